Source: an optimization exercise on an open RTL-to-GDS flow (aim: small area and a short achievable clock period). Production flows keep margins and buffers that such runs may drop. Where RTL was checked, it was by simulation tests only, not by an equivalence proof against the original. Order is by start time. A run may have started before the one above it ended, and the first run may already hold edits. Not every run is shown, and edits may drop behaviour that the tests do not exercise. Function not checked in runs 2, 25 and 26: the RTL went through the layout flow alone. Power is estimated from default activity; no workload was simulated.

==> flow/config.mk <==
export PLATFORM = sky130hd
export DESIGN_NAME = pam4_link
export DESIGN_NICKNAME = pam4_link
export VERILOG_FILES = /design/flow/design.v
export SDC_FILE = /design/flow/constraint.sdc
export NUM_CORES = 4
export LEC_CHECK = 0
export CAP_MARGIN = 20
export CORE_MARGIN = 2
export CORE_UTILIZATION = 40
export SLEW_MARGIN = 20
==> flow/constraint.sdc <==
create_clock -name core_clock -period 13.0 [get_ports {clk}]
set_input_delay 2.6000 -clock core_clock [delete_from_list [all_inputs] [get_ports {clk}]]
set_output_delay 2.6000 -clock core_clock [all_outputs]
set_load 0.01 [all_outputs]
==> flow/design.v <==
package pam4_pkg;
    typedef logic [1:0] symbol_t;
    typedef logic signed [8-1:0] sample_t;
    typedef logic signed [6-1:0] noise_t;
    typedef logic signed [8+1:0] residual_t;
    typedef logic [2*(8+2)-1:0] error_sq_t;
    typedef struct packed {
        logic    valid;
        symbol_t symbol;
    } symbol_beat_t;
    typedef struct packed {
        logic    valid;
        sample_t level;
    } sample_beat_t;
    function automatic sample_t level_of(input symbol_t sym);
        integer lvl;
        lvl = ((2 * $signed({30'd0, sym})) - 3) * 48 / 2;
        level_of = lvl[8-1:0];
    endfunction
    function automatic sample_t isi_of(input symbol_t sym);
        sample_t lvl;
        lvl = level_of(sym);
        isi_of = lvl >>> 1;
    endfunction
endpackage
`timescale 1ns/100ps
module isi_channel (
    input  logic                    clk,
    input  logic                    rstn,
    input  pam4_pkg::symbol_beat_t  symbol_in,
    input  pam4_pkg::noise_t        noise_in,
    output pam4_pkg::sample_beat_t  sample
);
    typedef logic signed [8+1:0] level_sum_t;
    localparam level_sum_t sat_max = level_sum_t'((1 << (8 - 1)) - 1);
    localparam level_sum_t sat_min = level_sum_t'(-(1 << (8 - 1)));
    pam4_pkg::symbol_t  prev_symbol;
    level_sum_t         level_sum;
    pam4_pkg::sample_t  level_sat;
    logic               sample_valid;
    pam4_pkg::sample_t  sample_level;
    always_comb begin
        level_sum = level_sum_t'(pam4_pkg::level_of(symbol_in.symbol))
                  + level_sum_t'(pam4_pkg::isi_of(prev_symbol))
                  + level_sum_t'(noise_in);
    end
    always_comb begin
        if (level_sum > sat_max) begin
            level_sat = pam4_pkg::sample_t'(sat_max);
        end else if (level_sum < sat_min) begin
            level_sat = pam4_pkg::sample_t'(sat_min);
        end else begin
            level_sat = pam4_pkg::sample_t'(level_sum);
        end
    end
    always_ff @(posedge clk) begin
        if (!rstn) begin
            sample_valid <= 1'b0;
            prev_symbol  <= pam4_pkg::symbol_t'(1);
        end else begin
            sample_valid <= symbol_in.valid;
            if (symbol_in.valid) begin
                prev_symbol <= symbol_in.symbol;
            end
        end
    end
    always_ff @(posedge clk) begin
        if (symbol_in.valid) begin
            sample_level <= level_sat;
        end
    end
    assign sample = {sample_valid, sample_level};
endmodule
`timescale 1ns/100ps
module dfe_detector (
    input  logic                    clk,
    input  logic                    rstn,
    input  pam4_pkg::sample_beat_t  sample,
    output pam4_pkg::symbol_beat_t  decision
);
    pam4_pkg::symbol_t    prev_decision;
    pam4_pkg::residual_t  residual;
    pam4_pkg::residual_t  err [4];
    pam4_pkg::error_sq_t  err_sq [4];
    pam4_pkg::symbol_t    best_symbol;
    pam4_pkg::error_sq_t  best_err_sq;
    logic                 decision_valid;
    pam4_pkg::symbol_t    decision_symbol;
    always_comb begin
        residual = pam4_pkg::residual_t'(sample.level)
                 - pam4_pkg::residual_t'(pam4_pkg::isi_of(prev_decision));
    end
    always_comb begin
        for (int i = 0; i < 4; i++) begin
            err[i]    = residual
                      - pam4_pkg::residual_t'(pam4_pkg::level_of(pam4_pkg::symbol_t'(i)));
            err_sq[i] = err[i] * err[i];
        end
    end
    always_comb begin
        best_symbol = pam4_pkg::symbol_t'(0);
        best_err_sq = err_sq[0];
        for (int i = 1; i < 4; i++) begin
            if (err_sq[i] < best_err_sq) begin
                best_symbol = pam4_pkg::symbol_t'(i);
                best_err_sq = err_sq[i];
            end
        end
    end
    always_ff @(posedge clk) begin
        if (!rstn) begin
            decision_valid <= 1'b0;
            prev_decision  <= pam4_pkg::symbol_t'(1);
        end else begin
            decision_valid <= sample.valid;
            if (sample.valid) begin
                prev_decision <= best_symbol;
            end
        end
    end
    always_ff @(posedge clk) begin
        if (sample.valid) begin
            decision_symbol <= best_symbol;
        end
    end
    assign decision = {decision_valid, decision_symbol};
endmodule
`timescale 1ns/100ps
module pam4_link (
    input  logic        clk,
    input  logic        rstn,
    input  logic        symbol_valid,
    input  logic [1:0]  symbol,
    input  logic [5:0]  noise,
    output logic        sample_valid,
    output logic [7:0]  sample_level,
    output logic        decision_valid,
    output logic [1:0]  decision_symbol
);
    pam4_pkg::symbol_beat_t symbol_in;
    pam4_pkg::noise_t       noise_in;
    pam4_pkg::symbol_beat_t decision;
    assign symbol_in = {symbol_valid, symbol};
    assign noise_in  = noise;
    pam4_pkg::sample_beat_t channel_sample;
    isi_channel i_isi_channel (
        .clk       (clk),
        .rstn      (rstn),
        .symbol_in (symbol_in),
        .noise_in  (noise_in),
        .sample    (channel_sample)
    );
    dfe_detector i_dfe_detector (
        .clk      (clk),
        .rstn     (rstn),
        .sample   (channel_sample),
        .decision (decision)
    );
    assign sample_valid    = channel_sample.valid;
    assign sample_level    = channel_sample.level;
    assign decision_valid  = decision.valid;
    assign decision_symbol = decision.symbol;
endmodule
==> flow/run.sh <==
#!/bin/bash
# synth_recipe.tcl (not shown) runs the flow's synth.tcl, then flattens the netlist and writes it again
# the make line also repeats each setting of config.mk as NAME=value (left out here)
make -C /OpenROAD-flow-scripts/flow DESIGN_CONFIG=/design/flow/config.mk WORK_HOME=/design/flow/orfs CLKGATE_MAP_FILE= SYNTH_SCRIPT=/design/flow/synth_recipe.tcl finish
==> run summary, run 1 <==
status timing/DRC/antenna clean; Setup-failing EPs final 0; CTS max path bufs 2; CTS Sinks 16; cell taking the most area after synthesis fa_1; root buffer cell clkbuf_16; diode count 0; # port buffers 22; DR vias/cell 5.039; CP top delay family adder cells; fraction of layout cells with a size suffix above 1 0.06327; minimum hold slack 0.5247 ns; first-pass GRT wire length 69.28 mm; Setup CP Type register to register; Startpoint Class register; Reg clk slew, reported paths 0.05 ns; post-synthesis mux area share 0.004289; simple-gate portion of the synthesized area 0.09985; fin crit share 0.9526; fin crit period 12.38 ns; DP Worst Slack -0.2374 ns; Worst Tran Pin Value 1.024 ns; row cnt 74; largest family of logic cells by synthesized area adder cells; worst rel slew slack 0.3125; Initial Util 0.4063; Compound-Gate Fraction of Synth Area 0.1061; fin. max-slew vios 0; Synth Net Count 2487; DP HPWL 36.40 mm; Yosys warnings 4; IO Pins 23; CP required 13.17 ns; Die Span X 207.9 um; global routing usage on met3 0.01479; critical path's most frequent cell ha_1; CTS tree built; gpl congestion 0.9022; crit-path max FO 12; die height 207.9 um; WP data arrival 12.56 ns; syn_area_per_cell 8.724 um2; top_reg_cell synth edfxtp_1; Mapped Area 0.01663 mm2; register area 422.9 um2; crit-path max cell delay 0.55 ns; # fillers 4066; top cells by count, synth inv_1 (512), fa_1 (320), ha_1 (250), nor2_1 (121), nand2_1 (120); Vias 12560; adder-cell area share of the yosys netlist 0.5740; Slowest-stage cell, CP fa_1; flops & latches, synth 16; CTS Buf Count 3; WL per Instance 16.71 um; vias in the first global route 13390; Post-synth EDFFs 10; setup_tns 0 ns; final WL 41.64 mm; Async SR Flop Fraction 0; Final Skew 0.005738 ns; number of nets in the layout 2542; htree depth 1; Worst Hold Class register to register; Setup WS post-layout 0.6162 ns; fmax 0.08075 GHz; DRC Markers 0; hold buffers post-CTS 0; global routing usage on met1 0.2779; CP Capture Type register; Total GRT Usage 0.1966; post-synthesis xor/xnor area fraction 0.06479; Synth Instances 1906; ANT nets after route 0; top-area cell type share of the netlist area 0.3853; DRT iter0 DRCs 618; Die ar. 0.04322 mm2; core area 0.04092 mm2; buffers plus inverters on the worst setup path 10; top cells by area, synth fa_1 (39%), ha_1 (19%), inv_1 (12%), xnor2_1 (5.2%), a21oi_1 (3.2%); most common cell in the netlist inv_1; Layout area overhead 9.481%; Netlist cell types 66; Initial DRT Pass Iterations 5; final hold vios 0; pin count of the biggest net entering global routing 29; post-synthesis sequential area ratio 0.02528; Max-Cap Viols 0; Clock Latency Late Sink 0.25 ns; GR peak layer met2; GRT overflow 0; M2 GR Usage 0.3349; initial antenna violation count 0; Multi-input gate area 0.01438 mm2
[through the flow]
step / instance area, um2 / cells / util
2_1_floorplan: 16630 / 1906 / -
3_3_place_gp: 17700 / 2469 / 0.4324
3_5_place_dp: 17700 / 2469 / 0.4324
4_1_cts: 17810 / 2473 / 0.4352
5_1_grt: 18210 / 2492 / 0.4448
6_report: 18210 / 2492 / 0.4448
[sequential cells by signal, summed over array words and instances, names as in the netlist]
register	cells
i_dfe_detector.decision_valid	1
i_dfe_detector.decision_symbol	2
i_isi_channel.sample_valid	1
i_isi_channel.sample_level	8
i_dfe_detector.prev_decision	2
i_isi_channel.prev_symbol	2
[kinds of logic after synthesis]
| group | count (synthesis) |
|---|---|
| fa+ha+maj | 571 |
| buf+inv | 552 |
| simple gates | 362 |
| compound gates | 275 |
| xor+xnor | 123 |
| flops | 16 |
| mux | 7 |
[final cells by class]
type	count	share of cell area
repair buffers	83	0.03849
flip-flops and latches	16	0.02323
inverters	519	0.1074
multi-input cells	1338	0.7900
well taps	532	0.03656
clock buffers	4	0.004330
[what timing repair did]
action                     CTS  global route
setup buffers                0            19
setup endpoints to repair    4             4
pin swaps                    0            21
gates resized for setup      6            56
hold endpoints to repair     0             0
cloned                       0             0
[placed cells by master (no fill, tap or decap), types with 13 or more instances in the layout]
master | netlist | routed
buf_4 | 2 | 56
a21o_1 | 31 | 31
inv_1 | 512 | 509
o21a_1 | 13 | 13
a21oi_1 | 106 | 98
nor3_1 | 18 | 16
clkdlybuf4s50_1 | 0 | 22
nand2_1 | 120 | 120
xor2_1 | 24 | 24
nor2_1 | 121 | 113
o21ai_0 | 34 | 32
and2_1 | 20 | 20
nand3_1 | 18 | 18
a211oi_1 | 18 | 17
fa_1 | 320 | 320
ha_1 | 250 | 247
xnor2_1 | 99 | 89
[final timing paths]
kind                                                      start  slack [ns]  cells after the start                               to
worst min-delay path            i_dfe_detector.prev_decision[1]        0.52                      1  i_dfe_detector.prev_decision[1]
worst min register to register  i_dfe_detector.prev_decision[1]        0.52                      1  i_dfe_detector.prev_decision[1]
worst max register to register  i_dfe_detector.prev_decision[1]        0.62                     59  i_dfe_detector.prev_decision[0]
worst max-delay path            i_dfe_detector.prev_decision[1]        0.62                     59  i_dfe_detector.prev_decision[0]
[routing by layer]
metal,part of all wire,vias up,wire (um)
met5,0,-,0
met2,0.47,264,19610
met3,0.037,48,1556
li1,-,6031,-
met1,0.47,6213,19630
met4,0.020,0,853
[worst register-to-register path, delay by kind of cell, from the launching register on]
family / cells / cell delay [ns]
xor gates and xnor gates: 4 / 0.63
buffers and inverters: 10 / 1.22
DFF: 1 / 0.36
and+or+nand+nor: 9 / 1.20
adders and majority gates: 12 / 4.86
AOI/OAI and AO/OA: 23 / 3.82
muxes: 1 / 0.21
Power of run 1 is left out: the tool's default activity adds up to more than one toggle a clock period on the data nets, which glitch-free logic cannot reach.
==> run 2, diff against run 1 <==
==> flow/design.v (replaced) <==
package pam4_pkg;
    typedef logic [1:0] symbol_t;
    typedef logic signed [8-1:0] sample_t;
    typedef logic signed [6-1:0] noise_t;
endpackage
`timescale 1ns/100ps
module chan_comb (
    input  logic s0,
    input  logic s1,
    input  logic p0,
    input  logic p1,
    input  logic n0,
    input  logic n1,
    input  logic n2,
    input  logic n3,
    input  logic n4,
    input  logic n5,
    output logic x0,
    output logic x1,
    output logic x2,
    output logic x3,
    output logic x4,
    output logic x5,
    output logic x6,
    output logic x7
);
    logic new_n19, new_n20, new_n21, new_n22, new_n23, new_n24, new_n25, new_n26, new_n27, new_n28, new_n29, new_n30, new_n31, new_n32, new_n33, new_n35, new_n37, new_n38, new_n39, new_n40, new_n41, new_n42, new_n44, new_n45, new_n46, new_n48, new_n49, new_n50, new_n51, new_n52, new_n53, new_n54, new_n55, new_n56, new_n57, new_n58, new_n59, new_n60, new_n61, new_n62, new_n64, new_n65, new_n66, new_n67, new_n68, new_n69, new_n70, new_n71, new_n72, new_n73, new_n74, new_n75, new_n76, new_n77, new_n78, new_n79, new_n80, new_n81, new_n82, new_n83, new_n84, new_n85, new_n86, new_n87, new_n88, new_n89, new_n90, new_n91, new_n92, new_n93, new_n95, new_n96, new_n97, new_n98, new_n99, new_n100, new_n101, new_n102, new_n103, new_n104, new_n105, new_n106, new_n107, new_n108, new_n109, new_n110, new_n111, new_n112, new_n114, new_n115;
    assign new_n19 = n2 & n3;
    assign new_n20 = ~p0 & ~new_n19;
    assign new_n21 = ~s0 & ~p1;
    assign new_n22 = ~s1 & n5;
    assign new_n23 = ~n4 & new_n22;
    assign new_n24 = new_n21 & new_n23;
    assign new_n25 = new_n20 & new_n24;
    assign new_n26 = n0 & ~new_n25;
    assign new_n27 = s1 & ~n5;
    assign new_n28 = s0 & p1;
    assign new_n29 = new_n27 & new_n28;
    assign new_n30 = ~n2 & ~n3;
    assign new_n31 = p0 & ~new_n30;
    assign new_n32 = n4 & new_n31;
    assign new_n33 = new_n29 & new_n32;
    assign x0 = new_n26 | new_n33;
    assign new_n35 = n1 & ~new_n25;
    assign x1 = new_n33 | new_n35;
    assign new_n37 = n4 & new_n29;
    assign new_n38 = n2 & ~new_n37;
    assign new_n39 = p0 & ~new_n38;
    assign new_n40 = ~p0 & ~new_n24;
    assign new_n41 = ~new_n37 & ~new_n40;
    assign new_n42 = ~n2 & ~new_n41;
    assign x2 = new_n39 | new_n42;
    assign new_n44 = ~new_n19 & ~new_n30;
    assign new_n45 = p0 & ~new_n44;
    assign new_n46 = ~new_n41 & new_n44;
    assign x3 = new_n45 | new_n46;
    assign new_n48 = ~new_n20 & ~new_n31;
    assign new_n49 = ~n4 & new_n48;
    assign new_n50 = n4 & ~new_n48;
    assign new_n51 = ~new_n49 & ~new_n50;
    assign new_n52 = ~new_n21 & ~new_n28;
    assign new_n53 = n4 & ~new_n21;
    assign new_n54 = ~s1 & new_n31;
    assign new_n55 = ~new_n22 & ~new_n27;
    assign new_n56 = ~new_n20 & ~new_n55;
    assign new_n57 = ~new_n54 & new_n56;
    assign new_n58 = new_n53 & new_n57;
    assign new_n59 = ~new_n52 & ~new_n58;
    assign new_n60 = ~new_n51 & ~new_n59;
    assign new_n61 = ~new_n25 & ~new_n52;
    assign new_n62 = new_n51 & new_n61;
    assign x4 = new_n60 | new_n62;
    assign new_n64 = new_n21 & new_n55;
    assign new_n65 = ~new_n21 & ~new_n55;
    assign new_n66 = new_n32 & ~new_n64;
    assign new_n67 = ~new_n65 & new_n66;
    assign new_n68 = ~n4 & new_n20;
    assign new_n69 = ~new_n31 & ~new_n68;
    assign new_n70 = new_n64 & new_n69;
    assign new_n71 = new_n49 & new_n65;
    assign new_n72 = p1 & new_n23;
    assign new_n73 = ~s1 & new_n52;
    assign new_n74 = ~new_n21 & new_n27;
    assign new_n75 = ~new_n72 & ~new_n74;
    assign new_n76 = ~new_n73 & new_n75;
    assign new_n77 = new_n31 & ~new_n76;
    assign new_n78 = ~new_n57 & ~new_n77;
    assign new_n79 = new_n28 & ~new_n78;
    assign new_n80 = ~new_n28 & new_n55;
    assign new_n81 = ~new_n22 & ~new_n29;
    assign new_n82 = new_n68 & new_n81;
    assign new_n83 = ~new_n80 & new_n82;
    assign new_n84 = ~new_n53 & ~new_n73;
    assign new_n85 = new_n20 & ~new_n55;
    assign new_n86 = ~new_n84 & new_n85;
    assign new_n87 = ~new_n20 & new_n80;
    assign new_n88 = new_n51 & new_n87;
    assign new_n89 = ~new_n67 & ~new_n70;
    assign new_n90 = ~new_n71 & ~new_n83;
    assign new_n91 = ~new_n86 & new_n90;
    assign new_n92 = ~new_n88 & new_n89;
    assign new_n93 = new_n91 & new_n92;
    assign x5 = new_n79 | ~new_n93;
    assign new_n95 = s1 & n5;
    assign new_n96 = new_n68 & ~new_n95;
    assign new_n97 = n5 & new_n69;
    assign new_n98 = ~new_n96 & ~new_n97;
    assign new_n99 = new_n28 & ~new_n98;
    assign new_n100 = new_n21 & ~new_n32;
    assign new_n101 = ~s1 & ~new_n28;
    assign new_n102 = new_n55 & new_n101;
    assign new_n103 = ~new_n100 & new_n102;
    assign new_n104 = new_n28 & ~new_n68;
    assign new_n105 = ~n5 & ~new_n68;
    assign new_n106 = ~new_n32 & ~new_n105;
    assign new_n107 = new_n21 & new_n106;
    assign new_n108 = ~new_n104 & ~new_n107;
    assign new_n109 = s1 & ~new_n108;
    assign new_n110 = ~new_n58 & ~new_n103;
    assign new_n111 = ~new_n77 & new_n110;
    assign new_n112 = ~new_n99 & new_n111;
    assign x6 = new_n109 | ~new_n112;
    assign new_n114 = s1 & ~new_n21;
    assign new_n115 = new_n106 & ~new_n114;
    assign x7 = new_n101 | new_n115;
endmodule
module isi_channel (
    input  logic                clk,
    input  logic                rstn,
    input  logic                symbol_valid,
    input  pam4_pkg::symbol_t   symbol,
    input  pam4_pkg::noise_t    noise,
    output logic                sample_valid,
    output pam4_pkg::sample_t   sample_level
);
    pam4_pkg::symbol_t prev_symbol;
    pam4_pkg::sample_t level_sat;
    chan_comb i_chan_comb (
        .s0 (symbol[0]), .s1 (symbol[1]), .p0 (prev_symbol[0]), .p1 (prev_symbol[1]),
        .n0 (noise[0]), .n1 (noise[1]), .n2 (noise[2]), .n3 (noise[3]), .n4 (noise[4]), .n5 (noise[5]),
        .x0 (level_sat[0]), .x1 (level_sat[1]), .x2 (level_sat[2]), .x3 (level_sat[3]),
        .x4 (level_sat[4]), .x5 (level_sat[5]), .x6 (level_sat[6]), .x7 (level_sat[7])
    );
    always_ff @(posedge clk) begin
        sample_valid <= rstn & symbol_valid;
        if (!rstn) begin
            prev_symbol <= 2'd1;
        end else if (symbol_valid) begin
            prev_symbol <= symbol;
        end
    end
    always_ff @(posedge clk) begin
        if (symbol_valid) begin
            sample_level <= level_sat;
        end
    end
endmodule
`timescale 1ns/100ps
module dfe_comb (
    input  logic x0,
    input  logic x1,
    input  logic x2,
    input  logic x3,
    input  logic x4,
    input  logic x5,
    input  logic x6,
    input  logic x7,
    input  logic d0,
    input  logic d1,
    output logic y0,
    output logic y1
);
    logic new_n13, new_n14, new_n15, new_n16, new_n17, new_n18, new_n19, new_n20, new_n21, new_n22, new_n23, new_n24, new_n25, new_n26, new_n27, new_n28, new_n29, new_n30, new_n31, new_n32, new_n33, new_n34, new_n35, new_n36, new_n37, new_n38, new_n39, new_n40, new_n41, new_n42, new_n43, new_n44, new_n45, new_n46, new_n47, new_n48, new_n49, new_n50, new_n51, new_n52, new_n53, new_n54, new_n55, new_n56, new_n57, new_n58, new_n59, new_n60, new_n62, new_n63;
    assign new_n13 = ~x0 & ~x1;
    assign new_n14 = x2 & ~new_n13;
    assign new_n15 = x3 & new_n14;
    assign new_n16 = x5 & ~d0;
    assign new_n17 = x4 & new_n16;
    assign new_n18 = new_n15 & new_n17;
    assign new_n19 = ~x5 & d0;
    assign new_n20 = ~d0 & new_n15;
    assign new_n21 = ~x5 & ~new_n20;
    assign new_n22 = ~x3 & d0;
    assign new_n23 = ~new_n14 & new_n22;
    assign new_n24 = ~new_n21 & ~new_n23;
    assign new_n25 = ~x4 & ~new_n24;
    assign new_n26 = ~new_n19 & ~new_n25;
    assign new_n27 = ~x6 & d1;
    assign new_n28 = ~new_n26 & new_n27;
    assign new_n29 = ~x5 & new_n28;
    assign new_n30 = ~d1 & new_n26;
    assign new_n31 = x4 & ~new_n23;
    assign new_n32 = new_n19 & ~new_n31;
    assign new_n33 = x6 & ~new_n32;
    assign new_n34 = x6 & ~d1;
    assign new_n35 = ~new_n18 & ~new_n34;
    assign new_n36 = ~new_n33 & new_n35;
    assign new_n37 = ~new_n30 & new_n36;
    assign new_n38 = ~new_n29 & new_n37;
    assign new_n39 = ~x7 & ~new_n38;
    assign new_n40 = x4 & new_n21;
    assign new_n41 = ~x4 & ~new_n16;
    assign new_n42 = ~x5 & new_n23;
    assign new_n43 = new_n41 & ~new_n42;
    assign new_n44 = ~new_n40 & ~new_n43;
    assign new_n45 = new_n34 & ~new_n44;
    assign new_n46 = ~x4 & ~x7;
    assign new_n47 = d1 & new_n46;
    assign new_n48 = ~new_n34 & ~new_n47;
    assign new_n49 = x5 & new_n23;
    assign new_n50 = ~new_n48 & new_n49;
    assign new_n51 = ~x4 & ~new_n15;
    assign new_n52 = ~x6 & ~d1;
    assign new_n53 = new_n16 & new_n52;
    assign new_n54 = ~new_n51 & new_n53;
    assign new_n55 = new_n24 & ~new_n41;
    assign new_n56 = x6 & d1;
    assign new_n57 = new_n55 & new_n56;
    assign new_n58 = ~new_n50 & ~new_n54;
    assign new_n59 = ~new_n45 & new_n58;
    assign new_n60 = ~new_n57 & new_n59;
    assign y0 = new_n39 | ~new_n60;
    assign new_n62 = ~x7 & ~new_n28;
    assign new_n63 = new_n34 & new_n55;
    assign y1 = new_n62 | new_n63;
endmodule
module dfe_detector (
    input  logic                clk,
    input  logic                rstn,
    input  logic                sample_valid,
    input  pam4_pkg::sample_t   sample_level,
    output logic                decision_valid,
    output pam4_pkg::symbol_t   decision_symbol
);
    logic [1:0] dec;
    dfe_comb i_dfe_comb (
        .x0 (sample_level[0]), .x1 (sample_level[1]), .x2 (sample_level[2]), .x3 (sample_level[3]),
        .x4 (sample_level[4]), .x5 (sample_level[5]), .x6 (sample_level[6]), .x7 (sample_level[7]),
        .d0 (decision_symbol[0]), .d1 (decision_symbol[1]),
        .y0 (dec[0]), .y1 (dec[1])
    );
    always_ff @(posedge clk) begin
        decision_valid <= rstn & sample_valid;
        if (!rstn) begin
            decision_symbol <= 2'd1;
        end else if (sample_valid) begin
            decision_symbol <= dec;
        end
    end
endmodule
`timescale 1ns/100ps
module pam4_link (
    input  logic        clk,
    input  logic        rstn,
    input  logic        symbol_valid,
    input  logic [1:0]  symbol,
    input  logic [5:0]  noise,
    output logic        sample_valid,
    output logic [7:0]  sample_level,
    output logic        decision_valid,
    output logic [1:0]  decision_symbol
);
    isi_channel i_isi_channel (
        .clk          (clk),
        .rstn         (rstn),
        .symbol_valid (symbol_valid),
        .symbol       (symbol),
        .noise        (noise),
        .sample_valid (sample_valid),
        .sample_level (sample_level)
    );
    dfe_detector i_dfe_detector (
        .clk             (clk),
        .rstn            (rstn),
        .sample_valid    (sample_valid),
        .sample_level    (sample_level),
        .decision_valid  (decision_valid),
        .decision_symbol (decision_symbol)
    );
endmodule
==> flow/flow/run.sh (new file) <==
#!/bin/bash
# The standard layout with two changes:
#  - the port buffers are plain buf cells instead of the delay buffers buffer_ports picks by default
#  - synthesis leaves adders to abc (no half/full adder cell extraction)
set -euo pipefail
export BUFFER_PORTS_ARGS="-inputs -outputs -buffer_cell sky130_fd_sc_hd__buf_1"
bash standard.sh ADDER_MAP_FILE= finish > make_finish.log 2>&1
==> flow/standard.sh (new file) <==
#!/bin/bash
# synth_recipe.tcl (not shown) runs the flow's synth.tcl, then flattens the netlist and writes it again
# the make line also repeats each setting of config.mk as NAME=value (left out here)
make -C /OpenROAD-flow-scripts/flow DESIGN_CONFIG=/design/flow/config.mk WORK_HOME=/design/flow/orfs CLKGATE_MAP_FILE= SYNTH_SCRIPT=/design/flow/synth_recipe.tcl "${@:-finish}"
--- a/flow/config.mk
+++ b/flow/config.mk
@@ -5,6 +5,7 @@
 export SDC_FILE = /design/flow/constraint.sdc
 export NUM_CORES = 4
 export LEC_CHECK = 0
+export ABC_AREA = 1
 export CAP_MARGIN = 20
 export CORE_MARGIN = 2
 export CORE_UTILIZATION = 40
removed: flow/run.sh
==> run summary, run 2 <==
top-area cell type share of the netlist area 0.2174; vias in the first global route 1040; row cnt 19; register area 360.3 um2; diode count 0; DR vias/cell 5.214; cell taking the most area after synthesis edfxtp_1; Setup-failing EPs final 0; post-placement cell area 0.001151 mm2; Placed Cells 211; Int Pwr 74.41 uW; DRT iter0 DRCs 34; most common cell in the netlist nand2_1; Layout Cells excl Fill 215; commonest non-fill, non-tap cell in the layout nand2_1; Initial DRT Pass Iterations 4; DRC Markers 0; CTS Buf Count 3; Largest regs i_isi_channel.sample_level: 8 flops, i_dfe_detector.decision_symbol: 2 flops, i_isi_channel.prev_symbol: 2 flops; die height 56.56 um; Slowest-stage cell, CP buf_1; Reg clk slew, reported paths 0.08 ns; CP Capture Type register; WL per Instance 11.01 um; Yosys warnings 2; Worst Tran Pin Value 0.5793 ns; Layout area overhead 6.569%; most frequent cells in the layout nand2_1 (42), buf_1 (22), nor2_1 (18); CP Launch Point noise[5]; peak supply drop 0.03779 mV; Post-synth EDFFs 8; Worst Hold Class register to register; post-cts gate resize count 0; number of flip-flops under the largest register name 8; pwr/cell area 96.51 mW/mm2; Initial Util 0.4113; root buffer cell clkbuf_4; top_reg_cell synth edfxtp_1; crit-path max cell delay 0.28 ns; adder-cell area share of the yosys netlist 0; # fillers 288; fin crit period 3.735 ns; status timing/DRC/antenna clean; final hold vios 0; number of nets in the layout 196; Util after Layout 0.4383; Reg2Reg Depth 6; simple-gate portion of the synthesized area 0.3398; Worst setup endpoint i_isi_channel.sample_level[5]; crit-path max FO 7; WP data arrival 3.73 ns; hold buffers post-CTS 0; worst rel slew slack 0.6138; R2R Path End i_isi_channel.sample_level[5]; Synth Instances 168; GRT overflow 0; Die Span X 56.56 um; fin crit share 0.2873; Sw Share 0.3451; post-synthesis sequential area ratio 0.3262; Max-Cap Viols 0; Total GRT Usage 0.1591; Async SR Flop Fraction 0; CP required 13.00 ns; Mapped Area 0.001105 mm2; pin count of the biggest net entering global routing 14; final WL 2.367 mm; CTS tree built; Die ar. 0.003198 mm2; Power, Total 113.6 uW; CTS max path bufs 2; Sequential Power Share 0.486; Synth Net Count 179; largest family of logic cells by synthesized area simple AND/OR/NAND/NOR gates; setup_tns 0 ns; IO Pins 23; Clock Latency Late Sink 0.27 ns; Vias 1121; fin. max-slew vios 0; syn_area_per_cell 6.576 um2; Final Cell Area 0.001177 mm2; CTS Sinks 14; Reg2Reg Launch Point i_isi_channel.prev_symbol[0]; ANT nets after route 0; Biggest register i_isi_channel.sample_level; Netlist cell types 25; Post-CTS Setup Bufs 0; P_sw 39.21 uW; unrepaired setup endpoints after global routing no; Multi-input gate area 571.8 um2; clock share of power 0.214; Setup CP Type primary input to register; post-synthesis xor/xnor area fraction 0.007928; fmax 0.2677 GHz; top cells by area, synth edfxtp_1 (22%), nand2_1 (14%), dfxtp_1 (11%), buf_4 (6.8%), nor2_1 (6.1%); DP HPWL 1.935 mm; top cells by count, synth nand2_1 (42), nor2_1 (18), inv_1 (16), a21oi_1 (11); Compound-Gate Fraction of Synth Area 0.1699; fraction of layout cells with a size suffix above 1 0.1250; first-pass GRT wire length 4.153 mm; gpl congestion 0.9264; Startpoint Class primary input; # port buffers 22; flops & latches, synth 14; R2R setup slack 11.47 ns; LEAKAGE 0.5332 nW; Final Skew 0.004266 ns; core area 0.002686 mm2; combinational fraction of design power 0.300; initial antenna violation count 0; htree depth 1; post-synthesis mux area share 0; CP Cell Sequence buf_1 > inv_2 > nor2_2 > nor2_2 > inv_2 > nand2_1 > nand3_1 > o21ai_1 > nor2_1 > nand4_1
[run 2: cell types whose count changed after synthesis, moves of 23 or more]
cell and delta:
clkbuf_1 -23, nor2_1 -103, fa_1 -320, nand2_1 -78
xor2_1 -23, xnor2_1 -99, a21o_1 -31, a21oi_1 -95
o21ai_0 -30, ha_1 -250, inv_1 -496
[run 2: kinds of logic (layout without fill, tap and decap cells)]
kind of cell / after synthesis / in the layout
AO/OA/AOI/OAI: 32 / 32
XOR/XNOR: 1 / 1
buffers and inverters: 36 / 52
flip-flops: 14 / 14
AND/OR/NAND/NOR: 85 / 85
[run 2: layout make-up]
| class | count | share of cell area |
|---|---|---|
| Timing Repair Buffer | 22 | 0.07014 |
| Clock buffer | 4 | 0.02232 |
| Tap cell | 31 | 0.03294 |
| Inverter | 26 | 0.08289 |
| Sequential cell | 14 | 0.3061 |
| Multi-Input combinational cell | 118 | 0.4857 |
[run 2: worst min path at each step]
stage	start	to	slack, ns	cells past startpoint
6_report	i_isi_channel.sample_valid	i_dfe_detector.decision_valid	0.50	2
5_1_grt	i_isi_channel.sample_valid	i_dfe_detector.decision_valid	0.52	2
4_1_cts	i_isi_channel.sample_valid	i_dfe_detector.decision_valid	0.50	2
3_5_place_dp	i_isi_channel.sample_valid	i_dfe_detector.decision_valid	0.49	2
3_3_place_gp	i_isi_channel.sample_valid	i_dfe_detector.decision_valid	0.48	2
2_1_floorplan	i_isi_channel.sample_valid	i_dfe_detector.decision_valid	0.50	2
[run 2: power groups by stage]
stage | combinational, mW | sequential (mW) | clock, mW
CTS | 0.0338 | 0.0552 | 0.0254
finish | 0.0341 | 0.0552 | 0.0243
floorplan | 0.0277 | 0.0553 | 0
global placement | 0.0332 | 0.0560 | 0
global route | 0.0395 | 0.0559 | 0.0280
detailed placement | 0.0337 | 0.0562 | 0
[run 2: worst max-delay path: cells and delay by family]
kind | cells | cell delay, ns
AOI/OAI and AO/OA | 1 | 0.06
buffers and inverters | 3 | 0.43
and+or+nand+nor | 6 | 0.63
[run 2: through the flow]
step | setup slack (ns) | hold WS (ns)
6_report | 9.265 | 0.5012
5_1_grt | 9.114 | 0.5158
4_1_cts | 9.287 | 0.5032
3_5_place_dp | 8.999 | 0.4909
3_3_place_gp | 9.046 | 0.4792
2_1_floorplan | 9.366 | 0.4950
[run 2: routing by layer]
metal  vias up  global-route usage  wire, um
met1       499              0.1945      1043
met5         -                   0         0
met2        36              0.2674      1162
li1        578                   -         -
met4         0             0.08844        63
met3         8             0.02074        97
==> run 3, diff against run 2 <==
==> flow/design.v (replaced) <==
package pam4_pkg;
    typedef logic [1:0] symbol_t;
    typedef logic signed [8-1:0] sample_t;
    typedef logic signed [6-1:0] noise_t;
endpackage
`timescale 1ns/100ps
module chan_comb (
    input  logic s0,
    input  logic s1,
    input  logic p0,
    input  logic p1,
    input  logic n0,
    input  logic n1,
    input  logic n2,
    input  logic n3,
    input  logic n4,
    input  logic n5,
    output logic x0,
    output logic x1,
    output logic x2,
    output logic x3,
    output logic x4,
    output logic x5,
    output logic x6,
    output logic x7
);
    logic new_n19, new_n20, new_n21, new_n22, new_n23, new_n24, new_n25, new_n26, new_n27, new_n28, new_n29, new_n30, new_n31, new_n32, new_n33, new_n35, new_n37, new_n39, new_n40, new_n41, new_n42, new_n43, new_n44, new_n45, new_n46, new_n48, new_n49, new_n50, new_n51, new_n52, new_n53, new_n55, new_n56, new_n57, new_n58, new_n59, new_n60, new_n61, new_n62, new_n63, new_n64, new_n65, new_n67, new_n68, new_n69, new_n70, new_n71, new_n72, new_n73, new_n74, new_n75, new_n76, new_n77, new_n78, new_n79, new_n80, new_n81, new_n82;
    assign new_n19 = ~n2 & ~n3;
    assign new_n20 = s0 & p1;
    assign new_n21 = s1 & ~n5;
    assign new_n22 = p0 & n4;
    assign new_n23 = new_n21 & new_n22;
    assign new_n24 = new_n20 & new_n23;
    assign new_n25 = ~new_n19 & new_n24;
    assign new_n26 = n2 & n3;
    assign new_n27 = ~s0 & ~p1;
    assign new_n28 = ~s1 & n5;
    assign new_n29 = ~p0 & ~n4;
    assign new_n30 = new_n28 & new_n29;
    assign new_n31 = new_n27 & new_n30;
    assign new_n32 = ~new_n26 & new_n31;
    assign new_n33 = n0 & ~new_n32;
    assign x0 = new_n25 | new_n33;
    assign new_n35 = n1 & ~new_n32;
    assign x1 = new_n25 | new_n35;
    assign new_n37 = n2 & ~new_n24;
    assign x2 = ~new_n31 & ~new_n37;
    assign new_n39 = ~p0 & ~new_n26;
    assign new_n40 = ~new_n31 & new_n39;
    assign new_n41 = ~new_n19 & new_n40;
    assign new_n42 = p0 & ~new_n19;
    assign new_n43 = ~new_n40 & ~new_n42;
    assign new_n44 = ~new_n24 & ~new_n43;
    assign new_n45 = ~new_n26 & new_n44;
    assign new_n46 = p0 & ~new_n45;
    assign x3 = new_n41 | new_n46;
    assign new_n48 = ~new_n20 & ~new_n27;
    assign new_n49 = ~n4 & ~new_n48;
    assign new_n50 = n4 & new_n48;
    assign new_n51 = ~new_n49 & ~new_n50;
    assign new_n52 = new_n43 & ~new_n51;
    assign new_n53 = new_n44 & new_n51;
    assign x4 = ~new_n52 & ~new_n53;
    assign new_n55 = ~new_n21 & ~new_n28;
    assign new_n56 = n4 & ~new_n39;
    assign new_n57 = ~new_n42 & ~new_n56;
    assign new_n58 = new_n55 & new_n57;
    assign new_n59 = ~new_n55 & ~new_n57;
    assign new_n60 = ~new_n58 & ~new_n59;
    assign new_n61 = new_n20 & x4;
    assign new_n62 = new_n27 & ~x4;
    assign new_n63 = ~new_n61 & ~new_n62;
    assign new_n64 = new_n60 & ~new_n63;
    assign new_n65 = ~new_n60 & new_n63;
    assign x5 = ~new_n64 & ~new_n65;
    assign new_n67 = ~s1 & ~new_n20;
    assign new_n68 = s1 & ~new_n27;
    assign new_n69 = ~new_n67 & ~new_n68;
    assign new_n70 = ~n5 & ~new_n39;
    assign new_n71 = n5 & ~new_n42;
    assign new_n72 = n4 & ~new_n71;
    assign new_n73 = ~new_n70 & ~new_n72;
    assign new_n74 = ~new_n69 & ~new_n73;
    assign new_n75 = s1 & ~new_n20;
    assign new_n76 = ~new_n27 & ~new_n75;
    assign new_n77 = new_n73 & new_n76;
    assign new_n78 = ~new_n74 & ~new_n77;
    assign new_n79 = ~x5 & ~new_n78;
    assign new_n80 = new_n69 & new_n73;
    assign new_n81 = new_n74 & new_n76;
    assign new_n82 = ~new_n80 & ~new_n81;
    assign x6 = new_n79 | ~new_n82;
    assign x7 = new_n67 | new_n80;
endmodule
module isi_channel (
    input  logic                clk,
    input  logic                rstn,
    input  logic                symbol_valid,
    input  pam4_pkg::symbol_t   symbol,
    input  pam4_pkg::noise_t    noise,
    output logic                sample_valid,
    output pam4_pkg::sample_t   sample_level
);
    pam4_pkg::symbol_t prev_symbol;
    pam4_pkg::sample_t level_sat;
    chan_comb i_chan_comb (
        .s0 (symbol[0]), .s1 (symbol[1]), .p0 (prev_symbol[0]), .p1 (prev_symbol[1]),
        .n0 (noise[0]), .n1 (noise[1]), .n2 (noise[2]), .n3 (noise[3]), .n4 (noise[4]), .n5 (noise[5]),
        .x0 (level_sat[0]), .x1 (level_sat[1]), .x2 (level_sat[2]), .x3 (level_sat[3]),
        .x4 (level_sat[4]), .x5 (level_sat[5]), .x6 (level_sat[6]), .x7 (level_sat[7])
    );
    always_ff @(posedge clk) begin
        sample_valid <= rstn & symbol_valid;
        if (!rstn) begin
            prev_symbol <= 2'd1;
        end else if (symbol_valid) begin
            prev_symbol <= symbol;
        end
    end
    always_ff @(posedge clk) begin
        if (symbol_valid) begin
            sample_level <= level_sat;
        end
    end
endmodule
`timescale 1ns/100ps
module dfe_comb (
    input  logic x0,
    input  logic x1,
    input  logic x2,
    input  logic x3,
    input  logic x4,
    input  logic x5,
    input  logic x6,
    input  logic x7,
    input  logic d0,
    input  logic d1,
    output logic y0,
    output logic y1
);
    logic new_n13, new_n14, new_n15, new_n16, new_n17, new_n18, new_n19, new_n20, new_n21, new_n22, new_n23, new_n24, new_n25, new_n26, new_n27, new_n28, new_n29, new_n30, new_n31, new_n32, new_n33, new_n34, new_n35, new_n36, new_n37, new_n38, new_n39, new_n40, new_n41, new_n42, new_n43, new_n44, new_n45, new_n47;
    assign new_n13 = ~x0 & ~x1;
    assign new_n14 = x2 & ~new_n13;
    assign new_n15 = ~x3 & d0;
    assign new_n16 = ~new_n14 & new_n15;
    assign new_n17 = ~x4 & new_n16;
    assign new_n18 = x5 & ~new_n17;
    assign new_n19 = x3 & new_n14;
    assign new_n20 = ~x4 & ~new_n19;
    assign new_n21 = ~d0 & ~new_n20;
    assign new_n22 = ~x6 & ~new_n21;
    assign new_n23 = ~new_n18 & new_n22;
    assign new_n24 = d1 & new_n23;
    assign new_n25 = ~d1 & ~new_n23;
    assign new_n26 = x4 & ~d0;
    assign new_n27 = new_n19 & new_n26;
    assign new_n28 = ~x6 & ~new_n27;
    assign new_n29 = x5 & ~new_n28;
    assign new_n30 = ~x4 & d0;
    assign new_n31 = x6 & ~new_n30;
    assign new_n32 = ~new_n16 & new_n31;
    assign new_n33 = ~new_n29 & ~new_n32;
    assign new_n34 = ~new_n25 & new_n33;
    assign new_n35 = ~new_n24 & new_n34;
    assign new_n36 = ~x7 & ~new_n35;
    assign new_n37 = x6 & ~new_n17;
    assign new_n38 = x5 & ~new_n22;
    assign new_n39 = ~new_n37 & ~new_n38;
    assign new_n40 = ~x5 & ~new_n27;
    assign new_n41 = new_n32 & ~new_n40;
    assign new_n42 = d1 & ~new_n41;
    assign new_n43 = ~d1 & new_n41;
    assign new_n44 = ~new_n42 & ~new_n43;
    assign new_n45 = ~new_n39 & new_n44;
    assign y0 = new_n36 | new_n45;
    assign new_n47 = x7 & ~new_n43;
    assign y1 = ~new_n24 & ~new_n47;
endmodule
module dfe_detector (
    input  logic                clk,
    input  logic                rstn,
    input  logic                sample_valid,
    input  pam4_pkg::sample_t   sample_level,
    output logic                decision_valid,
    output pam4_pkg::symbol_t   decision_symbol
);
    logic [1:0] dec;
    dfe_comb i_dfe_comb (
        .x0 (sample_level[0]), .x1 (sample_level[1]), .x2 (sample_level[2]), .x3 (sample_level[3]),
        .x4 (sample_level[4]), .x5 (sample_level[5]), .x6 (sample_level[6]), .x7 (sample_level[7]),
        .d0 (decision_symbol[0]), .d1 (decision_symbol[1]),
        .y0 (dec[0]), .y1 (dec[1])
    );
    always_ff @(posedge clk) begin
        decision_valid <= rstn & sample_valid;
        if (!rstn) begin
            decision_symbol <= 2'd1;
        end else if (sample_valid) begin
            decision_symbol <= dec;
        end
    end
endmodule
`timescale 1ns/100ps
module pam4_link (
    input  logic        clk,
    input  logic        rstn,
    input  logic        symbol_valid,
    input  logic [1:0]  symbol,
    input  logic [5:0]  noise,
    output logic        sample_valid,
    output logic [7:0]  sample_level,
    output logic        decision_valid,
    output logic [1:0]  decision_symbol
);
    isi_channel i_isi_channel (
        .clk          (clk),
        .rstn         (rstn),
        .symbol_valid (symbol_valid),
        .symbol       (symbol),
        .noise        (noise),
        .sample_valid (sample_valid),
        .sample_level (sample_level)
    );
    dfe_detector i_dfe_detector (
        .clk             (clk),
        .rstn            (rstn),
        .sample_valid    (sample_valid),
        .sample_level    (sample_level),
        .decision_valid  (decision_valid),
        .decision_symbol (decision_symbol)
    );
endmodule
==> flow/flow/run.sh (replaced) <==
#!/bin/bash
# Own layout flow: the standard flow (standard.sh) with three changes.
#  1. The technology-mapping abc call of the standard synthesis script uses flow/map.abc,
#     an area-oriented mapping script, instead of ORFS's abc script. Everything else in
#     synthesis (registers, their names and cells, flattening, renaming) is the standard flow's own.
#  2. No half/full adder cell extraction: abc maps all combinational logic.
#  3. Port buffers are plain buf_1 cells rather than the delay cells buffer_ports picks.
# The make output goes to make_finish.log; ORFS keeps each tool's log under orfs/logs.
set -euo pipefail
WORK=$(pwd)
FLOWDIR=$(cd "$(dirname "${BASH_SOURCE[0]}")" && pwd)
export OWN_ABC_SCRIPT=$FLOWDIR/map.abc
{
  echo 'proc abc {args} {'
  echo '  set i [lsearch -exact $args -script]'
  echo '  if {$i >= 0} { lset args [expr {$i + 1}] $::env(OWN_ABC_SCRIPT) }'
  echo '  yosys abc {*}$args'
  echo '}'
  cat "$WORK/synth_recipe.tcl"
} > "$WORK/own_synth.tcl"
export BUFFER_PORTS_ARGS="-inputs -outputs -buffer_cell sky130_fd_sc_hd__buf_1"
bash standard.sh SYNTH_SCRIPT="$WORK/own_synth.tcl" ADDER_MAP_FILE= finish > make_finish.log 2>&1
==> flow/flow/map.abc (new file) <==
strash
dch
map -a
topo
--- a/flow/config.mk
+++ b/flow/config.mk
@@ -5,7 +5,6 @@
 export SDC_FILE = /design/flow/constraint.sdc
 export NUM_CORES = 4
 export LEC_CHECK = 0
-export ABC_AREA = 1
 export CAP_MARGIN = 20
 export CORE_MARGIN = 2
 export CORE_UTILIZATION = 40
==> run summary, run 3 <==
post-cts gate resize count 0; final hold vios 0; Power, Total 107.0 uW; top cells by count, synth clkinv_1 (27), nor2_1 (15), nand2_1 (14), o21ai_0 (11); root buffer cell clkbuf_4; most common cell in the netlist clkinv_1; CTS tree built; DRC Markers 0; Worst Tran Pin Value 0.5939 ns; WP data arrival 4.45 ns; syn_area_per_cell 7.383 um2; Crit path depth 12; DR vias/cell 4.818; Final Skew 0.002921 ns; Placed Cells 161; Reg2Reg Depth 11; fin. max-slew vios 0; CTS max path bufs 2; ANT nets after route 0; critical path's most frequent cell nand2_1; pin count of the biggest net entering global routing 14; Synth Net Count 132; crit-path max cell delay 0.41 ns; fmax 0.2256 GHz; top_reg_cell synth edfxtp_1; gpl congestion 0.8412; Synth Instances 121; Post-CTS Setup Bufs 0; top-area cell type share of the netlist area 0.2689; Netlist cell types 22; GRT overflow 0; IO Pins 23; Layout Cells excl Fill 165; CP top delay family simple AND/OR/NAND/NOR gates; core area 0.002170 mm2; Die Span X 51.26 um; Initial Util 0.4118; flops & latches, synth 14; CP Cell Sequence buf_1 > nor2_1 > clkinv_1 > nor4_1 > clkinv_1 > nand2_1 > a21oi_1 > nand2_1 > nand2_1 > o21ai_0 > xnor2_1 > o221ai_1; buffers plus inverters on the worst setup path 3; global routing usage on met3 0.008772; peak supply drop 0.04741 mV; Post-synth EDFFs 8; Worst Hold Class register to register; pwr/cell area 111.3 mW/mm2; number of flip-flops under the largest register name 8; Mapped Area 893.4 um2; M2 GR Usage 0.2359; unrepaired setup endpoints after global routing no; LEAKAGE 0.3339 nW; status timing/DRC/antenna clean; vias in the first global route 700; fraction of layout cells with a size suffix above 1 0.02920; htree depth 1; fin crit period 4.433 ns; Hold Path Depth 2; Clock Latency Late Sink 0.27 ns; hold buffers post-CTS 0; # fillers 252; Biggest register i_isi_channel.sample_level; Die ar. 0.002628 mm2; worst rel slew slack 0.6041; Reg clk slew, reported paths 0.08 ns; Slowest-stage cell, CP nor4_1; initial antenna violation count 0; DP HPWL 1.375 mm; Async SR Flop Fraction 0; global routing usage on met1 0.1703; GR peak layer met2; Total GRT Usage 0.1370; DRT iter0 DRCs 6; # port buffers 22; diode count 0; top cells by area, synth edfxtp_1 (27%), dfxtp_1 (13%), clkinv_1 (11%), buf_4 (8.4%), nor2_1 (6.3%); first-pass GRT wire length 2.760 mm; Layout area overhead 7.703%; fin crit share 0.3410; Setup CP Type primary input to register; die height 51.26 um; CP required 13.01 ns; Largest regs i_isi_channel.sample_level: 8 flops, i_dfe_detector.decision_symbol: 2 flops, i_isi_channel.prev_symbol: 2 flops; WL per Instance 9.921 um; post-synthesis sequential area ratio 0.4034; CTS Buf Count 3; Max-Cap Viols 0; final WL 1.637 mm; Vias 795; crit-path max FO 4; most frequent cells in the layout clkinv_1 (27), buf_1 (22), nor2_1 (15); cell taking the most area after synthesis edfxtp_1; Yosys warnings 2; commonest non-fill, non-tap cell in the layout clkinv_1; CTS Sinks 14; Initial DRT Pass Iterations 4; Setup-failing EPs final 0; Startpoint Class primary input; setup_tns 0 ns; number of nets in the layout 149; row cnt 17; CP Capture Type register
run 3: cells by family after synthesis:
| logic type | count (synthesis) | synth area share |
|---|---|---|
| flip-flops | 14 | 0.4034 |
| buffers and inverters | 37 | 0.1975 |
| AND/OR/NAND/NOR | 35 | 0.1625 |
| AO/OA/AOI/OAI | 32 | 0.2073 |
| XOR/XNOR | 3 | 0.02942 |
run 3: per-layer routing:
layer	wire length (um)	up-vias
met1	768	353
met2	798	14
met3	43	4
met4	27	0
li1	-	424
met5	0	-
run 3: area by class of cell:
cell class              count  area, um2  share of cell area
clock buffers               4      26.28             0.02731
inverters                  27      101.3              0.1053
multi-input cells          70      356.6              0.3706
flip-flops and latches     14      360.3              0.3745
well taps                  28      35.03             0.03641
repair buffers             22      82.58             0.08583
run 3: path summary, 6_finish.rpt:
kind	slack (ns)	to	start
worst min register to register	0.50	i_dfe_detector.decision_valid	i_isi_channel.sample_valid
worst min-delay path	0.50	i_dfe_detector.decision_valid	i_isi_channel.sample_valid
worst max register to register	10.70	i_isi_channel.sample_level[6]	i_isi_channel.prev_symbol[1]
worst max-delay path	8.57	i_isi_channel.sample_level[6]	symbol[0]
run 3: where the power goes:
part | internal [mW] | switching, mW | total [mW]
combinational | 0.0103 | 0.0170 | 0.0272
sequential | 0.0519 | 0.00340 | 0.0553
clock | 0.0119 | 0.0126 | 0.0245
total | 0.0741 | 0.0330 | 0.107
run 3: worst register-to-register path, cell delays in order, from the launching register on:
cell and delay (ns):
dfxtp_1 0.32, nor2_1 0.13, clkinv_1 0.14, nor4_1 0.41, clkinv_1 0.17, nand2_1 0.13
a21oi_1 0.09, nand2_1 0.08, nand2_1 0.08, o21ai_0 0.20, xnor2_1 0.17, o221ai_1 0.12
run 3: through the flow:
stage / hold WS [ns] / instance area [um2] / util / setup slack (ns)
2_1_floorplan: 0.4909 / 893.4 / - / 8.707
3_3_place_gp: 0.4738 / 935.9 / 0.4314 / 8.457
3_5_place_dp: 0.4859 / 935.9 / 0.4314 / 8.294
4_1_cts: 0.4972 / 962.2 / 0.4435 / 8.586
5_1_grt: 0.5284 / 962.2 / 0.4435 / 8.293
6_report: 0.4953 / 962.2 / 0.4435 / 8.567
==> run 4, diff against run 3 <==
--- a/flow/flow/run.sh
+++ b/flow/flow/run.sh
@@ -19,4 +19,4 @@
   cat "$WORK/synth_recipe.tcl"
 } > "$WORK/own_synth.tcl"
 export BUFFER_PORTS_ARGS="-inputs -outputs -buffer_cell sky130_fd_sc_hd__buf_1"
-bash standard.sh SYNTH_SCRIPT="$WORK/own_synth.tcl" ADDER_MAP_FILE= finish > make_finish.log 2>&1
+bash standard.sh SYNTH_SCRIPT="$WORK/own_synth.tcl" ADDER_MAP_FILE= SETUP_SLACK_MARGIN=9.6 finish > make_finish.log 2>&1
==> flow/flow/map.abc (replaced) <==
strash
dch
amap
topo
==> run summary, run 4 <==
status timing/DRC/antenna clean; Reg clk slew, reported paths 0.09 ns; R2R Path End i_isi_channel.sample_level[5]; combinational fraction of design power 0.356; vias in the first global route 797; Worst Tran Pin Value 0.5804 ns; number of nets in the layout 159; LEAKAGE 0.5282 nW; HP Start i_isi_channel.sample_valid; Multi-input gate area 488.0 um2; first-pass GRT wire length 3.194 mm; fin. max-slew vios 0; top cells by count, synth nor2_1 (19), clkinv_1 (16), a21oi_1 (10), buf_4 (10), o21ai_0 (9); fin crit period 4.072 ns; Die Span X 50.26 um; final WL 2.276 mm; Initial DRT Pass Iterations 4; Reg2Reg Depth 13; setup_tns 0 ns; top-area cell type share of the netlist area 0.2807; CTS Sinks 14; DRT iter0 DRCs 14; diode count 0; Die ar. 0.002526 mm2; clock share of power 0.233; Async SR Flop Fraction 0; Final Skew 0.005540 ns; GRT overflow 0; Initial Util 0.4318; P_sw 39.61 uW; WP data arrival 4.09 ns; Layout area overhead 53.22%; Final Cell Area 0.001311 mm2; Setup-failing EPs final 0; CTS tree built; unrepaired setup endpoints after global routing yes; worst rel slew slack 0.6131; Post-synth EDFFs 8; DR vias/cell 5.184; fmax 0.2456 GHz; hold buffers post-CTS 0; CP required 13.02 ns; root buffer cell clkbuf_4; Clock Latency Late Sink 0.27 ns; most frequent cells in the layout buf_4 (21), clkinv_1 (12), nor2_1 (9); register area 364.1 um2; gpl congestion 0.8148; Worst setup endpoint i_isi_channel.sample_level[6]; flops & latches, synth 14; peak supply drop 0.04801 mV; Util after Layout 0.6616; Setup CP Type primary input to register; Startpoint Class primary input; pin count of the biggest net entering global routing 14; top_reg_cell synth edfxtp_1; number of flip-flops under the largest register name 8; ANT nets after route 0; Synth Net Count 119; final hold vios 0; CTS max path bufs 2; post-synthesis sequential area ratio 0.4211; # port buffers 22; most common cell in the netlist nor2_1; Netlist cell types 23; Yosys warnings 2; R2R setup slack 10.92 ns; # fillers 169; initial antenna violation count 0; cell taking the most area after synthesis edfxtp_1; Largest regs i_isi_channel.sample_level: 8 flops, i_dfe_detector.decision_symbol: 2 flops, i_isi_channel.prev_symbol: 2 flops; Int Pwr 91.23 uW; pwr/cell area 99.78 mW/mm2; htree depth 1; Sw Share 0.3027; Worst Hold Class register to register; top cells by area, synth edfxtp_1 (28%), dfxtp_1 (14%), buf_4 (8.8%), nor2_1 (8.3%), clkinv_1 (7.0%); Vias 902; DP HPWL 1.361 mm; row cnt 16; Mapped Area 855.8 um2; crit-path max FO 4; WL per Instance 13.08 um; Synth Instances 108; Total GRT Usage 0.1676; core area 0.001982 mm2; Reg2Reg Launch Point i_isi_channel.prev_symbol[1]; Biggest register i_isi_channel.sample_level; fin crit share 0.3132; die height 50.26 um; syn_area_per_cell 7.924 um2; CP Capture Type register; post-placement cell area 960.9 um2; DRC Markers 0; fraction of layout cells with a size suffix above 1 0.4830; IO Pins 23; commonest non-fill, non-tap cell in the layout buf_4; CTS Buf Count 3; CP Launch Point symbol[1]; Sequential Power Share 0.412; Max-Cap Viols 0
[run 4: logic make-up after synthesis]
| logic type | after synthesis | share of synthesized area |
|---|---|---|
| buffers and inverters | 26 | 0.1579 |
| AOI/OAI and AO/OA | 34 | 0.2442 |
| DFF | 14 | 0.4211 |
| and+or+nand+nor | 34 | 0.1769 |
[run 4: stage by stage]
| step | power (mW) | worst slack [ns] | hold WS [ns] | std cells |
|---|---|---|---|---|
| 5_1_grt | 0.1378 | 8.816 | 0.5259 | 174 |
| 3_3_place_gp | 0.08081 | 8.402 | 0.4816 | 147 |
| 2_1_floorplan | 0.07693 | 8.887 | 0.4743 | 108 |
| 3_5_place_dp | 0.08160 | 8.358 | 0.4922 | 147 |
| 6_report | 0.1308 | 8.928 | 0.4944 | 174 |
| 4_1_cts | 0.1194 | 8.942 | 0.5021 | 163 |
[run 4: worst min path at each step]
stage / to / cells after the start
3_5_place_dp: i_dfe_detector.decision_valid / 2
6_report: i_dfe_detector.decision_valid / 2
3_3_place_gp: i_dfe_detector.decision_valid / 2
5_1_grt: i_dfe_detector.decision_valid / 2
2_1_floorplan: i_dfe_detector.decision_symbol[1] / 2
4_1_cts: i_dfe_detector.decision_valid / 2
[run 4: layout make-up]
class                      count  area share
tap                           27     0.02576
multi-input combinational     68      0.3721
clock buffer                   4     0.02767
timing repair buffer          45      0.2376
sequential                    14      0.2777
inverter                      16     0.05916
[run 4: per-layer routing]
metal,GRT usage,share of wire,up-vias
met4,0.1065,0.025,0
met3,0.03274,0.032,6
met1,0.1620,0.39,420
li1,-,-,451
met5,0,0,-
met2,0.3180,0.56,25
[run 4: what timing repair did]
item                                    in CTS  in global routing
setup buffers                               12                 11
hold endpoints to repair                     0                  0
endpoints found under the setup margin      18                 18
cloned                                       0                  0
gates resized for setup                     28                 29
pin swaps                                   12                  8
[run 4: power by group through the flow]
stage          clock network [mW]  registers (mW)  logic, mW
5_1_grt                    0.0335          0.0543     0.0500
3_3_place_gp                    0          0.0550     0.0258
6_report                   0.0304          0.0539     0.0465
2_1_floorplan                   0          0.0548     0.0222
4_1_cts                    0.0304          0.0536     0.0354
3_5_place_dp                    0          0.0553     0.0263
[run 4: critical path, cell delays in order]
cell and delay, ns:
buf_8 0.11, nor2_4 0.11, nand4_1 0.13, a21oi_2 0.20
nand2b_4 0.16, nor2_4 0.04, a21oi_4 0.16, nor2_2 0.05
a21oi_2 0.14, nor2_1 0.08, a21oi_2 0.16, o221ai_2 0.13
==> run 5, diff against run 4 <==
--- a/flow/flow/run.sh
+++ b/flow/flow/run.sh
@@ -18,5 +18,6 @@
   echo '}'
   cat "$WORK/synth_recipe.tcl"
 } > "$WORK/own_synth.tcl"
+export CTS_ARGS="-sink_clustering_enable -repair_clock_nets -dont_use_dummy_load -sink_clustering_size 30 -buf_list sky130_fd_sc_hd__clkbuf_4 -root_buf sky130_fd_sc_hd__clkbuf_4"
 export BUFFER_PORTS_ARGS="-inputs -outputs -buffer_cell sky130_fd_sc_hd__buf_1"
-bash standard.sh SYNTH_SCRIPT="$WORK/own_synth.tcl" ADDER_MAP_FILE= SETUP_SLACK_MARGIN=9.6 finish > make_finish.log 2>&1
+bash standard.sh SYNTH_SCRIPT="$WORK/own_synth.tcl" ADDER_MAP_FILE= finish > make_finish.log 2>&1
==> run summary, run 5 <==
Initial DRT Pass Iterations 4; LEAKAGE 0.3096 nW; fin crit period 4.488 ns; Mapped Area 855.8 um2; IO Pins 23; CP required 12.99 ns; post-synthesis sequential area ratio 0.4211; syn_area_per_cell 7.924 um2; Post-CTS Setup Bufs 0; R2R Path End i_isi_channel.sample_level[6]; Final Skew 0.01738 ns; Setup CP Type primary input to register; Clock Latency Late Sink 0.27 ns; top cells by count, synth nor2_1 (19), clkinv_1 (16), a21oi_1 (10), buf_4 (10), o21ai_0 (9); DR vias/cell 4.913; peak supply drop 0.05226 mV; first-pass GRT wire length 2.760 mm; post-cts gate resize count 0; Int Pwr 70.99 uW; Largest regs i_isi_channel.sample_level: 8 flops, i_dfe_detector.decision_symbol: 2 flops, i_isi_channel.prev_symbol: 2 flops; top_reg_cell synth edfxtp_1; Post-synth EDFFs 8; crit-path max FO 4; root buffer cell clkbuf_4; gpl congestion 0.8845; Vias 737; Die Span X 50.26 um; pin count of the biggest net entering global routing 14; htree depth 1; Yosys warnings 2; fmax 0.2228 GHz; WP data arrival 4.48 ns; CP Capture Type register; number of flip-flops under the largest register name 8; Initial Util 0.4318; Util after Layout 0.4640; row cnt 16; Die ar. 0.002526 mm2; Synth Instances 108; final hold vios 0; most frequent cells in the layout buf_1 (22), nor2_1 (19), clkinv_1 (16); Setup WS post-layout 8.512 ns; Startpoint Class primary input; flops & latches, synth 14; fin crit share 0.3453; number of nets in the layout 136; Total GRT Usage 0.1403; # fillers 200; DRT iter0 DRCs 9; vias in the first global route 708; HP Start i_isi_channel.sample_valid; Reg2Reg Depth 11; final WL 1.611 mm; DRC Markers 0; Setup-failing EPs final 0; setup_tns 0 ns; die height 50.26 um; Worst Hold Class register to register; status timing/DRC/antenna clean; CTS tree built; CTS max path bufs 2; ANT nets after route 0; DP HPWL 1.356 mm; Worst Tran Pin Value 0.5595 ns; top cells by area, synth edfxtp_1 (28%), dfxtp_1 (14%), buf_4 (8.8%), nor2_1 (8.3%), clkinv_1 (7.0%); P_sw 30.03 uW; Sw Share 0.2972; Biggest register i_isi_channel.sample_level; Max-Cap Viols 0; cell taking the most area after synthesis edfxtp_1; diode count 0; GRT overflow 0; Hold Path Depth 2; Synth Net Count 119; Netlist cell types 23; commonest non-fill, non-tap cell in the layout buf_1; core area 0.001982 mm2; pwr/cell area 109.9 mW/mm2; hold buffers post-CTS 0; Async SR Flop Fraction 0; Reg2Reg Launch Point i_isi_channel.prev_symbol[1]; Layout area overhead 7.456%; fin. max-slew vios 0; CTS Buf Count 3; Reg clk slew, reported paths 0.09 ns; unrepaired setup endpoints after global routing no; R2R setup slack 10.62 ns; most common cell in the netlist nor2_1; # port buffers 22; fraction of layout cells with a size suffix above 1 0.02439; WL per Instance 10.74 um; Min-Delay Endpoint i_dfe_detector.decision_valid; combinational fraction of design power 0.235; worst rel slew slack 0.6270; DP Worst Slack 8.284 ns; clock share of power 0.230; CTS Sinks 14; top-area cell type share of the netlist area 0.2807; Sequential Power Share 0.535; initial antenna violation count 0
-- run 5: worst max-delay path, stage by stage --
cell	delay (ns)
buf_1	0.11
nor2_1	0.25
nand4_1	0.21
a21oi_1	0.23
nand2b_1	0.15
nor2_1	0.05
a21oi_1	0.25
nor2_1	0.07
a21oi_1	0.16
nor2_1	0.06
a21oi_1	0.17
o221ai_1	0.17
-- run 5: layout make-up --
class	count	area (um2)	share of cell area
Sequential cell	14	360.3	0.3918
Timing Repair Buffer	22	82.58	0.08980
Clock buffer	3	22.52	0.02449
Tap cell	27	33.78	0.03673
Multi-Input combinational cell	68	360.3	0.3918
Inverter	16	60.06	0.06531
-- run 5: power groups by stage --
stage / registers (mW) / logic [mW] / clock network, mW
floorplan: 0.0546 / 0.0201 / 0
global route: 0.0547 / 0.0275 / 0.0253
finish: 0.0541 / 0.0237 / 0.0232
global placement: 0.0549 / 0.0232 / 0
detailed placement: 0.0552 / 0.0238 / 0
CTS: 0.0542 / 0.0239 / 0.0241
-- run 5: per-layer routing --
layer,track usage,wire length (um)
met5,0,0
met4,0.09722,37
met3,0.008929,65
met2,0.2456,798
met1,0.1617,709
-- run 5: how the worst max path moves through the flow --
stage                         start                       endpoint  slack, ns  cells past startpoint
after floorplan           symbol[0]  i_isi_channel.sample_level[6]       8.79                     11
after global placement    symbol[0]  i_isi_channel.sample_level[6]       8.39                     12
after CTS                 symbol[0]  i_isi_channel.sample_level[6]       8.56                     12
final                     symbol[0]  i_isi_channel.sample_level[6]       8.51                     12
after detailed placement  symbol[0]  i_isi_channel.sample_level[6]       8.28                     12
after global routing      symbol[0]  i_isi_channel.sample_level[6]       8.20                     12
-- run 5: cells by family after synthesis --
| group | synth area share |
|---|---|
| compound gates | 0.2442 |
| flops | 0.4211 |
| simple gates | 0.1769 |
| buf+inv | 0.1579 |
-- run 5: per-stage QoR --
step	instance area, um2	hold WS, ns	power, mW	cells
4_1_cts	919.6	0.5033	0.1022	150
3_5_place_dp	897.1	0.4907	0.07898	147
6_report	919.6	0.5035	0.1010	150
2_1_floorplan	855.8	0.4743	0.07469	108
5_1_grt	919.6	0.5300	0.1075	150
3_3_place_gp	897.1	0.4858	0.07814	147
==> run 6, diff against run 5 <==
--- a/flow/flow/run.sh
+++ b/flow/flow/run.sh
@@ -18,6 +18,6 @@
   echo '}'
   cat "$WORK/synth_recipe.tcl"
 } > "$WORK/own_synth.tcl"
-export CTS_ARGS="-sink_clustering_enable -repair_clock_nets -dont_use_dummy_load -sink_clustering_size 30 -buf_list sky130_fd_sc_hd__clkbuf_4 -root_buf sky130_fd_sc_hd__clkbuf_4"
+export CTS_ARGS="-sink_clustering_enable -repair_clock_nets -dont_use_dummy_load"
 export BUFFER_PORTS_ARGS="-inputs -outputs -buffer_cell sky130_fd_sc_hd__buf_1"
 bash standard.sh SYNTH_SCRIPT="$WORK/own_synth.tcl" ADDER_MAP_FILE= finish > make_finish.log 2>&1
--- a/flow/config.mk
+++ b/flow/config.mk
@@ -6,6 +6,6 @@
 export NUM_CORES = 4
 export LEC_CHECK = 0
 export CAP_MARGIN = 20
-export CORE_MARGIN = 2
-export CORE_UTILIZATION = 40
+export CORE_AREA = 2.5 2.5 62.5 62.5
+export DIE_AREA = 0 0 65 65
 export SLEW_MARGIN = 20
==> run summary, run 6 <==
Mapped Area 855.8 um2; die height 65 um; unrepaired setup endpoints after global routing no; crit-path max cell delay 0.25 ns; R2R Path End i_isi_channel.sample_level[6]; fin crit share 0.3392; Initial DRT Pass Iterations 5; fraction of layout cells with a size suffix above 1 0.02439; top_reg_cell synth edfxtp_1; hold buffers post-CTS 0; post-synthesis xor/xnor area fraction 0; Worst setup endpoint i_isi_channel.sample_level[6]; Layout area overhead 10.23%; post-synthesis mux area share 0; Total GRT Usage 0.09287; Reg2Reg Depth 11; Reg2Reg Launch Point i_isi_channel.prev_symbol[1]; Die ar. 0.004225 mm2; IO Pins 23; vias in the first global route 755; Final Cell Area 943.4 um2; pin count of the biggest net entering global routing 14; post-synthesis sequential area ratio 0.4211; row cnt 21; Max-Cap Viols 0; pwr/cell area 107.4 mW/mm2; ANT nets after route 0; DRC Markers 0; CTS max path bufs 2; core area 0.003390 mm2; # fillers 373; root buffer cell clkbuf_4; Largest regs i_isi_channel.sample_level: 8 flops, i_dfe_detector.decision_symbol: 2 flops, i_isi_channel.prev_symbol: 2 flops; diode count 0; WL per Instance 10.43 um; initial antenna violation count 0; CP Capture Type register; number of flip-flops under the largest register name 8; worst rel slew slack 0.6126; Worst Tran Pin Value 0.5812 ns; CP top delay family compound AO/OA/AOI/OAI gates; Initial Util 0.2525; R2R setup slack 10.74 ns; Die Span X 65 um; LEAKAGE 0.3096 nW; adder-cell area share of the yosys netlist 0; Multi-input gate area 360.3 um2; largest family of logic cells by synthesized area compound AO/OA/AOI/OAI gates; peak supply drop 0.02783 mV; Biggest register i_isi_channel.sample_level; CTS tree built; register area 360.3 um2; CP Cell Sequence buf_1 > nor2_1 > nand4_1 > a21oi_1 > nand2b_1 > nor2_1 > a21oi_1 > nor2_1 > a21oi_1 > nor2_1 > a21oi_1 > o221ai_1; DRT iter0 DRCs 27; Setup WS post-layout 8.590 ns; CP Launch Point symbol[0]; most common cell in the netlist nor2_1; crit-path max FO 4; fmax 0.2268 GHz; Worst Hold Class register to register; CTS Buf Count 3; Synth Net Count 119; CP required 13.00 ns; setup_tns 0 ns; top-area cell type share of the netlist area 0.2807; simple-gate portion of the synthesized area 0.1769; final WL 1.763 mm; DP HPWL 1.475 mm; first-pass GRT wire length 3.139 mm; WP data arrival 4.41 ns; Clock Latency Late Sink 0.27 ns; gpl congestion 0.8588; Startpoint Class primary input; fin crit period 4.410 ns; top cells by count, synth nor2_1 (19), clkinv_1 (16), a21oi_1 (10), buf_4 (10), o21ai_0 (9); fin. max-slew vios 0; DP Worst Slack 8.357 ns; Yosys warnings 2; syn_area_per_cell 7.924 um2; GRT overflow 0; DR vias/cell 4.710; Final Skew 0.001096 ns; post-cts gate resize count 0; Post-CTS Setup Bufs 0; Reg clk slew, reported paths 0.08 ns; Vias 796; htree depth 1; Async SR Flop Fraction 0; Slowest-stage cell, CP nor2_1; most frequent cells in the layout buf_1 (22), nor2_1 (19), clkinv_1 (16); Synth Instances 108; Setup-failing EPs final 0; Netlist cell types 23; post-placement cell area 920.9 um2; status timing/DRC/antenna clean; buffers plus inverters on the worst setup path 1; commonest non-fill, non-tap cell in the layout buf_1; Crit path depth 12; CTS Sinks 14; flops & latches, synth 14; Setup CP Type primary input to register; number of nets in the layout 136; # port buffers 22; Compound-Gate Fraction of Synth Area 0.2442; Post-synth EDFFs 8; final hold vios 0; cell taking the most area after synthesis edfxtp_1; top cells by area, synth edfxtp_1 (28%), dfxtp_1 (14%), buf_4 (8.8%), nor2_1 (8.3%), clkinv_1 (7.0%)
## run 6: cell counts in the layout (fill, tap and decap cells not counted)
Identical to the previous run, type by type.
## run 6: worst reg2reg max path, stage by stage (launching register included)
cell and delay, ns:
dfxtp_1 0.34, nor2_1 0.22, nand4_1 0.20, a21oi_1 0.19
nand2b_1 0.15, nor2_1 0.04, a21oi_1 0.24, nor2_1 0.07
a21oi_1 0.18, nor2_1 0.06, a21oi_1 0.16, o221ai_1 0.15
## run 6: worst min path at each step
stage	start	to	slack, ns	cells after the start
after global placement	i_isi_channel.sample_valid	i_dfe_detector.decision_valid	0.49	2
after global routing	i_isi_channel.sample_valid	i_dfe_detector.decision_valid	0.55	2
final	i_isi_channel.sample_valid	i_dfe_detector.decision_valid	0.50	2
after floorplan	i_dfe_detector.decision_symbol[1]	i_dfe_detector.decision_symbol[1]	0.47	2
after detailed placement	i_isi_channel.sample_valid	i_dfe_detector.decision_valid	0.49	2
after CTS	i_isi_channel.sample_valid	i_dfe_detector.decision_valid	0.50	2
## run 6: area by class of cell
cell class	count	share of cell area
well taps	46	0.06101
repair buffers	22	0.08753
flip-flops and latches	14	0.3820
clock buffers	3	0.02387
inverters	16	0.06366
multi-input cells	68	0.3820
## run 6: kinds of logic (layout without fill, tap and decap cells)
| logic type | after synthesis | in the layout |
|---|---|---|
| compound gates | 34 | 34 |
| simple gates | 34 | 34 |
| buf+inv | 26 | 41 |
| flops | 14 | 14 |
## run 6: per-layer routing
metal  routed length, um  track usage  vias to the layer above
li1                    -            -                      397
met1                 726       0.1059                      369
met2                 874       0.1624                       28
met5                   0            0                        -
met4                  27      0.05585                        0
met3                 134      0.01389                        2
## run 6: per-stage QoR
step	hold slack [ns]	total power, mW	instances	util
floorplan	0.4743	0.07469	108	-
global placement	0.4852	0.07805	166	0.2717
detailed placement	0.4902	0.07928	166	0.2717
CTS	0.5024	0.1027	169	0.2783
global route	0.5504	0.1086	169	0.2783
finish	0.5035	0.1014	169	0.2783
## run 6: where the power goes
part           internal (mW)  total, mW  switching, mW
clock network         0.0107     0.0228         0.0121
logic                0.00901     0.0244         0.0153
registers             0.0513     0.0542        0.00288
==> run 7, diff against run 6 <==
==> flow/flow/map.abc (replaced) <==
strash
dch
map -D 1000
topo
==> run summary, run 7 <==
Netlist cell types 22; pin count of the biggest net entering global routing 14; R2R Path End i_isi_channel.sample_level[6]; Mapped Area 907.1 um2; Post-synth EDFFs 8; Die Span X 65 um; fmax 0.2440 GHz; final hold vios 0; Max-Cap Viols 0; Sw Share 0.3064; Async SR Flop Fraction 0; Worst Tran Pin Value 0.5546 ns; clock share of power 0.214; most common cell in the netlist nand2_1; pwr/cell area 104.8 mW/mm2; Setup-failing EPs final 0; GRT overflow 0; Largest regs i_isi_channel.sample_level: 8 flops, i_dfe_detector.decision_symbol: 2 flops, i_isi_channel.prev_symbol: 2 flops; top_reg_cell synth edfxtp_1; post-placement cell area 972.2 um2; initial antenna violation count 0; DP HPWL 1.459 mm; R2R setup slack 11.17 ns; number of nets in the layout 151; root buffer cell clkbuf_4; status timing/DRC/antenna clean; Yosys warnings 2; WP data arrival 4.11 ns; CP Launch Point symbol[1]; Sequential Power Share 0.526; hold buffers post-CTS 0; HP Start i_isi_channel.sample_valid; P_sw 31.93 uW; ANT nets after route 0; Initial Util 0.2676; htree depth 1; DP Worst Slack 8.636 ns; peak supply drop 0.02452 mV; cell taking the most area after synthesis edfxtp_1; Vias 801; # fillers 362; number of flip-flops under the largest register name 8; Initial DRT Pass Iterations 4; WL per Instance 9.163 um; fin crit share 0.3152; die height 65 um; Clock Latency Late Sink 0.27 ns; Final Cell Area 994.7 um2; core area 0.003390 mm2; Post-CTS Setup Bufs 0; diode count 0; row cnt 21; worst rel slew slack 0.6303; top-area cell type share of the netlist area 0.2648; minimum hold slack 0.4962 ns; unrepaired setup endpoints after global routing no; Final Skew 0.01372 ns; CTS Sinks 14; Int Pwr 72.29 uW; first-pass GRT wire length 2.960 mm; fin. max-slew vios 0; final WL 1.686 mm; Placed Cells 181; DR vias/cell 4.353; Worst Hold Class register to register; Setup WS post-layout 8.902 ns; Setup CP Type primary input to register; Power, Total 104.2 uW; Startpoint Class primary input; top cells by count, synth nand2_1 (24), clkinv_1 (19), a21oi_1 (11), nor2_1 (11), buf_4 (10); Layout Cells excl Fill 184; CP required 13.01 ns; vias in the first global route 742; Reg2Reg Launch Point i_isi_channel.prev_symbol[1]; Reg clk slew, reported paths 0.08 ns; CTS max path bufs 2; Total GRT Usage 0.09001; commonest non-fill, non-tap cell in the layout nand2_1; Biggest register i_isi_channel.sample_level; combinational fraction of design power 0.261; most frequent cells in the layout nand2_1 (24), buf_1 (22), clkinv_1 (19); CTS tree built; DRT iter0 DRCs 26; Util after Layout 0.2935; fraction of layout cells with a size suffix above 1 0.04348; LEAKAGE 0.3591 nW; DRC Markers 0; register area 360.3 um2; post-cts gate resize count 0; # port buffers 22; Reg2Reg Depth 10; syn_area_per_cell 7.375 um2; Die ar. 0.004225 mm2; flops & latches, synth 14; Layout area overhead 9.655%; Synth Instances 123; Synth Net Count 134; fin crit period 4.098 ns; post-synthesis sequential area ratio 0.3972; CTS Buf Count 3; crit-path max FO 7; setup_tns 0 ns; top cells by area, synth edfxtp_1 (26%), dfxtp_1 (13%), nand2_1 (9.9%), buf_4 (8.3%), clkinv_1 (7.9%); IO Pins 23; Hold Path Depth 2; gpl congestion 0.7793; CP Capture Type register; Min-Delay Endpoint i_dfe_detector.decision_valid; Multi-input gate area 400.4 um2
run 7: cell types whose count changed in the layout (fill, tap and decap cells not counted), moves of 2 or more:
cell,previous run,this run
or2_0,3,0
a31oi_1,0,2
xor2_1,0,3
nand3_1,2,5
nand2_1,4,24
o211ai_1,1,3
clkinv_1,16,19
o221ai_1,2,0
nor2_1,19,11
a211oi_1,4,1
or2_2,0,2
o21a_1,3,0
run 7: layout make-up:
class / instances / area share
inverters: 19 / 0.07170
multi-input cells: 80 / 0.4025
clock buffers: 3 / 0.02264
well taps: 46 / 0.05786
flip-flops and latches: 14 / 0.3623
repair buffers: 22 / 0.08302
run 7: layer usage:
layer  global-route usage  share of wire  routed length [um]
met1               0.1008           0.44                 741
met2               0.1624           0.49                 821
met3              0.01910          0.063                 107
met4              0.03989         0.0083                  14
met5                    0              0                   0
run 7: power groups by stage:
stage | Sequential [mW] | Combinational, mW | Clock (mW)
2_1_floorplan | 0.0551 | 0.0233 | 0
3_3_place_gp | 0.0558 | 0.0274 | 0
3_5_place_dp | 0.0559 | 0.0274 | 0
4_1_cts | 0.0549 | 0.0275 | 0.0235
5_1_grt | 0.0555 | 0.0320 | 0.0261
6_report | 0.0548 | 0.0272 | 0.0223
run 7: critical path, cell delays in order:
cell      delay, ns
buf_1          0.09
clkinv_1       0.17
or2_2          0.33
nor4_1         0.27
a21oi_1        0.11
nand2_1        0.08
nand2_1        0.10
nand2_1        0.08
o211ai_1       0.10
o211ai_1       0.11
nand2_1        0.07
run 7: cell families after synthesis:
group / Yosys count / synth area share
AND/OR/NAND/NOR: 47 / 0.2207
XOR/XNOR: 3 / 0.02897
buffers and inverters: 29 / 0.1614
AO/OA/AOI/OAI: 30 / 0.1917
flip-flops: 14 / 0.3972
run 7: worst max path at each step:
| stage | slack, ns | endpoint |
|---|---|---|
| floorplan | 8.93 | i_isi_channel.sample_level[6] |
| global placement | 8.73 | i_isi_channel.sample_level[6] |
| detailed placement | 8.64 | i_isi_channel.sample_level[6] |
| CTS | 8.91 | i_isi_channel.sample_level[6] |
| global route | 8.71 | i_isi_channel.sample_level[6] |
| finish | 8.90 | i_isi_channel.sample_level[6] |
==> run 8, diff against run 7 <==
--- a/flow/flow/run.sh
+++ b/flow/flow/run.sh
@@ -18,6 +18,6 @@
   echo '}'
   cat "$WORK/synth_recipe.tcl"
 } > "$WORK/own_synth.tcl"
-export CTS_ARGS="-sink_clustering_enable -repair_clock_nets -dont_use_dummy_load"
+export CTS_ARGS="-sink_clustering_enable -repair_clock_nets -dont_use_dummy_load -sink_clustering_size 50 -sink_clustering_max_diameter 500"
 export BUFFER_PORTS_ARGS="-inputs -outputs -buffer_cell sky130_fd_sc_hd__buf_1"
 bash standard.sh SYNTH_SCRIPT="$WORK/own_synth.tcl" ADDER_MAP_FILE= finish > make_finish.log 2>&1
==> flow/flow/map.abc (replaced) <==
strash
dch
map -D 900
topo
==> run summary, run 8 <==
status timing/DRC/antenna clean; Worst Hold Class register to register; WP data arrival 3.90 ns; Total GRT Usage 0.08452; DR WL met3 104 um; WL per Instance 9.404 um; combinational fraction of design power 0.254; final WL 1.721 mm; pwr/cell area 104.9 mW/mm2; Initial Util 0.2665; pin count of the biggest net entering global routing 13; final hold vios 0; row cnt 21; Largest regs i_isi_channel.sample_level: 8 flops, i_dfe_detector.decision_symbol: 2 flops, i_isi_channel.prev_symbol: 2 flops; post-synthesis xor/xnor area fraction 0.009695; unrepaired setup endpoints after global routing no; core area 0.003390 mm2; DR vias/cell 4.475; adder-cell area share of the yosys netlist 0; CP Capture Type register; LEAKAGE 0.3501 nW; ANT nets after route 0; Final Skew 0.01547 ns; DP HPWL 1.460 mm; Mapped Area 903.4 um2; hold buffers post-CTS 0; CTS max path bufs 2; clock share of power 0.221; Layout area overhead 9.695%; P_sw 31.92 uW; minimum hold slack 0.4831 ns; fraction of layout cells with a size suffix above 1 0.02920; Int Pwr 72.02 uW; Reg clk slew, reported paths 0.08 ns; Compound-Gate Fraction of Synth Area 0.2188; Die ar. 0.004225 mm2; fmax 0.2590 GHz; peak supply drop 0.02751 mV; # port buffers 22; Die Span X 65 um; Power, Total 103.9 uW; CTS tree built; Post-synth EDFFs 8; Sw Share 0.3071; Max-Cap Viols 0; vias in the first global route 709; post-cts gate resize count 0; most frequent cells in the layout buf_1 (22), clkinv_1 (20), nand2_1 (19); Sequential Power Share 0.525; setup_tns 0 ns; CP required 13.04 ns; crit-path max FO 5; flops & latches, synth 14; fin crit period 3.861 ns; fin crit share 0.2970; Vias 819; Clock Latency Late Sink 0.28 ns; Setup-failing EPs final 0; Synth Net Count 133; gpl congestion 0.7672; most common cell in the netlist clkinv_1; first-pass GRT wire length 2.787 mm; top cells by count, synth clkinv_1 (20), nand2_1 (19), o21ai_0 (14), nor2_1 (11), buf_4 (10); CTS Sinks 14; M1 WL 773 um; Biggest register i_isi_channel.sample_level; cell taking the most area after synthesis edfxtp_1; Async SR Flop Fraction 0; CTS Buf Count 3; Netlist cell types 20; post-synthesis mux area share 0; top layer in use met4; top_reg_cell synth edfxtp_1; diode count 0; largest family of logic cells by synthesized area compound AO/OA/AOI/OAI gates; Startpoint Class primary input; number of flip-flops under the largest register name 8; commonest non-fill, non-tap cell in the layout buf_1; root buffer cell clkbuf_4; htree depth 1; initial antenna violation count 0; simple-gate portion of the synthesized area 0.2064; Post-CTS Setup Bufs 0; top-area cell type share of the netlist area 0.2659; DRT iter0 DRCs 36; Initial DRT Pass Iterations 4; die height 65 um; DRC Markers 0; GRT overflow 0; routed length on met2 809 um; Yosys warnings 2; Worst Tran Pin Value 0.5738 ns; Synth Instances 122; fin. max-slew vios 0; syn_area_per_cell 7.405 um2; top cells by area, synth edfxtp_1 (27%), dfxtp_1 (13%), buf_4 (8.3%), clkinv_1 (8.3%), nand2_1 (7.9%); number of nets in the layout 150; Setup CP Type primary input to register; post-synthesis sequential area ratio 0.3989; IO Pins 23; worst rel slew slack 0.6175
[run 8: final cells by class]
class	count	area, um2
Clock buffer	3	22.52
Fill cell	379	2399
Inverter	20	75.07
Multi-Input combinational cell	78	392.9
Sequential cell	14	360.3
Tap cell	46	57.56
Timing Repair Buffer	22	82.58
[run 8: final timing paths]
| path | from | to | slack (ns) | cells after the start |
|---|---|---|---|---|
| worst max-delay path | symbol[0] | i_isi_channel.sample_level[6] | 9.14 | 11 |
| worst min-delay path | i_isi_channel.sample_valid | i_dfe_detector.decision_valid | 0.48 | 2 |
| worst max register to register | i_isi_channel.prev_symbol[1] | i_isi_channel.sample_level[6] | 11.25 | 10 |
| worst min register to register | i_isi_channel.sample_valid | i_dfe_detector.decision_valid | 0.48 | 2 |
[run 8: cells by family (layout without fill, tap and decap cells)]
logic type | after synthesis | in the layout
AOI/OAI and AO/OA | 34 | 34
DFF | 14 | 14
xor gates and xnor gates | 1 | 1
buffers and inverters | 30 | 45
and+or+nand+nor | 43 | 43
[run 8: critical path: stages]
cell and delay [ns]:
buf_1 0.10, nor2_1 0.26, nand4_1 0.18, nand2_1 0.14, nand2_1 0.07, nand3_1 0.09
nand2_1 0.12, nand2_1 0.09, o211ai_1 0.09, nand2_1 0.09, o21ai_0 0.07
[run 8: power by group through the flow]
stage               combinational [mW]  sequential [mW]  clock, mW
floorplan                       0.0225           0.0548          0
global placement                0.0262           0.0557          0
detailed placement              0.0266           0.0557          0
CTS                             0.0267           0.0547     0.0243
global route                    0.0303           0.0552     0.0261
finish                          0.0264           0.0546     0.0229
[run 8: routing by layer]
metal | GRT usage | vias up
li1 | - | 443
met1 | 0.09861 | 350
met2 | 0.1430 | 22
met3 | 0.01736 | 4
met4 | 0.04787 | 0
met5 | 0 | -
[run 8: through the flow]
step | instances | setup WS [ns] | utilization | instance area, um2
6_report | 183 | 9.139 | 0.2924 | 991.0
5_1_grt | 183 | 8.954 | 0.2924 | 991.0
4_1_cts | 183 | 9.138 | 0.2924 | 991.0
3_5_place_dp | 180 | 8.828 | 0.2857 | 968.4
3_3_place_gp | 180 | 8.904 | 0.2857 | 968.4
2_1_floorplan | 122 | 9.182 | - | 903.4
==> run 9, diff against run 8 <==
--- a/flow/flow/run.sh
+++ b/flow/flow/run.sh
@@ -18,6 +18,7 @@
   echo '}'
   cat "$WORK/synth_recipe.tcl"
 } > "$WORK/own_synth.tcl"
-export CTS_ARGS="-sink_clustering_enable -repair_clock_nets -dont_use_dummy_load -sink_clustering_size 50 -sink_clustering_max_diameter 500"
+export CTS_ARGS="-sink_clustering_enable -repair_clock_nets -dont_use_dummy_load"
+export POST_GLOBAL_PLACE_TCL=$FLOWDIR/inbuf.tcl
 export BUFFER_PORTS_ARGS="-inputs -outputs -buffer_cell sky130_fd_sc_hd__buf_1"
 bash standard.sh SYNTH_SCRIPT="$WORK/own_synth.tcl" ADDER_MAP_FILE= finish > make_finish.log 2>&1
==> flow/flow/inbuf.tcl (new file) <==
# Input port buffers: buf_2 instead of buf_1 (they drive several gates each).
foreach inst [[ord::get_db_block] getInsts] {
  set name [$inst getName]
  if {[string match "input*" $name] && [[$inst getMaster] getName] eq "sky130_fd_sc_hd__buf_1"} {
    replace_cell [get_cells $name] sky130_fd_sc_hd__buf_2
  }
}
==> run summary, run 9 <==
fin crit share 0.2989; number of flip-flops under the largest register name 8; fraction of layout cells with a size suffix above 1 0.1022; CTS Sinks 14; Die Span X 65 um; Yosys warnings 2; GRT overflow 0; vias in the first global route 678; CTS tree built; peak supply drop 0.02412 mV; Setup-failing EPs final 0; status timing/DRC/antenna clean; Layout area overhead 11.08%; DRT iter0 DRCs 32; LEAKAGE 0.3776 nW; flops & latches, synth 14; most common cell in the netlist clkinv_1; CP top delay family simple AND/OR/NAND/NOR gates; Final Skew 0.01225 ns; Post-synth EDFFs 8; pin count of the biggest net entering global routing 13; Async SR Flop Fraction 0; post-cts gate resize count 0; crit-path max FO 5; Total GRT Usage 0.08309; Reg2Reg Depth 10; IO Pins 23; hold buffers post-CTS 0; Placed Cells 180; Initial Util 0.2665; htree depth 1; Biggest register i_isi_channel.sample_level; CTS max path bufs 2; diode count 0; Final Cell Area 0.001003 mm2; Max-Cap Viols 0; Worst Tran Pin Value 0.4514 ns; cell taking the most area after synthesis edfxtp_1; Hold Path Depth 2; unrepaired setup endpoints after global routing no; buffers plus inverters on the worst setup path 1; Synth Instances 122; most frequent cells in the layout clkinv_1 (20), nand2_1 (19), o21ai_0 (14); crit-path max cell delay 0.25 ns; top_reg_cell synth edfxtp_1; Synth Net Count 133; setup_tns 0 ns; CTS Buf Count 3; Vias 810; Slowest-stage cell, CP nor2_1; Min-Delay Endpoint i_dfe_detector.decision_valid; top cells by area, synth edfxtp_1 (27%), dfxtp_1 (13%), buf_4 (8.3%), clkinv_1 (8.3%), nand2_1 (7.9%); post-synthesis sequential area ratio 0.3989; Die ar. 0.004225 mm2; Util after Layout 0.2961; initial antenna violation count 0; R2R setup slack 11.24 ns; root buffer cell clkbuf_4; final hold vios 0; top-area cell type share of the netlist area 0.2659; CP required 13.02 ns; Clock Latency Late Sink 0.27 ns; Setup CP Type primary input to register; final WL 1.745 mm; commonest non-fill, non-tap cell in the layout clkinv_1; ANT nets after route 0; WL per Instance 9.536 um; worst rel slew slack 0.6959; HP Start i_isi_channel.sample_valid; # port buffers 22; Post-CTS Setup Bufs 0; top cells by count, synth clkinv_1 (20), nand2_1 (19), o21ai_0 (14), nor2_1 (11), buf_4 (10); pwr/cell area 103.4 mW/mm2; R2R Path End i_isi_channel.sample_level[6]; Initial DRT Pass Iterations 4; Layout Cells excl Fill 183; Startpoint Class primary input; DRC Markers 0; post-placement cell area 980.9 um2; syn_area_per_cell 7.405 um2; Netlist cell types 20; critical path's most frequent cell nand2_1; core area 0.003390 mm2; DP HPWL 1.474 mm; Mapped Area 903.4 um2; DR vias/cell 4.426; fin crit period 3.886 ns; fmax 0.2573 GHz; die height 65 um; CP Cell Sequence buf_2 > nor2_1 > nand4_1 > nand2_1 > nand2_1 > nand3_1 > nand2_1 > nand2_1 > o211ai_1 > nand2_1 > o21ai_0; # fillers 365; row cnt 21; Worst Hold Class register to register; CP Capture Type register; Reg2Reg Launch Point i_isi_channel.prev_symbol[1]; fin. max-slew vios 0; Reg clk slew, reported paths 0.08 ns; first-pass GRT wire length 2.794 mm; Largest regs i_isi_channel.sample_level: 8 flops, i_dfe_detector.decision_symbol: 2 flops, i_isi_channel.prev_symbol: 2 flops; WP data arrival 3.91 ns; number of nets in the layout 150
[run 9: cell counts after synthesis]
Identical to the previous run, type by type.
[run 9: layout make-up]
class                      count  area [um2]  area share
timing repair buffer          22       95.09     0.09476
inverter                      20       75.07     0.07481
multi-input combinational     78       392.9      0.3915
sequential                    14       360.3      0.3591
clock buffer                   3       22.52     0.02244
tap                           46       57.56     0.05736
[run 9: stage by stage]
stage	hold slack [ns]	worst slack [ns]	total power, mW
floorplan	0.4919	9.182	0.07739
global placement	0.4723	8.904	0.08187
detailed placement	0.4780	8.829	0.08292
CTS	0.4893	9.125	0.1055
global route	0.5252	8.939	0.1114
finish	0.4835	9.114	0.1038
[run 9: worst min-delay path, delay by kind of cell, from the launching register on]
kind | cells | cell delay (ns)
DFF | 1 | 0.34
and+or+nand+nor | 1 | 0.04
buffers and inverters | 1 | 0.07
[run 9: metal layers]
layer / wire (um) / global-route usage / vias to the layer above
li1: - / - / 440
met1: 831 / 0.09979 / 349
met2: 807 / 0.1456 / 19
met3: 92 / 0.01563 / 2
met4: 14 / 0.03191 / 0
met5: 0 / 0 / -
[run 9: power by group]
| group | switching, mW | internal, mW |
|---|---|---|
| combinational | 0.0167 | 0.0103 |
| clock | 0.0114 | 0.0107 |
| sequential | 0.00326 | 0.0514 |
| total | 0.0314 | 0.0724 |
[run 9: kinds of logic after synthesis]
logic type / share of synthesized area
simple gates: 0.2064
flops: 0.3989
xor+xnor: 0.009697
compound gates: 0.2188
buf+inv: 0.1662
[run 9: how the worst max path moves through the flow]
stage,to,cells past startpoint,slack (ns),from
after floorplan,i_isi_channel.sample_level[6],10,9.18,symbol[0]
after global placement,i_isi_channel.sample_level[6],11,8.90,symbol[0]
after detailed placement,i_isi_channel.sample_level[6],11,8.83,symbol[0]
after CTS,i_isi_channel.sample_level[6],11,9.12,symbol[0]
after global routing,i_isi_channel.sample_level[6],11,8.94,symbol[0]
final,i_isi_channel.sample_level[6],11,9.11,symbol[0]
==> run 10, diff against run 9 <==
--- a/flow/flow/run.sh
+++ b/flow/flow/run.sh
@@ -19,6 +19,5 @@
   cat "$WORK/synth_recipe.tcl"
 } > "$WORK/own_synth.tcl"
 export CTS_ARGS="-sink_clustering_enable -repair_clock_nets -dont_use_dummy_load"
-export POST_GLOBAL_PLACE_TCL=$FLOWDIR/inbuf.tcl
 export BUFFER_PORTS_ARGS="-inputs -outputs -buffer_cell sky130_fd_sc_hd__buf_1"
 bash standard.sh SYNTH_SCRIPT="$WORK/own_synth.tcl" ADDER_MAP_FILE= finish > make_finish.log 2>&1
removed: flow/flow/inbuf.tcl
==> run summary, run 10 <==
HP Start i_isi_channel.sample_valid; row cnt 21; pwr/cell area 104.9 mW/mm2; Sequential Power Share 0.525; core area 0.003390 mm2; post-synthesis sequential area ratio 0.3989; Synth Instances 122; CTS max path bufs 2; Final Skew 0.01547 ns; DP Worst Slack 8.828 ns; fin crit share 0.2970; pin count of the biggest net entering global routing 13; unrepaired setup endpoints after global routing no; commonest non-fill, non-tap cell in the layout buf_1; WP data arrival 3.90 ns; DRT iter0 DRCs 36; GRT overflow 0; Synth Net Count 133; vias in the first global route 709; peak supply drop 0.02751 mV; Clock Latency Late Sink 0.28 ns; fraction of layout cells with a size suffix above 1 0.02920; CP Capture Type register; worst rel slew slack 0.6175; status timing/DRC/antenna clean; Startpoint Class primary input; critical path's most frequent cell nand2_1; die height 65 um; fmax 0.2590 GHz; cell taking the most area after synthesis edfxtp_1; Initial Util 0.2665; Reg clk slew, reported paths 0.08 ns; Largest regs i_isi_channel.sample_level: 8 flops, i_dfe_detector.decision_symbol: 2 flops, i_isi_channel.prev_symbol: 2 flops; Max-Cap Viols 0; IO Pins 23; Async SR Flop Fraction 0; number of nets in the layout 150; number of flip-flops under the largest register name 8; most frequent cells in the layout buf_1 (22), clkinv_1 (20), nand2_1 (19); top cells by count, synth clkinv_1 (20), nand2_1 (19), o21ai_0 (14), nor2_1 (11), buf_4 (10); Die ar. 0.004225 mm2; Post-synth EDFFs 8; Multi-input gate area 392.9 um2; R2R Path End i_isi_channel.sample_level[6]; # fillers 379; final hold vios 0; Total GRT Usage 0.08452; Hold Path Depth 2; buffers plus inverters on the worst setup path 1; diode count 0; WL per Instance 9.404 um; DRC Markers 0; syn_area_per_cell 7.405 um2; Layout area overhead 9.695%; Vias 819; fin. max-slew vios 0; fin crit period 3.861 ns; Die Span X 65 um; top cells by area, synth edfxtp_1 (27%), dfxtp_1 (13%), buf_4 (8.3%), clkinv_1 (8.3%), nand2_1 (7.9%); register area 360.3 um2; Slowest-stage cell, CP nor2_1; flops & latches, synth 14; Sw Share 0.3071; final WL 1.721 mm; R2R setup slack 11.25 ns; most common cell in the netlist clkinv_1; Reg2Reg Launch Point i_isi_channel.prev_symbol[1]; Post-CTS Setup Bufs 0; hold buffers post-CTS 0; CP required 13.04 ns; Mapped Area 903.4 um2; LEAKAGE 0.3501 nW; Min-Delay Endpoint i_dfe_detector.decision_valid; Setup-failing EPs final 0; CTS Buf Count 3; Setup WS post-layout 9.139 ns; DR vias/cell 4.475; Reg2Reg Depth 10; Crit path depth 11; crit-path max cell delay 0.26 ns; # port buffers 22; top-area cell type share of the netlist area 0.2659; Netlist cell types 20; top_reg_cell synth edfxtp_1; Setup CP Type primary input to register; clock share of power 0.221; first-pass GRT wire length 2.787 mm; P_sw 31.92 uW; htree depth 1; ANT nets after route 0; CP Cell Sequence buf_1 > nor2_1 > nand4_1 > nand2_1 > nand2_1 > nand3_1 > nand2_1 > nand2_1 > o211ai_1 > nand2_1 > o21ai_0; gpl congestion 0.7672; Int Pwr 72.02 uW; Worst Hold Class register to register; Worst Tran Pin Value 0.5738 ns; CTS Sinks 14; combinational fraction of design power 0.254; root buffer cell clkbuf_4; Yosys warnings 2; DP HPWL 1.460 mm; Initial DRT Pass Iterations 4; CTS tree built; CP top delay family simple AND/OR/NAND/NOR gates; post-cts gate resize count 0; crit-path max FO 5; initial antenna violation count 0; setup_tns 0 ns; Biggest register i_isi_channel.sample_level
-- run 10: cell counts after synthesis --
No cell type changed its count.
-- run 10: through the flow --
step	instances	hold slack [ns]	utilization	cell area, um2	total power [mW]
after global routing	183	0.5227	0.2924	991.0	0.1117
final	183	0.4831	0.2924	991.0	0.1039
after global placement	180	0.4723	0.2857	968.4	0.08187
after CTS	183	0.4826	0.2924	991.0	0.1056
after floorplan	122	0.4919	-	903.4	0.07739
after detailed placement	180	0.4703	0.2857	968.4	0.08230
-- run 10: routing by layer --
metal / GRT usage / routed length [um] / vias to the layer above
met5: 0 / 0 / -
met4: 0.04787 / 33 / 0
met3: 0.01736 / 104 / 4
met2: 0.1430 / 809 / 22
met1: 0.09861 / 773 / 350
li1: - / - / 443
-- run 10: worst min-delay path: stages (launching register included) --
cell and delay [ns]:
dfxtp_1 0.34, clkinv_1 0.07, nor2_1 0.04
-- run 10: power by group through the flow --
stage | sequential (mW) | combinational (mW) | clock [mW]
2_1_floorplan | 0.0548 | 0.0225 | 0
3_3_place_gp | 0.0557 | 0.0262 | 0
3_5_place_dp | 0.0557 | 0.0266 | 0
4_1_cts | 0.0547 | 0.0267 | 0.0243
5_1_grt | 0.0552 | 0.0303 | 0.0261
6_report | 0.0546 | 0.0264 | 0.0229
-- run 10: worst max-delay path by stage --
| stage | slack (ns) | start | endpoint |
|---|---|---|---|
| floorplan | 9.18 | symbol[0] | i_isi_channel.sample_level[6] |
| global placement | 8.90 | symbol[0] | i_isi_channel.sample_level[6] |
| detailed placement | 8.83 | symbol[0] | i_isi_channel.sample_level[6] |
| CTS | 9.14 | symbol[0] | i_isi_channel.sample_level[6] |
| global route | 8.95 | symbol[0] | i_isi_channel.sample_level[6] |
| finish | 9.14 | symbol[0] | i_isi_channel.sample_level[6] |
-- run 10: layout make-up --
cell class | instances | area share
clock buffer | 3 | 0.02273
inverter | 20 | 0.07576
multi-input combinational | 78 | 0.3965
sequential | 14 | 0.3636
tap | 46 | 0.05808
timing repair buffer | 22 | 0.08333
-- run 10: logic make-up (layout without fill, tap and decap cells) --
group / after synthesis / count (layout) / synth area share
XOR/XNOR: 1 / 1 / 0.009697
buffers and inverters: 30 / 45 / 0.1662
flip-flops: 14 / 14 / 0.3989
AND/OR/NAND/NOR: 43 / 43 / 0.2064
AO/OA/AOI/OAI: 34 / 34 / 0.2188
==> run 11, diff against run 10 <==
==> flow/flow/map.abc (replaced) <==
strash
dch
map -D 900
topo
strash
dch
map -D 900
topo
==> run summary, run 11 <==
number of flip-flops under the largest register name 8; Final Skew 0.005465 ns; # fillers 368; fin. max-slew vios 0; pin count of the biggest net entering global routing 14; fin crit share 0.3010; flops & latches, synth 14; Total GRT Usage 0.08915; Netlist cell types 21; WL per Instance 9.379 um; Synth Instances 121; top cells by count, synth nand2_1 (24), clkinv_1 (16), nor2_1 (11), a21oi_1 (10), buf_4 (10); Reg clk slew, reported paths 0.08 ns; Async SR Flop Fraction 0; most common cell in the netlist nand2_1; final hold vios 0; Synth Net Count 132; DR WL met3 66 um; peak supply drop 0.02376 mV; most frequent cells in the layout nand2_1 (24), buf_1 (22), clkinv_1 (16); hold buffers post-CTS 0; CTS Buf Count 3; Mapped Area 897.1 um2; Min-Delay Endpoint i_dfe_detector.decision_valid; Vias 809; DRT iter0 DRCs 14; die height 65 um; register area 360.3 um2; combinational fraction of design power 0.254; IO Pins 23; Post-synth EDFFs 8; crit-path max FO 6; fraction of layout cells with a size suffix above 1 0.03676; M1 WL 845 um; fmax 0.2555 GHz; Int Pwr 71.87 uW; CTS Sinks 14; top layer in use met4; pwr/cell area 105.0 mW/mm2; top-area cell type share of the netlist area 0.2678; first-pass GRT wire length 2.918 mm; Die Span X 65 um; clock share of power 0.221; diode count 0; vias in the first global route 725; Sequential Power Share 0.525; GRT overflow 0; minimum hold slack 0.4992 ns; Reg2Reg Depth 9; Initial DRT Pass Iterations 4; Multi-input gate area 401.6 um2; Post-CTS Setup Bufs 0; status timing/DRC/antenna clean; post-placement cell area 962.2 um2; root buffer cell clkbuf_4; Worst Tran Pin Value 0.6318 ns; top cells by area, synth edfxtp_1 (27%), dfxtp_1 (13%), nand2_1 (10%), buf_4 (8.4%), clkinv_1 (6.7%); unrepaired setup endpoints after global routing no; Startpoint Class primary input; Sw Share 0.3048; commonest non-fill, non-tap cell in the layout nand2_1; syn_area_per_cell 7.414 um2; Layout area overhead 9.763%; CP Capture Type register; routed length on met2 768 um; Final Cell Area 984.7 um2; cell taking the most area after synthesis edfxtp_1; Initial Util 0.2647; final WL 1.707 mm; setup_tns 0 ns; post-cts gate resize count 0; Setup CP Type primary input to register; LEAKAGE 0.3626 nW; Die ar. 0.004225 mm2; gpl congestion 0.7784; row cnt 21; WP data arrival 3.94 ns; R2R Path End i_isi_channel.sample_level[6]; P_sw 31.51 uW; core area 0.003390 mm2; DR vias/cell 4.445; CP required 13.03 ns; Setup-failing EPs final 0; worst rel slew slack 0.5788; DRC Markers 0; post-synthesis sequential area ratio 0.4017; Reg2Reg Launch Point i_isi_channel.prev_symbol[1]; Biggest register i_isi_channel.sample_level; HP Start i_isi_channel.sample_valid; CTS max path bufs 2; R2R setup slack 11.26 ns; Hold Path Depth 2; Largest regs i_isi_channel.sample_level: 8 flops, i_dfe_detector.decision_symbol: 2 flops, i_isi_channel.prev_symbol: 2 flops; Worst Hold Class register to register; # port buffers 22; initial antenna violation count 0; fin crit period 3.913 ns; ANT nets after route 0; htree depth 1; Max-Cap Viols 0; number of nets in the layout 149; CTS tree built; Clock Latency Late Sink 0.27 ns; Yosys warnings 2; top_reg_cell synth edfxtp_1; DP HPWL 1.443 mm
## run 11: critical path, cell delays in order
cell      delay, ns
buf_1          0.14
o21ai_0        0.37
nand2_1        0.09
nand2_1        0.06
o21ai_0        0.16
and2_2         0.23
o21bai_1       0.15
nand3_1        0.09
nand2_1        0.05
## run 11: cells by family (layout without fill, tap and decap cells)
kind of cell              Yosys count  after routing  synth area share
AOI/OAI and AO/OA                  32             32            0.2134
xor gates and xnor gates            1              1          0.009765
buffers and inverters              26             41            0.1506
DFF                                14             14            0.4017
and+or+nand+nor                    48             48            0.2245
## run 11: final cells by class
class / count / share of cell area
multi-input combinational: 81 / 0.4079
sequential: 14 / 0.3659
timing repair buffer: 22 / 0.08386
inverter: 16 / 0.06099
tap: 46 / 0.05845
clock buffer: 3 / 0.02287
## run 11: metrics by stage
stage               std cells  power, mW  worst slack [ns]    util
CTS                       182     0.1041             9.109  0.2905
finish                    182     0.1034             9.087  0.2905
global placement          179    0.08145             8.820  0.2839
global route              182     0.1104             8.932  0.2905
floorplan                 121    0.07700             9.159       -
detailed placement        179    0.08164             8.812  0.2839
## run 11: worst max-delay path by stage
stage                    from                             to  slack, ns
floorplan           symbol[0]  i_isi_channel.sample_level[6]       9.16
global placement     noise[2]  i_isi_channel.sample_level[6]       8.82
detailed placement   noise[2]  i_isi_channel.sample_level[6]       8.81
CTS                  noise[2]  i_isi_channel.sample_level[6]       9.11
global route        symbol[0]  i_isi_channel.sample_level[6]       8.93
finish               noise[2]  i_isi_channel.sample_level[6]       9.09
## run 11: power groups by stage
stage / logic (mW) / registers [mW] / clock network, mW
after floorplan: 0.0221 / 0.0549 / 0
after global placement: 0.0261 / 0.0553 / 0
after detailed placement: 0.0264 / 0.0553 / 0
after CTS: 0.0265 / 0.0543 / 0.0234
after global routing: 0.0302 / 0.0549 / 0.0253
final: 0.0263 / 0.0543 / 0.0228
## run 11: routing by layer
metal / vias to the layer above / GRT usage
li1: 444 / -
met1: 347 / 0.09925
met2: 16 / 0.1572
met3: 2 / 0.01389
met4: 0 / 0.05585
met5: - / 0
==> run 12, diff against run 11 <==
--- a/flow/flow/run.sh
+++ b/flow/flow/run.sh
@@ -20,4 +20,4 @@
 } > "$WORK/own_synth.tcl"
 export CTS_ARGS="-sink_clustering_enable -repair_clock_nets -dont_use_dummy_load"
 export BUFFER_PORTS_ARGS="-inputs -outputs -buffer_cell sky130_fd_sc_hd__buf_1"
-bash standard.sh SYNTH_SCRIPT="$WORK/own_synth.tcl" ADDER_MAP_FILE= finish > make_finish.log 2>&1
+bash standard.sh SYNTH_SCRIPT="$WORK/own_synth.tcl" ADDER_MAP_FILE= SETUP_SLACK_MARGIN=9.25 finish > make_finish.log 2>&1
==> flow/flow/map.abc (replaced) <==
strash
dch
map -D 900
topo
==> run summary, run 12 <==
status timing/DRC/antenna clean; fin crit period 3.658 ns; syn_area_per_cell 7.405 um2; fin crit share 0.2814; Reg clk slew, reported paths 0.08 ns; crit-path max FO 5; CTS max path bufs 2; Yosys warnings 2; gpl congestion 0.7316; Worst Hold Class register to register; unrepaired setup endpoints after global routing yes; Die ar. 0.004225 mm2; setup_tns 0 ns; flops & latches, synth 14; top-area cell type share of the netlist area 0.2659; Synth Net Count 133; Setup CP Type primary input to register; Min-Delay Endpoint i_dfe_detector.decision_valid; crit-path max cell delay 0.28 ns; top cells by area, synth edfxtp_1 (27%), dfxtp_1 (13%), buf_4 (8.3%), clkinv_1 (8.3%), nand2_1 (7.9%); diode count 0; cell taking the most area after synthesis edfxtp_1; Largest regs i_isi_channel.sample_level: 8 flops, i_dfe_detector.decision_symbol: 2 flops, i_isi_channel.prev_symbol: 2 flops; ANT nets after route 0; Slowest-stage cell, CP a21oi_1; DP Worst Slack 8.900 ns; CP required 13.02 ns; Async SR Flop Fraction 0; Vias 830; core area 0.003390 mm2; Max-Cap Viols 0; fmax 0.2734 GHz; number of flip-flops under the largest register name 8; DR vias/cell 4.462; CTS tree built; top cells by count, synth clkinv_1 (20), nand2_1 (19), o21ai_0 (14), nor2_1 (11), buf_4 (10); row cnt 21; WP data arrival 3.68 ns; Biggest register i_isi_channel.sample_level; top_reg_cell synth edfxtp_1; vias in the first global route 735; Reg2Reg Depth 8; Final Skew 0.006271 ns; Reg2Reg Launch Point i_isi_channel.sample_level[1]; Netlist cell types 20; root buffer cell clkbuf_4; Startpoint Class primary input; CTS Buf Count 3; worst rel slew slack 0.6302; critical path's most frequent cell a21oi_1; R2R setup slack 11.22 ns; Mapped Area 903.4 um2; fin. max-slew vios 0; Initial DRT Pass Iterations 4; CP Cell Sequence buf_1 > a21oi_1 > nor2_1 > a2bb2oi_1 > and2_2 > a21oi_1 > o21ai_2; initial antenna violation count 0; Total GRT Usage 0.09147; R2R Path End i_dfe_detector.decision_symbol[0]; peak supply drop 0.02114 mV; Post-synth EDFFs 8; Die Span X 65 um; # port buffers 22; most frequent cells in the layout clkinv_1 (19), buf_1 (19), nand2_1 (15); post-synthesis sequential area ratio 0.3989; most common cell in the netlist clkinv_1; LEAKAGE 0.3889 nW; htree depth 1; CTS Sinks 14; DP HPWL 1.408 mm; number of nets in the layout 153; DRC Markers 0; pwr/cell area 101.0 mW/mm2; first-pass GRT wire length 3.070 mm; Setup-failing EPs final 0; IO Pins 23; WL per Instance 9.565 um; Synth Instances 122; Layout area overhead 18.56%; Setup WS post-layout 9.342 ns; HP Start i_isi_channel.sample_valid; DRT iter0 DRCs 17; Hold Path Depth 2; fraction of layout cells with a size suffix above 1 0.1500; GRT overflow 0; Worst Tran Pin Value 0.5547 ns; Clock Latency Late Sink 0.27 ns; Initial Util 0.2665; final WL 1.779 mm; CP Capture Type register; final hold vios 0; die height 65 um; pin count of the biggest net entering global routing 13
run 12: layout make-up:
cell class                      count  area (um2)
Clock buffer                        3       22.52
Fill cell                         377        2318
Inverter                           20       75.07
Multi-Input combinational cell     78       436.7
Sequential cell                    14       360.3
Tap cell                           46       57.56
Timing Repair Buffer               25       118.9
run 12: routing by layer:
layer  track usage  up-vias  share of wire  wire [um]
li1              -      449              -          -
met1        0.1083      364           0.48        855
met2        0.1521       15           0.46        827
met3       0.01910        2          0.046         81
met4       0.05319        0         0.0084         15
met5             0        -              0          0
run 12: cell families after synthesis:
| kind of cell | count (synthesis) | share of synthesized area |
|---|---|---|
| xor+xnor | 1 | 0.009697 |
| compound gates | 34 | 0.2188 |
| buf+inv | 30 | 0.1662 |
| simple gates | 43 | 0.2064 |
| flops | 14 | 0.3989 |
run 12: power breakdown:
group          leakage (nW)  internal, mW  switching, mW
registers             0.128        0.0514        0.00341
clock network        0.0138        0.0107         0.0121
logic                 0.247        0.0123         0.0184
run 12: how the worst max path moves through the flow:
stage | start | end | slack [ns] | cells past startpoint
detailed placement | symbol[0] | i_isi_channel.sample_level[6] | 8.90 | 11
CTS | noise[2] | i_isi_channel.sample_level[6] | 9.26 | 8
global route | symbol[0] | i_isi_channel.sample_level[6] | 9.22 | 10
floorplan | symbol[0] | i_isi_channel.sample_level[6] | 9.25 | 10
finish | noise[3] | i_isi_channel.sample_level[6] | 9.34 | 7
global placement | symbol[0] | i_isi_channel.sample_level[6] | 8.92 | 11
run 12: metrics by stage:
stage | util | power (mW) | hold slack (ns) | area [um2] | cells
floorplan | - | 0.07751 | 0.4919 | 905.9 | 122
global placement | 0.2865 | 0.08210 | 0.4731 | 970.9 | 180
detailed placement | 0.2865 | 0.08239 | 0.4731 | 970.9 | 180
CTS | 0.2983 | 0.1058 | 0.4842 | 1011 | 185
global route | 0.3160 | 0.1163 | 0.5283 | 1071 | 186
finish | 0.3160 | 0.1082 | 0.4811 | 1071 | 186
run 12: timing repair:
item | CTS | global route
pin swaps | 2 | 6
resized for setup | 1 | 20
setup buffers | 2 | 1
endpoints found under the setup margin | 2 | 2
hold buffers | 0 | 0
run 12: worst max-delay path: cells and delay by family:
kind | cells | cell delay (ns)
AND/OR/NAND/NOR | 2 | 0.27
AO/OA/AOI/OAI | 4 | 0.68
buffers and inverters | 1 | 0.13
==> run 13, diff against run 12 <==
--- a/flow/flow/run.sh
+++ b/flow/flow/run.sh
@@ -18,6 +18,6 @@
   echo '}'
   cat "$WORK/synth_recipe.tcl"
 } > "$WORK/own_synth.tcl"
-export CTS_ARGS="-sink_clustering_enable -repair_clock_nets -dont_use_dummy_load"
+export CTS_ARGS="-sink_clustering_enable -repair_clock_nets -dont_use_dummy_load -sink_clustering_size 30 -sink_clustering_max_diameter 200 -buf_list sky130_fd_sc_hd__clkbuf_8 -root_buf sky130_fd_sc_hd__clkbuf_8"
 export BUFFER_PORTS_ARGS="-inputs -outputs -buffer_cell sky130_fd_sc_hd__buf_1"
-bash standard.sh SYNTH_SCRIPT="$WORK/own_synth.tcl" ADDER_MAP_FILE= SETUP_SLACK_MARGIN=9.25 finish > make_finish.log 2>&1
+bash standard.sh SYNTH_SCRIPT="$WORK/own_synth.tcl" ADDER_MAP_FILE= finish > make_finish.log 2>&1
==> run summary, run 13 <==
fraction of layout cells with a size suffix above 1 0.02920; Setup-failing EPs final 0; CTS max path bufs 2; Synth Instances 122; first-pass GRT wire length 2.766 mm; top-area cell type share of the netlist area 0.2659; post-synthesis sequential area ratio 0.3989; flops & latches, synth 14; Vias 817; final hold vios 0; setup_tns 0 ns; Reg clk slew, reported paths 0.05 ns; CP Capture Type register; Synth Net Count 133; number of flip-flops under the largest register name 8; initial antenna violation count 0; diode count 0; Slowest-stage cell, CP nor2_1; Async SR Flop Fraction 0; WP data arrival 3.90 ns; largest family of logic cells by synthesized area compound AO/OA/AOI/OAI gates; htree depth 1; commonest non-fill, non-tap cell in the layout buf_1; worst rel slew slack 0.6214; WL per Instance 9.432 um; critical path's most frequent cell nand2_1; Setup CP Type primary input to register; most common cell in the netlist clkinv_1; crit-path max cell delay 0.26 ns; cell taking the most area after synthesis edfxtp_1; Final Skew 0.007169 ns; fin. max-slew vios 0; Netlist cell types 20; hold buffers post-CTS 0; CP required 12.99 ns; final WL 1.726 mm; vias in the first global route 702; Post-CTS Setup Bufs 0; adder-cell area share of the yosys netlist 0; Placed Cells 180; Largest regs i_isi_channel.sample_level: 8 flops, i_dfe_detector.decision_symbol: 2 flops, i_isi_channel.prev_symbol: 2 flops; CTS tree built; DR vias/cell 4.464; number of nets in the layout 150; CTS Buf Count 3; post-placement cell area 968.4 um2; Mapped Area 903.4 um2; Multi-input gate area 392.9 um2; # port buffers 22; Total GRT Usage 0.08233; Biggest register i_isi_channel.sample_level; simple-gate portion of the synthesized area 0.2064; Compound-Gate Fraction of Synth Area 0.2188; fin crit period 3.901 ns; post-synthesis mux area share 0; fin crit share 0.3001; status timing/DRC/antenna clean; CTS Sinks 14; DP HPWL 1.460 mm; Initial DRT Pass Iterations 4; Die ar. 0.004225 mm2; Startpoint Class primary input; die height 65 um; IO Pins 23; fmax 0.2563 GHz; syn_area_per_cell 7.405 um2; Worst Hold Class register to register; # fillers 376; register area 360.3 um2; root buffer cell clkbuf_8; DRT iter0 DRCs 30; DRC Markers 0; Clock Latency Late Sink 0.24 ns; top cells by count, synth clkinv_1 (20), nand2_1 (19), o21ai_0 (14), nor2_1 (11), buf_4 (10); Worst Tran Pin Value 0.5679 ns; Yosys warnings 2; Die Span X 65 um; gpl congestion 0.7672; Post-synth EDFFs 8; Max-Cap Viols 0; CP Cell Sequence buf_1 > nor2_1 > nand4_1 > nand2_1 > nand2_1 > nand3_1 > nand2_1 > nand2_1 > o211ai_1 > nand2_1 > o21ai_0; peak supply drop 0.03110 mV; post-synthesis xor/xnor area fraction 0.009695; pwr/cell area 114.1 mW/mm2; Final Cell Area 0.001010 mm2; pin count of the biggest net entering global routing 13; most frequent cells in the layout buf_1 (22), clkinv_1 (20), nand2_1 (19); row cnt 21; ANT nets after route 0; unrepaired setup endpoints after global routing no; top_reg_cell synth edfxtp_1; GRT overflow 0; LEAKAGE 0.3579 nW; top cells by area, synth edfxtp_1 (27%), dfxtp_1 (13%), buf_4 (8.3%), clkinv_1 (8.3%), nand2_1 (7.9%); Layout Cells excl Fill 183; core area 0.003390 mm2; crit-path max FO 5; post-cts gate resize count 0; Layout area overhead 11.77%; Initial Util 0.2665
==> run 13: layout make-up <==
| class | count | share of cell area |
|---|---|---|
| clock buffer | 3 | 0.04089 |
| inverter | 20 | 0.07435 |
| multi-input combinational | 78 | 0.3891 |
| sequential | 14 | 0.3569 |
| tap | 46 | 0.05700 |
| timing repair buffer | 22 | 0.08178 |
==> run 13: critical path: cells and delay by family <==
family,cells,cell delay [ns]
and+or+nand+nor,8,1.04
buffers and inverters,1,0.09
AOI/OAI and AO/OA,2,0.16
==> run 13: path summary, 6_finish.rpt <==
path | from | slack [ns] | depth (start not counted) | to
worst max-delay path | symbol[0] | 9.10 | 11 | i_isi_channel.sample_level[6]
worst min-delay path | i_isi_channel.sample_valid | 0.48 | 2 | i_dfe_detector.decision_valid
worst max register to register | i_isi_channel.sample_level[1] | 11.24 | 8 | i_dfe_detector.decision_symbol[0]
worst min register to register | i_isi_channel.sample_valid | 0.48 | 2 | i_dfe_detector.decision_valid
==> run 13: logic make-up (layout without fill, tap and decap cells) <==
group,count (synthesis),count (layout)
AOI/OAI and AO/OA,34,34
xor gates and xnor gates,1,1
buffers and inverters,30,45
DFF,14,14
and+or+nand+nor,43,43
==> run 13: power breakdown <==
group / internal, mW / switching [mW]
Clock: 0.0204 / 0.0137
Sequential: 0.0515 / 0.00316
Combinational: 0.00989 / 0.0165
Total: 0.0818 / 0.0334
==> run 13: stage by stage <==
step | setup slack [ns] | total power [mW] | hold slack [ns] | utilization
after floorplan | 9.182 | 0.07739 | 0.4919 | -
after global placement | 8.904 | 0.08187 | 0.4723 | 0.2857
after detailed placement | 8.828 | 0.08230 | 0.4703 | 0.2857
after CTS | 9.095 | 0.1169 | 0.4786 | 0.2979
after global routing | 8.901 | 0.1222 | 0.5178 | 0.2979
final | 9.099 | 0.1152 | 0.4785 | 0.2979
==> run 13: routing by layer <==
layer / wire, um / global-route usage / share of wire / vias up
met5: 0 / 0 / 0 / -
met4: 29 / 0.03191 / 0.017 / 0
met3: 113 / 0.01736 / 0.065 / 3
met2: 813 / 0.1430 / 0.47 / 24
met1: 770 / 0.09861 / 0.45 / 348
li1: - / - / - / 442
==> run 14, diff against run 13 <==
--- a/flow/flow/run.sh
+++ b/flow/flow/run.sh
@@ -18,6 +18,6 @@
   echo '}'
   cat "$WORK/synth_recipe.tcl"
 } > "$WORK/own_synth.tcl"
-export CTS_ARGS="-sink_clustering_enable -repair_clock_nets -dont_use_dummy_load -sink_clustering_size 30 -sink_clustering_max_diameter 200 -buf_list sky130_fd_sc_hd__clkbuf_8 -root_buf sky130_fd_sc_hd__clkbuf_8"
+export CTS_ARGS="-repair_clock_nets -dont_use_dummy_load"
 export BUFFER_PORTS_ARGS="-inputs -outputs -buffer_cell sky130_fd_sc_hd__buf_1"
 bash standard.sh SYNTH_SCRIPT="$WORK/own_synth.tcl" ADDER_MAP_FILE= finish > make_finish.log 2>&1
==> run summary, run 14 <==
status timing/DRC/antenna clean; Clock Latency Late Sink 0.28 ns; core area 0.003390 mm2; CP Capture Type register; crit-path max FO 5; peak supply drop 0.02751 mV; Die Span X 65 um; Biggest register i_isi_channel.sample_level; Max-Cap Viols 0; Initial Util 0.2665; Die ar. 0.004225 mm2; hold buffers post-CTS 0; most frequent cells in the layout buf_1 (22), clkinv_1 (20), nand2_1 (19); Synth Net Count 133; R2R Path End i_isi_channel.sample_level[6]; Reg2Reg Depth 10; crit-path max cell delay 0.26 ns; first-pass GRT wire length 2.787 mm; DR vias/cell 4.475; Placed Cells 180; root buffer cell clkbuf_4; number of flip-flops under the largest register name 8; CTS tree built; Async SR Flop Fraction 0; Startpoint Class primary input; Mapped Area 903.4 um2; Post-synth EDFFs 8; flops & latches, synth 14; diode count 0; pwr/cell area 104.9 mW/mm2; WL per Instance 9.404 um; CTS Sinks 14; DRC Markers 0; Min-Delay Endpoint i_dfe_detector.decision_valid; Setup-failing EPs final 0; Layout area overhead 9.695%; top cells by count, synth clkinv_1 (20), nand2_1 (19), o21ai_0 (14), nor2_1 (11), buf_4 (10); WP data arrival 3.90 ns; post-cts gate resize count 0; htree depth 1; GRT overflow 0; ANT nets after route 0; initial antenna violation count 0; DP Worst Slack 8.828 ns; Final Skew 0.01547 ns; critical path's most frequent cell nand2_1; # port buffers 22; CP Cell Sequence buf_1 > nor2_1 > nand4_1 > nand2_1 > nand2_1 > nand3_1 > nand2_1 > nand2_1 > o211ai_1 > nand2_1 > o21ai_0; gpl congestion 0.7672; final WL 1.721 mm; Total GRT Usage 0.08452; Reg clk slew, reported paths 0.08 ns; die height 65 um; fin crit period 3.861 ns; setup_tns 0 ns; row cnt 21; post-synthesis sequential area ratio 0.3989; Yosys warnings 2; DP HPWL 1.460 mm; Reg2Reg Launch Point i_isi_channel.prev_symbol[1]; Slowest-stage cell, CP nor2_1; Post-CTS Setup Bufs 0; syn_area_per_cell 7.405 um2; R2R setup slack 11.25 ns; commonest non-fill, non-tap cell in the layout buf_1; vias in the first global route 709; Setup CP Type primary input to register; top-area cell type share of the netlist area 0.2659; final hold vios 0; number of nets in the layout 150; cell taking the most area after synthesis edfxtp_1; Setup WS post-layout 9.139 ns; Synth Instances 122; fmax 0.2590 GHz; HP Start i_isi_channel.sample_valid; fin. max-slew vios 0; Worst Tran Pin Value 0.5738 ns; top cells by area, synth edfxtp_1 (27%), dfxtp_1 (13%), buf_4 (8.3%), clkinv_1 (8.3%), nand2_1 (7.9%); DRT iter0 DRCs 36; global routing usage on met3 0.01736; worst rel slew slack 0.6175; fin crit share 0.2970; Hold Path Depth 2; most common cell in the netlist clkinv_1; Worst Hold Class register to register; CTS Buf Count 3; Layout Cells excl Fill 183; IO Pins 23; GR peak layer met2; Vias 819; top_reg_cell synth edfxtp_1; CP required 13.04 ns; unrepaired setup endpoints after global routing no; CTS max path bufs 2; pin count of the biggest net entering global routing 13; Largest regs i_isi_channel.sample_level: 8 flops, i_dfe_detector.decision_symbol: 2 flops, i_isi_channel.prev_symbol: 2 flops; Initial DRT Pass Iterations 4; M2 GR Usage 0.1430; LEAKAGE 0.3501 nW; Netlist cell types 20; global routing usage on met1 0.09861; fraction of layout cells with a size suffix above 1 0.02920
-- run 14: cell counts after synthesis --
Identical to the previous run, type by type.
-- run 14: kinds of logic (layout without fill, tap and decap cells) --
family / count (synthesis) / in the layout / share of synthesized area
flip-flops: 14 / 14 / 0.3989
AO/OA/AOI/OAI: 34 / 34 / 0.2188
AND/OR/NAND/NOR: 43 / 43 / 0.2064
buffers and inverters: 30 / 45 / 0.1662
XOR/XNOR: 1 / 1 / 0.009697
-- run 14: worst max path at each step --
| stage | from | endpoint | slack [ns] | depth (start not counted) |
|---|---|---|---|---|
| 2_1_floorplan | symbol[0] | i_isi_channel.sample_level[6] | 9.18 | 10 |
| 3_3_place_gp | symbol[0] | i_isi_channel.sample_level[6] | 8.90 | 11 |
| 3_5_place_dp | symbol[0] | i_isi_channel.sample_level[6] | 8.83 | 11 |
| 4_1_cts | symbol[0] | i_isi_channel.sample_level[6] | 9.14 | 11 |
| 5_1_grt | symbol[0] | i_isi_channel.sample_level[6] | 8.95 | 10 |
| 6_report | symbol[0] | i_isi_channel.sample_level[6] | 9.14 | 11 |
-- run 14: stage by stage --
step                      total power [mW]  hold slack, ns  utilization  cell area [um2]
final                               0.1039          0.4831       0.2924            991.0
after global routing                0.1117          0.5227       0.2924            991.0
after global placement             0.08187          0.4723       0.2857            968.4
after CTS                           0.1056          0.4826       0.2924            991.0
after floorplan                    0.07739          0.4919            -            903.4
after detailed placement           0.08230          0.4703       0.2857            968.4
-- run 14: final cells by class --
cell class,instances,area (um2)
repair buffers,22,82.58
flip-flops and latches,14,360.3
clock buffers,3,22.52
fillers,379,2399
well taps,46,57.56
multi-input cells,78,392.9
inverters,20,75.07
-- run 14: where the power goes --
group	internal, mW	switching, mW	leakage (nW)
Sequential	0.0514	0.00316	0.128
Clock	0.0107	0.0122	0.0138
Combinational	0.00989	0.0166	0.208
Total	0.0720	0.0319	0.350
-- run 14: critical path, delay by kind of cell --
kind	cells	cell delay, ns
AOI/OAI and AO/OA	2	0.16
and+or+nand+nor	8	1.04
buffers and inverters	1	0.10
-- run 14: per-layer routing --
metal / part of all wire / routed length, um
met2: 0.47 / 809
met4: 0.019 / 33
met1: 0.45 / 773
met5: 0 / 0
met3: 0.060 / 104
==> run 15, diff against run 14 <==
--- a/flow/flow/run.sh
+++ b/flow/flow/run.sh
@@ -18,6 +18,6 @@
   echo '}'
   cat "$WORK/synth_recipe.tcl"
 } > "$WORK/own_synth.tcl"
-export CTS_ARGS="-repair_clock_nets -dont_use_dummy_load"
+export CTS_ARGS="-sink_clustering_enable -repair_clock_nets -dont_use_dummy_load"
 export BUFFER_PORTS_ARGS="-inputs -outputs -buffer_cell sky130_fd_sc_hd__buf_1"
-bash standard.sh SYNTH_SCRIPT="$WORK/own_synth.tcl" ADDER_MAP_FILE= finish > make_finish.log 2>&1
+bash standard.sh SYNTH_SCRIPT="$WORK/own_synth.tcl" ADDER_MAP_FILE= SETUP_SLACK_MARGIN=9.18 finish > make_finish.log 2>&1
==> run summary, run 15 <==
status timing/DRC/antenna clean; top_reg_cell synth edfxtp_1; Synth Net Count 133; Util after Layout 0.3034; unrepaired setup endpoints after global routing no; # fillers 375; fmax 0.2709 GHz; most frequent cells in the layout buf_1 (21), clkinv_1 (19), nand2_1 (18); Netlist cell types 20; number of flip-flops under the largest register name 8; Clock Latency Late Sink 0.28 ns; Total GRT Usage 0.08452; Final Skew 0.01535 ns; top cells by count, synth clkinv_1 (20), nand2_1 (19), o21ai_0 (14), nor2_1 (11), buf_4 (10); worst rel slew slack 0.6161; LEAKAGE 0.3723 nW; crit-path max FO 5; CP required 13.04 ns; Setup CP Type primary input to register; pin count of the biggest net entering global routing 13; Initial DRT Pass Iterations 4; DRC Markers 0; final WL 1.766 mm; Synth Instances 122; Final Cell Area 0.001028 mm2; post-placement cell area 968.4 um2; Mapped Area 903.4 um2; Post-synth EDFFs 8; initial antenna violation count 0; routed length on met2 843 um; core area 0.003390 mm2; DR vias/cell 4.522; syn_area_per_cell 7.405 um2; DP HPWL 1.460 mm; # port buffers 22; hold buffers post-CTS 0; Worst Tran Pin Value 0.5759 ns; WL per Instance 9.495 um; commonest non-fill, non-tap cell in the layout buf_1; GRT overflow 0; flops & latches, synth 14; top-area cell type share of the netlist area 0.2659; Setup WS post-layout 9.308 ns; CTS Sinks 14; diode count 0; Die ar. 0.004225 mm2; Async SR Flop Fraction 0; most common cell in the netlist clkinv_1; Largest regs i_isi_channel.sample_level: 8 flops, i_dfe_detector.decision_symbol: 2 flops, i_isi_channel.prev_symbol: 2 flops; fin crit share 0.2840; die height 65 um; Vias 841; IO Pins 23; fin. max-slew vios 0; M1 WL 781 um; gpl congestion 0.7672; vias in the first global route 709; htree depth 1; top cells by area, synth edfxtp_1 (27%), dfxtp_1 (13%), buf_4 (8.3%), clkinv_1 (8.3%), nand2_1 (7.9%); DP Worst Slack 8.828 ns; fin crit period 3.692 ns; DR WL met3 108 um; Initial Util 0.2665; Reg clk slew, reported paths 0.08 ns; fraction of layout cells with a size suffix above 1 0.08571; setup_tns 0 ns; CTS max path bufs 2; CP Capture Type register; pwr/cell area 102.5 mW/mm2; root buffer cell clkbuf_4; Biggest register i_isi_channel.sample_level; row cnt 21; cell taking the most area after synthesis edfxtp_1; number of nets in the layout 153; Startpoint Class primary input; first-pass GRT wire length 2.787 mm; CTS tree built; Max-Cap Viols 0; ANT nets after route 0; top layer in use met4; Yosys warnings 2; CTS Buf Count 3; final hold vios 0; Layout area overhead 13.85%; Die Span X 65 um; Setup-failing EPs final 0; WP data arrival 3.73 ns; post-synthesis sequential area ratio 0.3989; peak supply drop 0.02877 mV; DRT iter0 DRCs 30; Worst Hold Class register to register
run 15: layout make-up:
class	count	area, um2	area share
clock buffer	3	22.52	0.02190
tap	46	57.56	0.05596
sequential	14	360.3	0.3504
timing repair buffer	25	106.4	0.1034
multi-input combinational	78	406.6	0.3954
inverter	20	75.07	0.07299
run 15: routing by layer:
layer	track usage	vias to the layer above
li1	-	449
met1	0.09861	362
met2	0.1430	26
met3	0.01736	4
met4	0.04787	0
met5	0	-
run 15: cells by family after synthesis:
logic type | synth area share
AO/OA/AOI/OAI | 0.2188
XOR/XNOR | 0.009697
AND/OR/NAND/NOR | 0.2064
buffers and inverters | 0.1662
flip-flops | 0.3989
run 15: worst paths after layout:
| kind | slack (ns) | endpoint | cells past startpoint | from |
|---|---|---|---|---|
| setup / recovery | 9.31 | i_isi_channel.sample_level[6] | 11 | symbol[0] |
| hold / removal | 0.48 | i_dfe_detector.decision_valid | 2 | i_isi_channel.sample_valid |
| setup reg to reg | 11.25 | i_dfe_detector.decision_symbol[0] | 8 | i_isi_channel.sample_level[1] |
| hold reg to reg | 0.48 | i_dfe_detector.decision_valid | 2 | i_isi_channel.sample_valid |
run 15: power breakdown:
part	leakage (nW)	switching [mW]	internal [mW]
registers	0.128	0.00334	0.0514
logic	0.231	0.0170	0.0107
clock network	0.0138	0.0122	0.0107
run 15: worst max-delay path: stages:
cell	delay [ns]
clkbuf_2	0.12
nor2_4	0.14
nand4_1	0.13
nand2_1	0.12
nand2_1	0.07
nand3_1	0.08
nand2_1	0.12
nand2_1	0.09
o211ai_1	0.09
nand2_1	0.09
o21ai_0	0.07
run 15: metrics by stage:
| step | hold slack [ns] | total power [mW] | instances |
|---|---|---|---|
| global route | 0.5227 | 0.1131 | 186 |
| CTS | 0.4826 | 0.1057 | 183 |
| global placement | 0.4723 | 0.08187 | 180 |
| detailed placement | 0.4703 | 0.08230 | 180 |
| floorplan | 0.4919 | 0.07739 | 122 |
| finish | 0.4831 | 0.1054 | 186 |
run 15: timing repair:
item | 4_1_cts | 5_1_grt
setup buffers | 0 | 3
gates resized for setup | 1 | 7
endpoints found under the setup margin | 2 | 2
pin swaps | 0 | 3
==> run 16, diff against run 15 <==
--- a/flow/flow/run.sh
+++ b/flow/flow/run.sh
@@ -20,4 +20,4 @@
 } > "$WORK/own_synth.tcl"
 export CTS_ARGS="-sink_clustering_enable -repair_clock_nets -dont_use_dummy_load"
 export BUFFER_PORTS_ARGS="-inputs -outputs -buffer_cell sky130_fd_sc_hd__buf_1"
-bash standard.sh SYNTH_SCRIPT="$WORK/own_synth.tcl" ADDER_MAP_FILE= SETUP_SLACK_MARGIN=9.18 finish > make_finish.log 2>&1
+bash standard.sh SYNTH_SCRIPT="$WORK/own_synth.tcl" ADDER_MAP_FILE= SETUP_SLACK_MARGIN=9.12 finish > make_finish.log 2>&1
==> run summary, run 16 <==
Min-Delay Endpoint i_dfe_detector.decision_valid; Layout area overhead 10.80%; Die ar. 0.004225 mm2; GRT overflow 0; # port buffers 22; Setup CP Type primary input to register; Yosys warnings 2; hold buffers post-CTS 0; simple-gate portion of the synthesized area 0.2064; Final Skew 0.01409 ns; diode count 0; Netlist cell types 20; post-cts gate resize count 0; pwr/cell area 104.3 mW/mm2; Final Cell Area 0.001001 mm2; CTS Sinks 14; Layout Cells excl Fill 183; status timing/DRC/antenna clean; Synth Net Count 133; Startpoint Class primary input; die height 65 um; initial antenna violation count 0; setup_tns 0 ns; register area 360.3 um2; ANT nets after route 0; R2R setup slack 11.25 ns; Clock Latency Late Sink 0.28 ns; # fillers 379; Compound-Gate Fraction of Synth Area 0.2188; Die Span X 65 um; Worst Tran Pin Value 0.5713 ns; top_reg_cell synth edfxtp_1; htree depth 1; syn_area_per_cell 7.405 um2; first-pass GRT wire length 2.787 mm; crit-path max FO 5; DRT iter0 DRCs 31; R2R Path End i_dfe_detector.decision_symbol[0]; final WL 1.726 mm; Biggest register i_isi_channel.sample_level; Worst Hold Class register to register; Largest regs i_isi_channel.sample_level: 8 flops, i_dfe_detector.decision_symbol: 2 flops, i_isi_channel.prev_symbol: 2 flops; flops & latches, synth 14; fin crit period 3.732 ns; final hold vios 0; most common cell in the netlist clkinv_1; post-synthesis sequential area ratio 0.3989; CTS tree built; Total GRT Usage 0.08452; Reg2Reg Launch Point i_isi_channel.sample_level[1]; post-synthesis xor/xnor area fraction 0.009695; DRC Markers 0; number of flip-flops under the largest register name 8; Initial Util 0.2665; Vias 822; LEAKAGE 0.3519 nW; pin count of the biggest net entering global routing 13; fraction of layout cells with a size suffix above 1 0.04380; HP Start i_isi_channel.sample_valid; number of nets in the layout 150; CP required 13.03 ns; minimum hold slack 0.4825 ns; gpl congestion 0.7672; Post-CTS Setup Bufs 0; CTS max path bufs 2; top cells by area, synth edfxtp_1 (27%), dfxtp_1 (13%), buf_4 (8.3%), clkinv_1 (8.3%), nand2_1 (7.9%); Hold Path Depth 2; Reg clk slew, reported paths 0.08 ns; WL per Instance 9.432 um; Post-synth EDFFs 8; CP Capture Type register; top-area cell type share of the netlist area 0.2659; row cnt 21; DR vias/cell 4.492; Initial DRT Pass Iterations 4; root buffer cell clkbuf_4; fin. max-slew vios 0; cell taking the most area after synthesis edfxtp_1; Placed Cells 180; fin crit share 0.2871; WP data arrival 3.77 ns; unrepaired setup endpoints after global routing no; Synth Instances 122; most frequent cells in the layout buf_1 (22), clkinv_1 (20), nand2_1 (18); Async SR Flop Fraction 0; top cells by count, synth clkinv_1 (20), nand2_1 (19), o21ai_0 (14), nor2_1 (11), buf_4 (10); CTS Buf Count 3; post-synthesis mux area share 0; adder-cell area share of the yosys netlist 0; vias in the first global route 709; Max-Cap Viols 0; Multi-input gate area 402.9 um2; Setup-failing EPs final 0; peak supply drop 0.02855 mV; fmax 0.2680 GHz; commonest non-fill, non-tap cell in the layout buf_1; core area 0.003390 mm2; Reg2Reg Depth 8; largest family of logic cells by synthesized area compound AO/OA/AOI/OAI gates; worst rel slew slack 0.6191; post-placement cell area 968.4 um2; IO Pins 23; DP HPWL 1.460 mm; Mapped Area 903.4 um2
-- run 16: changes by cell type in the layout (fill, tap and decap cells not counted), sizes merged --
| cell | before | now |
|---|---|---|
| inv | 1 | 0 |
| buf | 24 | 22 |
| clkinv | 19 | 20 |
| clkbuf | 4 | 3 |
-- run 16: cell families after synthesis --
| logic type | after synthesis |
|---|---|
| AO/OA/AOI/OAI | 34 |
| XOR/XNOR | 1 |
| buffers and inverters | 30 |
| flip-flops | 14 |
| AND/OR/NAND/NOR | 43 |
-- run 16: report_power, final --
| part | switching, mW | internal, mW |
|---|---|---|
| Combinational | 0.0167 | 0.0101 |
| Sequential | 0.00332 | 0.0514 |
| Clock | 0.0121 | 0.0107 |
-- run 16: how the worst max path moves through the flow --
| stage | endpoint | from | slack [ns] | cells past startpoint |
|---|---|---|---|---|
| 3_3_place_gp | i_isi_channel.sample_level[6] | symbol[0] | 8.90 | 11 |
| 6_report | i_isi_channel.sample_level[6] | symbol[0] | 9.27 | 11 |
| 4_1_cts | i_isi_channel.sample_level[6] | symbol[0] | 9.14 | 11 |
| 2_1_floorplan | i_isi_channel.sample_level[6] | symbol[0] | 9.18 | 10 |
| 3_5_place_dp | i_isi_channel.sample_level[6] | symbol[0] | 8.83 | 11 |
| 5_1_grt | i_isi_channel.sample_level[6] | symbol[0] | 9.12 | 10 |
-- run 16: layout make-up --
cell class	count	share of cell area
Tap cell	46	0.05750
Clock buffer	3	0.02250
Timing Repair Buffer	22	0.08250
Multi-Input combinational cell	78	0.4025
Sequential cell	14	0.3600
Inverter	20	0.07500
-- run 16: worst max-delay path, cell delays in order --
cell and delay [ns]:
buf_1 0.13, nor2_4 0.17, nand4_1 0.13, nand2_1 0.13, nand2_1 0.07, nand3_1 0.08, nand2_1 0.12, nand2_1 0.09
o211ai_1 0.09, nand2_1 0.09, o21ai_0 0.07
-- run 16: metrics by stage --
step | setup slack (ns) | util | power, mW
after floorplan | 9.182 | - | 0.07739
after global placement | 8.904 | 0.2857 | 0.08187
after detailed placement | 8.828 | 0.2857 | 0.08230
after CTS | 9.138 | 0.2924 | 0.1056
after global routing | 9.118 | 0.2953 | 0.1122
final | 9.268 | 0.2953 | 0.1044
-- run 16: metal layers --
metal | wire length, um | GRT usage
met5 | 0 | 0
met3 | 103 | 0.01736
met4 | 33 | 0.04787
met1 | 766 | 0.09861
met2 | 823 | 0.1430
==> run 17, diff against run 16 <==
--- a/flow/flow/run.sh
+++ b/flow/flow/run.sh
@@ -20,4 +20,4 @@
 } > "$WORK/own_synth.tcl"
 export CTS_ARGS="-sink_clustering_enable -repair_clock_nets -dont_use_dummy_load"
 export BUFFER_PORTS_ARGS="-inputs -outputs -buffer_cell sky130_fd_sc_hd__buf_1"
-bash standard.sh SYNTH_SCRIPT="$WORK/own_synth.tcl" ADDER_MAP_FILE= SETUP_SLACK_MARGIN=9.12 finish > make_finish.log 2>&1
+bash standard.sh SYNTH_SCRIPT="$WORK/own_synth.tcl" ADDER_MAP_FILE= SETUP_SLACK_MARGIN=9.15 finish > make_finish.log 2>&1
==> run summary, run 17 <==
DR vias/cell 4.522; fin crit period 3.692 ns; Mapped Area 903.4 um2; post-synthesis sequential area ratio 0.3989; Biggest register i_isi_channel.sample_level; core area 0.003390 mm2; Worst Hold Class register to register; Reg2Reg Depth 8; diode count 0; Setup CP Type primary input to register; Vias 841; Crit path depth 11; minimum hold slack 0.4831 ns; vias in the first global route 709; LEAKAGE 0.3723 nW; first-pass GRT wire length 2.787 mm; # port buffers 22; most common cell in the netlist clkinv_1; pin count of the biggest net entering global routing 13; top-area cell type share of the netlist area 0.2659; initial antenna violation count 0; Clock Latency Late Sink 0.28 ns; number of flip-flops under the largest register name 8; hold buffers post-CTS 0; die height 65 um; root buffer cell clkbuf_4; register area 360.3 um2; worst rel slew slack 0.6161; Hold Path Depth 2; htree depth 1; # fillers 375; CP required 13.04 ns; Final Skew 0.01535 ns; WL per Instance 9.495 um; top_reg_cell synth edfxtp_1; CTS Sinks 14; Yosys warnings 2; Netlist cell types 20; Total GRT Usage 0.08452; IO Pins 23; Multi-input gate area 406.6 um2; Worst Tran Pin Value 0.5759 ns; gpl congestion 0.7672; Worst setup endpoint i_isi_channel.sample_level[6]; Largest regs i_isi_channel.sample_level: 8 flops, i_dfe_detector.decision_symbol: 2 flops, i_isi_channel.prev_symbol: 2 flops; DRC Markers 0; Synth Instances 122; number of nets in the layout 153; Synth Net Count 133; crit-path max cell delay 0.14 ns; Async SR Flop Fraction 0; WP data arrival 3.73 ns; row cnt 21; top cells by count, synth clkinv_1 (20), nand2_1 (19), o21ai_0 (14), nor2_1 (11), buf_4 (10); fmax 0.2709 GHz; Post-synth EDFFs 8; CP Launch Point symbol[0]; Power, Total 105.4 uW; commonest non-fill, non-tap cell in the layout buf_1; critical path's most frequent cell nand2_1; pwr/cell area 102.5 mW/mm2; CTS tree built; CTS max path bufs 2; Die Span X 65 um; ANT nets after route 0; final WL 1.766 mm; CP Cell Sequence clkbuf_2 > nor2_4 > nand4_1 > nand2_1 > nand2_1 > nand3_1 > nand2_1 > nand2_1 > o211ai_1 > nand2_1 > o21ai_0; most frequent cells in the layout buf_1 (21), clkinv_1 (19), nand2_1 (18); DRT iter0 DRCs 30; Max-Cap Viols 0; Setup-failing EPs final 0; CP top delay family simple AND/OR/NAND/NOR gates; crit-path max FO 5; R2R setup slack 11.25 ns; Initial DRT Pass Iterations 4; final hold vios 0; fin. max-slew vios 0; Die ar. 0.004225 mm2; GRT overflow 0; DP HPWL 1.460 mm; peak supply drop 0.02877 mV; R2R Path End i_dfe_detector.decision_symbol[0]; buffers plus inverters on the worst setup path 1; Initial Util 0.2665; top cells by area, synth edfxtp_1 (27%), dfxtp_1 (13%), buf_4 (8.3%), clkinv_1 (8.3%), nand2_1 (7.9%); status timing/DRC/antenna clean; Startpoint Class primary input; CTS Buf Count 3; Layout area overhead 13.85%; setup_tns 0 ns; fraction of layout cells with a size suffix above 1 0.08571; cell taking the most area after synthesis edfxtp_1; unrepaired setup endpoints after global routing no; fin crit share 0.2840; CP Capture Type register; Reg2Reg Launch Point i_isi_channel.sample_level[1]; syn_area_per_cell 7.405 um2; Slowest-stage cell, CP nor2_4; flops & latches, synth 14; Reg clk slew, reported paths 0.08 ns
-- run 17: cell counts after synthesis --
No cell type changed its count.
-- run 17: cell families after synthesis --
| logic type | after synthesis | share of synthesized area |
|---|---|---|
| xor+xnor | 1 | 0.009697 |
| buf+inv | 30 | 0.1662 |
| flops | 14 | 0.3989 |
| simple gates | 43 | 0.2064 |
| compound gates | 34 | 0.2188 |
-- run 17: power breakdown --
part	leakage [nW]	switching, mW	internal (mW)
logic	0.231	0.0170	0.0107
clock network	0.0138	0.0122	0.0107
registers	0.128	0.00334	0.0514
total	0.372	0.0326	0.0728
-- run 17: layer usage --
metal,GRT usage,up-vias,wire length [um]
li1,-,449,-
met1,0.09861,362,781
met2,0.1430,26,843
met3,0.01736,4,108
met4,0.04787,0,33
met5,0,-,0
-- run 17: worst min-delay path by stage --
stage | from | endpoint | slack (ns)
finish | i_isi_channel.sample_valid | i_dfe_detector.decision_valid | 0.48
global route | i_isi_channel.sample_valid | i_dfe_detector.decision_valid | 0.52
CTS | i_isi_channel.sample_valid | i_dfe_detector.decision_valid | 0.48
detailed placement | i_isi_channel.sample_valid | i_dfe_detector.decision_valid | 0.47
global placement | i_isi_channel.sample_valid | i_dfe_detector.decision_valid | 0.47
floorplan | i_isi_channel.prev_symbol[0] | i_isi_channel.prev_symbol[0] | 0.49
-- run 17: repair_timing --
item	CTS	global route
setup buffers	0	3
resized for setup	1	7
pin swaps	0	3
endpoints found under the setup margin	1	2
cloned	0	0
-- run 17: area by class of cell --
type / count / share of cell area
well taps: 46 / 0.05596
repair buffers: 25 / 0.1034
inverters: 20 / 0.07299
clock buffers: 3 / 0.02190
multi-input cells: 78 / 0.3954
flip-flops and latches: 14 / 0.3504
-- run 17: stage by stage --
stage	setup slack, ns	instance area (um2)	std cells	util
6_report	9.308	1028	186	0.3034
5_1_grt	9.179	1028	186	0.3034
4_1_cts	9.211	993.5	183	0.2931
2_1_floorplan	9.182	903.4	122	-
3_5_place_dp	8.828	968.4	180	0.2857
3_3_place_gp	8.904	968.4	180	0.2857
-- run 17: worst register-to-register path, delay by kind of cell, from the launching register on --
kind	cells	cell delay [ns]
and+or+nand+nor	2	0.28
AOI/OAI and AO/OA	5	0.90
buffers and inverters	1	0.09
DFF	1	0.40
==> run 18, diff against run 17 <==
--- a/flow/flow/run.sh
+++ b/flow/flow/run.sh
@@ -20,4 +20,4 @@
 } > "$WORK/own_synth.tcl"
 export CTS_ARGS="-sink_clustering_enable -repair_clock_nets -dont_use_dummy_load"
 export BUFFER_PORTS_ARGS="-inputs -outputs -buffer_cell sky130_fd_sc_hd__buf_1"
-bash standard.sh SYNTH_SCRIPT="$WORK/own_synth.tcl" ADDER_MAP_FILE= SETUP_SLACK_MARGIN=9.15 finish > make_finish.log 2>&1
+bash standard.sh SYNTH_SCRIPT="$WORK/own_synth.tcl" ADDER_MAP_FILE= SETUP_SLACK_MARGIN=9.08 finish > make_finish.log 2>&1
==> run summary, run 18 <==
status timing/DRC/antenna clean; P_sw 32.13 uW; combinational fraction of design power 0.257; cell taking the most area after synthesis edfxtp_1; Worst Hold Class register to register; top_reg_cell synth edfxtp_1; WL per Instance 9.432 um; CTS tree built; diode count 0; Sw Share 0.3079; ANT nets after route 0; gpl congestion 0.7672; initial antenna violation count 0; most frequent cells in the layout buf_1 (22), clkinv_1 (20), nand2_1 (18); unrepaired setup endpoints after global routing no; pwr/cell area 104.3 mW/mm2; Die Span X 65 um; Die ar. 0.004225 mm2; commonest non-fill, non-tap cell in the layout buf_1; Max-Cap Viols 0; Slowest-stage cell, CP nor2_4; Post-synth EDFFs 8; Async SR Flop Fraction 0; Synth Instances 122; Largest regs i_isi_channel.sample_level: 8 flops, i_dfe_detector.decision_symbol: 2 flops, i_isi_channel.prev_symbol: 2 flops; number of flip-flops under the largest register name 8; peak supply drop 0.02855 mV; worst rel slew slack 0.6191; final WL 1.726 mm; post-synthesis sequential area ratio 0.3989; IO Pins 23; first-pass GRT wire length 2.787 mm; final hold vios 0; Int Pwr 72.22 uW; Power, Total 104.4 uW; Initial Util 0.2665; Setup CP Type primary input to register; # fillers 379; Worst Tran Pin Value 0.5713 ns; LEAKAGE 0.3519 nW; Biggest register i_isi_channel.sample_level; row cnt 21; top cells by count, synth clkinv_1 (20), nand2_1 (19), o21ai_0 (14), nor2_1 (11), buf_4 (10); most common cell in the netlist clkinv_1; vias in the first global route 709; Yosys warnings 2; Reg clk slew, reported paths 0.08 ns; number of nets in the layout 150; CP required 13.03 ns; Mapped Area 903.4 um2; fraction of layout cells with a size suffix above 1 0.04380; DRT iter0 DRCs 31; top-area cell type share of the netlist area 0.2659; flops & latches, synth 14; fin. max-slew vios 0; Clock Latency Late Sink 0.28 ns; die height 65 um; WP data arrival 3.77 ns; critical path's most frequent cell nand2_1; Synth Net Count 133; # port buffers 22; Final Skew 0.01409 ns; fmax 0.2680 GHz; Total GRT Usage 0.08452; top cells by area, synth edfxtp_1 (27%), dfxtp_1 (13%), buf_4 (8.3%), clkinv_1 (8.3%), nand2_1 (7.9%); Vias 822; fin crit share 0.2871; DP HPWL 1.460 mm; GRT overflow 0; clock share of power 0.219; setup_tns 0 ns; CP Capture Type register; Initial DRT Pass Iterations 4; Netlist cell types 20; DRC Markers 0; DR vias/cell 4.492; htree depth 1; fin crit period 3.732 ns; Layout area overhead 10.80%; crit-path max FO 5; CTS max path bufs 2; core area 0.003390 mm2; Startpoint Class primary input; CTS Sinks 14; Setup-failing EPs final 0; syn_area_per_cell 7.405 um2; pin count of the biggest net entering global routing 13; CTS Buf Count 3; CP Cell Sequence buf_1 > nor2_4 > nand4_1 > nand2_1 > nand2_1 > nand3_1 > nand2_1 > nand2_1 > o211ai_1 > nand2_1 > o21ai_0; root buffer cell clkbuf_4; Sequential Power Share 0.524; crit-path max cell delay 0.17 ns
[run 18: cell types whose count changed in the layout (fill, tap and decap cells not counted), sizes merged]
cell,previous run,this run
buf,24,22
clkbuf,4,3
clkinv,19,20
inv,1,0
[run 18: routing by layer]
layer	track usage	wire length [um]	vias to the layer above
li1	-	-	443
met1	0.09861	766	353
met2	0.1430	823	22
met3	0.01736	103	4
met4	0.04787	33	0
met5	0	0	-
[run 18: path summary, 6_finish.rpt]
| path | slack, ns | start | cells past startpoint | end |
|---|---|---|---|---|
| min reg2reg | 0.48 | i_isi_channel.sample_valid | 2 | i_dfe_detector.decision_valid |
| min | 0.48 | i_isi_channel.sample_valid | 2 | i_dfe_detector.decision_valid |
| max | 9.27 | symbol[0] | 11 | i_isi_channel.sample_level[6] |
| max reg2reg | 11.25 | i_isi_channel.sample_level[1] | 8 | i_dfe_detector.decision_symbol[0] |
[run 18: area by class of cell]
class / count / area [um2] / area share
Clock buffer: 3 / 22.52 / 0.02250
Inverter: 20 / 75.07 / 0.07500
Multi-Input combinational cell: 78 / 402.9 / 0.4025
Sequential cell: 14 / 360.3 / 0.3600
Tap cell: 46 / 57.56 / 0.05750
Timing Repair Buffer: 22 / 82.58 / 0.08250
[run 18: cells by family (layout without fill, tap and decap cells)]
group                  after synthesis  count (layout)  synth area share
AO/OA/AOI/OAI                       34              34            0.2188
XOR/XNOR                             1               1          0.009697
flip-flops                          14              14            0.3989
buffers and inverters               30              45            0.1662
AND/OR/NAND/NOR                     43              43            0.2064
[run 18: per-stage QoR]
stage	util	cells	hold WS, ns	worst slack (ns)	instance area, um2
2_1_floorplan	-	122	0.4919	9.182	903.4
3_3_place_gp	0.2857	180	0.4723	8.904	968.4
3_5_place_dp	0.2857	180	0.4703	8.828	968.4
4_1_cts	0.2924	183	0.4826	9.138	991.0
5_1_grt	0.2953	183	0.5227	9.118	1001
6_report	0.2953	183	0.4825	9.268	1001
[run 18: critical path: cells and delay by family]
| family | cells | cell delay (ns) |
|---|---|---|
| AND/OR/NAND/NOR | 8 | 0.88 |
| AO/OA/AOI/OAI | 2 | 0.16 |
| buffers and inverters | 1 | 0.13 |
[run 18: what timing repair did]
item                                    CTS  global route
endpoints found under the setup margin    0             2
hold buffers                              0             0
setup buffers                             0             0
gates resized for setup                   0             5
[run 18: power by group through the flow]
stage	Clock (mW)	Combinational [mW]	Sequential [mW]
floorplan	0	0.0225	0.0548
global placement	0	0.0262	0.0557
detailed placement	0	0.0266	0.0557
CTS	0.0243	0.0267	0.0547
global route	0.0261	0.0307	0.0554
finish	0.0228	0.0268	0.0547
==> run 19, diff against run 18 <==
--- a/flow/flow/run.sh
+++ b/flow/flow/run.sh
@@ -20,4 +20,4 @@
 } > "$WORK/own_synth.tcl"
 export CTS_ARGS="-sink_clustering_enable -repair_clock_nets -dont_use_dummy_load"
 export BUFFER_PORTS_ARGS="-inputs -outputs -buffer_cell sky130_fd_sc_hd__buf_1"
-bash standard.sh SYNTH_SCRIPT="$WORK/own_synth.tcl" ADDER_MAP_FILE= SETUP_SLACK_MARGIN=9.08 finish > make_finish.log 2>&1
+bash standard.sh SYNTH_SCRIPT="$WORK/own_synth.tcl" ADDER_MAP_FILE= SETUP_SLACK_MARGIN=9.1 finish > make_finish.log 2>&1
==> run summary, run 19 <==
Startpoint Class primary input; Final Skew 0.01409 ns; Layout Cells excl Fill 183; top_reg_cell synth edfxtp_1; flops & latches, synth 14; Worst Hold Class register to register; Setup WS post-layout 9.268 ns; Initial Util 0.2665; post-synthesis sequential area ratio 0.3989; CP Capture Type register; syn_area_per_cell 7.405 um2; Initial DRT Pass Iterations 4; DR vias/cell 4.492; DP Worst Slack 8.828 ns; largest family of logic cells by synthesized area compound AO/OA/AOI/OAI gates; Die Span X 65 um; Clock Latency Late Sink 0.28 ns; R2R Path End i_dfe_detector.decision_symbol[0]; number of nets in the layout 150; cell taking the most area after synthesis edfxtp_1; adder-cell area share of the yosys netlist 0; most common cell in the netlist clkinv_1; post-synthesis xor/xnor area fraction 0.009695; fraction of layout cells with a size suffix above 1 0.04380; Layout area overhead 10.80%; Reg2Reg Depth 8; Synth Net Count 133; register area 360.3 um2; top cells by area, synth edfxtp_1 (27%), dfxtp_1 (13%), buf_4 (8.3%), clkinv_1 (8.3%), nand2_1 (7.9%); Die ar. 0.004225 mm2; ANT nets after route 0; fmax 0.2680 GHz; most frequent cells in the layout buf_1 (22), clkinv_1 (20), nand2_1 (18); # fillers 379; Placed Cells 180; post-synthesis mux area share 0; first-pass GRT wire length 2.787 mm; Hold Path Depth 2; Setup-failing EPs final 0; root buffer cell clkbuf_4; row cnt 21; number of flip-flops under the largest register name 8; diode count 0; commonest non-fill, non-tap cell in the layout buf_1; hold buffers post-CTS 0; Netlist cell types 20; die height 65 um; worst rel slew slack 0.6191; Compound-Gate Fraction of Synth Area 0.2188; # port buffers 22; Multi-input gate area 402.9 um2; core area 0.003390 mm2; GRT overflow 0; Max-Cap Viols 0; CTS tree built; CTS Buf Count 3; Total GRT Usage 0.08452; Reg2Reg Launch Point i_isi_channel.sample_level[1]; peak supply drop 0.02855 mV; DRC Markers 0; htree depth 1; Largest regs i_isi_channel.sample_level: 8 flops, i_dfe_detector.decision_symbol: 2 flops, i_isi_channel.prev_symbol: 2 flops; CTS max path bufs 2; top cells by count, synth clkinv_1 (20), nand2_1 (19), o21ai_0 (14), nor2_1 (11), buf_4 (10); Mapped Area 903.4 um2; Min-Delay Endpoint i_dfe_detector.decision_valid; LEAKAGE 0.3519 nW; fin. max-slew vios 0; IO Pins 23; unrepaired setup endpoints after global routing no; simple-gate portion of the synthesized area 0.2064; fin crit period 3.732 ns; CP required 13.03 ns; vias in the first global route 709; crit-path max FO 5; WP data arrival 3.77 ns; final hold vios 0; Biggest register i_isi_channel.sample_level; top-area cell type share of the netlist area 0.2659; initial antenna violation count 0; HP Start i_isi_channel.sample_valid; Yosys warnings 2; Worst Tran Pin Value 0.5713 ns; Reg clk slew, reported paths 0.08 ns; DP HPWL 1.460 mm; DRT iter0 DRCs 31; Vias 822; CTS Sinks 14; fin crit share 0.2871; Synth Instances 122; Setup CP Type primary input to register; gpl congestion 0.7672; WL per Instance 9.432 um; pwr/cell area 104.3 mW/mm2; final WL 1.726 mm; setup_tns 0 ns; status timing/DRC/antenna clean; Post-synth EDFFs 8; Async SR Flop Fraction 0; R2R setup slack 11.25 ns; pin count of the biggest net entering global routing 13
-- run 19: cell counts after synthesis --
No cell type changed its count.
-- run 19: final cells by class --
| cell class | instances | share of cell area |
|---|---|---|
| clock buffer | 3 | 0.02250 |
| inverter | 20 | 0.07500 |
| sequential | 14 | 0.3600 |
| multi-input combinational | 78 | 0.4025 |
| timing repair buffer | 22 | 0.08250 |
| tap | 46 | 0.05750 |
-- run 19: what timing repair did --
item,CTS,global route
setup endpoints to repair,0,2
setup buffers,0,0
gates resized for setup,0,5
-- run 19: kinds of logic (layout without fill, tap and decap cells) --
family / after synthesis / count (layout)
AO/OA/AOI/OAI: 34 / 34
XOR/XNOR: 1 / 1
buffers and inverters: 30 / 45
flip-flops: 14 / 14
AND/OR/NAND/NOR: 43 / 43
-- run 19: report_power, final --
group / internal, mW / switching [mW]
clock network: 0.0107 / 0.0121
logic: 0.0101 / 0.0167
registers: 0.0514 / 0.00332
total: 0.0722 / 0.0321
-- run 19: critical path: stages --
cell      delay (ns)
buf_1           0.13
nor2_4          0.17
nand4_1         0.13
nand2_1         0.13
nand2_1         0.07
nand3_1         0.08
nand2_1         0.12
nand2_1         0.09
o211ai_1        0.09
nand2_1         0.09
o21ai_0         0.07
-- run 19: how the worst max path moves through the flow --
stage	startpoint	to	slack (ns)
after global placement	symbol[0]	i_isi_channel.sample_level[6]	8.90
after global routing	symbol[0]	i_isi_channel.sample_level[6]	9.12
after detailed placement	symbol[0]	i_isi_channel.sample_level[6]	8.83
final	symbol[0]	i_isi_channel.sample_level[6]	9.27
after CTS	symbol[0]	i_isi_channel.sample_level[6]	9.14
after floorplan	symbol[0]	i_isi_channel.sample_level[6]	9.18
-- run 19: metal layers --
| metal | routed length (um) | vias up | track usage |
|---|---|---|---|
| met3 | 103 | 4 | 0.01736 |
| met1 | 766 | 353 | 0.09861 |
| met5 | 0 | - | 0 |
| met4 | 33 | 0 | 0.04787 |
| met2 | 823 | 22 | 0.1430 |
| li1 | - | 443 | - |
-- run 19: per-stage QoR --
stage	total power [mW]	hold slack, ns	cell area (um2)	util
after floorplan	0.07739	0.4919	903.4	-
after global placement	0.08187	0.4723	968.4	0.2857
after CTS	0.1056	0.4826	991.0	0.2924
after global routing	0.1122	0.5227	1001	0.2953
final	0.1044	0.4825	1001	0.2953
after detailed placement	0.08230	0.4703	968.4	0.2857
==> run 20, diff against run 19 <==
==> flow/flow/map.abc (replaced) <==
strash
dch
map -D 1100
topo
==> run summary, run 20 <==
Biggest register i_isi_channel.sample_level; Multi-input gate area 427.9 um2; Int Pwr 73.58 uW; vias in the first global route 648; fin. max-slew vios 0; Mapped Area 897.1 um2; fraction of layout cells with a size suffix above 1 0.1606; gpl congestion 0.7447; Vias 797; Worst Hold Class register to register; DP HPWL 1.388 mm; Initial Util 0.2647; final WL 1.738 mm; Initial DRT Pass Iterations 4; DR vias/cell 4.355; DRT iter0 DRCs 24; Setup-failing EPs final 0; Reg2Reg Depth 8; top cells by area, synth edfxtp_1 (27%), dfxtp_1 (13%), nand2_1 (9.2%), buf_4 (8.4%), clkinv_1 (8.4%); flops & latches, synth 14; Util after Layout 0.3112; initial antenna violation count 0; final hold vios 0; minimum hold slack 0.4962 ns; fin crit period 3.861 ns; root buffer cell clkbuf_4; ANT nets after route 0; most common cell in the netlist nand2_1; HP Start i_isi_channel.sample_valid; diode count 0; GRT overflow 0; htree depth 1; pwr/cell area 100.8 mW/mm2; pin count of the biggest net entering global routing 14; Yosys warnings 2; top cells by count, synth nand2_1 (22), clkinv_1 (20), a21oi_1 (10), buf_4 (10), nor2_1 (10); combinational fraction of design power 0.269; Clock Latency Late Sink 0.27 ns; Largest regs i_isi_channel.sample_level: 8 flops, i_dfe_detector.decision_symbol: 2 flops, i_isi_channel.prev_symbol: 2 flops; first-pass GRT wire length 2.787 mm; status timing/DRC/antenna clean; Hold Path Depth 2; fmax 0.2590 GHz; peak supply drop 0.02302 mV; Final Skew 0.003559 ns; number of flip-flops under the largest register name 8; Async SR Flop Fraction 0; DP Worst Slack 8.739 ns; WL per Instance 9.497 um; IO Pins 23; CP Capture Type register; Netlist cell types 23; WP data arrival 3.87 ns; Reg2Reg Launch Point i_isi_channel.sample_level[1]; Synth Net Count 130; crit-path max FO 5; Max-Cap Viols 0; CTS max path bufs 2; Min-Delay Endpoint i_dfe_detector.decision_valid; Post-synth EDFFs 8; most frequent cells in the layout clkinv_1 (19), nand2_1 (19), buf_1 (19); row cnt 21; CP required 13.01 ns; Die Span X 65 um; number of nets in the layout 150; Sequential Power Share 0.516; worst rel slew slack 0.6117; cell taking the most area after synthesis edfxtp_1; Die ar. 0.004225 mm2; die height 65 um; # port buffers 22; hold buffers post-CTS 0; unrepaired setup endpoints after global routing no; R2R setup slack 11.11 ns; fin crit share 0.2970; # fillers 372; P_sw 32.74 uW; Synth Instances 119; DRC Markers 0; Worst Tran Pin Value 0.5824 ns; Startpoint Class primary input; syn_area_per_cell 7.539 um2; Setup WS post-layout 9.139 ns; top_reg_cell synth edfxtp_1; Power, Total 106.3 uW; R2R Path End i_dfe_detector.decision_symbol[0]; top-area cell type share of the netlist area 0.2678; Layout area overhead 17.57%; setup_tns 0 ns; clock share of power 0.215; post-synthesis sequential area ratio 0.4017; CTS Sinks 14; Sw Share 0.3079; register area 360.3 um2; core area 0.003390 mm2; CTS tree built; CTS Buf Count 3; Reg clk slew, reported paths 0.08 ns; Setup CP Type primary input to register; LEAKAGE 0.3769 nW; Total GRT Usage 0.08525
## run 20: cell count changes in the layout (fill, tap and decap cells not counted), moves of 2 or more
cell | previous run | this run
o21ai_0 | 12 | 7
buf_1 | 22 | 19
or2_2 | 0 | 3
nor2_1 | 10 | 8
nand4_1 | 3 | 0
buf_4 | 0 | 3
clkbuf_2 | 0 | 2
nand2_2 | 1 | 3
nand3_1 | 8 | 2
## run 20: layout make-up
| type | count | area share |
|---|---|---|
| inverters | 20 | 0.07355 |
| repair buffers | 25 | 0.1032 |
| multi-input cells | 75 | 0.4057 |
| clock buffers | 3 | 0.02135 |
| well taps | 46 | 0.05457 |
| flip-flops and latches | 14 | 0.3416 |
## run 20: how the worst max path moves through the flow
stage / from / cells after the start / slack, ns / to
6_report: symbol[1] / 13 / 9.14 / i_isi_channel.sample_level[6]
5_1_grt: symbol[1] / 13 / 9.06 / i_isi_channel.sample_level[6]
4_1_cts: noise[4] / 10 / 9.13 / i_isi_channel.sample_level[6]
3_5_place_dp: symbol[1] / 13 / 8.74 / i_isi_channel.sample_level[6]
3_3_place_gp: symbol[1] / 13 / 8.76 / i_isi_channel.sample_level[6]
2_1_floorplan: noise[2] / 5 / 9.13 / i_isi_channel.sample_level[6]
## run 20: logic make-up (layout without fill, tap and decap cells)
group,after synthesis,after routing,share of synthesized area
XOR/XNOR,2,2,0.01953
AO/OA/AOI/OAI,30,30,0.1981
flip-flops,14,14,0.4017
buffers and inverters,30,48,0.1674
multiplexers,1,1,0.01255
AND/OR/NAND/NOR,42,42,0.2008
## run 20: critical path: stages
cell,delay [ns]
buf_2,0.13
clkinv_1,0.08
nand2_1,0.08
nor3_2,0.19
nand2_1,0.12
nand2_2,0.10
a21oi_2,0.06
nand2_1,0.09
nand2_2,0.08
nand2_1,0.07
o211ai_1,0.08
nand2_1,0.09
o221ai_1,0.10
## run 20: per-stage QoR
stage          std cells  instance area (um2)
6_report             183                 1055
5_1_grt              183                 1055
4_1_cts              180                 1001
3_5_place_dp         177                962.2
3_3_place_gp         177                962.2
2_1_floorplan        119                897.1
## run 20: power groups by stage
stage	clock (mW)	combinational (mW)	sequential, mW
6_report	0.0229	0.0286	0.0548
3_3_place_gp	0	0.0265	0.0557
2_1_floorplan	0	0.0227	0.0552
4_1_cts	0.0240	0.0271	0.0548
3_5_place_dp	0	0.0266	0.0557
5_1_grt	0.0263	0.0324	0.0555
## run 20: layer usage
layer | wire (um) | share of wire | global-route usage | vias to the layer above
met4 | 13 | 0.0075 | 0.04787 | 0
met1 | 788 | 0.45 | 0.1040 | 344
met5 | 0 | 0 | 0 | -
met2 | 823 | 0.47 | 0.1366 | 18
li1 | - | - | - | 433
met3 | 112 | 0.064 | 0.02083 | 2
## run 20: what timing repair did
item	4_1_cts	5_1_grt
cloned	0	0
endpoints found under the setup margin	2	2
resized for setup	5	11
pin swaps	0	2
setup buffers	0	3
==> run 21, diff against run 20 <==
==> flow/flow/map.abc (replaced) <==
strash
dch
map -D 850
topo
==> run summary, run 21 <==
Netlist cell types 21; top cells by area, synth edfxtp_1 (26%), dfxtp_1 (13%), nand2_1 (8.6%), buf_4 (8.2%), o21ai_0 (7.7%); number of nets in the layout 153; fraction of layout cells with a size suffix above 1 0.07143; Die ar. 0.004225 mm2; Int Pwr 72.39 uW; CTS tree built; worst rel slew slack 0.6210; flops & latches, synth 14; combinational fraction of design power 0.256; Max-Cap Viols 0; top_reg_cell synth edfxtp_1; CTS Sinks 14; Setup-failing EPs final 0; DRT iter0 DRCs 34; Die Span X 65 um; Final Skew 0.01201 ns; Final Cell Area 0.001013 mm2; setup_tns 0 ns; WP data arrival 3.72 ns; number of flip-flops under the largest register name 8; CP Capture Type register; fmax 0.2702 GHz; post-synthesis sequential area ratio 0.3951; Startpoint Class primary input; DRC Markers 0; Initial Util 0.2691; top cells by count, synth nand2_1 (21), clkinv_1 (17), nor2_1 (14), o21ai_0 (14), buf_4 (10); Yosys warnings 2; status timing/DRC/antenna clean; initial antenna violation count 0; row cnt 21; Synth Instances 124; Reg clk slew, reported paths 0.08 ns; Sw Share 0.3095; ANT nets after route 0; root buffer cell clkbuf_4; peak supply drop 0.02229 mV; CP required 13.02 ns; commonest non-fill, non-tap cell in the layout buf_1; Post-synth EDFFs 8; Mapped Area 912.1 um2; vias in the first global route 703; Placed Cells 182; most frequent cells in the layout buf_1 (21), nand2_1 (20), clkinv_1 (17); CP Launch Point symbol[0]; IO Pins 23; Slowest-stage cell, CP or2_2; cell taking the most area after synthesis edfxtp_1; DP HPWL 1.480 mm; Worst Hold Class register to register; final hold vios 0; unrepaired setup endpoints after global routing no; die height 65 um; fin crit share 0.2847; CP Cell Sequence clkbuf_2 > or2_2 > nand3_1 > nand2_1 > nand3_1 > nand2_1 > o211ai_1 > nand2_1; GRT overflow 0; CTS Buf Count 3; fin crit period 3.701 ns; Largest regs i_isi_channel.sample_level: 8 flops, i_dfe_detector.decision_symbol: 2 flops, i_isi_channel.prev_symbol: 2 flops; Vias 838; # port buffers 22; Clock Latency Late Sink 0.27 ns; minimum hold slack 0.4787 ns; post-placement cell area 977.2 um2; DR vias/cell 4.505; pwr/cell area 103.4 mW/mm2; Layout Cells excl Fill 186; HP Start i_isi_channel.sample_valid; htree depth 1; syn_area_per_cell 7.356 um2; Setup CP Type primary input to register; clock share of power 0.220; Initial DRT Pass Iterations 4; fin. max-slew vios 0; P_sw 32.45 uW; Biggest register i_isi_channel.sample_level; final WL 1.742 mm; Sequential Power Share 0.524; pin count of the biggest net entering global routing 13; critical path's most frequent cell nand2_1; top-area cell type share of the netlist area 0.2634; Worst Tran Pin Value 0.5684 ns; LEAKAGE 0.3675 nW; crit-path max cell delay 0.33 ns; gpl congestion 0.7920; most common cell in the netlist nand2_1; diode count 0; core area 0.003390 mm2; Layout area overhead 11.11%; WL per Instance 9.366 um; crit-path max FO 5; Async SR Flop Fraction 0; Synth Net Count 135; Reg2Reg Launch Point i_isi_channel.prev_symbol[1]; first-pass GRT wire length 2.877 mm; CTS max path bufs 2; Total GRT Usage 0.08766
[run 21: worst paths after layout]
kind	cells after the start	end	slack, ns
setup reg to reg	8	i_isi_channel.sample_level[5]	11.36
setup / recovery	8	i_isi_channel.sample_level[5]	9.30
hold / removal	2	i_dfe_detector.decision_valid	0.48
hold reg to reg	2	i_dfe_detector.decision_valid	0.48
[run 21: what timing repair did]
item                                    in CTS  in global routing
setup buffers                                0                  1
hold buffers                                 0                  0
endpoints found under the hold margin        0                  0
gates resized for setup                      0                  5
endpoints found under the setup margin       0                  2
[run 21: final cells by class]
type	count	area (um2)
inverters	17	63.81
multi-input cells	83	417.9
well taps	46	57.56
repair buffers	23	91.34
fillers	373	2376
clock buffers	3	22.52
flip-flops and latches	14	360.3
[run 21: through the flow]
step / setup slack [ns] / power (mW) / utilization
after floorplan: 9.242 / 0.07746 / -
after global placement: 8.956 / 0.08205 / 0.2883
after detailed placement: 8.909 / 0.08236 / 0.2883
after CTS: 9.212 / 0.1062 / 0.2949
after global routing: 9.110 / 0.1132 / 0.2990
final: 9.299 / 0.1048 / 0.2990
[run 21: power groups by stage]
stage | Combinational (mW) | Clock [mW] | Sequential (mW)
2_1_floorplan | 0.0224 | 0 | 0.0551
3_3_place_gp | 0.0262 | 0 | 0.0558
3_5_place_dp | 0.0264 | 0 | 0.0559
4_1_cts | 0.0265 | 0.0248 | 0.0549
5_1_grt | 0.0311 | 0.0267 | 0.0555
6_report | 0.0268 | 0.0231 | 0.0550
[run 21: kinds of logic after synthesis]
group	synth area share
XOR/XNOR	0.009604
buffers and inverters	0.1523
AO/OA/AOI/OAI	0.1962
flip-flops	0.3951
AND/OR/NAND/NOR	0.2469
[run 21: worst max-delay path: cells and delay by family]
kind            cells  cell delay (ns)
buf+inv             1             0.12
compound gates      1             0.22
simple gates        6             0.77
[run 21: routing by layer]
metal / GRT usage / share of wire / vias to the layer above
li1: - / - / 457
met3: 0.01215 / 0.038 / 2
met2: 0.1443 / 0.47 / 18
met1: 0.1034 / 0.48 / 361
met5: 0 / 0 / -
met4: 0.06383 / 0.0080 / 0
==> run 22, diff against run 21 <==
==> flow/flow/map.abc (replaced) <==
&get -n
&st
&dch -f
&nf -D 900 -R 100
&put
topo
==> run summary, run 22 <==
global routing usage on met1 0.08271; fraction of layout cells with a size suffix above 1 0.1653; CP Capture Type register; CP top delay family simple AND/OR/NAND/NOR gates; CP required 13.03 ns; Setup WS post-layout 9.129 ns; # fillers 348; pin count of the biggest net entering global routing 13; fin crit period 3.871 ns; # port buffers 22; register area 360.3 um2; CTS max path bufs 2; htree depth 1; HP Start i_isi_channel.sample_valid; Final Skew 0.01085 ns; post-placement cell area 944.7 um2; Final Cell Area 0.001059 mm2; CP Cell Sequence clkbuf_2 > and2_1 > nor2_2 > xor2_2 > o21ai_1 > o21ai_2 > nand2_1 > o21ai_2 > xnor2_2 > o211ai_1; R2R setup slack 11.06 ns; top_reg_cell synth edfxtp_1; CTS tree built; number of flip-flops under the largest register name 8; CTS Buf Count 3; Netlist cell types 27; Setup-failing EPs final 0; Biggest register i_isi_channel.sample_level; crit-path max cell delay 0.19 ns; row cnt 21; Layout area overhead 21.55%; worst rel slew slack 0.6296; syn_area_per_cell 8.538 um2; core area 0.003390 mm2; pwr/cell area 103.7 mW/mm2; top-area cell type share of the netlist area 0.2759; ANT nets after route 0; Synth Net Count 113; Async SR Flop Fraction 0; Min-Delay Endpoint i_dfe_detector.decision_valid; top cells by area, synth edfxtp_1 (28%), dfxtp_1 (14%), buf_4 (8.6%), o21ai_0 (5.7%), a21oi_1 (5.2%); P_sw 33.55 uW; fin crit share 0.2977; diode count 0; first-pass GRT wire length 2.808 mm; cell taking the most area after synthesis edfxtp_1; global routing usage on met3 0.01389; most frequent cells in the layout buf_1 (18), nand2_1 (10), nor2_1 (9); gpl congestion 0.8139; DP HPWL 1.384 mm; LEAKAGE 0.3909 nW; Clock Latency Late Sink 0.27 ns; final hold vios 0; post-synthesis sequential area ratio 0.4138; Initial DRT Pass Iterations 4; Worst Hold Class register to register; Max-Cap Viols 0; Die ar. 0.004225 mm2; initial antenna violation count 0; Reg2Reg Launch Point i_isi_channel.sample_level[1]; Initial Util 0.2569; IO Pins 23; commonest non-fill, non-tap cell in the layout buf_1; M2 GR Usage 0.1675; Die Span X 65 um; fin. max-slew vios 0; flops & latches, synth 14; Int Pwr 76.20 uW; GRT overflow 0; R2R Path End i_dfe_detector.decision_symbol[0]; top cells by count, synth nor2_1 (11), buf_4 (10), nand2_1 (10), o21ai_0 (10), a21oi_1 (9); peak supply drop 0.02604 mV; CTS Sinks 14; WL per Instance 10.56 um; Util after Layout 0.3123; GR peak layer met2; combinational fraction of design power 0.277; Largest regs i_isi_channel.sample_level: 8 flops, i_dfe_detector.decision_symbol: 2 flops, i_isi_channel.prev_symbol: 2 flops; final WL 1.763 mm; Setup CP Type primary input to register; Sequential Power Share 0.516; Startpoint Class primary input; Reg2Reg Depth 9; Total GRT Usage 0.08861; Vias 737; Post-synth EDFFs 8; Worst Tran Pin Value 0.5556 ns; most common cell in the netlist nor2_1; status timing/DRC/antenna clean; buffers plus inverters on the worst setup path 1; Mapped Area 870.8 um2; DRC Markers 0; clock share of power 0.208; number of nets in the layout 134; WP data arrival 3.90 ns; DR vias/cell 4.413; Sw Share 0.3057; unrepaired setup endpoints after global routing no; Reg clk slew, reported paths 0.08 ns; Hold Path Depth 1; crit-path max FO 4; critical path's most frequent cell o21ai_2; Synth Instances 102; setup_tns 0 ns; die height 65 um; DP Worst Slack 8.693 ns; vias in the first global route 708; Slowest-stage cell, CP and2_1; Yosys warnings 2; root buffer cell clkbuf_4; Multi-input gate area 471.7 um2; DRT iter0 DRCs 5; fmax 0.2584 GHz
## run 22: worst max path at each step
stage	from	to	slack, ns	cells past startpoint
final	symbol[0]	i_isi_channel.sample_level[6]	9.13	10
after global routing	symbol[0]	i_isi_channel.sample_level[6]	9.04	10
after CTS	symbol[1]	i_isi_channel.sample_level[6]	9.10	11
after detailed placement	symbol[1]	i_isi_channel.sample_level[6]	8.69	10
after global placement	symbol[1]	i_isi_channel.sample_level[6]	8.81	11
after floorplan	symbol[1]	i_isi_channel.sample_level[6]	9.05	10
## run 22: kinds of logic (layout without fill, tap and decap cells)
logic type / after synthesis / in the layout / synth area share
flops: 14 / 14 / 0.4138
buf+inv: 15 / 34 / 0.1078
compound gates: 29 / 29 / 0.1983
simple gates: 37 / 37 / 0.2055
mux: 3 / 3 / 0.03448
xor+xnor: 4 / 4 / 0.04024
## run 22: worst register-to-register path, delay by kind of cell (launching register included)
kind,cells,cell delay (ns)
compound gates,6,0.96
flops,1,0.39
simple gates,3,0.44
## run 22: power groups by stage
| stage | logic (mW) | registers, mW | clock network, mW |
|---|---|---|---|
| floorplan | 0.0226 | 0.0564 | 0 |
| global placement | 0.0253 | 0.0570 | 0 |
| detailed placement | 0.0261 | 0.0573 | 0 |
| CTS | 0.0275 | 0.0563 | 0.0241 |
| global route | 0.0337 | 0.0572 | 0.0260 |
| finish | 0.0303 | 0.0566 | 0.0228 |
## run 22: layer usage
layer | share of wire | up-vias
met4 | 0.024 | 0
met3 | 0.048 | 4
met1 | 0.40 | 325
met2 | 0.53 | 17
li1 | - | 391
met5 | 0 | -
## run 22: through the flow
stage	power, mW	std cells	hold slack [ns]
6_report	0.1097	167	0.5463
5_1_grt	0.1169	167	0.5709
4_1_cts	0.1079	165	0.5352
3_5_place_dp	0.08346	160	0.5124
3_3_place_gp	0.08221	160	0.4867
2_1_floorplan	0.07896	102	0.4736
## run 22: area by class of cell
cell class              count  area share
well taps                  46     0.05437
flip-flops and latches     14      0.3404
clock buffers               3     0.02128
multi-input cells          73      0.4456
inverters                   5     0.01773
repair buffers             26      0.1206
## run 22: repair_timing
action | in CTS | in global routing
endpoints found under the setup margin | 1 | 1
cloned | 0 | 0
setup buffers | 2 | 2
gates resized for setup | 10 | 10
hold buffers | 0 | 0
pin swaps | 6 | 7
==> run 23, diff against run 22 <==
==> flow/flow/map.abc (replaced) <==
&get -n
&st
&dch
&nf -D 900
&put
topo
==> run summary, run 23 <==
status timing/DRC/antenna clean; Synth Net Count 116; combinational fraction of design power 0.304; initial antenna violation count 0; vias in the first global route 729; Sw Share 0.2986; clock share of power 0.199; Total GRT Usage 0.09224; GRT overflow 0; Initial DRT Pass Iterations 4; WL per Instance 11.93 um; Int Pwr 78.64 uW; row cnt 21; gpl congestion 0.8286; unrepaired setup endpoints after global routing yes; minimum hold slack 0.5334 ns; Sequential Power Share 0.497; Layout area overhead 29.09%; # fillers 341; fin crit period 4.052 ns; top cells by count, synth nand2_1 (13), o21ai_0 (12), buf_4 (10), a21oi_1 (9), edfxtp_1 (8); ANT nets after route 0; Worst Tran Pin Value 0.6186 ns; flops & latches, synth 14; Worst Hold Class register to register; IO Pins 23; Util after Layout 0.3440; DR vias/cell 4.901; Setup CP Type primary input to register; CP Capture Type register; Reg clk slew, reported paths 0.08 ns; htree depth 1; most frequent cells in the layout buf_1 (16), nand2_1 (13), o21ai_0 (10); # port buffers 22; Netlist cell types 34; Clock Latency Late Sink 0.27 ns; Mapped Area 903.4 um2; root buffer cell clkbuf_4; setup_tns 0 ns; P_sw 33.48 uW; DRT iter0 DRCs 23; number of flip-flops under the largest register name 8; Setup-failing EPs final 0; WP data arrival 4.08 ns; Biggest register i_isi_channel.sample_level; top-area cell type share of the netlist area 0.2659; commonest non-fill, non-tap cell in the layout buf_1; CTS tree built; Max-Cap Viols 0; final hold vios 0; Die ar. 0.004225 mm2; fraction of layout cells with a size suffix above 1 0.2222; pwr/cell area 96.15 mW/mm2; Synth Instances 105; CTS Buf Count 3; CTS Sinks 14; diode count 0; post-synthesis sequential area ratio 0.3989; LEAKAGE 0.4172 nW; crit-path max FO 4; CTS max path bufs 2; fin. max-slew vios 0; pin count of the biggest net entering global routing 13; core area 0.003390 mm2; fin crit share 0.3117; Async SR Flop Fraction 0; Vias 843; Post-synth EDFFs 8; DRC Markers 0; syn_area_per_cell 8.603 um2; Startpoint Class primary input; worst rel slew slack 0.5876; die height 65 um; Largest regs i_isi_channel.sample_level: 8 flops, i_dfe_detector.decision_symbol: 2 flops, i_isi_channel.prev_symbol: 2 flops; cell taking the most area after synthesis edfxtp_1; number of nets in the layout 139; CP required 13.03 ns; Final Skew 0.01540 ns; most common cell in the netlist nand2_1; top cells by area, synth edfxtp_1 (27%), dfxtp_1 (13%), buf_4 (8.3%), o21ai_0 (6.6%), nand2_1 (5.4%); Yosys warnings 2; Initial Util 0.2665; Die Span X 65 um; peak supply drop 0.02490 mV; first-pass GRT wire length 3.029 mm; fmax 0.2468 GHz; top_reg_cell synth edfxtp_1; DP HPWL 1.501 mm; final WL 2.052 mm; hold buffers post-CTS 0
-- run 23: cell count changes in the layout (fill, tap and decap cells not counted), sizes merged, moves of 2 or more --
cell | before | now
o211ai | 3 | 1
nor2 | 11 | 5
or3 | 0 | 2
mux2i | 3 | 1
buf | 24 | 26
nand2 | 10 | 13
a31oi | 0 | 2
and3 | 0 | 2
o21ai | 10 | 12
-- run 23: power by group through the flow --
stage / logic [mW] / clock network (mW) / registers [mW]
final: 0.0341 / 0.0223 / 0.0558
after CTS: 0.0289 / 0.0238 / 0.0555
after floorplan: 0.0224 / 0 / 0.0556
after global placement: 0.0262 / 0 / 0.0563
after global routing: 0.0376 / 0.0257 / 0.0563
after detailed placement: 0.0267 / 0 / 0.0566
-- run 23: metrics by stage --
stage / instances / power [mW] / setup WS (ns) / area (um2)
after floorplan: 105 / 0.07795 / 8.783 / 940.9
after global placement: 163 / 0.08248 / 8.546 / 1006
after CTS: 170 / 0.1083 / 8.919 / 1072
final: 172 / 0.1121 / 8.948 / 1166
after global routing: 172 / 0.1196 / 8.934 / 1166
after detailed placement: 163 / 0.08328 / 8.467 / 1006
-- run 23: routing by layer --
layer  wire, um  track usage
met2       1046       0.1482
met1        893       0.1116
met5          0            0
met4         42      0.06915
met3         70      0.01215
-- run 23: cells by family (layout without fill, tap and decap cells) --
group           Yosys count  after routing  share of synthesized area
buf+inv                  14             35                    0.09972
flops                    14             14                     0.3989
xor+xnor                  3              3                    0.02909
simple gates             37             37                     0.2119
mux                       1              1                    0.01108
compound gates           36             36                     0.2493
-- run 23: path summary, 6_finish.rpt --
check / cells past startpoint / slack (ns) / startpoint / endpoint
setup / recovery: 8 / 8.95 / noise[3] / i_isi_channel.sample_level[5]
hold / removal: 1 / 0.53 / i_isi_channel.sample_valid / i_dfe_detector.decision_valid
setup reg to reg: 7 / 10.90 / i_isi_channel.prev_symbol[0] / i_isi_channel.sample_level[5]
hold reg to reg: 1 / 0.53 / i_isi_channel.sample_valid / i_dfe_detector.decision_valid
-- run 23: final cells by class --
type | instances | area, um2 | area share
sequential | 14 | 360.3 | 0.3090
inverter | 4 | 15.01 | 0.01288
clock buffer | 3 | 22.52 | 0.01931
multi-input combinational | 77 | 543.0 | 0.4657
timing repair buffer | 28 | 167.7 | 0.1438
tap | 46 | 57.56 | 0.04936
-- run 23: worst max-delay path: stages --
cell	delay (ns)
buf_6	0.10
a21oi_4	0.19
o41ai_4	0.12
buf_4	0.16
and3_4	0.18
or3_4	0.38
and3_4	0.16
or2_0	0.18
-- run 23: repair_timing --
item,CTS,global route
pin swaps,8,7
resized for setup,7,23
setup buffers,4,2
setup endpoints to repair,2,2
endpoints found under the hold margin,0,0
==> run 24, diff against run 23 <==
==> flow/flow/run.sh (replaced) <==
#!/bin/bash
# Own layout flow: the standard flow (standard.sh), run whole, with these changes.
#  1. Synthesis is the standard script (synth_recipe.tcl) except for its technology-mapping
#     abc call, which runs flow/map.abc (strash; dch; map -D 900) instead of ORFS's abc script.
#     Registers, their names and cells, flattening and renaming are the standard synthesis's.
#  2. No half/full adder cell extraction (ADDER_MAP_FILE empty): abc maps all the logic.
#  3. Port buffers are buf_1 cells rather than the delay cells buffer_ports picks by default.
#  4. CTS without dummy loads (-dont_use_dummy_load); otherwise ORFS's default CTS arguments.
#  5. repair_timing aims for a setup margin of 9.1 ns (SETUP_SLACK_MARGIN), so it also sizes
#     up the few gates on the slowest input-to-register paths. The SDC and clock period are
#     the standard flow's, unchanged.
# The make output goes to make_finish.log; ORFS keeps each tool's own log under orfs/logs.
set -euo pipefail
WORK=$(pwd)
FLOWDIR=$(cd "$(dirname "${BASH_SOURCE[0]}")" && pwd)
export OWN_ABC_SCRIPT=$FLOWDIR/map.abc
{
  echo 'proc abc {args} {'
  echo '  set i [lsearch -exact $args -script]'
  echo '  if {$i >= 0} { lset args [expr {$i + 1}] $::env(OWN_ABC_SCRIPT) }'
  echo '  yosys abc {*}$args'
  echo '}'
  cat "$WORK/synth_recipe.tcl"
} > "$WORK/own_synth.tcl"
export CTS_ARGS="-sink_clustering_enable -repair_clock_nets -dont_use_dummy_load"
export BUFFER_PORTS_ARGS="-inputs -outputs -buffer_cell sky130_fd_sc_hd__buf_1"
bash standard.sh SYNTH_SCRIPT="$WORK/own_synth.tcl" ADDER_MAP_FILE= SETUP_SLACK_MARGIN=9.1 finish > make_finish.log 2>&1
==> flow/flow/map.abc (replaced) <==
strash
dch
map -D 900
topo
==> run summary, run 24 <==
status timing/DRC/antenna clean; simple-gate portion of the synthesized area 0.2064; most common cell in the netlist clkinv_1; root buffer cell clkbuf_4; pin count of the biggest net entering global routing 13; Synth Net Count 133; fmax 0.2680 GHz; Util after Layout 0.2953; CTS tree built; GRT overflow 0; Die ar. 0.004225 mm2; Setup CP Type primary input to register; row cnt 21; HP Start i_isi_channel.sample_valid; Initial DRT Pass Iterations 4; peak supply drop 0.02855 mV; Async SR Flop Fraction 0; Die Span X 65 um; # port buffers 22; Yosys warnings 2; number of nets in the layout 150; final hold vios 0; largest family of logic cells by synthesized area compound AO/OA/AOI/OAI gates; setup_tns 0 ns; CTS Buf Count 3; diode count 0; syn_area_per_cell 7.405 um2; # fillers 379; Synth Instances 122; top cells by area, synth edfxtp_1 (27%), dfxtp_1 (13%), buf_4 (8.3%), clkinv_1 (8.3%), nand2_1 (7.9%); Worst Hold Class register to register; Max-Cap Viols 0; Compound-Gate Fraction of Synth Area 0.2188; DRC Markers 0; ANT nets after route 0; CTS Sinks 14; LEAKAGE 0.3519 nW; fin. max-slew vios 0; CTS max path bufs 2; commonest non-fill, non-tap cell in the layout buf_1; hold buffers post-CTS 0; fin crit period 3.732 ns; DRT iter0 DRCs 31; post-synthesis mux area share 0; Total GRT Usage 0.08452; core area 0.003390 mm2; pwr/cell area 104.3 mW/mm2; Initial Util 0.2665; WL per Instance 9.432 um; Mapped Area 903.4 um2; crit-path max FO 5; unrepaired setup endpoints after global routing no; top-area cell type share of the netlist area 0.2659; Biggest register i_isi_channel.sample_level; initial antenna violation count 0; htree depth 1; Layout area overhead 10.80%; first-pass GRT wire length 2.787 mm; number of flip-flops under the largest register name 8; Reg clk slew, reported paths 0.08 ns; fin crit share 0.2871; R2R setup slack 11.25 ns; DP HPWL 1.460 mm; Clock Latency Late Sink 0.28 ns; die height 65 um; post-synthesis sequential area ratio 0.3989; flops & latches, synth 14; Final Skew 0.01409 ns; final WL 1.726 mm; IO Pins 23; WP data arrival 3.77 ns; vias in the first global route 709; CP required 13.03 ns; adder-cell area share of the yosys netlist 0; Startpoint Class primary input; Reg2Reg Depth 8; Netlist cell types 20; most frequent cells in the layout buf_1 (22), clkinv_1 (20), nand2_1 (18); Post-synth EDFFs 8; top_reg_cell synth edfxtp_1; minimum hold slack 0.4825 ns; Setup-failing EPs final 0; CP Capture Type register; Post-CTS Setup Bufs 0; Hold Path Depth 2; top cells by count, synth clkinv_1 (20), nand2_1 (19), o21ai_0 (14), nor2_1 (11), buf_4 (10); Vias 822; Reg2Reg Launch Point i_isi_channel.sample_level[1]; post-synthesis xor/xnor area fraction 0.009695; Min-Delay Endpoint i_dfe_detector.decision_valid; worst rel slew slack 0.6191; Largest regs i_isi_channel.sample_level: 8 flops, i_dfe_detector.decision_symbol: 2 flops, i_isi_channel.prev_symbol: 2 flops; gpl congestion 0.7672; post-cts gate resize count 0; DR vias/cell 4.492; fraction of layout cells with a size suffix above 1 0.04380; R2R Path End i_dfe_detector.decision_symbol[0]; Worst Tran Pin Value 0.5713 ns; cell taking the most area after synthesis edfxtp_1
[run 24: power breakdown]
group	internal, mW	switching [mW]
combinational	0.0101	0.0167
sequential	0.0514	0.00332
clock	0.0107	0.0121
[run 24: worst max path at each step]
stage                    from                             to  slack [ns]
floorplan           symbol[0]  i_isi_channel.sample_level[6]        9.18
global placement    symbol[0]  i_isi_channel.sample_level[6]        8.90
detailed placement  symbol[0]  i_isi_channel.sample_level[6]        8.83
CTS                 symbol[0]  i_isi_channel.sample_level[6]        9.14
global route        symbol[0]  i_isi_channel.sample_level[6]        9.12
finish              symbol[0]  i_isi_channel.sample_level[6]        9.27
[run 24: routing by layer]
layer  up-vias  global-route usage  share of wire
li1        443                   -              -
met1       353             0.09861           0.44
met2        22              0.1430           0.48
met3         4             0.01736          0.060
met4         0             0.04787          0.019
met5         -                   0              0
[run 24: cell families after synthesis]
logic type      count (synthesis)
flops                          14
compound gates                 34
simple gates                   43
xor+xnor                        1
buf+inv                        30
[run 24: area by class of cell]
class	count	area (um2)	area share
Multi-Input combinational cell	78	402.9	0.4025
Sequential cell	14	360.3	0.3600
Timing Repair Buffer	22	82.58	0.08250
Inverter	20	75.07	0.07500
Tap cell	46	57.56	0.05750
Clock buffer	3	22.52	0.02250
[run 24: metrics by stage]
step	area [um2]	worst slack [ns]	cells	power, mW
floorplan	903.4	9.182	122	0.07739
global route	1001	9.118	183	0.1122
finish	1001	9.268	183	0.1044
detailed placement	968.4	8.828	180	0.08230
CTS	991.0	9.138	183	0.1056
global placement	968.4	8.904	180	0.08187
[run 24: critical path, cell delays in order]
cell	delay, ns
buf_1	0.13
nor2_4	0.17
nand4_1	0.13
nand2_1	0.13
nand2_1	0.07
nand3_1	0.08
nand2_1	0.12
nand2_1	0.09
o211ai_1	0.09
nand2_1	0.09
o21ai_0	0.07
==> run 25, diff against run 24 <==
==> flow/design.v (replaced) <==
package pam4_pkg;
    typedef logic [1:0] symbol_t;
    typedef logic signed [8-1:0] sample_t;
    typedef logic signed [6-1:0] noise_t;
endpackage
`timescale 1ns/100ps
module chan_comb (
    input  logic s0,
    input  logic s1,
    input  logic p0,
    input  logic p1,
    input  logic n0,
    input  logic n1,
    input  logic n2,
    input  logic n3,
    input  logic n4,
    input  logic n5,
    output logic x0,
    output logic x1,
    output logic x2,
    output logic x3,
    output logic x4,
    output logic x5,
    output logic x6,
    output logic x7
);
    logic new_n19, new_n20, new_n21, new_n22, new_n23, new_n24, new_n25, new_n26, new_n27, new_n28, new_n29, new_n30, new_n31, new_n32, new_n33, new_n34, new_n35, new_n36, new_n38, new_n40, new_n42, new_n43, new_n44, new_n45, new_n46, new_n48, new_n49, new_n50, new_n51, new_n52, new_n53, new_n54, new_n55, new_n57, new_n58, new_n59, new_n60, new_n61, new_n62, new_n63, new_n64, new_n65, new_n66, new_n67, new_n68, new_n70, new_n71, new_n72, new_n73, new_n74, new_n75, new_n76, new_n77, new_n78, new_n79;
    assign new_n19 = ~n2 & ~n3;
    assign new_n20 = s0 & p1;
    assign new_n21 = s1 & p0;
    assign new_n22 = n4 & ~n5;
    assign new_n23 = new_n21 & new_n22;
    assign new_n24 = new_n20 & new_n23;
    assign new_n25 = ~new_n19 & new_n24;
    assign new_n26 = n2 & n3;
    assign new_n27 = ~p0 & ~new_n26;
    assign new_n28 = p0 & ~new_n19;
    assign new_n29 = ~new_n27 & ~new_n28;
    assign new_n30 = ~s0 & ~p1;
    assign new_n31 = ~s1 & new_n30;
    assign new_n32 = ~p0 & ~n4;
    assign new_n33 = n5 & new_n32;
    assign new_n34 = new_n31 & new_n33;
    assign new_n35 = ~new_n29 & new_n34;
    assign new_n36 = n0 & ~new_n35;
    assign x0 = new_n25 | new_n36;
    assign new_n38 = n1 & ~new_n35;
    assign x1 = new_n25 | new_n38;
    assign new_n40 = n2 & ~new_n24;
    assign x2 = ~new_n34 & ~new_n40;
    assign new_n42 = ~new_n19 & ~new_n26;
    assign new_n43 = p0 & ~new_n42;
    assign new_n44 = ~new_n19 & new_n27;
    assign new_n45 = ~new_n24 & ~new_n44;
    assign new_n46 = ~new_n43 & new_n45;
    assign x3 = ~new_n35 & ~new_n46;
    assign new_n48 = n4 & ~new_n29;
    assign new_n49 = ~n4 & new_n29;
    assign new_n50 = ~new_n48 & ~new_n49;
    assign new_n51 = ~new_n20 & ~new_n30;
    assign new_n52 = ~new_n24 & ~new_n51;
    assign new_n53 = ~new_n50 & ~new_n52;
    assign new_n54 = ~new_n35 & ~new_n51;
    assign new_n55 = new_n50 & new_n54;
    assign x4 = new_n53 | new_n55;
    assign new_n57 = s1 & ~new_n30;
    assign new_n58 = ~new_n31 & ~new_n57;
    assign new_n59 = ~new_n27 & ~new_n49;
    assign new_n60 = n5 & ~new_n59;
    assign new_n61 = ~n5 & new_n59;
    assign new_n62 = ~new_n60 & ~new_n61;
    assign new_n63 = ~new_n58 & new_n62;
    assign new_n64 = new_n58 & ~new_n62;
    assign new_n65 = ~new_n63 & ~new_n64;
    assign new_n66 = ~new_n24 & ~new_n55;
    assign new_n67 = new_n65 & new_n66;
    assign new_n68 = new_n55 & ~new_n65;
    assign x5 = ~new_n67 & ~new_n68;
    assign new_n70 = ~new_n51 & new_n58;
    assign new_n71 = ~new_n50 & ~new_n60;
    assign new_n72 = ~new_n61 & ~new_n71;
    assign new_n73 = ~new_n20 & ~new_n58;
    assign new_n74 = ~new_n72 & ~new_n73;
    assign new_n75 = ~new_n70 & ~new_n74;
    assign new_n76 = x5 & new_n75;
    assign new_n77 = new_n70 & ~new_n72;
    assign new_n78 = new_n72 & new_n73;
    assign new_n79 = ~new_n77 & ~new_n78;
    assign x6 = ~new_n76 & new_n79;
    assign x7 = ~new_n57 & ~new_n77;
endmodule
module isi_channel (
    input  logic                clk,
    input  logic                rstn,
    input  logic                symbol_valid,
    input  pam4_pkg::symbol_t   symbol,
    input  pam4_pkg::noise_t    noise,
    output logic                sample_valid,
    output pam4_pkg::sample_t   sample_level
);
    pam4_pkg::symbol_t prev_symbol;
    pam4_pkg::sample_t level_sat;
    chan_comb i_chan_comb (
        .s0 (symbol[0]), .s1 (symbol[1]), .p0 (prev_symbol[0]), .p1 (prev_symbol[1]),
        .n0 (noise[0]), .n1 (noise[1]), .n2 (noise[2]), .n3 (noise[3]), .n4 (noise[4]), .n5 (noise[5]),
        .x0 (level_sat[0]), .x1 (level_sat[1]), .x2 (level_sat[2]), .x3 (level_sat[3]),
        .x4 (level_sat[4]), .x5 (level_sat[5]), .x6 (level_sat[6]), .x7 (level_sat[7])
    );
    always_ff @(posedge clk) begin
        sample_valid <= rstn & symbol_valid;
        if (!rstn) begin
            prev_symbol <= 2'd1;
        end else if (symbol_valid) begin
            prev_symbol <= symbol;
        end
    end
    always_ff @(posedge clk) begin
        if (symbol_valid) begin
            sample_level <= level_sat;
        end
    end
endmodule
`timescale 1ns/100ps
module dfe_comb (
    input  logic x0,
    input  logic x1,
    input  logic x2,
    input  logic x3,
    input  logic x4,
    input  logic x5,
    input  logic x6,
    input  logic x7,
    input  logic d0,
    input  logic d1,
    output logic y0,
    output logic y1
);
    logic new_n13, new_n14, new_n15, new_n16, new_n17, new_n18, new_n19, new_n20, new_n21, new_n22, new_n23, new_n24, new_n25, new_n26, new_n27, new_n28, new_n29, new_n30, new_n31, new_n32, new_n33, new_n34, new_n35, new_n36, new_n37, new_n38, new_n39, new_n40, new_n41, new_n42, new_n43, new_n44, new_n45, new_n47;
    assign new_n13 = ~x0 & ~x1;
    assign new_n14 = x2 & ~new_n13;
    assign new_n15 = x3 & new_n14;
    assign new_n16 = ~d0 & new_n15;
    assign new_n17 = x4 & ~d0;
    assign new_n18 = ~x6 & ~new_n17;
    assign new_n19 = ~new_n16 & new_n18;
    assign new_n20 = ~x3 & d0;
    assign new_n21 = ~new_n14 & new_n20;
    assign new_n22 = ~x4 & new_n21;
    assign new_n23 = x5 & ~new_n22;
    assign new_n24 = new_n19 & ~new_n23;
    assign new_n25 = d1 & new_n24;
    assign new_n26 = ~x4 & d0;
    assign new_n27 = x6 & ~new_n26;
    assign new_n28 = ~new_n21 & new_n27;
    assign new_n29 = d1 & ~new_n28;
    assign new_n30 = ~new_n24 & ~new_n29;
    assign new_n31 = new_n15 & new_n17;
    assign new_n32 = ~x6 & ~new_n31;
    assign new_n33 = x5 & ~new_n32;
    assign new_n34 = ~new_n30 & ~new_n33;
    assign new_n35 = ~new_n25 & new_n34;
    assign new_n36 = ~x7 & ~new_n35;
    assign new_n37 = ~x5 & ~new_n31;
    assign new_n38 = new_n28 & ~new_n37;
    assign new_n39 = d1 & ~new_n38;
    assign new_n40 = ~d1 & new_n38;
    assign new_n41 = x6 & ~new_n22;
    assign new_n42 = ~x5 & ~new_n41;
    assign new_n43 = ~new_n19 & ~new_n42;
    assign new_n44 = ~new_n40 & new_n43;
    assign new_n45 = ~new_n39 & new_n44;
    assign y0 = new_n36 | new_n45;
    assign new_n47 = x7 & ~new_n40;
    assign y1 = ~new_n25 & ~new_n47;
endmodule
module dfe_detector (
    input  logic                clk,
    input  logic                rstn,
    input  logic                sample_valid,
    input  pam4_pkg::sample_t   sample_level,
    output logic                decision_valid,
    output pam4_pkg::symbol_t   decision_symbol
);
    logic [1:0] dec;
    dfe_comb i_dfe_comb (
        .x0 (sample_level[0]), .x1 (sample_level[1]), .x2 (sample_level[2]), .x3 (sample_level[3]),
        .x4 (sample_level[4]), .x5 (sample_level[5]), .x6 (sample_level[6]), .x7 (sample_level[7]),
        .d0 (decision_symbol[0]), .d1 (decision_symbol[1]),
        .y0 (dec[0]), .y1 (dec[1])
    );
    always_ff @(posedge clk) begin
        decision_valid <= rstn & sample_valid;
        if (!rstn) begin
            decision_symbol <= 2'd1;
        end else if (sample_valid) begin
            decision_symbol <= dec;
        end
    end
endmodule
`timescale 1ns/100ps
module pam4_link (
    input  logic        clk,
    input  logic        rstn,
    input  logic        symbol_valid,
    input  logic [1:0]  symbol,
    input  logic [5:0]  noise,
    output logic        sample_valid,
    output logic [7:0]  sample_level,
    output logic        decision_valid,
    output logic [1:0]  decision_symbol
);
    isi_channel i_isi_channel (
        .clk          (clk),
        .rstn         (rstn),
        .symbol_valid (symbol_valid),
        .symbol       (symbol),
        .noise        (noise),
        .sample_valid (sample_valid),
        .sample_level (sample_level)
    );
    dfe_detector i_dfe_detector (
        .clk             (clk),
        .rstn            (rstn),
        .sample_valid    (sample_valid),
        .sample_level    (sample_level),
        .decision_valid  (decision_valid),
        .decision_symbol (decision_symbol)
    );
endmodule
==> run summary, run 25 <==
root buffer cell clkbuf_4; gpl congestion 0.8961; Die ar. 0.004225 mm2; DP HPWL 1.560 mm; global routing usage on met3 0.005208; vias in the first global route 742; WP data arrival 3.80 ns; Total GRT Usage 0.09104; GRT overflow 0; CP top delay family simple AND/OR/NAND/NOR gates; Clock Latency Late Sink 0.27 ns; number of flip-flops under the largest register name 8; flops & latches, synth 14; diode count 0; Sequential Power Share 0.522; Worst Tran Pin Value 0.6378 ns; top cells by count, synth clkinv_1 (23), nand2_1 (19), o21ai_0 (16), nor2_1 (15), a21oi_1 (11); final hold vios 0; Mapped Area 923.4 um2; fin crit share 0.2903; CTS Sinks 14; Initial Util 0.2724; Biggest register i_isi_channel.sample_level; worst rel slew slack 0.5748; Layout Cells excl Fill 193; # port buffers 22; register area 360.3 um2; CTS max path bufs 2; GR peak layer met2; die height 65 um; peak supply drop 0.01787 mV; Multi-input gate area 425.4 um2; row cnt 21; DRT iter0 DRCs 25; fin crit period 3.774 ns; Post-synth EDFFs 8; CP Capture Type register; number of nets in the layout 160; IO Pins 23; pin count of the biggest net entering global routing 14; fraction of layout cells with a size suffix above 1 0.07483; top_reg_cell synth edfxtp_1; crit-path max cell delay 0.23 ns; Sw Share 0.3134; Initial DRT Pass Iterations 4; clock share of power 0.218; Setup CP Type primary input to register; Layout area overhead 12.19%; Reg clk slew, reported paths 0.08 ns; Yosys warnings 2; most common cell in the netlist clkinv_1; htree depth 1; top-area cell type share of the netlist area 0.2602; LEAKAGE 0.3598 nW; combinational fraction of design power 0.260; DRC Markers 0; fin. max-slew vios 0; buffers plus inverters on the worst setup path 1; crit-path max FO 5; fmax 0.2650 GHz; Int Pwr 71.78 uW; first-pass GRT wire length 3.049 mm; Placed Cells 190; commonest non-fill, non-tap cell in the layout clkinv_1; core area 0.003390 mm2; top cells by area, synth edfxtp_1 (26%), dfxtp_1 (13%), clkinv_1 (9.3%), o21ai_0 (8.7%), buf_4 (8.1%); cell taking the most area after synthesis edfxtp_1; pwr/cell area 100.9 mW/mm2; CTS tree built; M2 GR Usage 0.1546; setup_tns 0 ns; Largest regs i_isi_channel.sample_level: 8 flops, i_dfe_detector.decision_symbol: 2 flops, i_isi_channel.prev_symbol: 2 flops; WL per Instance 9.720 um; final WL 1.876 mm; ANT nets after route 0; Synth Instances 132; Slowest-stage cell, CP nor2_1; Vias 863; global routing usage on met1 0.1155; Synth Net Count 143; Die Span X 65 um; unrepaired setup endpoints after global routing yes; post-synthesis sequential area ratio 0.3902; syn_area_per_cell 6.995 um2; initial antenna violation count 0; Netlist cell types 17; Startpoint Class primary input; status timing/DRC/antenna clean; Setup-failing EPs final 0; CP required 13.02 ns; CTS Buf Count 3; DR vias/cell 4.472; most frequent cells in the layout clkinv_1 (23), buf_1 (21), nand2_1 (19); Final Skew 0.009340 ns; Max-Cap Viols 0; Async SR Flop Fraction 0; P_sw 32.77 uW; Worst Hold Class register to register; CP Cell Sequence clkbuf_2 > nor2_1 > nor2_1 > o22ai_1 > or2_2 > nand2_1 > nand2_1 > nand4_1 > and2_2; # fillers 384
run 25: cell count changes in the layout (fill, tap and decap cells not counted), moves of 3 or more:
cell      before  now
o21ai_0       12   16
a21oi_1        8   11
a22oi_1        3    0
clkinv_1      20   23
nor2_2         0    3
o211ai_1       3    0
run 25: logic make-up after synthesis:
kind of cell    after synthesis  synth area share
flops                        14            0.3902
compound gates               33            0.1897
simple gates                 52            0.2453
buf+inv                      33            0.1748
run 25: final timing paths:
path                                                   start                       endpoint  slack, ns  cells after the start
worst max-delay path                                noise[2]  i_isi_channel.sample_level[5]       9.23                      9
worst min-delay path              i_isi_channel.sample_valid  i_dfe_detector.decision_valid       0.49                      2
worst max register to register  i_isi_channel.prev_symbol[0]  i_isi_channel.sample_level[5]      11.19                      7
worst min register to register    i_isi_channel.sample_valid  i_dfe_detector.decision_valid       0.49                      2
run 25: cell type report:
| type | instances | share of cell area |
|---|---|---|
| Timing Repair Buffer | 22 | 0.08092 |
| Clock buffer | 3 | 0.02174 |
| Multi-Input combinational cell | 85 | 0.4106 |
| Tap cell | 46 | 0.05556 |
| Sequential cell | 14 | 0.3478 |
| Inverter | 23 | 0.08333 |
run 25: worst min-delay path, cell delays in order, from the launching register on:
cell	delay, ns
dfxtp_1	0.34
clkinv_1	0.07
nor2_1	0.04
run 25: power groups by stage:
stage	logic, mW	registers, mW	clock network [mW]
final	0.0272	0.0545	0.0228
after detailed placement	0.0267	0.0556	0
after floorplan	0.0224	0.0549	0
after CTS	0.0268	0.0545	0.0237
after global placement	0.0266	0.0555	0
after global routing	0.0314	0.0552	0.0261
run 25: metal layers:
layer	wire length [um]	vias up
met5	0	-
met4	32	0
met3	68	4
met2	900	21
met1	874	368
li1	-	470
run 25: per-stage QoR:
stage	setup slack [ns]	utilization	cell area [um2]	hold slack (ns)	total power, mW
6_report	9.226	0.3056	1036	0.4900	0.1045
3_3_place_gp	8.886	0.2931	993.5	0.4729	0.08213
4_1_cts	9.150	0.2997	1016	0.4977	0.1050
5_1_grt	9.087	0.3056	1036	0.5537	0.1127
3_5_place_dp	8.870	0.2931	993.5	0.4844	0.08222
2_1_floorplan	9.181	-	928.4	0.4940	0.07734
run 25: repair_timing:
action / in CTS / in global routing
hold buffers: 0 / 0
endpoints found under the setup margin: 0 / 1
gates resized for setup: 0 / 6
setup buffers: 0 / 0
==> run 26, diff against run 25 <==
--- a/flow/design.v
+++ b/flow/design.v
@@ -24,70 +24,109 @@
     output logic x6,
     output logic x7
 );
-    logic new_n19, new_n20, new_n21, new_n22, new_n23, new_n24, new_n25, new_n26, new_n27, new_n28, new_n29, new_n30, new_n31, new_n32, new_n33, new_n34, new_n35, new_n36, new_n38, new_n40, new_n42, new_n43, new_n44, new_n45, new_n46, new_n48, new_n49, new_n50, new_n51, new_n52, new_n53, new_n54, new_n55, new_n57, new_n58, new_n59, new_n60, new_n61, new_n62, new_n63, new_n64, new_n65, new_n66, new_n67, new_n68, new_n70, new_n71, new_n72, new_n73, new_n74, new_n75, new_n76, new_n77, new_n78, new_n79;
-    assign new_n19 = ~n2 & ~n3;
-    assign new_n20 = s0 & p1;
-    assign new_n21 = s1 & p0;
-    assign new_n22 = n4 & ~n5;
-    assign new_n23 = new_n21 & new_n22;
+    logic new_n19, new_n20, new_n21, new_n22, new_n23, new_n24, new_n25, new_n26, new_n27, new_n28, new_n29, new_n30, new_n31, new_n32, new_n33, new_n35, new_n37, new_n38, new_n39, new_n40, new_n41, new_n42, new_n43, new_n44, new_n46, new_n47, new_n48, new_n50, new_n51, new_n52, new_n53, new_n54, new_n55, new_n56, new_n57, new_n58, new_n59, new_n60, new_n62, new_n63, new_n64, new_n65, new_n66, new_n67, new_n68, new_n69, new_n70, new_n71, new_n72, new_n73, new_n74, new_n75, new_n76, new_n77, new_n78, new_n79, new_n80, new_n81, new_n82, new_n83, new_n84, new_n85, new_n86, new_n87, new_n88, new_n89, new_n90, new_n91, new_n92, new_n93, new_n94, new_n95, new_n97, new_n98, new_n99, new_n100, new_n101, new_n102, new_n103, new_n104, new_n105, new_n106, new_n107, new_n108, new_n109, new_n110, new_n111, new_n112, new_n113, new_n114, new_n116, new_n117, new_n118, new_n119;
+    assign new_n19 = ~s1 & n5;
+    assign new_n20 = ~s0 & ~p1;
+    assign new_n21 = n2 & n3;
+    assign new_n22 = ~p0 & ~new_n21;
+    assign new_n23 = ~n4 & new_n22;
     assign new_n24 = new_n20 & new_n23;
-    assign new_n25 = ~new_n19 & new_n24;
-    assign new_n26 = n2 & n3;
-    assign new_n27 = ~p0 & ~new_n26;
-    assign new_n28 = p0 & ~new_n19;
-    assign new_n29 = ~new_n27 & ~new_n28;
-    assign new_n30 = ~s0 & ~p1;
-    assign new_n31 = ~s1 & new_n30;
-    assign new_n32 = ~p0 & ~n4;
-    assign new_n33 = n5 & new_n32;
-    assign new_n34 = new_n31 & new_n33;
-    assign new_n35 = ~new_n29 & new_n34;
-    assign new_n36 = n0 & ~new_n35;
-    assign x0 = new_n25 | new_n36;
-    assign new_n38 = n1 & ~new_n35;
-    assign x1 = new_n25 | new_n38;
-    assign new_n40 = n2 & ~new_n24;
-    assign x2 = ~new_n34 & ~new_n40;
-    assign new_n42 = ~new_n19 & ~new_n26;
-    assign new_n43 = p0 & ~new_n42;
-    assign new_n44 = ~new_n19 & new_n27;
-    assign new_n45 = ~new_n24 & ~new_n44;
-    assign new_n46 = ~new_n43 & new_n45;
-    assign x3 = ~new_n35 & ~new_n46;
-    assign new_n48 = n4 & ~new_n29;
-    assign new_n49 = ~n4 & new_n29;
-    assign new_n50 = ~new_n48 & ~new_n49;
-    assign new_n51 = ~new_n20 & ~new_n30;
-    assign new_n52 = ~new_n24 & ~new_n51;
-    assign new_n53 = ~new_n50 & ~new_n52;
-    assign new_n54 = ~new_n35 & ~new_n51;
-    assign new_n55 = new_n50 & new_n54;
-    assign x4 = new_n53 | new_n55;
-    assign new_n57 = s1 & ~new_n30;
-    assign new_n58 = ~new_n31 & ~new_n57;
-    assign new_n59 = ~new_n27 & ~new_n49;
-    assign new_n60 = n5 & ~new_n59;
-    assign new_n61 = ~n5 & new_n59;
-    assign new_n62 = ~new_n60 & ~new_n61;
-    assign new_n63 = ~new_n58 & new_n62;
-    assign new_n64 = new_n58 & ~new_n62;
-    assign new_n65 = ~new_n63 & ~new_n64;
-    assign new_n66 = ~new_n24 & ~new_n55;
-    assign new_n67 = new_n65 & new_n66;
-    assign new_n68 = new_n55 & ~new_n65;
-    assign x5 = ~new_n67 & ~new_n68;
-    assign new_n70 = ~new_n51 & new_n58;
-    assign new_n71 = ~new_n50 & ~new_n60;
-    assign new_n72 = ~new_n61 & ~new_n71;
-    assign new_n73 = ~new_n20 & ~new_n58;
-    assign new_n74 = ~new_n72 & ~new_n73;
-    assign new_n75 = ~new_n70 & ~new_n74;
-    assign new_n76 = x5 & new_n75;
-    assign new_n77 = new_n70 & ~new_n72;
-    assign new_n78 = new_n72 & new_n73;
-    assign new_n79 = ~new_n77 & ~new_n78;
-    assign x6 = ~new_n76 & new_n79;
-    assign x7 = ~new_n57 & ~new_n77;
+    assign new_n25 = new_n19 & new_n24;
+    assign new_n26 = n0 & ~new_n25;
+    assign new_n27 = ~n2 & ~n3;
+    assign new_n28 = p0 & ~new_n27;
+    assign new_n29 = n4 & new_n28;
+    assign new_n30 = s1 & ~n5;
+    assign new_n31 = s0 & p1;
+    assign new_n32 = new_n30 & new_n31;
+    assign new_n33 = new_n29 & new_n32;
+    assign x0 = new_n26 | new_n33;
+    assign new_n35 = n1 & ~new_n25;
+    assign x1 = new_n33 | new_n35;
+    assign new_n37 = n4 & new_n32;
+    assign new_n38 = n2 & ~new_n37;
+    assign new_n39 = p0 & ~new_n38;
+    assign new_n40 = ~n4 & new_n19;
+    assign new_n41 = new_n20 & new_n40;
+    assign new_n42 = ~p0 & ~new_n41;
+    assign new_n43 = ~new_n37 & ~new_n42;
+    assign new_n44 = ~n2 & ~new_n43;
+    assign x2 = new_n39 | new_n44;
+    assign new_n46 = ~new_n21 & ~new_n27;
+    assign new_n47 = p0 & ~new_n46;
+    assign new_n48 = ~new_n43 & new_n46;
+    assign x3 = new_n47 | new_n48;
+    assign new_n50 = p1 & new_n30;
+    assign new_n51 = new_n29 & new_n50;
+    assign new_n52 = ~new_n20 & ~new_n31;
+    assign new_n53 = ~new_n22 & ~new_n28;
+    assign new_n54 = ~n4 & new_n53;
+    assign new_n55 = n4 & ~new_n53;
+    assign new_n56 = ~new_n54 & ~new_n55;
+    assign new_n57 = new_n52 & ~new_n56;
+    assign new_n58 = ~new_n25 & ~new_n52;
+    assign new_n59 = new_n56 & new_n58;
+    assign new_n60 = ~new_n51 & ~new_n57;
+    assign x4 = new_n59 | ~new_n60;
+    assign new_n62 = ~new_n19 & ~new_n30;
+    assign new_n63 = new_n20 & new_n62;
+    assign new_n64 = ~new_n23 & ~new_n28;
+    assign new_n65 = new_n63 & new_n64;
+    assign new_n66 = p1 & new_n40;
+    assign new_n67 = ~s1 & new_n52;
+    assign new_n68 = ~new_n20 & new_n30;
+    assign new_n69 = ~new_n66 & ~new_n68;
+    assign new_n70 = ~new_n67 & new_n69;
+    assign new_n71 = new_n28 & ~new_n70;
+    assign new_n72 = n5 & new_n28;
+    assign new_n73 = ~new_n22 & ~new_n62;
+    assign new_n74 = ~new_n72 & new_n73;
+    assign new_n75 = ~new_n71 & ~new_n74;
+    assign new_n76 = new_n31 & ~new_n75;
+    assign new_n77 = ~new_n20 & ~new_n62;
+    assign new_n78 = new_n54 & new_n77;
+    assign new_n79 = n4 & ~new_n20;
+    assign new_n80 = ~new_n67 & ~new_n79;
+    assign new_n81 = new_n22 & ~new_n62;
+    assign new_n82 = ~new_n80 & new_n81;
+    assign new_n83 = new_n29 & ~new_n63;
+    assign new_n84 = ~new_n77 & new_n83;
+    assign new_n85 = ~new_n31 & new_n62;
+    assign new_n86 = ~new_n19 & ~new_n32;
+    assign new_n87 = new_n23 & new_n86;
+    assign new_n88 = ~new_n85 & new_n87;
+    assign new_n89 = ~new_n22 & new_n85;
+    assign new_n90 = new_n56 & new_n89;
+    assign new_n91 = ~new_n65 & ~new_n78;
+    assign new_n92 = ~new_n82 & ~new_n84;
+    assign new_n93 = ~new_n88 & new_n92;
+    assign new_n94 = ~new_n90 & new_n91;
+    assign new_n95 = new_n93 & new_n94;
+    assign x5 = new_n76 | ~new_n95;
+    assign new_n97 = s1 & n5;
+    assign new_n98 = new_n23 & ~new_n97;
+    assign new_n99 = n5 & new_n64;
+    assign new_n100 = ~new_n98 & ~new_n99;
+    assign new_n101 = new_n31 & ~new_n100;
+    assign new_n102 = ~new_n23 & new_n31;
+    assign new_n103 = new_n20 & ~new_n29;
+    assign new_n104 = n5 & new_n103;
+    assign new_n105 = ~new_n24 & ~new_n102;
+    assign new_n106 = ~new_n104 & new_n105;
+    assign new_n107 = s1 & ~new_n106;
+    assign new_n108 = ~s1 & ~new_n31;
+    assign new_n109 = new_n62 & new_n108;
+    assign new_n110 = ~new_n103 & new_n109;
+    assign new_n111 = new_n74 & new_n79;
+    assign new_n112 = ~new_n110 & ~new_n111;
+    assign new_n113 = ~new_n71 & new_n112;
+    assign new_n114 = ~new_n101 & new_n113;
+    assign x6 = new_n107 | ~new_n114;
+    assign new_n116 = s1 & ~new_n20;
+    assign new_n117 = ~n5 & ~new_n23;
+    assign new_n118 = ~new_n29 & ~new_n116;
+    assign new_n119 = ~new_n117 & new_n118;
+    assign x7 = new_n108 | new_n119;
 endmodule
 module isi_channel (
     input  logic                clk,
==> run summary, run 26 <==
status timing/DRC/antenna clean; WP data arrival 3.89 ns; CP required 13.13 ns; crit-path max FO 5; Clock Latency Late Sink 0.27 ns; top cells by area, synth edfxtp_1 (24%), dfxtp_1 (12%), clkinv_1 (9.1%), nor2_1 (8.7%), o21ai_0 (8.6%); DP HPWL 1.772 mm; root buffer cell clkbuf_4; Slowest-stage cell, CP o32a_2; top cells by count, synth clkinv_1 (24), nor2_1 (23), nand2_1 (18), o21ai_0 (17); pin count of the biggest net entering global routing 14; CTS tree built; vias in the first global route 927; Die Span X 65 um; Setup CP Type primary input to register; Total GRT Usage 0.1150; Multi-input gate area 485.5 um2; Worst Hold Class register to register; fin. max-slew vios 0; CP top delay family compound AO/OA/AOI/OAI gates; DRC Markers 0; unrepaired setup endpoints after global routing yes; setup_tns 0 ns; number of nets in the layout 171; Synth Instances 143; Final Skew 0.0009902 ns; Initial DRT Pass Iterations 4; post-cts gate resize count 1; Initial Util 0.2931; gpl congestion 0.9653; Worst Tran Pin Value 0.6010 ns; # fillers 362; row cnt 21; Largest regs i_isi_channel.sample_level: 8 flops, i_dfe_detector.decision_symbol: 2 flops, i_isi_channel.prev_symbol: 2 flops; htree depth 1; Die ar. 0.004225 mm2; DRT iter0 DRCs 33; die height 65 um; CTS Buf Count 3; WL per Instance 10.37 um; # port buffers 22; Reg clk slew, reported paths 0.07 ns; LEAKAGE 0.3592 nW; hold buffers post-CTS 0; register area 360.3 um2; most common cell in the netlist clkinv_1; number of flip-flops under the largest register name 8; most frequent cells in the layout clkinv_1 (24), buf_1 (22), nor2_1 (20); Max-Cap Viols 0; initial antenna violation count 0; CTS max path bufs 2; CP Capture Type register; Reg2Reg Launch Point i_isi_channel.prev_symbol[1]; peak supply drop 0.02192 mV; HP Start i_isi_channel.sample_valid; buffers plus inverters on the worst setup path 2; Biggest register i_isi_channel.sample_level; Power, Total 103.7 uW; post-synthesis sequential area ratio 0.3627; crit-path max cell delay 0.39 ns; DR vias/cell 4.809; diode count 0; Yosys warnings 2; pwr/cell area 94.41 mW/mm2; Reg2Reg Depth 7; final hold vios 0; cell taking the most area after synthesis edfxtp_1; Vias 981; Post-synth EDFFs 8; Synth Net Count 154; top-area cell type share of the netlist area 0.2418; Async SR Flop Fraction 0; Post-CTS Setup Bufs 0; GRT overflow 0; Hold Path Depth 2; Startpoint Class primary input; ANT nets after route 0; Layout area overhead 10.58%; syn_area_per_cell 6.947 um2; CTS Sinks 14; R2R setup slack 11.32 ns; fmax 0.2662 GHz; Min-Delay Endpoint i_dfe_detector.decision_symbol[1]; Setup-failing EPs final 0; final WL 2.115 mm; R2R Path End i_isi_channel.sample_level[5]; top_reg_cell synth edfxtp_1; first-pass GRT wire length 3.760 mm; commonest non-fill, non-tap cell in the layout clkinv_1; Netlist cell types 21; CP Cell Sequence buf_1 > clkinv_1 > nor2_1 > o21ai_0 > o32a_2 > nand4_1; fraction of layout cells with a size suffix above 1 0.05696; fin crit period 3.756 ns; flops & latches, synth 14; IO Pins 23; Mapped Area 993.5 um2; worst rel slew slack 0.5993; fin crit share 0.2889; core area 0.003390 mm2
## run 26: cell count changes after synthesis, moves of 2 or more
cell      delta
a211oi_1     +2
o211ai_1     +2
nor2_1       +8
o22ai_1      -2
a22oi_1      +2
## run 26: through the flow
stage	area [um2]	hold WS, ns	instances	setup WS [ns]	util
CTS	1084	0.5097	204	9.186	0.3197
global placement	1059	0.4977	201	8.723	0.3123
floorplan	993.5	0.4876	143	9.240	-
detailed placement	1059	0.4992	201	8.799	0.3123
global route	1099	0.5254	204	9.097	0.3241
finish	1099	0.5025	204	9.244	0.3241
## run 26: tightest hold or removal path, cell delays in order (launching register included)
cell and delay, ns:
dfxtp_1 0.33, nand3_1 0.08, a21oi_1 0.05
## run 26: cell type report
class	count	area share
sequential	14	0.3280
clock buffer	3	0.02050
multi-input combinational	95	0.4419
tap	46	0.05239
inverter	24	0.08200
timing repair buffer	22	0.07517
## run 26: how the worst max path moves through the flow
stage	to	cells after the start	start
6_report	i_isi_channel.sample_level[5]	6	symbol[1]
5_1_grt	i_isi_channel.sample_level[5]	7	symbol[1]
4_1_cts	i_isi_channel.sample_level[5]	8	symbol[0]
3_5_place_dp	i_isi_channel.sample_level[5]	8	symbol[0]
3_3_place_gp	i_isi_channel.sample_level[5]	8	symbol[0]
2_1_floorplan	i_isi_channel.sample_level[5]	7	symbol[0]
## run 26: cells by family (layout without fill, tap and decap cells)
| family | Yosys count | count (layout) | share of synthesized area |
|---|---|---|---|
| AND/OR/NAND/NOR | 55 | 55 | 0.2305 |
| AO/OA/AOI/OAI | 39 | 39 | 0.2317 |
| buffers and inverters | 34 | 49 | 0.1662 |
| flip-flops | 14 | 14 | 0.3627 |
| XOR/XNOR | 1 | 1 | 0.008818 |
## run 26: metal layers
metal	vias up	global-route usage	wire length (um)
met1	435	0.1289	960
met4	0	0.06383	25
met5	-	0	0
met2	27	0.2062	1009
li1	517	-	-
met3	2	0.01736	119
## run 26: report_power, final
part	internal, mW	switching, mW
clock	0.0107	0.0122
combinational	0.00932	0.0173
sequential	0.0511	0.00315
total	0.0711	0.0326
==> run 27, diff against run 26 <==
==> flow/design.v: back to that of run 3 <==
--- a/flow/flow/run.sh
+++ b/flow/flow/run.sh
@@ -24,4 +24,4 @@
 } > "$WORK/own_synth.tcl"
 export CTS_ARGS="-sink_clustering_enable -repair_clock_nets -dont_use_dummy_load"
 export BUFFER_PORTS_ARGS="-inputs -outputs -buffer_cell sky130_fd_sc_hd__buf_1"
-bash standard.sh SYNTH_SCRIPT="$WORK/own_synth.tcl" ADDER_MAP_FILE= SETUP_SLACK_MARGIN=9.1 finish > make_finish.log 2>&1
+bash standard.sh SYNTH_SCRIPT="$WORK/own_synth.tcl" ADDER_MAP_FILE= SETUP_SLACK_MARGIN=9.04 finish > make_finish.log 2>&1
==> run summary, run 27 <==
most frequent cells in the layout buf_1 (22), clkinv_1 (20), nand2_1 (19); post-synthesis sequential area ratio 0.3989; fin. max-slew vios 0; post-placement cell area 968.4 um2; GRT overflow 0; hold buffers post-CTS 0; ANT nets after route 0; # fillers 378; Largest regs i_isi_channel.sample_level: 8 flops, i_dfe_detector.decision_symbol: 2 flops, i_isi_channel.prev_symbol: 2 flops; register area 360.3 um2; core area 0.003390 mm2; DRT iter0 DRCs 34; commonest non-fill, non-tap cell in the layout buf_1; Layout area overhead 9.972%; Netlist cell types 20; routed length on met2 808 um; Clock Latency Late Sink 0.28 ns; CTS Sinks 14; CTS max path bufs 2; Final Cell Area 993.5 um2; LEAKAGE 0.3502 nW; pin count of the biggest net entering global routing 13; top-area cell type share of the netlist area 0.2659; Async SR Flop Fraction 0; die height 65 um; Slowest-stage cell, CP o21ai_0; Layout Cells excl Fill 183; Yosys warnings 2; syn_area_per_cell 7.405 um2; Post-synth EDFFs 8; critical path's most frequent cell o21ai_0; top_reg_cell synth edfxtp_1; final hold vios 0; setup_tns 0 ns; Biggest register i_isi_channel.sample_level; Mapped Area 903.4 um2; Multi-input gate area 395.4 um2; crit-path max FO 6; flops & latches, synth 14; peak supply drop 0.02750 mV; initial antenna violation count 0; Synth Net Count 133; htree depth 1; Setup WS post-layout 9.212 ns; post-cts gate resize count 0; Die ar. 0.004225 mm2; DRC Markers 0; Initial Util 0.2665; Setup CP Type primary input to register; DR WL met3 104 um; DR vias/cell 4.464; status timing/DRC/antenna clean; fraction of layout cells with a size suffix above 1 0.03650; combinational fraction of design power 0.255; root buffer cell clkbuf_4; top cells by count, synth clkinv_1 (20), nand2_1 (19), o21ai_0 (14), nor2_1 (11), buf_4 (10); top cells by area, synth edfxtp_1 (27%), dfxtp_1 (13%), buf_4 (8.3%), clkinv_1 (8.3%), nand2_1 (7.9%); unrepaired setup endpoints after global routing no; cell taking the most area after synthesis edfxtp_1; Synth Instances 122; diode count 0; top layer in use met4; WP data arrival 3.92 ns; Sequential Power Share 0.525; DP Worst Slack 8.828 ns; IO Pins 23; # port buffers 22; vias in the first global route 709; first-pass GRT wire length 2.787 mm; Worst Tran Pin Value 0.5738 ns; pwr/cell area 104.8 mW/mm2; Max-Cap Viols 0; WL per Instance 9.388 um; row cnt 21; CP Cell Sequence buf_1 > o21ai_0 > a21oi_1 > xor2_1 > clkinv_1 > o211ai_1 > nand2_1 > o21ai_0; fin crit period 3.788 ns; P_sw 31.99 uW; Worst Hold Class register to register; fmax 0.2640 GHz; Startpoint Class primary input; Die Span X 65 um; Initial DRT Pass Iterations 4; Final Skew 0.01541 ns; CTS tree built; Power, Total 104.1 uW; worst rel slew slack 0.6174; Post-CTS Setup Bufs 0; number of flip-flops under the largest register name 8; M1 WL 772 um; gpl congestion 0.7672; fin crit share 0.2914; number of nets in the layout 150; CP required 13.13 ns; CP Capture Type register; Sw Share 0.3074; Setup-failing EPs final 0; crit-path max cell delay 0.38 ns; clock share of power 0.220; final WL 1.718 mm; DP HPWL 1.460 mm; Vias 817; Total GRT Usage 0.08452; Reg clk slew, reported paths 0.08 ns; Int Pwr 72.08 uW; Placed Cells 180; CTS Buf Count 3; most common cell in the netlist clkinv_1
## run 27: changes by cell type after synthesis, moves of 2 or more
cell,delta
nor2_1,-12
a32oi_1,-2
a21oi_1,-2
a211oi_1,-2
nor3_1,-3
o21ai_0,-3
clkinv_1,-4
## run 27: layer usage
| layer | vias up | track usage |
|---|---|---|
| met4 | 0 | 0.04787 |
| li1 | 443 | - |
| met3 | 4 | 0.01736 |
| met1 | 348 | 0.09861 |
| met5 | - | 0 |
| met2 | 22 | 0.1430 |
## run 27: critical path, delay by kind of cell
kind	cells	cell delay, ns
AOI/OAI and AO/OA	4	0.76
and+or+nand+nor	1	0.09
xor gates and xnor gates	1	0.23
buffers and inverters	2	0.24
## run 27: logic make-up after synthesis
logic type / synth area share
xor+xnor: 0.009697
compound gates: 0.2188
flops: 0.3989
buf+inv: 0.1662
simple gates: 0.2064
## run 27: layout make-up
cell class / instances / area share
multi-input combinational: 78 / 0.3980
sequential: 14 / 0.3627
timing repair buffer: 22 / 0.08312
inverter: 20 / 0.07557
tap: 46 / 0.05793
clock buffer: 3 / 0.02267
## run 27: power by group through the flow
stage               clock network (mW)  logic [mW]  registers, mW
finish                          0.0229      0.0266         0.0546
floorplan                            0      0.0225         0.0548
global placement                     0      0.0262         0.0557
CTS                             0.0243      0.0267         0.0547
global route                    0.0261      0.0304         0.0553
detailed placement                   0      0.0266         0.0557
## run 27: path summary, 6_finish.rpt
kind	from	to	slack, ns	cells past startpoint
hold / removal	i_isi_channel.sample_valid	i_dfe_detector.decision_valid	0.48	2
setup / recovery	noise[2]	i_isi_channel.sample_level[6]	9.21	8
setup reg to reg	i_isi_channel.sample_level[1]	i_dfe_detector.decision_symbol[0]	11.25	8
hold reg to reg	i_isi_channel.sample_valid	i_dfe_detector.decision_valid	0.48	2
## run 27: through the flow
step / util / hold slack [ns]
after floorplan: - / 0.4919
after global placement: 0.2857 / 0.4723
after detailed placement: 0.2857 / 0.4703
after CTS: 0.2924 / 0.4826
after global routing: 0.2931 / 0.5227
final: 0.2931 / 0.4831
==> run 28, diff against run 27 <==
--- a/flow/flow/run.sh
+++ b/flow/flow/run.sh
@@ -24,4 +24,4 @@
 } > "$WORK/own_synth.tcl"
 export CTS_ARGS="-sink_clustering_enable -repair_clock_nets -dont_use_dummy_load"
 export BUFFER_PORTS_ARGS="-inputs -outputs -buffer_cell sky130_fd_sc_hd__buf_1"
-bash standard.sh SYNTH_SCRIPT="$WORK/own_synth.tcl" ADDER_MAP_FILE= SETUP_SLACK_MARGIN=9.04 finish > make_finish.log 2>&1
+bash standard.sh SYNTH_SCRIPT="$WORK/own_synth.tcl" ADDER_MAP_FILE= SETUP_SLACK_MARGIN=9.00 finish > make_finish.log 2>&1
==> run summary, run 28 <==
Yosys warnings 2; row cnt 21; core area 0.003390 mm2; htree depth 1; CTS tree built; WL per Instance 9.388 um; pin count of the biggest net entering global routing 13; Biggest register i_isi_channel.sample_level; Synth Net Count 133; routed length on met2 808 um; DR WL met3 104 um; Initial DRT Pass Iterations 4; vias in the first global route 709; WP data arrival 3.92 ns; Mapped Area 903.4 um2; Total GRT Usage 0.08452; Layout area overhead 9.972%; Netlist cell types 20; Post-synth EDFFs 8; final hold vios 0; flops & latches, synth 14; GRT overflow 0; fin crit period 3.788 ns; clock share of power 0.220; hold buffers post-CTS 0; DRC Markers 0; Setup CP Type primary input to register; most common cell in the netlist clkinv_1; worst rel slew slack 0.6174; diode count 0; P_sw 31.99 uW; crit-path max FO 6; top layer in use met4; Async SR Flop Fraction 0; Startpoint Class primary input; R2R setup slack 11.25 ns; Sw Share 0.3074; IO Pins 23; Initial Util 0.2665; Int Pwr 72.08 uW; number of nets in the layout 150; die height 65 um; Sequential Power Share 0.525; cell taking the most area after synthesis edfxtp_1; fmax 0.2640 GHz; Max-Cap Viols 0; pwr/cell area 104.8 mW/mm2; Die ar. 0.004225 mm2; most frequent cells in the layout buf_1 (22), clkinv_1 (20), nand2_1 (19); post-synthesis sequential area ratio 0.3989; Vias 817; LEAKAGE 0.3502 nW; first-pass GRT wire length 2.787 mm; Final Skew 0.01541 ns; # fillers 378; Reg clk slew, reported paths 0.08 ns; unrepaired setup endpoints after global routing no; top_reg_cell synth edfxtp_1; commonest non-fill, non-tap cell in the layout buf_1; gpl congestion 0.7672; Synth Instances 122; top cells by count, synth clkinv_1 (20), nand2_1 (19), o21ai_0 (14), nor2_1 (11), buf_4 (10); # port buffers 22; Die Span X 65 um; CTS Buf Count 3; fin. max-slew vios 0; minimum hold slack 0.4831 ns; Clock Latency Late Sink 0.28 ns; combinational fraction of design power 0.255; DR vias/cell 4.464; fin crit share 0.2914; top-area cell type share of the netlist area 0.2659; Worst Hold Class register to register; Worst Tran Pin Value 0.5738 ns; syn_area_per_cell 7.405 um2; Largest regs i_isi_channel.sample_level: 8 flops, i_dfe_detector.decision_symbol: 2 flops, i_isi_channel.prev_symbol: 2 flops; DRT iter0 DRCs 34; ANT nets after route 0; peak supply drop 0.02750 mV; Post-CTS Setup Bufs 0; status timing/DRC/antenna clean; DP HPWL 1.460 mm; top cells by area, synth edfxtp_1 (27%), dfxtp_1 (13%), buf_4 (8.3%), clkinv_1 (8.3%), nand2_1 (7.9%); CTS max path bufs 2; fraction of layout cells with a size suffix above 1 0.03650; Setup-failing EPs final 0; CP required 13.13 ns; root buffer cell clkbuf_4; number of flip-flops under the largest register name 8; post-cts gate resize count 0; CP Capture Type register; setup_tns 0 ns; M1 WL 772 um; final WL 1.718 mm; initial antenna violation count 0; CTS Sinks 14
-- run 28: per-stage QoR --
stage / instance area [um2] / setup slack [ns] / power (mW) / instances / util
floorplan: 903.4 / 9.182 / 0.07739 / 122 / -
global placement: 968.4 / 8.904 / 0.08187 / 180 / 0.2857
detailed placement: 968.4 / 8.828 / 0.08230 / 180 / 0.2857
CTS: 991.0 / 9.138 / 0.1056 / 183 / 0.2924
global route: 993.5 / 9.058 / 0.1118 / 183 / 0.2931
finish: 993.5 / 9.212 / 0.1041 / 183 / 0.2931
-- run 28: worst paths after layout --
check / start / to / depth (start not counted)
setup / recovery: noise[2] / i_isi_channel.sample_level[6] / 8
setup reg to reg: i_isi_channel.sample_level[1] / i_dfe_detector.decision_symbol[0] / 8
hold / removal: i_isi_channel.sample_valid / i_dfe_detector.decision_valid / 2
hold reg to reg: i_isi_channel.sample_valid / i_dfe_detector.decision_valid / 2
-- run 28: kinds of logic (layout without fill, tap and decap cells) --
family / count (synthesis) / count (layout) / synth area share
simple gates: 43 / 43 / 0.2064
compound gates: 34 / 34 / 0.2188
buf+inv: 30 / 45 / 0.1662
flops: 14 / 14 / 0.3989
xor+xnor: 1 / 1 / 0.009697
-- run 28: layout make-up --
class	count	area, um2	share of cell area
clock buffer	3	22.52	0.02267
inverter	20	75.07	0.07557
multi-input combinational	78	395.4	0.3980
sequential	14	360.3	0.3627
tap	46	57.56	0.05793
timing repair buffer	22	82.58	0.08312
-- run 28: layer usage --
metal / GRT usage / up-vias
li1: - / 443
met1: 0.09861 / 348
met2: 0.1430 / 22
met3: 0.01736 / 4
met4: 0.04787 / 0
met5: 0 / -
-- run 28: critical path: stages --
cell and delay, ns:
buf_1 0.13, o21ai_0 0.38, a21oi_1 0.14, xor2_1 0.23
clkinv_1 0.11, o211ai_1 0.11, nand2_1 0.09, o21ai_0 0.13
-- run 28: power by group through the flow --
| stage | logic [mW] | registers (mW) | clock network (mW) |
|---|---|---|---|
| finish | 0.0266 | 0.0546 | 0.0229 |
| global route | 0.0304 | 0.0553 | 0.0261 |
| CTS | 0.0267 | 0.0547 | 0.0243 |
| detailed placement | 0.0266 | 0.0557 | 0 |
| global placement | 0.0262 | 0.0557 | 0 |
| floorplan | 0.0225 | 0.0548 | 0 |
==> run 29, diff against run 28 <==
--- a/flow/flow/run.sh
+++ b/flow/flow/run.sh
@@ -24,4 +24,4 @@
 } > "$WORK/own_synth.tcl"
 export CTS_ARGS="-sink_clustering_enable -repair_clock_nets -dont_use_dummy_load"
 export BUFFER_PORTS_ARGS="-inputs -outputs -buffer_cell sky130_fd_sc_hd__buf_1"
-bash standard.sh SYNTH_SCRIPT="$WORK/own_synth.tcl" ADDER_MAP_FILE= SETUP_SLACK_MARGIN=9.00 finish > make_finish.log 2>&1
+bash standard.sh SYNTH_SCRIPT="$WORK/own_synth.tcl" ADDER_MAP_FILE= SETUP_SLACK_MARGIN=9.1 finish > make_finish.log 2>&1
--- a/flow/config.mk
+++ b/flow/config.mk
@@ -8,4 +8,5 @@
 export CAP_MARGIN = 20
 export CORE_AREA = 2.5 2.5 62.5 62.5
 export DIE_AREA = 0 0 65 65
+export PLACE_DENSITY = 0.85
 export SLEW_MARGIN = 20
==> run summary, run 29 <==
status timing/DRC/antenna clean; most frequent cells in the layout buf_1 (22), clkinv_1 (20), nand2_1 (18); top cells by area, synth edfxtp_1 (27%), dfxtp_1 (13%), buf_4 (8.3%), clkinv_1 (8.3%), nand2_1 (7.9%); top_reg_cell synth edfxtp_1; Worst Hold Class register to register; unrepaired setup endpoints after global routing no; pwr/cell area 103.5 mW/mm2; post-placement cell area 968.4 um2; Synth Net Count 133; commonest non-fill, non-tap cell in the layout buf_1; clock share of power 0.218; HP Start i_isi_channel.sample_valid; GRT overflow 0; initial antenna violation count 0; Sw Share 0.3084; CP top delay family simple AND/OR/NAND/NOR gates; WP data arrival 3.75 ns; diode count 0; Biggest register i_isi_channel.sample_level; Max-Cap Viols 0; CP Cell Sequence buf_1 > nor2_4 > nand4_1 > nand2_1 > nand2_1 > nand3_1 > nand2_1 > nand2_1 > o211ai_1 > nand2_1 > o21ai_0; cell taking the most area after synthesis edfxtp_1; CTS Buf Count 3; DRC Markers 0; crit-path max cell delay 0.16 ns; core area 0.003390 mm2; combinational fraction of design power 0.258; IO Pins 23; syn_area_per_cell 7.405 um2; post-synthesis sequential area ratio 0.3989; Setup CP Type primary input to register; Initial Util 0.2665; CTS Sinks 14; Largest regs i_isi_channel.sample_level: 8 flops, i_dfe_detector.decision_symbol: 2 flops, i_isi_channel.prev_symbol: 2 flops; fmax 0.2672 GHz; CTS max path bufs 2; Clock Latency Late Sink 0.27 ns; final hold vios 0; Async SR Flop Fraction 0; Total GRT Usage 0.08851; pin count of the biggest net entering global routing 13; minimum hold slack 0.4845 ns; Int Pwr 72.18 uW; crit-path max FO 5; Vias 820; ANT nets after route 0; Final Skew 0.01837 ns; Netlist cell types 20; fin. max-slew vios 0; Die ar. 0.004225 mm2; Initial DRT Pass Iterations 4; Worst Tran Pin Value 0.5542 ns; Multi-input gate area 402.9 um2; htree depth 1; Slowest-stage cell, CP nand4_1; Final Cell Area 0.001008 mm2; CP Capture Type register; register area 360.3 um2; CTS tree built; setup_tns 0 ns; number of flip-flops under the largest register name 8; Setup WS post-layout 9.258 ns; WL per Instance 9.446 um; Reg2Reg Launch Point i_isi_channel.sample_level[1]; DRT iter0 DRCs 13; LEAKAGE 0.3565 nW; Post-synth EDFFs 8; first-pass GRT wire length 2.946 mm; Die Span X 65 um; # fillers 365; buffers plus inverters on the worst setup path 1; top cells by count, synth clkinv_1 (20), nand2_1 (19), o21ai_0 (14), nor2_1 (11), buf_4 (10); Yosys warnings 2; most common cell in the netlist clkinv_1; DP Worst Slack 8.894 ns; Mapped Area 903.4 um2; number of nets in the layout 151; Sequential Power Share 0.523; worst rel slew slack 0.6306; hold buffers post-CTS 0; peak supply drop 0.02516 mV; Setup-failing EPs final 0; row cnt 21; root buffer cell clkbuf_4; DR vias/cell 4.457; Synth Instances 122; critical path's most frequent cell nand2_1; Reg clk slew, reported paths 0.09 ns; fin crit period 3.742 ns; CP required 13.01 ns; Layout area overhead 11.63%; fraction of layout cells with a size suffix above 1 0.05072; CP Launch Point symbol[0]; Startpoint Class primary input; DP HPWL 1.438 mm; flops & latches, synth 14; gpl congestion 0.8607; top-area cell type share of the netlist area 0.2659; vias in the first global route 724; fin crit share 0.2878; # port buffers 22; die height 65 um; final WL 1.738 mm; P_sw 32.19 uW
run 29: cell types whose count changed in the layout (fill, tap and decap cells not counted), sizes merged:
cell  before  now
buf       22   23
run 29: per-layer routing:
layer  vias up  global-route usage  part of all wire
li1        440                   -                 -
met1       362             0.09743              0.42
met2        16              0.1598              0.51
met3         2             0.01563             0.052
met4         0             0.04787             0.016
met5         -                   0                 0
run 29: path summary, 6_finish.rpt:
| kind | end | slack [ns] | cells after the start |
|---|---|---|---|
| hold / removal | i_dfe_detector.decision_valid | 0.48 | 2 |
| setup reg to reg | i_dfe_detector.decision_symbol[0] | 11.22 | 8 |
| hold reg to reg | i_dfe_detector.decision_valid | 0.48 | 2 |
| setup / recovery | i_isi_channel.sample_level[6] | 9.26 | 11 |
run 29: logic make-up after synthesis:
group | synth area share
xor+xnor | 0.009697
simple gates | 0.2064
compound gates | 0.2188
buf+inv | 0.1662
flops | 0.3989
run 29: through the flow:
step,utilization,total power [mW],std cells
finish,0.2975,0.1044,184
global route,0.2975,0.1122,184
CTS,0.2924,0.1047,183
detailed placement,0.2857,0.08226,180
global placement,0.2857,0.08136,180
floorplan,-,0.07739,122
run 29: area by class of cell:
| class | count | area share |
|---|---|---|
| Multi-Input combinational cell | 78 | 0.3995 |
| Sequential cell | 14 | 0.3573 |
| Timing Repair Buffer | 23 | 0.08933 |
| Inverter | 20 | 0.07444 |
| Tap cell | 46 | 0.05707 |
| Clock buffer | 3 | 0.02233 |
run 29: power by group through the flow:
| stage | clock, mW | sequential [mW] | combinational (mW) |
|---|---|---|---|
| floorplan | 0 | 0.0548 | 0.0225 |
| global placement | 0 | 0.0554 | 0.0260 |
| detailed placement | 0 | 0.0555 | 0.0267 |
| CTS | 0.0234 | 0.0545 | 0.0268 |
| global route | 0.0258 | 0.0552 | 0.0312 |
| finish | 0.0228 | 0.0546 | 0.0270 |
run 29: worst register-to-register path: stages (launching register included):
cell and delay (ns):
edfxtp_1 0.38, o21ai_0 0.25, nand3_1 0.19, o21ai_0 0.30, clkinv_1 0.10, o21ai_0 0.15, nand3_1 0.09, a22oi_1 0.15
o21ai_0 0.09
run 29: timing repair:
action	in CTS	in global routing
setup endpoints to repair	0	2
setup buffers	0	1
resized for setup	0	5
==> run 30, diff against run 29 <==
--- a/flow/config.mk
+++ b/flow/config.mk
@@ -8,5 +8,5 @@
 export CAP_MARGIN = 20
 export CORE_AREA = 2.5 2.5 62.5 62.5
 export DIE_AREA = 0 0 65 65
-export PLACE_DENSITY = 0.85
+export PLACE_DENSITY = 0.35
 export SLEW_MARGIN = 20
==> run summary, run 30 <==
crit-path max cell delay 0.22 ns; diode count 0; buffers plus inverters on the worst setup path 1; LEAKAGE 0.3503 nW; P_sw 33.42 uW; CTS Sinks 14; worst rel slew slack 0.6071; DRC Markers 0; DR vias/cell 4.525; Startpoint Class primary input; unrepaired setup endpoints after global routing no; top cells by area, synth edfxtp_1 (27%), dfxtp_1 (13%), buf_4 (8.3%), clkinv_1 (8.3%), nand2_1 (7.9%); syn_area_per_cell 7.405 um2; core area 0.003390 mm2; commonest non-fill, non-tap cell in the layout buf_1; fin crit period 3.802 ns; clock share of power 0.223; Worst Hold Class register to register; number of flip-flops under the largest register name 8; CP Cell Sequence buf_1 > nor2_2 > nand4_1 > nand2_1 > nand2_1 > nand3_1 > nand2_1 > o211ai_1 > nand2_1 > o21ai_0; Reg clk slew, reported paths 0.08 ns; CP required 13.12 ns; WP data arrival 3.92 ns; Initial Util 0.2665; final WL 1.917 mm; fraction of layout cells with a size suffix above 1 0.03650; Max-Cap Viols 0; Synth Instances 122; combinational fraction of design power 0.258; setup_tns 0 ns; critical path's most frequent cell nand2_1; post-synthesis sequential area ratio 0.3989; fin crit share 0.2925; Post-synth EDFFs 8; fin. max-slew vios 0; CP top delay family simple AND/OR/NAND/NOR gates; Final Skew 0.006953 ns; initial antenna violation count 0; number of nets in the layout 150; pwr/cell area 106.2 mW/mm2; Layout area overhead 9.972%; Sw Share 0.3168; Worst Tran Pin Value 0.5893 ns; status timing/DRC/antenna clean; most common cell in the netlist clkinv_1; Vias 828; final hold vios 0; top-area cell type share of the netlist area 0.2659; Synth Net Count 133; peak supply drop 0.02024 mV; Yosys warnings 2; Initial DRT Pass Iterations 4; Async SR Flop Fraction 0; pin count of the biggest net entering global routing 13; htree depth 1; Die Span X 65 um; DRT iter0 DRCs 46; first-pass GRT wire length 2.953 mm; Setup-failing EPs final 0; CTS tree built; Die ar. 0.004225 mm2; ANT nets after route 0; Sequential Power Share 0.519; WL per Instance 10.48 um; Mapped Area 903.4 um2; Multi-input gate area 395.4 um2; Biggest register i_isi_channel.sample_level; crit-path max FO 5; Setup CP Type primary input to register; Total GRT Usage 0.09463; GRT overflow 0; Netlist cell types 20; CP Capture Type register; cell taking the most area after synthesis edfxtp_1; top cells by count, synth clkinv_1 (20), nand2_1 (19), o21ai_0 (14), nor2_1 (11), buf_4 (10); register area 360.3 um2; # fillers 396; die height 65 um; fmax 0.2630 GHz; DP HPWL 1.605 mm; vias in the first global route 687; most frequent cells in the layout buf_1 (22), clkinv_1 (20), nand2_1 (19); gpl congestion 0.7990; Slowest-stage cell, CP nor2_2; # port buffers 22; Largest regs i_isi_channel.sample_level: 8 flops, i_dfe_detector.decision_symbol: 2 flops, i_isi_channel.prev_symbol: 2 flops; top_reg_cell synth edfxtp_1; Power, Total 105.5 uW; CTS Buf Count 3; IO Pins 23; Clock Latency Late Sink 0.27 ns; root buffer cell clkbuf_4; flops & latches, synth 14; row cnt 21; CTS max path bufs 2; Int Pwr 72.08 uW; hold buffers post-CTS 0; minimum hold slack 0.4902 ns
[run 30: cell types whose count changed in the layout (fill, tap and decap cells not counted)]
cell,before,now
buf_4,1,0
nand2_1,18,19
nand2_2,1,0
nor2_2,0,1
nor2_4,1,0
[run 30: through the flow]
step,cells,util,instance area [um2],setup slack [ns]
3_5_place_dp,180,0.2857,968.4,8.816
4_1_cts,183,0.2924,991.0,9.110
2_1_floorplan,122,-,903.4,9.182
5_1_grt,183,0.2931,993.5,9.113
6_report,183,0.2931,993.5,9.198
3_3_place_gp,180,0.2857,968.4,8.869
[run 30: final timing paths]
kind / from / slack (ns) / cells past startpoint / end
hold reg to reg: i_isi_channel.sample_valid / 0.49 / 2 / i_dfe_detector.decision_valid
setup / recovery: symbol[0] / 9.20 / 10 / i_isi_channel.sample_level[6]
hold / removal: i_isi_channel.sample_valid / 0.49 / 2 / i_dfe_detector.decision_valid
setup reg to reg: i_isi_channel.sample_level[0] / 11.20 / 8 / i_dfe_detector.decision_symbol[0]
[run 30: final cells by class]
class                   instances  area share
clock buffers                   3     0.02267
inverters                      20     0.07557
multi-input cells              78      0.3980
flip-flops and latches         14      0.3627
well taps                      46     0.05793
repair buffers                 22     0.08312
[run 30: repair_timing]
action                                 CTS  global route
endpoints found under the hold margin    0             0
resized for setup                        0             3
setup buffers                            0             0
setup endpoints to repair                0             1
[run 30: tightest hold or removal path, cell delays in order (launching register included)]
cell,delay (ns)
dfxtp_1,0.34
clkinv_1,0.07
nor2_1,0.04
[run 30: logic make-up (layout without fill, tap and decap cells)]
kind of cell           count (synthesis)  count (layout)  share of synthesized area
AO/OA/AOI/OAI                         34              34                     0.2188
XOR/XNOR                               1               1                   0.009697
buffers and inverters                 30              45                     0.1662
flip-flops                            14              14                     0.3989
AND/OR/NAND/NOR                       43              43                     0.2064
[run 30: power groups by stage]
stage	clock network, mW	logic, mW	registers [mW]
2_1_floorplan	0	0.0225	0.0548
3_3_place_gp	0	0.0269	0.0557
3_5_place_dp	0	0.0272	0.0559
4_1_cts	0.0251	0.0272	0.0548
5_1_grt	0.0267	0.0309	0.0554
6_report	0.0236	0.0272	0.0547
[run 30: routing by layer]
metal | part of all wire | global-route usage | vias up
met1 | 0.45 | 0.1089 | 368
met3 | 0.044 | 0.02257 | 4
met2 | 0.48 | 0.1508 | 19
met5 | 0 | 0 | -
li1 | - | - | 437
met4 | 0.027 | 0.07181 | 0

## static timing again, ports no longer ideal
Ports are ideal in the flow. The routed layouts listed here were re-timed in OpenROAD.
Step 1 sets driving cells, clkbuf_16 on the clock port and buf_2 on the other inputs (assumed; they add their load-dependent delay and slew).
Step 2, shift: input delay + t, output delay - t, t = (earliest + latest rising clock arrival at the registers) / 2. This alone moves slack from input paths to output paths.
a / b / c = ideal / step 1 / step 2; a / b = the first two.
run | t, ns | slack for setup (ns) | hold slack, ns | worst setup path at the end
run 1 | 0.281 | 0.616 / 0.616 / 0.616 | 0.525 / 0.525 / 0.525 | register to register
run 2 | 0.283 | 9.265 / 9.261 / 8.978 | 0.501 / 0.501 / 0.501 | input to register
run 3 | 0.284 | 8.567 / 8.566 / 8.281 | 0.495 / 0.495 / 0.495 | input to register
run 4 | 0.290 | 8.928 / 8.905 / 8.614 | 0.494 / 0.494 / 0.494 | input to register
run 5 | 0.285 | 8.512 / 8.510 / 8.225 | 0.503 / 0.503 / 0.503 | input to register
run 6 | 0.286 | 8.590 / 8.592 / 8.306 | 0.503 / 0.503 / 0.503 | input to register
run 7 | 0.283 | 8.902 / 8.901 / 8.617 | 0.496 / 0.496 / 0.496 | input to register
run 8 | 0.289 | 9.139 / 9.133 / 8.844 | 0.483 / 0.483 / 0.483 | input to register
run 9 | 0.281 | 9.114 / 9.111 / 8.830 | 0.484 / 0.484 / 0.484 | input to register
run 10 | 0.289 | 9.139 / 9.133 / 8.844 | 0.483 / 0.483 / 0.483 | input to register
run 11 | 0.285 | 9.087 / 9.089 / 8.803 | 0.499 / 0.499 / 0.499 | input to register
run 12 | 0.287 | 9.342 / 9.343 / 9.056 | 0.481 / 0.481 / 0.481 | input to register
run 13 | 0.261 | 9.099 / 9.095 / 8.834 | 0.479 / 0.479 / 0.479 | input to register
run 14 | 0.289 | 9.139 / 9.133 / 8.844 | 0.483 / 0.483 / 0.483 | input to register
run 15 | 0.289 | 9.308 / 9.302 / 9.013 | 0.483 / 0.483 / 0.483 | input to register
run 16 | 0.288 | 9.268 / 9.263 / 8.974 | 0.482 / 0.482 / 0.482 | input to register
run 17 | 0.289 | 9.308 / 9.302 / 9.013 | 0.483 / 0.483 / 0.483 | input to register
run 18 | 0.288 | 9.268 / 9.263 / 8.974 | 0.482 / 0.482 / 0.482 | input to register
run 19 | 0.288 | 9.268 / 9.263 / 8.974 | 0.482 / 0.482 / 0.482 | input to register
run 20 | 0.286 | 9.139 / 9.141 / 8.855 | 0.496 / 0.496 / 0.496 | input to register
run 21 | 0.289 | 9.299 / 9.294 / 9.005 | 0.479 / 0.479 / 0.479 | input to register
run 22 | 0.290 | 9.129 / 9.116 / 8.826 | 0.546 / 0.546 / 0.546 | input to register
run 23 | 0.283 | 8.948 / 8.933 / 8.650 | 0.533 / 0.533 / 0.533 | input to register
run 24 | 0.288 | 9.268 / 9.263 / 8.974 | 0.482 / 0.482 / 0.482 | input to register
run 25 | 0.285 | 9.226 / 9.225 / 8.940 | 0.490 / 0.490 / 0.490 | input to register
run 26 | 0.289 | 9.244 / 9.243 / 8.954 | 0.503 / 0.503 / 0.503 | input to register
run 27 | 0.289 | 9.212 / 9.208 / 8.919 | 0.483 / 0.483 / 0.483 | input to register
run 28 | 0.289 | 9.212 / 9.208 / 8.919 | 0.483 / 0.483 / 0.483 | input to register
run 29 | 0.286 | 9.258 / 9.257 / 8.971 | 0.485 / 0.485 / 0.485 | input to register
run 30 | 0.294 | 9.198 / 9.199 / 8.905 | 0.490 / 0.490 / 0.490 | input to register
After both steps every run listed still meets setup and hold. For run 4, which loses most, drivers alone change the setup slack by -0.023 ns; drivers and shift together by -0.314 ns.
